What follows belongs to an exercise in optimizing a design on an open flow for small area, a short achievable clock period and few clock cycles; a production flow would make more cautious choices.
Function was checked by simulation only, so behaviour that the tests miss may differ from the original.
The runs stand in the order in which they began. Some may have run side by side, so a run need not build on the results above it, and the first need not be the original design.
The series may have gaps, and a smaller design here may also do less where the tests do not look.

[flow/run.sh]
#!/bin/bash
# synth_recipe.tcl (not shown) runs the flow's synth.tcl, then flattens the netlist and writes it again
# the make line also repeats each setting of config.mk as NAME=value (left out here)
make -C /OpenROAD-flow-scripts/flow DESIGN_CONFIG=/design/flow/config.mk WORK_HOME=/design/flow/orfs CLKGATE_MAP_FILE= SYNTH_SCRIPT=/design/flow/synth_recipe.tcl finish
[flow/config.mk]
export PLATFORM = sky130hd
export DESIGN_NAME = mult_div_unit
export DESIGN_NICKNAME = mult_div_unit
export VERILOG_FILES = /design/flow/design.v
export SDC_FILE = /design/flow/constraint.sdc
export NUM_CORES = 4
export LEC_CHECK = 0
export CAP_MARGIN = 20
export CORE_MARGIN = 2
export CORE_UTILIZATION = 40
export SLEW_MARGIN = 20
[flow/constraint.sdc]
create_clock -name core_clock -period 90.0 [get_ports {clk}]
set_input_delay 18.0000 -clock core_clock [delete_from_list [all_inputs] [get_ports {clk}]]
set_output_delay 18.0000 -clock core_clock [all_outputs]
set_load 0.01 [all_outputs]
[flow/design.v]
`default_nettype none
module mult_div_unit #(
    parameter int RM = 8,    
    parameter int RD = 2     
) (
    input  logic        clk,
    input  logic        reset,
    input  logic        start,
    input  logic [2:0]  op,
    input  logic [31:0] RD1,
    input  logic [31:0] RD2,
    output logic        busy,
    output logic [31:0] HI,
    output logic [31:0] LO
);
    localparam int ND = RM / 2;           
    localparam int W  = 32 + RM + 1;      
    localparam logic [4:0] c_mul_last = 5'(32 / RM - 1);
    localparam logic [1:0] ST_MUL  = 2'd0;
    localparam logic [1:0] ST_MFIX = 2'd1;
    localparam logic [1:0] ST_PREP = 2'd2;
    localparam logic [1:0] ST_ITER = 2'd3;
    logic        r_busy;
    logic [1:0]  r_st;
    logic [4:0]  r_cnt;
    logic        r_sgnd;      
    logic        r_aneg;      
    logic        r_mprev;     
    logic        r_dummy;     
    logic [31:0] r_b;
    logic [31:0] r_hi;
    logic [31:0] r_lo;
    wire w_mul  = (r_st == ST_MUL);
    wire w_mfix = (r_st == ST_MFIX);
    wire w_prep = (r_st == ST_PREP);
    wire w_iter = (r_st == ST_ITER);
    wire w_div  = r_st[1];
    wire w_bneg = r_sgnd & r_b[31];
    wire w_qneg = r_aneg ^ w_bneg;
    logic [4:0]  w_amt;
    logic [33:0] w_sh;
    assign w_amt = w_iter ? r_cnt : 5'd0;
    assign w_sh  = {{2{w_bneg}}, r_b} << w_amt;
    logic [32:0] w_a33;           
    logic        w_hext;
    logic [W-1:0] w_sum;
    assign w_a33  = {w_bneg, w_sh[31:0]};
    assign w_hext = r_hi[31] & (r_sgnd | ~w_div);
    always_comb begin
        logic [W-1:0] acc;
        logic [2:0]   bits;
        logic         one, two, neg;
        logic [33:0]  pp;
        acc = {{(W-32){w_hext}}, r_hi};
        for (int j = 0; j < ND; j++) begin
            bits = {r_lo[2*j+1], r_lo[2*j], (j == 0) ? r_mprev : r_lo[2*j-1]};
            one  = bits[1] ^ bits[0];
            two  = (bits == 3'b100) || (bits == 3'b011);
            neg  = bits[2];
            if (!w_mul) begin
                one = (j == 0);
                two = 1'b0;
                neg = (j == 0) && w_div && !w_qneg;
            end
            pp  = ({34{one}} & {w_a33[32], w_a33}) | ({34{two}} & {w_a33, 1'b0});
            pp  = pp ^ {34{neg}};
            acc = acc + (W'({{(W-34){pp[33]}}, pp}) << (2*j)) + (W'(neg) << (2*j));
        end
        w_sum = acc;
    end
    logic [34:0] w_t1;
    logic        w_acc1;
    assign w_t1   = w_sum[34:0];
    assign w_acc1 = r_aneg ? (w_t1[34] || (w_t1 == 35'd0)) : !w_t1[34];
    logic [31:0]   w_r_nxt;
    logic [RD-1:0] w_q;
    logic          w_take1;
    logic [31:0]   w_r1;
    assign w_take1 = w_acc1 && !r_dummy;
    assign w_r1    = w_take1 ? w_t1[31:0] : r_hi;
    generate
        if (RD == 2) begin : g_rd2
            logic [32:0] w_d2;
            logic [34:0] w_t2;
            logic        w_acc2;
            assign w_d2   = w_sh[33:1];
            assign w_t2   = w_qneg ? ({{3{w_r1[31] & r_sgnd}}, w_r1} + {{2{w_d2[32]}}, w_d2})
                                   : ({{3{w_r1[31] & r_sgnd}}, w_r1} - {{2{w_d2[32]}}, w_d2});
            assign w_acc2 = r_aneg ? (w_t2[34] || (w_t2 == 35'd0)) : !w_t2[34];
            assign w_r_nxt = w_acc2 ? w_t2[31:0] : w_r1;
            assign w_q     = {w_take1 ^ w_qneg, w_acc2 ^ w_qneg};
        end else begin : g_rd1
            assign w_r_nxt = w_r1;
            assign w_q     = w_take1 ^ w_qneg;
        end
    endgenerate
    logic [31:0] w_am, w_bm;
    logic [5:0]  w_la, w_lb;
    logic [5:0]  w_s;
    logic [4:0]  w_cnt0;
    assign w_am = r_hi ^ {32{r_aneg}};
    assign w_bm = r_b ^ {32{w_bneg}};
    always_comb begin
        w_la = 6'd0;
        w_lb = 6'd1;
        for (int i = 0; i < 32; i++) begin
            if (w_am[i]) w_la = 6'(i + 1);
            if (w_bm[i]) w_lb = 6'(i + 1);
        end
    end
    assign w_s    = w_la + {5'd0, r_aneg} - w_lb;
    assign w_cnt0 = (RD == 2) ? (w_s[4:0] | 5'd1) : w_s[4:0];
    wire w_div0 = (r_b == 32'd0);
    wire w_acc_md = !r_busy && start && !op[2];
    wire w_mthi   = !r_busy && start && (op == 3'd4);
    wire w_mtlo   = !r_busy && start && (op == 3'd5);
    wire w_last   = (RD == 2) ? (r_cnt == 5'd1) : (r_cnt == 5'd0);
    wire w_m31    = r_lo[RM-1];
    always_ff @(posedge clk or negedge reset) begin
        if (!reset) begin
            r_busy  <= 1'b0;
            r_st    <= ST_MUL;
            r_cnt   <= 5'd0;
            r_sgnd  <= 1'b0;
            r_aneg  <= 1'b0;
            r_mprev <= 1'b0;
            r_dummy <= 1'b0;
        end else if (!r_busy) begin
            if (w_acc_md) begin
                r_busy  <= 1'b1;
                r_st    <= op[1] ? ST_PREP : ST_MUL;
                r_cnt   <= c_mul_last;
                r_sgnd  <= !op[0];
                r_aneg  <= !op[0] && RD1[31];
                r_mprev <= 1'b0;
            end
        end else begin
            case (r_st)
                ST_MUL: begin
                    r_mprev <= r_lo[RM-1];
                    r_cnt   <= r_cnt - 5'd1;
                    if (r_cnt == 5'd0) begin
                        if (!r_sgnd && w_m31) r_st <= ST_MFIX;
                        else r_busy <= 1'b0;
                    end
                end
                ST_MFIX: r_busy <= 1'b0;
                ST_PREP: begin
                    r_cnt   <= w_cnt0;
                    r_dummy <= (RD == 2) && !w_s[0];
                    r_st    <= ST_ITER;
                    if (w_div0 || !w_acc1) r_busy <= 1'b0;
                end
                default: begin
                    r_cnt   <= r_cnt - 5'(RD);
                    r_dummy <= 1'b0;
                    if (w_last) r_busy <= 1'b0;
                end
            endcase
        end
    end
    always_ff @(posedge clk) begin
        if (w_acc_md) r_b <= RD2;
    end
    always_ff @(posedge clk or negedge reset) begin
        if (!reset) begin
            r_hi <= '0;
            r_lo <= '0;
        end else if (!r_busy) begin
            if (w_acc_md || w_mthi) r_hi <= RD1 & {32{op[1] | op[2]}};
            if (w_acc_md || w_mtlo) r_lo <= RD1;
        end else begin
            case (r_st)
                ST_MUL: begin
                    r_hi <= w_sum[RM+31:RM];
                    r_lo <= {w_sum[RM-1:0], r_lo[31:RM]};
                end
                ST_MFIX: r_hi <= w_sum[31:0];
                ST_PREP: begin
                    if (w_acc1 && w_qneg) r_hi <= w_sum[31:0];
                    r_lo <= {32{w_div0 || (w_acc1 && w_qneg)}};
                end
                default: begin
                    r_hi <= w_r_nxt;
                    r_lo <= {r_lo[31-RD:0], w_q};
                end
            endcase
        end
    end
    assign busy = r_busy;
    assign HI   = r_hi;
    assign LO   = r_lo;
endmodule
`default_nettype wire
==> impl_metrics.csv, run 1 <==
group,metric,value,unit
drt,final_antenna_net_count,0,
global_routing,grt_util_all_layers,0.337,
synth,synth_edf_count,32,
sta,whs,557,ps
clock_tree,root_buffer,"clkbuf_16",
drt,wl_per_cell,27.4,um
sta,fmax,0.0505,GHz
sta,rsz0062_at_grt,"false",
sta,setup_viol,0,
global_routing,grt_pass1_wl,147000,um
finish,fill_cells,5564,
setup_path,cp_slowest_cell,"dfrtp_1",
synth,ys_seq_elements,108,
place,dp_hpwl,76100,um
drt,drt-total-wl,98300,um
setup_path,crit_arrival,1820,ps
clock_tree,cts_hold_buf,0,
finish,area_delta_synth_final,9.78,%
clock_tree,worst_skew_pair.late_latency,410,ps
finish,n_antenna_cell,0,
floorplanning,die_h,240,um
synth,yosys.cell_types.count,105,
setup_path,crit_end,"HI[18]",
global_routing,grt-ovfl-total,0,
drt,route.vias.total,24000,
setup_path,reg2reg_from,"r_cnt[2]",
setup_path,critPathLaunchType,"register",
floorplanning,placementRows,86,
sta,setup_slack,70180,ps
synth,synth.avg_cell_area,7.80,um^2
finish,final_cell_mix,"201 x inv_1, 192 x nor2_1, 184 x nand2_1",
finish,nets,3146,
place,port_buffers,134,
setup_path,reg2reg_setup_slack,74270,ps
floorplanning,die_w,240,um
global_routing,antenna_found_initial,5,
setup_path,path_class,"reg2out",
clock_tree,cts_tree,"built",
clock_tree,max-clock-path-buffers,2,
synth,synth-main-ff-cell,"dfrtp_1",
clock_tree,clk_pin_slew,100,ps
clock_tree,numCtsBuffers,9,
sta,slew_violations,0,
setup_path,worstPathRequired,72000,ps
run,drv_cap,0,
sta,period_needed,19820,ps
global_routing,grt_max_degree,77,
clock_tree,htreeDepth,3,
global_routing,grt_pass1_vias,22900,
setup_path,r2r_end,"r_hi[24]",
clock_tree,cts_setup_buffers,0,
synth,syn-num-nets,3183,
synth,yosysWarningCount,1,
min_path,hold_path.class,"reg2reg",
drt,route.detailed.drc,0,
place,place_ws,69710,ps
drt,dr.pass1.iters,6,
setup_path,critPathTopFamily,"flip-flops",
synth,synthArstFlopShare,0.704,
setup_path,cpPeakStageDelay,750,ps
sta,maxSlewHeadroom,0.220,
setup_path,path_max_fanout,11,
sta,fin_crit_sh,0.220,
floorplanning,ioPinCount,135,
setup_path,worst-r2r-cell-count,41,
clock_tree,cts.sinks,108,
synth,syn-cell-area,22400,um^2
floorplanning,coreArea,55200,um^2
floorplanning,start_util,0.405,
finish,final_common_cell,"inv_1",
setup_path,path_buf_inv,1,
drt,vias_per_cell,6.68,
sta,worstMarginPinSlew,1140,ps
sta,finalHoldViolations,0,
clock_tree,cts_resized,0,
setup_path,crit_path_end_kind,"primary output",
place,gp_congestion,0.960,
synth,seq_area_frac_synth,0.128,
finish,final_core_util,0.445,
synth,syn_inst,2869,
sta,clock_skew,25.7,ps
drt,drt-initial-drc-count,3070,
outcome,outcome,"timing/DRC/antenna clean",
setup_path,cp_cell_sequence,"clkdlybuf4s50_1",
setup_path,critPathLaunch,"r_hi[18]",
finish,drive_above_1_share,0.0656,
floorplanning,die_area,57800,um^2
setup_path,crit_cells,1,
sta,fin_tns_setup,0,ps
==> logic make-up (layout without fill, tap and decap cells) <==
group | Yosys count | count (layout) | share of synthesized area
AND/OR/NAND/NOR | 734 | 734 | 0.160
flip-flops | 108 | 108 | 0.128
adder cells (fa/ha/maj) | 244 | 244 | 0.173
AO/OA/AOI/OAI | 994 | 994 | 0.306
buffers and inverters | 453 | 421 | 0.0805
multiplexers | 101 | 101 | 0.0604
XOR/XNOR | 235 | 235 | 0.0920
==> state kept, by name, summed over array words and instances (netlist names) <==
| name | flops |
|---|---|
| r_cnt | 5 |
| r_dummy | 1 |
| r_lo | 32 |
| r_b | 32 |
| r_busy | 1 |
| r_sgnd | 1 |
| r_mprev | 1 |
| r_st | 2 |
| r_aneg | 1 |
| r_hi | 32 |
==> cells in the mapped netlist (all sizes together) (12+ instances only) <==
master	instances	area, um^2
inv	202	758
clkbuf	195	733
nor2	194	728
a21oi	188	960
nand2	188	708
xnor2	169	1480
o22ai	148	926
ha	135	1690
o21ai	134	671
fa	109	2180
a21o	88	661
nand3	82	410
a221oi	79	698
dfrtp	76	1900
xor2	66	578
a211oi	58	440
mux2i	58	593
buf	53	298
nor3	51	260
a22oi	43	342
and2	38	240
and3	38	243
a31oi	33	213
edfxtp	32	961
o211ai	27	203
or3	26	163
o31ai	25	188
mux4	24	541
nand4	24	150
mux2	19	218
o221ai	19	173
a221o	17	170
nor2b	17	106
or2	14	87.6
nand2b	13	81.3
o21a	13	97.6
o21bai	12	93.8
==> how the worst min path moves through the flow <==
| stage | end | cells past startpoint | slack, ps | start |
|---|---|---|---|---|
| after floorplan | r_lo[30] | 1 | 540 | r_lo[30] |
| after global placement | r_lo[31] | 1 | 530 | r_lo[31] |
| after detailed placement | r_lo[31] | 1 | 540 | r_lo[31] |
| after CTS | r_lo[31] | 1 | 560 | r_lo[31] |
| after global routing | r_lo[31] | 1 | 580 | r_lo[31] |
| final | r_lo[31] | 1 | 560 | r_lo[31] |
==> worst reg2reg max path: cells and delay by family, from the launching register on <==
kind	cells	cell delay [ps]
xor gates and xnor gates	3	790
DFF	1	950
and+or+nand+nor	12	4040
buffers and inverters	4	690
muxes	2	820
AOI/OAI and AO/OA	15	6240
adders and majority gates	5	2120
==> metrics by stage <==
step	std cells	cell area, um^2
after floorplan	2869	22400
after global placement	3567	24200
after detailed placement	3568	24200
after CTS	3584	24500
after global routing	3585	24600
final	3585	24600
==> metal layers <==
metal	track usage	routed length (um)	part of all wire	vias up
li1	-	-	-	10600
met1	0.461	40800	0.42	11800
met2	0.506	42200	0.43	1383
met3	0.0651	9780	0.099	233
met4	0.169	5400	0.055	2
met5	0	12	0.00012	-
==> layout make-up <==
| class | count | area (um^2) | area share |
|---|---|---|---|
| clock buffer | 9 | 225 | 0.00917 |
| clock inverter | 7 | 91.3 | 0.00372 |
| inverter | 205 | 769 | 0.0313 |
| multi-input combinational | 2308 | 17800 | 0.726 |
| sequential | 108 | 2870 | 0.117 |
| tap | 748 | 936 | 0.0381 |
| timing repair buffer | 200 | 1850 | 0.0751 |
Testbench counts, summed over its fixed seeds: cycles 11,306.
Power of run 1 is not shown: default switching activity piles up to over one toggle a cycle in this logic, so the estimate is an artifact.
==> inputs of run 2 (changes only) <==
==> flow/design.v (replaced) <==
`default_nettype none
module mult_div_unit #(
    parameter int RM  = 8,     
    parameter int BS  = 8     
) (
    input  logic        clk,
    input  logic        reset,
    input  logic        start,
    input  logic [2:0]  op,
    input  logic [31:0] RD1,
    input  logic [31:0] RD2,
    output logic        busy,
    output logic [31:0] HI,
    output logic [31:0] LO
);
    localparam int ND = RM / 2;                         
    localparam int W  = (32 + RM > 35) ? 32 + RM : 35;  
    localparam int NR = ND + 2;                         
    localparam logic [4:0] c_mul_last = 5'(32 / RM - 1);
    localparam logic [1:0] ST_MUL  = 2'd0;
    localparam logic [1:0] ST_MFIX = 2'd1;
    localparam logic [1:0] ST_PREP = 2'd2;
    localparam logic [1:0] ST_ITER = 2'd3;
    logic        r_busy;
    logic [1:0]  r_st;
    logic [4:0]  r_cnt;
    logic        r_sgnd;      
    logic        r_aneg;      
    logic        r_mprev;     
    logic [31:0] r_b;
    logic [31:0] r_hi;
    logic [31:0] r_lo;
    wire w_mul  = (r_st == ST_MUL);
    wire w_prep = (r_st == ST_PREP);
    wire w_iter = (r_st == ST_ITER);
    wire w_div  = r_st[1];
    wire w_bneg = r_sgnd & r_b[31];
    wire w_qneg = r_aneg ^ w_bneg;
    logic [31:0] w_am, w_bm;
    logic [5:0]  w_la, w_lb;
    logic [5:0]  w_s;
    assign w_am = r_hi ^ {32{r_aneg}};
    assign w_bm = r_b ^ {32{w_bneg}};
    always_comb begin
        w_la = 6'd0;
        w_lb = 6'd1;
        for (int i = 0; i < 32; i++) begin
            if (w_am[i]) w_la = 6'(i + 1);
            if (w_bm[i]) w_lb = 6'(i + 1);
        end
    end
    assign w_s = w_la + {5'd0, r_aneg} - w_lb;
    wire w_sneg = w_s[5];
    wire w_div0 = (r_b == 32'd0);
    logic [4:0]  w_amt;
    logic [31:0] w_sh;
    always_comb begin
        w_amt = 5'd0;
        if (w_iter) w_amt = r_cnt;
        else if (w_prep && !w_qneg) w_amt = w_s[4:0];
    end
    always_comb begin
        case (w_amt[4:3])
            2'd0: w_sh = r_b;
            2'd1: w_sh = {r_b[23:0], 8'd0};
            2'd2: w_sh = {r_b[15:0], 16'd0};
            default: w_sh = {r_b[7:0], 24'd0};
        endcase
    end
    logic [32:0]  w_a33;
    logic         w_hext;
    logic [W-1:0] w_hrow;
    logic [W-1:0] w_pp [ND];
    logic [W-1:0] w_krow;
    assign w_a33  = {w_bneg, w_sh};
    assign w_hext = r_hi[31] & (r_sgnd | ~w_div);
    assign w_hrow = W'({~w_hext, r_hi});
    always_comb begin
        logic [2:0]  bits;
        logic        one, two, neg, nprev;
        logic [33:0] pp;
        logic [W-1:0] k;
        k = W'(-(64'd1 << 32));
        nprev = 1'b0;
        for (int j = 0; j < ND; j++) begin
            bits = {r_lo[2*j+1], r_lo[2*j], (j == 0) ? r_mprev : r_lo[2*j-1]};
            one  = bits[1] ^ bits[0];
            two  = (bits == 3'b100) || (bits == 3'b011);
            neg  = bits[2];
            if (!w_mul) begin
                one = (j == 32'(w_amt[2:1])) && !w_amt[0];
                two = (j == 32'(w_amt[2:1])) && w_amt[0];
                neg = (j == 32'(w_amt[2:1])) && w_div && !w_qneg;
            end
            pp = ({34{one}} & {w_a33[32], w_a33}) | ({34{two}} & {w_a33, 1'b0});
            pp = pp ^ {34{neg}};
            w_pp[j] = W'({~pp[33], pp[32:0]}) << (2*j);
            if (j > 0) w_pp[j][2*j-2] = nprev;
            nprev = neg;
            k = k - W'(64'd1 << (33 + 2*j));
        end
        w_krow = k;
        w_krow[2*ND-2] = nprev;
    end
    logic [W-1:0] w_csa_s, w_csa_c;
    always_comb begin
        logic [W-1:0] x, y, z;
        x = w_krow;
        y = w_pp[ND-1];
        for (int i = 0; i < NR - 2; i++) begin
            if (i < ND - 1) z = w_pp[ND-2-i];
            else            z = w_hrow;
            w_csa_s = x ^ y ^ z;
            w_csa_c = ((x & y) | (x & z) | (y & z)) << 1;
            x = w_csa_s;
            y = w_csa_c;
        end
        w_csa_s = x;
        w_csa_c = y;
    end
    logic [W-1:0] w_sum;
    always_comb begin
        logic c, cb, g, p, inc;
        logic [W-1:0] s0;
        cb = 1'b0;
        for (int lo = 0; lo < W; lo += BS) begin
            c = 1'b0;
            p = 1'b1;
            for (int i = lo; i < lo + BS && i < W; i++) begin
                s0[i] = w_csa_s[i] ^ w_csa_c[i] ^ c;
                c = (w_csa_s[i] & w_csa_c[i]) | (w_csa_s[i] & c) | (w_csa_c[i] & c);
            end
            g = c;
            inc = cb;
            for (int i = lo; i < lo + BS && i < W; i++) begin
                w_sum[i] = s0[i] ^ inc;
                inc = inc & s0[i];
                p = p & s0[i];
            end
            cb = g | (p & cb);
        end
    end
    logic [34:0] w_t;
    logic        w_take;
    assign w_t    = w_sum[34:0];
    assign w_take = r_aneg ? (w_t[34] || (w_t == 35'd0)) : !w_t[34];
    wire w_acc_md = start && !op[2];
    wire w_pre_go = w_qneg ? w_take : !w_sneg;    
    always_ff @(posedge clk or negedge reset) begin
        if (!reset) begin
            r_busy <= 1'b0;
        end else if (!r_busy) begin
            r_busy <= w_acc_md;
        end else begin
            case (r_st)
                ST_MUL:  if (r_cnt == 5'd0 && (r_sgnd || !r_lo[RM-1])) r_busy <= 1'b0;
                ST_MFIX: r_busy <= 1'b0;
                ST_PREP: if (w_div0 || !w_pre_go || (!w_qneg && w_s[4:0] == 5'd0)) r_busy <= 1'b0;
                default: if (r_cnt == 5'd0) r_busy <= 1'b0;
            endcase
        end
    end
    always_ff @(posedge clk or negedge reset) begin
        if (!reset) begin
            r_st    <= ST_MUL;
            r_cnt   <= 5'd0;
            r_sgnd  <= 1'b0;
            r_aneg  <= 1'b0;
            r_mprev <= 1'b0;
        end else if (!r_busy) begin
            r_st    <= {op[1], 1'b0};
            r_cnt   <= c_mul_last;
            r_sgnd  <= !op[0];
            r_aneg  <= !op[0] && RD1[31];
            r_mprev <= 1'b0;
        end else begin
            case (r_st)
                ST_MUL: begin
                    r_mprev <= r_lo[RM-1];
                    r_cnt   <= r_cnt - 5'd1;
                    if (r_cnt == 5'd0) r_st <= ST_MFIX;
                end
                ST_PREP: begin
                    r_cnt <= w_s[4:0] - {4'd0, !w_qneg};
                    r_st  <= ST_ITER;
                end
                ST_ITER: r_cnt <= r_cnt - 5'd1;
                default: ;
            endcase
        end
    end
    always_ff @(posedge clk) begin
        if (!r_busy) r_b <= RD2;
    end
    logic [31:0] w_hi_int, w_lo_int;
    always_comb begin
        w_hi_int = r_hi;
        w_lo_int = r_lo;
        if (r_busy) begin
            case (r_st)
                ST_MUL: begin
                    w_hi_int = w_sum[RM+31:RM];
                    w_lo_int = {w_sum[RM-1:0], r_lo[31:RM]};
                end
                ST_MFIX: w_hi_int = w_sum[31:0];
                ST_PREP: begin
                    if (w_take && w_pre_go) w_hi_int = w_sum[31:0];
                    if (w_div0)       w_lo_int = '1;
                    else if (w_qneg)  w_lo_int = {32{w_take}};
                    else              w_lo_int = {31'd0, w_take && !w_sneg};
                end
                default: begin
                    if (w_take) w_hi_int = w_sum[31:0];
                    w_lo_int = {r_lo[30:0], w_take ^ w_qneg};
                end
            endcase
        end
    end
    wire w_ld_hi = !r_busy && start && (op[2] == 1'b0 || op == 3'd4);
    wire w_ld_lo = !r_busy && start && (op[2] == 1'b0 || op == 3'd5);
    always_ff @(posedge clk or negedge reset) begin
        if (!reset) begin
            r_hi <= '0;
            r_lo <= '0;
        end else begin
            r_hi <= w_ld_hi ? (RD1 & {32{op[1] | op[2]}}) : w_hi_int;
            r_lo <= w_ld_lo ? RD1 : w_lo_int;
        end
    end
    assign busy = r_busy;
    assign HI   = r_hi;
    assign LO   = r_lo;
endmodule
`default_nettype wire
--- a/flow/config.mk
+++ b/flow/config.mk
@@ -6,4 +6,5 @@
 export NUM_CORES = 4
 export LEC_CHECK = 0
+export ABC_AREA = 1
 export CAP_MARGIN = 20
 export CORE_MARGIN = 2
==> run 2 against run 1 <==
Net effect:
- still clean on timing, DRC and antenna
- global-route usage decreased by 9.1 points
- die area decreased by 35%
- hold slack improved by 42 ps
- maximum frequency decreased by 4.8%
- final area decreased by 33%
- highest routed layer is now met4
==> impl_metrics.csv, run 2 <==
group,metric,value,unit
setup_path,worst-r2r-cell-count,90,
synth,synth_compound_area_frac,0.200,
synth,seq_area_frac_synth,0.196,
finish,drive_above_1_share,0.0608,
clock_tree,cts_hold_buf,0,
clock_tree,htreeDepth,3,
clock_tree,cts_tree,"built",
setup_path,crit_arrival,21080,ps
drt,route.vias.total,13200,
place,dp_hpwl,36100,um
setup_path,r2r_end,"r_hi[7]",
drt,met1_length,20500,um
place,dp_cells,2237,
finish,area_delta_synth_final,14.0,%
drt,wl_per_cell,20.7,um
sta,period_needed,20810,ps
finish,n_antenna_cell,0,
drt,drt-initial-drc-count,1171,
setup_path,path_buf_inv,5,
global_routing,grt_util_all_layers,0.246,
sta,setup_viol,0,
synth,synth_comb_area_leader,"adder cells",
setup_path,cp_cell_sequence,"clkdlybuf4s50_1 -> o21ai_0 -> nand2_2 -> buf_4 -> clkinv_1 -> nor2_1 -> nand3_1 -> nand3_2 -> inv_1 -> buf_4 -> nand2_1 -> o21ai_0",
finish,final_cell_mix,"247 x nand2_1, 236 x inv_1, 166 x o22ai_1",
drt,drt-total-wl,46700,um
synth,synth_edf_count,32,
clock_tree,max-clock-path-buffers,2,
synth,synth.avg_cell_area,8.44,um^2
finish,fin_cells,2253,
min_path,hold_end,"r_mprev",
synth,ys_seq_elements,107,
clock_tree,clk_pin_slew,90,ps
synth,synthAdderAreaFrac,0.271,
finish,multiInputGateArea,10400,um^2
setup_path,cp_slowest_cell,"clkdlybuf4s50_1",
setup_path,path_max_fanout,58,
setup_path,reg2reg_from,"r_aneg",
synth,yosysMostFrequentCell,"nand2_1",
global_routing,grt_max_degree,77,
floorplanning,placementRows,69,
drt,top_layer_used,"met4",
synth,netlist.top_cell.by_area,"fa_1",
synth,synth.area.mux_share,0,
synth,yosys.cell_types.count,58,
floorplanning,ioPinCount,135,
outcome,outcome,"timing/DRC/antenna clean",
min_path,hold_path.class,"reg2reg",
clock_tree,cts_resized,0,
floorplanning,die_h,194,um
synth,synth-main-ff-cell,"dfrtp_1",
sta,fin_crit_sh,0.231,
setup_path,critPathLaunchType,"input pin",
floorplanning,die_area,37800,um^2
finish,fill_cells,3516,
synth,syn-cell-area,14500,um^2
sta,setup_slack,69190,ps
setup_path,worstPathRequired,90260,ps
setup_path,critPathTopFamily,"buffers and inverters",
synth,synth_common_cells,"248 x nand2_1, 236 x inv_1, 166 x o22ai_1, 140 x xor2_1, 125 x fa_1",
synth,synthXorXnorAreaFrac,0.126,
finish,final_common_cell,"nand2_1",
place,gp_congestion,0.937,
clock_tree,worst_skew_pair.late_latency,400,ps
sta,rsz0062_at_grt,"false",
clock_tree,numCtsBuffers,9,
run,drv_cap,0,
global_routing,grt_pass1_wl,72600,um
finish,register_area,2840,um^2
clock_tree,cts_setup_buffers,0,
clock_tree,root_buffer,"clkbuf_16",
place,port_buffers,134,
finish,top_regs,"r_b (32), r_hi (32), r_lo (32)",
floorplanning,start_util,0.407,
global_routing,antenna_found_initial,1,
sta,fin_tns_setup,0,ps
synth,synth_top_area_share,0.173,
clock_tree,cts.sinks,107,
setup_path,path_class,"in2reg",
drt,vias_per_cell,5.84,
synth,syn_inst,1718,
min_path,holdCritStartpoint,"r_mprev",
drt,route.detailed.drc,0,
floorplanning,die_w,194,um
drt,wl_met2,22100,um
drt,dr.pass1.iters,25,
sta,fmax,0.0480,GHz
global_routing,grt-ovfl-total,0,
drt,final_antenna_net_count,0,
synth,synth-simple-area-share,0.113,
setup_path,reg2reg_setup_slack,71960,ps
setup_path,crit_path_end_kind,"register",
min_path,min_path_cells,2,
synth,synth.area.top_cells,"fa_1 17%, dfrtp_1 13%, ha_1 9.8%, xor2_1 8.5%, o22ai_1 7.2%",
floorplanning,coreArea,35700,um^2
synth,synthArstFlopShare,0.701,
sta,worstMarginPinSlew,1110,ps
sta,maxSlewHeadroom,0.259,
synth,syn-num-nets,2027,
synth,yosysWarningCount,2,
setup_path,cpPeakStageDelay,510,ps
place,place_ws,68860,ps
sta,clock_skew,18.2,ps
sta,finalHoldViolations,0,
finish,nets,2096,
sta,slew_violations,0,
drt,dr_wl_met3,3190,um
global_routing,grt_pass1_vias,12500,
[run 2: cell count changes after synthesis, moves of 57 or more]
cell / before / now
clkbuf_1: 194 / 57
nor2_1: 194 / 60
a21oi_1: 185 / 62
xnor2_1: 169 / 65
a21o_1: 88 / 0
xor2_1: 66 / 140
nand2_1: 187 / 248
mux2i_1: 57 / 0
[run 2: per-stage QoR]
stage	cell area [um^2]	hold WS (ps)	utilization
3_3_place_gp	16200	567	0.455
5_1_grt	16500	621	0.463
6_report	16500	599	0.463
3_5_place_dp	16200	581	0.455
2_1_floorplan	14500	528	-
4_1_cts	16500	594	0.463
[run 2: worst reg2reg max path: cells and delay by family, from the launching register on]
kind	cells	cell delay, ps
DFF	1	1110
buffers and inverters	13	2480
adders and majority gates	22	7270
and+or+nand+nor	45	4510
AOI/OAI and AO/OA	8	2140
xor gates and xnor gates	2	460
[run 2: per-layer routing]
metal  vias to the layer above  global-route usage
met2                       544               0.403
met1                      6544               0.341
li1                       6012                   -
met4                         0              0.0667
met3                        64              0.0361
met5                         -                   0
[run 2: logic make-up after synthesis]
| logic type | after synthesis |
|---|---|
| AOI/OAI and AO/OA | 438 |
| and+or+nand+nor | 385 |
| buffers and inverters | 343 |
| adders and majority gates | 239 |
| xor gates and xnor gates | 206 |
| DFF | 107 |
[run 2: worst max path at each step]
stage / from / end / slack (ps) / depth (start not counted)
3_5_place_dp: op[2] / r_hi[29] / 68860 / 12
3_3_place_gp: op[2] / r_hi[7] / 69000 / 11
5_1_grt: op[2] / r_hi[29] / 68910 / 12
2_1_floorplan: start / r_hi[26] / 70670 / 12
6_report: op[2] / r_hi[3] / 69190 / 12
4_1_cts: op[2] / r_hi[29] / 69280 / 12
[run 2: final cells by class]
cell class,instances,share of cell area
inverters,244,0.0554
well taps,461,0.0349
clock buffers,9,0.0136
flip-flops and latches,107,0.172
repair buffers,157,0.0917
multi-input cells,1268,0.627
clock inverters,7,0.00500
Testbench counts for the RTL of run 2, summed over its fixed seeds: cycles 13,407.
Power of run 2 is left out for the same reason.
==> inputs of run 3 (changes only) <==
==> flow/flow/run.sh (new file) <==
#!/bin/bash
# Layout flow: the standard synthesis and layout steps, with buf_4 port
# buffers and timing repair aimed at a setup margin that covers the clock
# period left over by the fixed 18 ns input and output delays.
set -uo pipefail
bash standard.sh synth > synth.log 2>&1 || exit 1
bash standard.sh SETUP_SLACK_MARGIN=71 \
    'BUFFER_PORTS_ARGS=-buffer_cell sky130_fd_sc_hd__buf_4' \
    finish > layout.log 2>&1 || exit 1
==> flow/standard.sh (new file) <==
#!/bin/bash
# synth_recipe.tcl (not shown) runs the flow's synth.tcl, then flattens the netlist and writes it again
# the make line also repeats each setting of config.mk as NAME=value (left out here)
make -C /OpenROAD-flow-scripts/flow DESIGN_CONFIG=/design/flow/config.mk WORK_HOME=/design/flow/orfs CLKGATE_MAP_FILE= SYNTH_SCRIPT=/design/flow/synth_recipe.tcl "${@:-finish}"
removed: flow/run.sh
==> run 3 against run 2 <==
Net effect:
- final cell count is 4.3% higher
- global-route usage is 1.7 points higher
- clock skew is 4.3 ps higher
- final area is 5.1% higher
- register-to-register slack better by 880 ps
- via count is 4.9% higher
- worst setup slack better by 1800 ps
==> impl_metrics.csv, run 3 <==
group,metric,value,unit
drt,drt-initial-drc-count,1403,
setup_path,reg2reg_from,"r_aneg",
floorplanning,coreArea,35700,um^2
clock_tree,worst_skew_pair.late_latency,400,ps
setup_path,reg2reg_setup_slack,72840,ps
sta,maxSlewHeadroom,0.316,
setup_path,critPathLaunchType,"register",
synth,synth_comb_area_leader,"adder cells",
synth,synth.area.mux_share,0,
floorplanning,die_w,194,um
drt,vias_per_cell,5.88,
global_routing,antenna_found_initial,2,
setup_path,worstPathRequired,72000,ps
setup_path,cpPeakStageDelay,470,ps
setup_path,path_class,"reg2out",
min_path,hold_end,"r_mprev",
drt,dr.pass1.iters,25,
setup_path,crit_arrival,1000,ps
floorplanning,die_h,194,um
setup_path,path_buf_inv,1,
finish,nets,2192,
synth,synth.area.top_cells,"fa_1 17%, dfrtp_1 13%, ha_1 9.8%, xor2_1 8.5%, o22ai_1 7.2%",
synth,seq_area_frac_synth,0.196,
place,dp_hpwl,35900,um
synth,synth.avg_cell_area,8.44,um^2
global_routing,grt_max_degree,76,
clock_tree,cts_tree,"built",
global_routing,grt_util_all_layers,0.263,
clock_tree,numCtsBuffers,9,
drt,drt-total-wl,51000,um
clock_tree,root_buffer,"clkbuf_16",
clock_tree,clk_pin_slew,80,ps
floorplanning,start_util,0.407,
synth,synth_compound_area_frac,0.200,
synth,synthAdderAreaFrac,0.271,
min_path,min_path_cells,2,
finish,fill_cells,3402,
drt,wl_per_cell,21.7,um
sta,period_needed,19000,ps
setup_path,critPathTopFamily,"flip-flops",
finish,top_regs,"r_b (32), r_hi (32), r_lo (32)",
clock_tree,htreeDepth,3,
sta,clock_skew,22.6,ps
setup_path,path_max_fanout,2,
setup_path,cp_slowest_cell,"dfrtp_2",
synth,syn-cell-area,14500,um^2
global_routing,grt_pass1_wl,76600,um
drt,route.detailed.drc,0,
synth,syn_inst,1718,
synth,yosysMostFrequentCell,"nand2_1",
place,port_buffers,134,
finish,drive_above_1_share,0.207,
finish,area_delta_synth_final,19.8,%
floorplanning,placementRows,69,
floorplanning,die_area,37800,um^2
sta,slew_violations,0,
run,drv_cap,0,
sta,finalHoldViolations,0,
finish,final_cell_mix,"245 x nand2_1, 232 x inv_1, 215 x buf_4",
sta,fmax,0.0526,GHz
synth,synth-main-ff-cell,"dfrtp_1",
sta,worstMarginPinSlew,1020,ps
synth,synth_top_area_share,0.173,
sta,rsz0062_at_grt,"true",
setup_path,worst-r2r-cell-count,91,
min_path,holdCritStartpoint,"r_mprev",
synth,synth_common_cells,"248 x nand2_1, 236 x inv_1, 166 x o22ai_1, 140 x xor2_1, 125 x fa_1",
synth,yosys.cell_types.count,58,
clock_tree,cts_hold_buf,0,
clock_tree,max-clock-path-buffers,2,
synth,synthArstFlopShare,0.701,
synth,synth-simple-area-share,0.113,
floorplanning,ioPinCount,135,
setup_path,crit_path_end_kind,"primary output",
setup_path,r2r_end,"r_hi[21]",
drt,final_antenna_net_count,0,
place,gp_congestion,0.939,
synth,ys_seq_elements,107,
finish,final_common_cell,"nand2_1",
synth,yosysWarningCount,2,
global_routing,grt_pass1_vias,12800,
sta,fin_tns_setup,0,ps
sta,fin_crit_sh,0.211,
sta,setup_viol,0,
synth,synth_edf_count,32,
synth,netlist.top_cell.by_area,"fa_1",
setup_path,cp_cell_sequence,"buf_6",
min_path,hold_path.class,"reg2reg",
setup_path,critPathLaunch,"r_hi[26]",
clock_tree,cts.sinks,107,
global_routing,grt-ovfl-total,0,
drt,route.vias.total,13800,
synth,syn-num-nets,2027,
synth,synthXorXnorAreaFrac,0.126,
outcome,outcome,"timing/DRC/antenna clean",
## run 3: worst max-delay path by stage
stage,end,slack (ps),depth (start not counted)
floorplan,r_hi[26],70910,12
global placement,r_hi[7],69740,12
detailed placement,r_hi[7],69670,12
CTS,r_hi[7],70980,13
global route,r_hi[7],70960,12
finish,HI[26],71000,1
## run 3: what timing repair did
item	in CTS	in global routing
setup buffers	64	17
pin swaps	3	6
gates resized for setup	65	36
gates cloned	8	6
endpoints found under the setup margin	112	82
## run 3: area by class of cell
| cell class | count | area, um^2 | share of cell area |
|---|---|---|---|
| inverter | 244 | 961 | 0.0553 |
| timing repair buffer | 245 | 2080 | 0.120 |
| sequential | 107 | 2880 | 0.166 |
| timing repair inverter | 8 | 98.8 | 0.00569 |
| clock inverter | 5 | 42.5 | 0.00245 |
| multi-input combinational | 1268 | 10500 | 0.603 |
| antenna | 2 | 5.00 | 0.000288 |
| tap | 461 | 577 | 0.0332 |
| clock buffer | 11 | 243 | 0.0140 |
## run 3: metrics by stage
stage               hold WS (ps)  std cells  utilization  worst slack (ps)  instance area (um^2)
floorplan                    528       1718            -             70910                 14600
global placement             551       2238        0.447             69740                 15900
detailed placement           558       2238        0.447             69670                 15900
CTS                          568       2326        0.476             70980                 17000
global route                 599       2349        0.487             70960                 17400
finish                       570       2351        0.487             71000                 17400
## run 3: logic make-up after synthesis
logic type / Yosys count
AOI/OAI and AO/OA: 438
DFF: 107
xor gates and xnor gates: 206
buffers and inverters: 343
adders and majority gates: 239
and+or+nand+nor: 385
## run 3: routing by layer
layer,share of wire,global-route usage
met3,0.097,0.0599
met5,0.00024,0
met4,0.031,0.0781
met2,0.45,0.407
met1,0.42,0.368
Power of run 3 is left out for the same reason.
==> inputs of run 4 (changes only) <==
--- a/flow/design.v
+++ b/flow/design.v
@@ -42,12 +42,16 @@
     assign w_am = r_hi ^ {32{r_aneg}};
     assign w_bm = r_b ^ {32{w_bneg}};
-    always_comb begin
-        w_la = 6'd0;
-        w_lb = 6'd1;
-        for (int i = 0; i < 32; i++) begin
-            if (w_am[i]) w_la = 6'(i + 1);
-            if (w_bm[i]) w_lb = 6'(i + 1);
-        end
-    end
+    function automatic logic [4:0] f_len16(input logic [15:0] x);
+        f_len16 = 5'd0;
+        for (int i = 0; i < 16; i++) begin
+            if (x[i]) f_len16 = 5'(i + 1);
+        end
+    endfunction
+    function automatic logic [5:0] f_len(input logic [31:0] x);
+        if (x[31:16] != 16'd0) f_len = 6'd16 + {1'b0, f_len16(x[31:16])};
+        else                   f_len = {1'b0, f_len16(x[15:0])};
+    endfunction
+    assign w_la = f_len(w_am);
+    assign w_lb = (w_bm[31:1] == 31'd0) ? 6'd1 : f_len(w_bm);
     assign w_s = w_la + {5'd0, r_aneg} - w_lb;
     wire w_sneg = w_s[5];
==> flow/run.sh (new file) <==
#!/bin/bash
# synth_recipe.tcl (not shown) runs the flow's synth.tcl, then flattens the netlist and writes it again
# the make line also repeats each setting of config.mk as NAME=value (left out here)
make -C /OpenROAD-flow-scripts/flow DESIGN_CONFIG=/design/flow/config.mk WORK_HOME=/design/flow/orfs CLKGATE_MAP_FILE= SYNTH_SCRIPT=/design/flow/synth_recipe.tcl finish
removed: flow/flow/run.sh
removed: flow/standard.sh
==> run 4 against run 3 <==
Net effect:
- synthesized area grew 1.9%
- utilization is 2.6 points lower
- via count fell by 1.3%
- final area shrank 3.0%
- non-clock buffer count is 93 lower
- hold slack worse by 5.7 ps
- worst setup slack lost 1900 ps
- wire length is 3.2% lower
- register-to-register slack better by 1400 ps
==> impl_metrics.csv, run 4 <==
group,metric,value,unit
clock_tree,cts_setup_buffers,0,
finish,nets,2236,
drt,top_layer_used,"met4",
place,place_ws,68810,ps
place,gp_congestion,0.915,
drt,route.vias.total,13600,
floorplanning,die_h,196,um
min_path,hold_path.class,"reg2reg",
sta,fin_crit_sh,0.232,
setup_path,reg2reg_setup_slack,74280,ps
floorplanning,coreArea,36500,um^2
synth,seq_area_frac_synth,0.192,
finish,finalInstanceArea,16800,um^2
clock_tree,cts.sinks,107,
finish,top_regs,"r_b (32), r_hi (32), r_lo (32)",
sta,finalHoldViolations,0,
global_routing,grt_pass1_vias,13100,
synth,ys_seq_elements,107,
setup_path,reg2reg_from,"r_aneg",
sta,fmax,0.0479,GHz
clock_tree,numCtsBuffers,9,
clock_tree,root_buffer,"clkbuf_16",
drt,vias_per_cell,5.68,
min_path,min_path_cells,2,
synth,syn_inst,1850,
clock_tree,clk_pin_slew,80,ps
finish,drive_above_1_share,0.0476,
global_routing,grt_pass1_wl,76600,um
min_path,holdCritStartpoint,"r_mprev",
sta,setup_slack,69140,ps
synth,yosysWarningCount,2,
clock_tree,cts_tree,"built",
synth,yosysMostFrequentCell,"nand2_1",
drt,met1_length,21700,um
setup_path,path_max_fanout,57,
floorplanning,placementRows,70,
setup_path,worstPathRequired,90250,ps
clock_tree,htreeDepth,3,
synth,syn-num-nets,2159,
finish,final_cell_mix,"351 x nand2_1, 261 x inv_1, 163 x xor2_1",
synth,syn-cell-area,14800,um^2
finish,fill_cells,3644,
place,port_buffers,134,
drt,wl_per_cell,20.6,um
synth,synthArstFlopShare,0.701,
synth,yosys.cell_types.count,52,
drt,wl_met2,22500,um
synth,synth.area.top_cells,"fa_1 17%, dfrtp_1 13%, xor2_1 9.7%, ha_1 9.7%, nand2_1 8.9%",
synth,synth_common_cells,"352 x nand2_1, 261 x inv_1, 163 x xor2_1, 125 x fa_1, 120 x o22ai_1",
drt,drt-initial-drc-count,1175,
floorplanning,die_area,38500,um^2
floorplanning,ioPinCount,135,
synth,synth-main-ff-cell,"dfrtp_1",
floorplanning,die_w,196,um
sta,worstMarginPinSlew,1140,ps
setup_path,worst-r2r-cell-count,56,
setup_path,path_class,"in2reg",
place,dp_hpwl,38700,um
synth,synth_edf_count,32,
setup_path,critPathLaunchType,"input pin",
drt,drt-total-wl,49400,um
drt,route.detailed.drc,0,
sta,maxSlewHeadroom,0.242,
clock_tree,max-clock-path-buffers,2,
outcome,outcome,"timing/DRC/antenna clean",
clock_tree,cts_hold_buf,0,
global_routing,grt_max_degree,85,
finish,n_antenna_cell,0,
sta,clock_skew,18.9,ps
drt,final_antenna_net_count,0,
drt,dr.pass1.iters,5,
min_path,hold_end,"r_mprev",
setup_path,r2r_end,"r_hi[21]",
sta,period_needed,20860,ps
clock_tree,cts_resized,0,
sta,fin_tns_setup,0,ps
finish,area_delta_synth_final,14.0,%
setup_path,crit_path_end_kind,"register",
sta,slew_violations,0,
sta,setup_viol,0,
clock_tree,worst_skew_pair.late_latency,400,ps
sta,rsz0062_at_grt,"false",
drt,dr_wl_met3,3590,um
global_routing,antenna_found_initial,0,
synth,netlist.top_cell.by_area,"fa_1",
place,dpl_cell_area,16500,um^2
finish,final_common_cell,"nand2_1",
global_routing,grt-ovfl-total,0,
synth,synth_top_area_share,0.169,
run,drv_cap,0,
synth,synth.avg_cell_area,7.99,um^2
floorplanning,start_util,0.405,
setup_path,crit_arrival,21110,ps
global_routing,grt_util_all_layers,0.259,
## run 4: cell types whose count changed in the layout (fill, tap and decap cells not counted), moves of 18 or more
cell,before,now
nand2_1,245,351
dfrtp_1,40,74
xnor2_1,65,38
buf_4,215,18
o21ai_0,47,104
o22ai_1,166,120
xor2_1,140,163
inv_1,232,261
buf_6,18,0
dfrtp_2,35,1
clkdlybuf4s50_1,0,133
## run 4: cell type report
| cell class | count | area [um^2] | share of cell area |
|---|---|---|---|
| clock buffers | 9 | 225 | 0.0134 |
| well taps | 468 | 586 | 0.0348 |
| repair buffers | 152 | 1490 | 0.0887 |
| flip-flops and latches | 107 | 2840 | 0.169 |
| inverters | 277 | 1040 | 0.0617 |
| clock inverters | 7 | 103 | 0.00609 |
| multi-input cells | 1380 | 10600 | 0.627 |
## run 4: stage by stage
step,std cells,utilization,hold slack [ps]
final,2400,0.461,564
after global routing,2400,0.461,599
after CTS,2399,0.460,567
after detailed placement,2383,0.451,556
after global placement,2383,0.451,548
after floorplan,1850,-,528
## run 4: worst max-delay path, cell delays in order
cell and delay, ps:
clkdlybuf4s50_1 520, o21ai_0 120, nand2_2 60, buf_4 470, clkinv_1 420, nor2_1 180
nand3_1 100, nand2_1 490, inv_2 470, nand2_1 160, o21ai_0 90
## run 4: routing by layer
| layer | track usage | vias to the layer above |
|---|---|---|
| met2 | 0.411 | 564 |
| met4 | 0.0878 | 0 |
| met3 | 0.0366 | 97 |
| met5 | 0 | - |
| met1 | 0.363 | 6618 |
| li1 | - | 6350 |
## run 4: worst max-delay path by stage
stage	startpoint	endpoint	slack (ps)	cells past startpoint
finish	op[2]	r_hi[26]	69140	11
CTS	op[2]	r_hi[26]	69230	11
global placement	op[2]	r_hi[26]	68920	11
floorplan	start	r_hi[5]	70780	8
global route	op[1]	r_hi[21]	68840	11
detailed placement	op[2]	r_hi[26]	68810	11
## run 4: cell families (layout without fill, tap and decap cells)
group | count (synthesis) | after routing | synth area share
compound gates | 424 | 424 | 0.179
xor+xnor | 202 | 202 | 0.120
fa+ha+maj | 239 | 239 | 0.266
buf+inv | 363 | 445 | 0.0969
flops | 107 | 107 | 0.192
simple gates | 515 | 515 | 0.146
Testbench counts for the RTL of run 4, summed over its fixed seeds: cycles 13,407.
Power of run 4 is left out for the same reason.
==> inputs of run 5 (changes only) <==
==> flow/flow/run.sh (new file) <==
#!/bin/bash
# Layout flow: the standard synthesis and layout steps, with buf_2 port
# buffers and timing repair aimed at a setup margin that covers the clock
# period left over by the fixed 18 ns input and output delays.
set -uo pipefail
bash standard.sh synth > synth.log 2>&1 || exit 1
bash standard.sh SETUP_SLACK_MARGIN=71 \
    'BUFFER_PORTS_ARGS=-buffer_cell sky130_fd_sc_hd__buf_2' \
    finish > layout.log 2>&1 || exit 1
==> flow/standard.sh (new file) <==
#!/bin/bash
# synth_recipe.tcl (not shown) runs the flow's synth.tcl, then flattens the netlist and writes it again
# the make line also repeats each setting of config.mk as NAME=value (left out here)
make -C /OpenROAD-flow-scripts/flow DESIGN_CONFIG=/design/flow/config.mk WORK_HOME=/design/flow/orfs CLKGATE_MAP_FILE= SYNTH_SCRIPT=/design/flow/synth_recipe.tcl "${@:-finish}"
removed: flow/run.sh
==> run 5 against run 4 <==
Net effect:
- final area grew 1.1%
- still clean on timing, DRC and antenna
- critical endpoint is now LO[12]
- final cell count grew 3.3%
- critical path depth down 10
- global-route usage increased by 0.64 points
- clock skew is 4.5 ps higher
==> impl_metrics.csv, run 5 <==
group,metric,value,unit
drt,vias_per_cell,5.74,
synth,yosysMostFrequentCell,"nand2_1",
place,dp_hpwl,38200,um
clock_tree,cts_hold_buf,0,
min_path,hold_path.class,"reg2reg",
finish,fill_cells,3593,
finish,multiInputGateArea,10700,um^2
setup_path,critPathLaunch,"r_lo[12]",
drt,route.vias.total,14200,
synth,syn-cell-area,14800,um^2
floorplanning,ioPinCount,135,
global_routing,grt_max_degree,85,
finish,area_delta_synth_final,15.3,%
global_routing,antenna_found_initial,1,
floorplanning,start_util,0.405,
floorplanning,die_w,196,um
global_routing,grt_pass1_vias,13500,
floorplanning,die_area,38500,um^2
synth,synth.area.top_cells,"fa_1 17%, dfrtp_1 13%, xor2_1 9.7%, ha_1 9.7%, nand2_1 8.9%",
sta,finalHoldViolations,0,
min_path,holdCritStartpoint,"r_mprev",
outcome,outcome,"timing/DRC/antenna clean",
sta,fin_crit_sh,0.211,
global_routing,grt_util_all_layers,0.265,
setup_path,cpPeakStageDelay,460,ps
finish,final_cell_mix,"349 x nand2_1, 258 x inv_1, 163 x xor2_1",
setup_path,cp_slowest_cell,"dfrtp_2",
floorplanning,placementRows,70,
setup_path,path_max_fanout,4,
finish,final_common_cell,"nand2_1",
floorplanning,coreArea,36500,um^2
synth,yosys.cell_types.count,52,
drt,final_antenna_net_count,0,
finish,register_area,2880,um^2
synth,yosysWarningCount,2,
sta,fmax,0.0526,GHz
synth,synth-main-ff-cell,"dfrtp_1",
drt,drt-initial-drc-count,1466,
synth,synthArstFlopShare,0.701,
setup_path,critPathLaunchType,"register",
setup_path,crit_cells,1,
clock_tree,worst_skew_pair.late_latency,380,ps
setup_path,crit_arrival,1000,ps
finish,top_regs,"r_b (32), r_hi (32), r_lo (32)",
synth,syn_inst,1850,
synth,syn-num-nets,2159,
global_routing,grtUsageMet2,0.417,
drt,route.detailed.drc,0,
setup_path,reg2reg_from,"r_aneg",
sta,rsz0062_at_grt,"true",
synth,ys_seq_elements,107,
finish,drive_above_1_share,0.173,
sta,setup_viol,0,
finish,nets,2315,
drt,dr.pass1.iters,11,
run,drv_cap,0,
sta,slew_violations,0,
drt,drt-total-wl,52300,um
global_routing,grt_use_met1,0.371,
global_routing,grt_pass1_wl,78600,um
clock_tree,cts.sinks,107,
finish,n_antenna_cell,0,
setup_path,cp_cell_sequence,"buf_2",
place,gp_congestion,0.944,
synth,synth_top_area_share,0.169,
setup_path,critPathTopFamily,"flip-flops",
sta,whs,586,ps
sta,worstMarginPinSlew,966,ps
place,port_buffers,134,
sta,period_needed,19000,ps
synth,synth_edf_count,32,
setup_path,worst-r2r-cell-count,62,
setup_path,path_class,"reg2out",
global_routing,busiest_layer,"met2",
sta,maxSlewHeadroom,0.356,
synth,synth.avg_cell_area,7.99,um^2
floorplanning,die_h,196,um
synth,seq_area_frac_synth,0.192,
synth,synth_common_cells,"352 x nand2_1, 261 x inv_1, 163 x xor2_1, 125 x fa_1, 120 x o22ai_1",
global_routing,grt-ovfl-total,0,
global_routing,gr-usage-met3,0.0507,
min_path,min_path_cells,2,
clock_tree,cts_tree,"built",
clock_tree,htreeDepth,3,
clock_tree,numCtsBuffers,9,
clock_tree,clk_pin_slew,100,ps
sta,clock_skew,23.4,ps
clock_tree,root_buffer,"clkbuf_16",
sta,fin_tns_setup,0,ps
synth,netlist.top_cell.by_area,"fa_1",
setup_path,path_buf_inv,1,
setup_path,crit_path_end_kind,"primary output",
setup_path,worstPathRequired,72000,ps
clock_tree,max-clock-path-buffers,2,
drt,wl_per_cell,21.1,um
==> run 5: repair_timing <==
item / in CTS / in global routing
setup buffers: 43 / 29
cloned: 7 / 3
pin swaps: 4 / 3
setup endpoints to repair: 93 / 88
resized for setup: 47 / 20
==> run 5: through the flow <==
step                      setup WS [ps]   util  area (um^2)  cells
after global placement            69570  0.433        15800   2381
after global routing              70980  0.466        17000   2479
final                             71000  0.466        17000   2479
after floorplan                   70990      -        14800   1850
after CTS                         71000  0.456        16700   2447
after detailed placement          69460  0.433        15800   2381
==> run 5: tightest hold or removal path, delay by kind of cell, from the launching register on <==
kind             cells  cell delay [ps]
AO/OA/AOI/OAI        1               50
flip-flops           1              420
AND/OR/NAND/NOR      1               80
==> run 5: kinds of logic after synthesis <==
logic type / synth area share
AO/OA/AOI/OAI: 0.179
XOR/XNOR: 0.120
adder cells (fa/ha/maj): 0.266
buffers and inverters: 0.0969
flip-flops: 0.192
AND/OR/NAND/NOR: 0.146
==> run 5: area by class of cell <==
cell class / count / share of cell area
Sequential cell: 107 / 0.169
Tap cell: 468 / 0.0344
Multi-Input combinational cell: 1384 / 0.628
Timing Repair Buffer: 224 / 0.0874
Clock inverter: 6 / 0.00367
Timing Repair inverter: 3 / 0.00140
Clock buffer: 10 / 0.0140
Inverter: 277 / 0.0622
==> run 5: final timing paths <==
| kind | endpoint | slack (ps) |
|---|---|---|
| min in group asynchronous | r_st[0] | 17450 |
| max in group asynchronous | r_hi[11] | 71370 |
| max | LO[12] | 71000 |
| min | r_mprev | 590 |
| max reg2reg | r_hi[2] | 75300 |
| min reg2reg | r_mprev | 590 |
==> run 5: routing by layer <==
layer  vias up  share of wire
li1       6496              -
met1      6902           0.43
met2       715           0.45
met3       117          0.090
met4         2          0.032
met5         -        0.00025
Power of run 5 is left out for the same reason.
==> inputs of run 6 (changes only) <==
==> flow/flow/run.sh (replaced) <==
#!/bin/bash
# Layout flow: the standard synthesis and layout steps, with buf_1 port
# buffers and timing repair aimed at a setup margin that covers the clock
# period left over by the fixed 18 ns input and output delays.
set -uo pipefail
bash standard.sh synth > synth.log 2>&1 || exit 1
bash standard.sh SETUP_SLACK_MARGIN=71 \
    'BUFFER_PORTS_ARGS=-buffer_cell sky130_fd_sc_hd__buf_1' \
    finish > layout.log 2>&1 || exit 1
==> run 6 against run 5 <==
Net effect:
- worst setup slack worse by 11 ps
- synthesized cell count unchanged
- final area is 0.87% lower
- sequential share of layout area rose by 0.15 points
- synthesized area unchanged
- global-route usage is 0.27 points higher
- still clean
- critical endpoint is now LO[30]
- register-to-register slack lost 40 ps
- count of clock-buffer cells in the layout is 3 higher
- utilization down 0.41 points
- maximum frequency about the same
- first-iteration DRC count is 2.4% higher
==> impl_metrics.csv, run 6 <==
group,metric,value,unit
sta,setup_viol,0,
synth,synth_common_cells,"352 x nand2_1, 261 x inv_1, 163 x xor2_1, 125 x fa_1, 120 x o22ai_1",
drt,met1_length,22200,um
min_path,hold_end,"r_mprev",
clock_tree,max-clock-path-buffers,2,
clock_tree,numCtsBuffers,9,
drt,dr_wl_met3,4810,um
place,port_buffers,134,
setup_path,path_class,"reg2out",
sta,rsz0062_at_grt,"true",
setup_path,r2r_end,"r_hi[24]",
synth,yosys.cell_types.count,52,
clock_tree,htreeDepth,3,
outcome,outcome,"timing/DRC/antenna clean",
setup_path,cp_cell_sequence,"buf_1",
synth,syn-num-nets,2159,
sta,maxSlewHeadroom,0.327,
finish,register_area,2880,um^2
synth,synth_edf_count,32,
global_routing,grt_max_degree,85,
synth,netlist.top_cell.by_area,"fa_1",
finish,multiInputGateArea,10700,um^2
sta,fin_crit_sh,0.211,
finish,final_cell_mix,"349 x nand2_1, 258 x inv_1, 163 x xor2_1",
finish,top_regs,"r_b (32), r_hi (32), r_lo (32)",
setup_path,cpPeakStageDelay,420,ps
synth,yosysMostFrequentCell,"nand2_1",
synth,yosysWarningCount,2,
setup_path,crit_path_end_kind,"primary output",
drt,route.detailed.drc,0,
sta,fin_tns_setup,0,ps
sta,setup_slack,70990,ps
clock_tree,worst_skew_pair.late_latency,390,ps
sta,worstMarginPinSlew,1010,ps
finish,nets,2322,
finish,fill_cells,3663,
drt,drt-initial-drc-count,1501,
global_routing,grt-ovfl-total,0,
setup_path,worst-r2r-cell-count,57,
floorplanning,die_area,38500,um^2
floorplanning,coreArea,36500,um^2
setup_path,path_max_fanout,2,
synth,synth-main-ff-cell,"dfrtp_1",
global_routing,grt_pass1_wl,79500,um
drt,top_layer_used,"met5",
drt,wl_per_cell,20.9,um
clock_tree,cts_hold_buf,0,
drt,vias_per_cell,5.72,
setup_path,critPathLaunchType,"register",
clock_tree,cts_tree,"built",
finish,final_common_cell,"nand2_1",
global_routing,antenna_found_initial,1,
run,drv_cap,0,
sta,finalHoldViolations,0,
sta,slew_violations,0,
setup_path,reg2reg_setup_slack,75260,ps
global_routing,grt_util_all_layers,0.268,
clock_tree,cts.sinks,107,
setup_path,critPathTopFamily,"flip-flops",
clock_tree,root_buffer,"clkbuf_16",
drt,dr.pass1.iters,7,
sta,fmax,0.0526,GHz
min_path,holdCritStartpoint,"r_mprev",
setup_path,worstPathRequired,72000,ps
floorplanning,start_util,0.405,
sta,period_needed,19010,ps
setup_path,path_buf_inv,1,
synth,ys_seq_elements,107,
synth,synth.area.top_cells,"fa_1 17%, dfrtp_1 13%, xor2_1 9.7%, ha_1 9.7%, nand2_1 8.9%",
synth,seq_area_frac_synth,0.192,
floorplanning,die_h,196,um
drt,wl_met2,23500,um
finish,final_core_util,0.462,
sta,clock_skew,22.1,ps
drt,final_antenna_net_count,0,
min_path,hold_path.class,"reg2reg",
finish,drive_above_1_share,0.116,
place,dp_hpwl,37900,um
drt,route.vias.total,14200,
floorplanning,ioPinCount,135,
global_routing,grt_pass1_vias,13500,
place,gp_congestion,0.940,
setup_path,crit_arrival,1010,ps
synth,syn_inst,1850,
synth,synth_top_area_share,0.169,
synth,synth.avg_cell_area,7.99,um^2
drt,drt-total-wl,51900,um
floorplanning,die_w,196,um
setup_path,reg2reg_from,"r_aneg",
floorplanning,placementRows,70,
finish,area_delta_synth_final,14.3,%
place,place_ws,69430,ps
synth,synthArstFlopShare,0.701,
synth,syn-cell-area,14800,um^2
finish,n_antenna_cell,0,
clock_tree,clk_pin_slew,80,ps
setup_path,cp_slowest_cell,"dfrtp_1",
min_path,min_path_cells,2,
run 6: worst max-delay path by stage:
stage | from | end | slack (ps) | depth (start not counted)
after floorplan | op[0] | r_lo[6] | 70990 | 7
after global placement | op[1] | r_hi[26] | 69540 | 10
after detailed placement | op[2] | r_hi[14] | 69430 | 10
after CTS | r_lo[0] | LO[0] | 71000 | 1
after global routing | r_hi[30] | HI[30] | 70990 | 1
final | r_lo[30] | LO[30] | 70990 | 1
run 6: cell type report:
cell class | count | area share
Clock buffer | 13 | 0.0154
Clock inverter | 3 | 0.00170
Inverter | 277 | 0.0628
Multi-Input combinational cell | 1384 | 0.634
Sequential cell | 107 | 0.170
Tap cell | 468 | 0.0347
Timing Repair Buffer | 231 | 0.0795
Timing Repair inverter | 3 | 0.00141
run 6: timing repair:
action / in CTS / in global routing
endpoints found under the setup margin: 105 / 91
endpoints found under the hold margin: 0 / 0
resized for setup: 56 / 23
setup buffers: 44 / 34
pin swaps: 4 / 5
gates cloned: 9 / 2
run 6: metrics by stage:
stage	cell area [um^2]	instances	hold WS [ps]
after global placement	15700	2381	555
after floorplan	14800	1850	528
after global routing	16900	2486	637
after CTS	16500	2450	575
after detailed placement	15700	2381	564
final	16900	2486	601
run 6: kinds of logic (layout without fill, tap and decap cells):
kind of cell,count (synthesis),in the layout,share of synthesized area
fa+ha+maj,239,239,0.266
buf+inv,363,527,0.0969
compound gates,424,424,0.179
simple gates,515,519,0.146
flops,107,107,0.192
xor+xnor,202,202,0.120
run 6: worst register-to-register path: cells and delay by family (launching register included):
kind / cells / cell delay (ps)
AO/OA/AOI/OAI: 5 / 1690
XOR/XNOR: 2 / 740
adder cells (fa/ha/maj): 21 / 6890
buffers and inverters: 8 / 1080
flip-flops: 1 / 450
AND/OR/NAND/NOR: 21 / 3770
run 6: per-layer routing:
metal,vias to the layer above,global-route usage
li1,6523,-
met1,6845,0.374
met2,737,0.427
met3,102,0.0511
met4,4,0.0715
met5,-,0
Power of run 6 is left out for the same reason.
==> inputs of run 7 (changes only) <==
==> flow/flow/run.sh (replaced) <==
#!/bin/bash
# Layout flow: the standard synthesis and layout steps, with buf_2 port
# buffers and timing repair aimed at a setup margin that covers the clock
# period left over by the fixed 18 ns input and output delays.
set -uo pipefail
bash standard.sh synth > synth.log 2>&1 || exit 1
bash standard.sh SETUP_SLACK_MARGIN=71 \
    'BUFFER_PORTS_ARGS=-buffer_cell sky130_fd_sc_hd__buf_2' \
    finish > layout.log 2>&1 || exit 1
--- a/flow/config.mk
+++ b/flow/config.mk
@@ -6,5 +6,4 @@
 export NUM_CORES = 4
 export LEC_CHECK = 0
-export ABC_AREA = 1
 export CAP_MARGIN = 20
 export CORE_MARGIN = 2
==> run 7 against run 6 <==
Net effect:
- still clean
- utilization up 0.47 points
- flip-flop and latch count unchanged
- hold slack worse by 38 ps
- synthesized area up 0.70%
- count of clock-buffer cells in the layout down 3
- critical path type unchanged
==> impl_metrics.csv, run 7 <==
group,metric,value,unit
floorplanning,placementRows,70,
sta,setup_slack,71020,ps
floorplanning,die_h,197,um
finish,top_regs,"r_b (32), r_hi (32), r_lo (32)",
drt,drt-total-wl,52500,um
synth,netlist.top_cell.by_area,"fa_1",
sta,worstMarginPinSlew,1110,ps
synth,synth.area.top_cells,"fa_1 17%, dfrtp_1 13%, ha_1 9.6%, edfxtp_1 6.5%, a22oi_1 6.1%",
min_path,hold_path.class,"reg2reg",
sta,rsz0062_at_grt,"false",
setup_path,critPathTopFamily,"flip-flops",
synth,yosysMostFrequentCell,"inv_1",
finish,area_delta_synth_final,14.9,%
sta,setup_viol,0,
finish,final_common_cell,"inv_1",
clock_tree,root_buffer,"clkbuf_16",
drt,final_antenna_net_count,0,
outcome,outcome,"timing/DRC/antenna clean",
synth,seq_area_frac_synth,0.191,
drt,route.detailed.drc,0,
sta,fin_crit_sh,0.211,
synth,syn-cell-area,14900,um^2
global_routing,antenna_found_initial,1,
drt,route.vias.total,13900,
clock_tree,cts_tree,"built",
floorplanning,coreArea,36600,um^2
place,gp_congestion,0.913,
setup_path,critPathLaunchType,"register",
synth,synth_common_cells,"188 x inv_1, 125 x fa_1, 121 x a22oi_1, 116 x nor2_1, 114 x ha_1",
sta,slew_violations,0,
global_routing,grt_pass1_vias,13400,
drt,wl_per_cell,22.7,um
floorplanning,start_util,0.406,
place,port_buffers,134,
synth,synth.avg_cell_area,8.74,um^2
setup_path,worstPathRequired,72000,ps
sta,fmax,0.0527,GHz
clock_tree,cts.sinks,107,
setup_path,cp_cell_sequence,"buf_6",
clock_tree,worst_skew_pair.late_latency,380,ps
floorplanning,die_area,38800,um^2
synth,synth_edf_count,32,
setup_path,crit_path_end_kind,"primary output",
synth,yosysWarningCount,2,
clock_tree,htreeDepth,3,
sta,fin_tns_setup,0,ps
drt,dr.pass1.iters,5,
finish,final_cell_mix,"188 x inv_1, 126 x buf_2, 125 x fa_1",
drt,drt-initial-drc-count,1515,
floorplanning,die_w,197,um
synth,syn_inst,1703,
synth,synthArstFlopShare,0.701,
global_routing,grt_util_all_layers,0.269,
floorplanning,ioPinCount,135,
setup_path,path_buf_inv,1,
global_routing,grt_max_degree,76,
global_routing,grt-ovfl-total,0,
synth,ys_seq_elements,107,
setup_path,crit_arrival,980,ps
place,place_ws,70150,ps
drt,vias_per_cell,6.04,
synth,synth_top_area_share,0.168,
setup_path,path_max_fanout,2,
finish,nets,2144,
setup_path,cp_slowest_cell,"dfrtp_2",
synth,syn-num-nets,2012,
sta,period_needed,18980,ps
setup_path,path_class,"reg2out",
place,dp_hpwl,38500,um
synth,yosys.cell_types.count,78,
synth,synth-main-ff-cell,"dfrtp_1",
run,drv_cap,0,
sta,maxSlewHeadroom,0.258,
sta,clock_skew,19.0,ps
clock_tree,numCtsBuffers,9,
setup_path,cpPeakStageDelay,460,ps
global_routing,grt_pass1_wl,79800,um
finish,drive_above_1_share,0.196,
clock_tree,clk_pin_slew,90,ps
clock_tree,max-clock-path-buffers,2,
finish,final_core_util,0.467,
sta,whs,563,ps
sta,finalHoldViolations,0,
-- run 7: cell types whose count changed in the layout (fill, tap and decap cells not counted), moves of 39 or more --
cell and change:
a22oi_1 +109, buf_1 -120, buf_2 +120, inv_1 -70, mux2i_1 +47, nand2_1 -262
nor2_1 +49, o21ai_0 -47, o22ai_1 -39, xnor2_1 +65, xor2_1 -111
-- run 7: timing repair --
item	in CTS	in global routing
setup buffers	57	13
endpoints found under the hold margin	0	0
endpoints found under the setup margin	104	70
hold buffers	0	0
pin swaps	3	6
gates resized for setup	64	23
cloned	6	2
-- run 7: cell type report --
cell class	count	area, um^2
timing repair buffer	236	1650
multi-input combinational	1288	10900
fill	3563	19500
clock buffer	10	229
sequential	107	2890
clock inverter	6	62.6
inverter	193	724
tap	468	586
antenna	1	2.50
-- run 7: cells by family (layout without fill, tap and decap cells) --
| kind of cell | Yosys count | after routing | share of synthesized area |
|---|---|---|---|
| compound gates | 490 | 490 | 0.221 |
| xor+xnor | 155 | 155 | 0.0912 |
| fa+ha+maj | 239 | 239 | 0.264 |
| buf+inv | 311 | 445 | 0.0834 |
| flops | 107 | 107 | 0.191 |
| mux | 61 | 61 | 0.0430 |
| other cells | 0 | 1 | 0 |
| simple gates | 340 | 343 | 0.106 |
-- run 7: final timing paths --
kind                          from        to  slack, ps  depth (start not counted)
min                        r_mprev   r_mprev        560                          2
max in group asynchronous    reset    r_busy      71470                          1
max                        r_hi[8]     HI[8]      71020                          1
min reg2reg                r_mprev   r_mprev        560                          2
max reg2reg                 r_aneg   r_lo[7]      74060                         56
min in group asynchronous    reset  r_lo[10]      17770                          1
-- run 7: stage by stage --
| stage | area [um^2] | instances |
|---|---|---|
| floorplan | 15000 | 1703 |
| global placement | 15900 | 2213 |
| detailed placement | 15900 | 2213 |
| CTS | 16900 | 2292 |
| global route | 17100 | 2308 |
| finish | 17100 | 2309 |
-- run 7: layer usage --
layer  track usage  routed length (um)  up-vias  part of all wire
met3        0.0702                5260      104              0.10
met4        0.0958                1780        0             0.034
met5             0                   0        -                 0
met1         0.362               21600     6838              0.41
met2         0.417               23900      722              0.46
li1              -                   -     6278                 -
-- run 7: worst reg2reg max path: cells and delay by family, from the launching register on --
| family | cells | cell delay, ps |
|---|---|---|
| compound gates | 10 | 4000 |
| xor+xnor | 3 | 530 |
| fa+ha+maj | 23 | 7280 |
| buf+inv | 8 | 1800 |
| flops | 1 | 330 |
| simple gates | 12 | 1870 |
Power of run 7 is left out for the same reason.
==> inputs of run 8 (changes only) <==
==> flow/flow/run.sh (replaced) <==
#!/bin/bash
# Layout flow: the standard synthesis and layout steps, with buf_1 port
# buffers and timing repair aimed at a setup margin that covers the clock
# period left over by the fixed 18 ns input and output delays.
set -uo pipefail
bash standard.sh synth > synth.log 2>&1 || exit 1
bash standard.sh SETUP_SLACK_MARGIN=71 \
    'BUFFER_PORTS_ARGS=-buffer_cell sky130_fd_sc_hd__buf_1' \
    finish > layout.log 2>&1 || exit 1
--- a/flow/config.mk
+++ b/flow/config.mk
@@ -6,6 +6,7 @@
 export NUM_CORES = 4
 export LEC_CHECK = 0
+export ABC_AREA = 1
 export CAP_MARGIN = 20
 export CORE_MARGIN = 2
-export CORE_UTILIZATION = 40
+export CORE_UTILIZATION = 60
 export SLEW_MARGIN = 20
==> run 8 against run 7 <==
Net effect:
- via count is 5.3% higher
- largest cell class unchanged
- worst setup slack got worse by 33 ps
- synthesized cell count grew 8.6%
- die area fell by 33%
- final area is 2.5% lower
- wire length shrank 2.0%
- flip-flop and latch count did not move
- hold slack gained 6.8 ps
- synthesized area down 0.70%
- clock skew is 1.0 ps lower
- first-iteration DRC count increased by 26%
==> impl_metrics.csv, run 8 <==
group,metric,value,unit
outcome,outcome,"timing/DRC/antenna clean",
setup_path,reg2reg_setup_slack,74750,ps
global_routing,grt_pass1_wl,77800,um
global_routing,antenna_found_initial,0,
synth,yosysWarningCount,2,
place,port_buffers,134,
setup_path,path_class,"reg2out",
clock_tree,htreeDepth,3,
global_routing,grt_util_all_layers,0.389,
floorplanning,start_util,0.609,
synth,netlist.top_cell.by_area,"fa_1",
setup_path,crit_arrival,1020,ps
synth,synth.avg_cell_area,7.99,um^2
synth,synth_top_area_share,0.169,
global_routing,grt_pass1_vias,13700,
clock_tree,root_buffer,"clkbuf_16",
global_routing,grt_max_degree,85,
sta,setup_viol,0,
finish,top_regs,"r_b (32), r_hi (32), r_lo (32)",
floorplanning,coreArea,24200,um^2
finish,area_delta_synth_final,12.8,%
setup_path,reg2reg_from,"r_aneg",
drt,final_antenna_net_count,0,
run,drv_cap,0,
sta,finalHoldViolations,0,
setup_path,critPathLaunch,"r_hi[31]",
finish,nets,2301,
clock_tree,worst_skew_pair.late_latency,380,ps
setup_path,path_buf_inv,1,
synth,syn_inst,1850,
clock_tree,cts.sinks,107,
synth,yosys.cell_types.count,52,
synth,syn-num-nets,2159,
setup_path,crit_end,"HI[31]",
synth,synth-main-ff-cell,"dfrtp_1",
setup_path,crit_cells,1,
sta,worstMarginPinSlew,1050,ps
setup_path,r2r_end,"r_hi[31]",
drt,route.detailed.drc,0,
clock_tree,max-clock-path-buffers,2,
floorplanning,die_area,25900,um^2
clock_tree,cts_hold_buf,0,
finish,drive_above_1_share,0.108,
place,dp_hpwl,37700,um
sta,maxSlewHeadroom,0.301,
synth,yosysMostFrequentCell,"nand2_1",
sta,fmax,0.0526,GHz
clock_tree,numCtsBuffers,9,
min_path,hold_path.class,"reg2reg",
setup_path,path_max_fanout,2,
clock_tree,clk_pin_slew,100,ps
floorplanning,die_h,161,um
synth,seq_area_frac_synth,0.192,
drt,dr.pass1.iters,6,
drt,vias_per_cell,6.32,
setup_path,critPathLaunchType,"register",
finish,final_cell_mix,"349 x nand2_1, 258 x inv_1, 163 x xor2_1",
place,gp_congestion,1.01,
drt,route.vias.total,14700,
sta,fin_tns_setup,0,ps
sta,slew_violations,0,
finish,n_antenna_cell,0,
setup_path,cp_slowest_cell,"dfrtp_2",
sta,clock_skew,18.0,ps
sta,period_needed,19020,ps
synth,synth_edf_count,32,
synth,ys_seq_elements,107,
setup_path,worstPathRequired,72000,ps
global_routing,grt-ovfl-total,0,
drt,drt-total-wl,51400,um
floorplanning,ioPinCount,135,
setup_path,crit_path_end_kind,"primary output",
finish,final_core_util,0.687,
synth,syn-cell-area,14800,um^2
setup_path,critPathTopFamily,"flip-flops",
drt,wl_per_cell,22.1,um
synth,synth.area.top_cells,"fa_1 17%, dfrtp_1 13%, xor2_1 9.7%, ha_1 9.7%, nand2_1 8.9%",
clock_tree,cts_tree,"built",
sta,rsz0062_at_grt,"true",
synth,synthArstFlopShare,0.701,
floorplanning,die_w,161,um
drt,drt-initial-drc-count,1914,
setup_path,cp_cell_sequence,"buf_6",
sta,fin_crit_sh,0.211,
setup_path,cpPeakStageDelay,490,ps
floorplanning,placementRows,57,
synth,synth_common_cells,"352 x nand2_1, 261 x inv_1, 163 x xor2_1, 125 x fa_1, 120 x o22ai_1",
finish,final_common_cell,"nand2_1",
setup_path,worst-r2r-cell-count,57,
[run 8: cell types whose count changed after synthesis, sizes merged, moves of 14 or more]
cell / change
a21oi: -44
a221oi: +30
a22oi: -111
a31oi: +14
clkbuf: -25
inv: +84
mux2i: -48
nand2: +272
nor2: -49
nor3: -16
o21ai: +55
o22ai: +39
xnor2: -64
xor2: +111
[run 8: kinds of logic after synthesis]
family | Yosys count | share of synthesized area
xor+xnor | 202 | 0.120
compound gates | 424 | 0.179
simple gates | 515 | 0.146
fa+ha+maj | 239 | 0.266
buf+inv | 363 | 0.0969
flops | 107 | 0.192
[run 8: layout make-up]
cell class	count	area [um^2]
multi-input combinational	1381	10700
inverter	277	1070
clock inverter	7	90.1
clock buffer	9	225
timing repair buffer	212	1300
timing repair inverter	4	32.5
sequential	107	2880
fill	2070	7580
tap	324	405
[run 8: worst reg2reg max path, delay by kind of cell (launching register included)]
kind / cells / cell delay (ps)
adders and majority gates: 21 / 6960
and+or+nand+nor: 22 / 3900
AOI/OAI and AO/OA: 4 / 1860
xor gates and xnor gates: 2 / 850
buffers and inverters: 8 / 850
DFF: 1 / 770
[run 8: timing repair]
| item | CTS | global route |
|---|---|---|
| endpoints found under the setup margin | 90 | 82 |
| pin swaps | 3 | 1 |
| gates cloned | 7 | 5 |
| resized for setup | 49 | 38 |
| setup buffers | 28 | 23 |
[run 8: per-layer routing]
| layer | vias up | routed length (um) | track usage |
|---|---|---|---|
| met1 | 7051 | 19200 | 0.498 |
| met5 | - | 0 | 0 |
| met4 | 0 | 2620 | 0.164 |
| met2 | 936 | 23200 | 0.615 |
| met3 | 200 | 6420 | 0.116 |
| li1 | 6489 | - | - |
[run 8: worst min-delay path by stage]
stage | startpoint | depth (start not counted) | slack [ps] | to
2_1_floorplan | r_mprev | 2 | 530 | r_mprev
3_3_place_gp | r_mprev | 2 | 560 | r_mprev
3_5_place_dp | r_mprev | 2 | 560 | r_mprev
4_1_cts | r_mprev | 2 | 570 | r_mprev
5_1_grt | r_mprev | 2 | 600 | r_mprev
6_report | r_mprev | 2 | 570 | r_mprev
[run 8: through the flow]
step | setup slack, ps | cells | hold WS [ps] | instance area (um^2)
CTS | 71000 | 2293 | 574 | 16300
floorplan | 70990 | 1850 | 528 | 14800
detailed placement | 69710 | 2242 | 562 | 15500
finish | 70980 | 2321 | 569 | 16700
global route | 70940 | 2321 | 603 | 16700
global placement | 69850 | 2242 | 556 | 15500
Power of run 8 is left out for the same reason.
==> inputs of run 9 (changes only) <==
--- a/flow/flow/run.sh
+++ b/flow/flow/run.sh
@@ -5,5 +5,5 @@
 set -uo pipefail
 bash standard.sh synth > synth.log 2>&1 || exit 1
-bash standard.sh SETUP_SLACK_MARGIN=71 \
+bash standard.sh SETUP_SLACK_MARGIN=71 SKIP_GATE_CLONING=1 \
     'BUFFER_PORTS_ARGS=-buffer_cell sky130_fd_sc_hd__buf_1' \
     finish > layout.log 2>&1 || exit 1
--- a/flow/config.mk
+++ b/flow/config.mk
@@ -9,4 +9,4 @@
 export CAP_MARGIN = 20
 export CORE_MARGIN = 2
-export CORE_UTILIZATION = 60
+export CORE_UTILIZATION = 40
 export SLEW_MARGIN = 20
==> run 9 against run 8 <==
Net effect:
- wire length about the same
- worst setup slack better by 12 ps
- via count down 3.1%
- count of clock-buffer cells in the layout up 4
- non-clock buffer count up 16
- sequential share of layout area down 0.23 points
- still clean on timing, DRC and antenna
- synthesized area unchanged
- flip-flop and latch count unchanged
- clock skew about the same
- critical path type unchanged
- die area up 49%
==> impl_metrics.csv, run 9 <==
group,metric,value,unit
drt,route.detailed.drc,0,
clock_tree,clk_pin_slew,80,ps
synth,yosys.cell_types.count,52,
global_routing,antenna_found_initial,0,
sta,clock_skew,18.1,ps
floorplanning,ioPinCount,135,
floorplanning,coreArea,36500,um^2
floorplanning,die_h,196,um
synth,netlist.top_cell.by_area,"fa_1",
clock_tree,root_buffer,"clkbuf_16",
clock_tree,htreeDepth,3,
setup_path,worstPathRequired,72000,ps
outcome,outcome,"timing/DRC/antenna clean",
drt,drt-initial-drc-count,1373,
sta,whs,577,ps
clock_tree,numCtsBuffers,9,
synth,seq_area_frac_synth,0.192,
place,dpl_cell_area,15700,um^2
synth,synthArstFlopShare,0.701,
drt,wl_per_cell,20.7,um
setup_path,path_class,"reg2out",
setup_path,crit_path_end_kind,"primary output",
synth,syn_inst,1850,
finish,drive_above_1_share,0.113,
drt,drt-total-wl,51400,um
floorplanning,start_util,0.405,
floorplanning,die_w,196,um
synth,synth.area.top_cells,"fa_1 17%, dfrtp_1 13%, xor2_1 9.7%, ha_1 9.7%, nand2_1 8.9%",
synth,synth_common_cells,"352 x nand2_1, 261 x inv_1, 163 x xor2_1, 125 x fa_1, 120 x o22ai_1",
drt,route.vias.total,14200,
synth,synth_top_area_share,0.169,
global_routing,grt_pass1_wl,78100,um
drt,final_antenna_net_count,0,
global_routing,grt_util_all_layers,0.263,
sta,setup_viol,0,
global_routing,grt_max_degree,85,
synth,yosysMostFrequentCell,"nand2_1",
sta,fmax,0.0526,GHz
setup_path,reg2reg_setup_slack,75150,ps
sta,slew_violations,0,
finish,top_regs,"r_b (32), r_hi (32), r_lo (32)",
finish,n_antenna_cell,0,
setup_path,cp_slowest_cell,"dfrtp_2",
clock_tree,cts_hold_buf,0,
finish,final_cell_mix,"350 x nand2_1, 258 x inv_1, 163 x xor2_1",
synth,yosysWarningCount,2,
place,dp_hpwl,37900,um
sta,period_needed,19000,ps
min_path,hold_path.class,"reg2reg",
drt,dr.pass1.iters,5,
global_routing,grt_pass1_vias,13400,
synth,syn-cell-area,14800,um^2
sta,rsz0062_at_grt,"true",
clock_tree,cts.sinks,107,
finish,finalInstanceArea,16900,um^2
finish,final_common_cell,"nand2_1",
synth,synth-main-ff-cell,"dfrtp_1",
synth,ys_seq_elements,107,
sta,setup_slack,71000,ps
sta,finalHoldViolations,0,
finish,area_delta_synth_final,14.1,%
setup_path,cpPeakStageDelay,470,ps
setup_path,critPathLaunchType,"register",
clock_tree,max-clock-path-buffers,2,
floorplanning,die_area,38500,um^2
clock_tree,cts_tree,"built",
sta,fin_tns_setup,0,ps
place,place_ws,69430,ps
setup_path,critPathTopFamily,"flip-flops",
place,gp_congestion,0.940,
setup_path,path_buf_inv,1,
floorplanning,placementRows,70,
sta,maxSlewHeadroom,0.318,
setup_path,cp_cell_sequence,"buf_6",
run,drv_cap,0,
sta,worstMarginPinSlew,1020,ps
sta,fin_crit_sh,0.211,
place,port_buffers,134,
synth,synth_edf_count,32,
global_routing,grt-ovfl-total,0,
synth,synth.avg_cell_area,7.99,um^2
setup_path,path_max_fanout,4,
setup_path,crit_arrival,1000,ps
finish,nets,2312,
drt,vias_per_cell,5.74,
clock_tree,worst_skew_pair.late_latency,390,ps
synth,syn-num-nets,2159,
==> run 9: cell types whose count changed in the layout (fill, tap and decap cells not counted), moves of 4 or more <==
cell      before  now
buf_4         67   78
clkbuf_2       3   12
buf_1        125  117
buf_6          1    7
a21oi_1       49   54
a21oi_2        7    2
a221oi_1      30   26
a221oi_2       3    7
buf_12         3    7
==> run 9: worst register-to-register path, delay by kind of cell, from the launching register on <==
family | cells | cell delay, ps
compound gates | 5 | 1780
xor+xnor | 2 | 740
flops | 1 | 450
fa+ha+maj | 21 | 6890
simple gates | 20 | 3660
buf+inv | 9 | 1220
==> run 9: cell families (layout without fill, tap and decap cells) <==
kind of cell,Yosys count,after routing,synth area share
AND/OR/NAND/NOR,515,515,0.146
AO/OA/AOI/OAI,424,424,0.179
buffers and inverters,363,521,0.0969
adder cells (fa/ha/maj),239,239,0.266
XOR/XNOR,202,202,0.120
flip-flops,107,107,0.192
==> run 9: final timing paths <==
kind / startpoint / endpoint / depth (start not counted)
max in group asynchronous: reset / r_hi[13] / 2
hold / removal: r_mprev / r_mprev / 2
min in group asynchronous: reset / r_cnt[3] / 1
setup reg to reg: r_aneg / r_hi[17] / 57
hold reg to reg: r_mprev / r_mprev / 2
setup / recovery: r_lo[13] / LO[13] / 1
==> run 9: layout make-up <==
cell class / instances / area, um^2
clock buffers: 13 / 260
clock inverters: 3 / 28.8
multi-input cells: 1380 / 10600
fillers: 3659 / 19700
repair buffers: 228 / 1400
inverters: 277 / 1070
well taps: 468 / 586
flip-flops and latches: 107 / 2880
==> run 9: routing by layer <==
| layer | share of wire | global-route usage | vias up |
|---|---|---|---|
| li1 | - | - | 6499 |
| met2 | 0.45 | 0.420 | 733 |
| met3 | 0.089 | 0.0397 | 94 |
| met5 | 0 | 0 | - |
| met1 | 0.43 | 0.373 | 6892 |
| met4 | 0.026 | 0.0707 | 0 |
==> run 9: timing repair <==
| item | 4_1_cts | 5_1_grt |
|---|---|---|
| pin swaps | 3 | 4 |
| endpoints found under the setup margin | 105 | 82 |
| cloned | 0 | 0 |
| resized for setup | 44 | 41 |
| setup buffers | 43 | 36 |
==> run 9: per-stage QoR <==
stage | utilization | instances
after floorplan | - | 1850
after global placement | 0.429 | 2381
after detailed placement | 0.429 | 2381
after CTS | 0.450 | 2440
after global routing | 0.462 | 2476
final | 0.462 | 2476
Power of run 9 is left out for the same reason.
==> inputs of run 10 (changes only) <==
--- a/flow/flow/run.sh
+++ b/flow/flow/run.sh
@@ -5,5 +5,5 @@
 set -uo pipefail
 bash standard.sh synth > synth.log 2>&1 || exit 1
-bash standard.sh SETUP_SLACK_MARGIN=71 SKIP_GATE_CLONING=1 \
+bash standard.sh SETUP_SLACK_MARGIN=71 \
     'BUFFER_PORTS_ARGS=-buffer_cell sky130_fd_sc_hd__buf_1' \
     finish > layout.log 2>&1 || exit 1
--- a/flow/config.mk
+++ b/flow/config.mk
@@ -7,6 +7,6 @@
 export LEC_CHECK = 0
 export ABC_AREA = 1
-export CAP_MARGIN = 20
+export CAP_MARGIN = 5
 export CORE_MARGIN = 2
-export CORE_UTILIZATION = 40
-export SLEW_MARGIN = 20
+export CORE_UTILIZATION = 60
+export SLEW_MARGIN = 5
==> run 10 against run 9 <==
Net effect:
- via count increased by 3.2%
- still clean
- flip-flop and latch count did not move
- hold slack got worse by 8.0 ps
- sequential share of layout area grew 0.23 points
==> impl_metrics.csv, run 10 <==
group,metric,value,unit
outcome,outcome,"timing/DRC/antenna clean",
global_routing,antenna_found_initial,0,
setup_path,crit_arrival,1020,ps
synth,yosysMostFrequentCell,"nand2_1",
synth,synthArstFlopShare,0.701,
synth,synth_top_area_share,0.169,
synth,syn-num-nets,2159,
synth,syn-cell-area,14800,um^2
finish,top_regs,"r_b (32), r_hi (32), r_lo (32)",
drt,route.vias.total,14700,
drt,wl_per_cell,22.1,um
setup_path,path_buf_inv,1,
synth,synth_edf_count,32,
global_routing,grt_max_degree,85,
drt,dr.pass1.iters,6,
finish,area_delta_synth_final,12.8,%
place,dp_hpwl,37700,um
min_path,holdCritStartpoint,"r_mprev",
global_routing,gr-usage-met3,0.116,
sta,fin_crit_sh,0.211,
synth,synth_common_cells,"352 x nand2_1, 261 x inv_1, 163 x xor2_1, 125 x fa_1, 120 x o22ai_1",
setup_path,worst-r2r-cell-count,57,
floorplanning,die_area,25900,um^2
drt,drt-total-wl,51400,um
min_path,hold_path.class,"reg2reg",
clock_tree,clk_pin_slew,100,ps
floorplanning,start_util,0.609,
clock_tree,cts_tree,"built",
clock_tree,cts_hold_buf,0,
floorplanning,ioPinCount,135,
drt,route.detailed.drc,0,
global_routing,busiest_layer,"met2",
sta,maxSlewHeadroom,0.301,
sta,clock_skew,18.0,ps
synth,netlist.top_cell.by_area,"fa_1",
sta,setup_viol,0,
global_routing,grtUsageMet2,0.615,
clock_tree,cts.sinks,107,
setup_path,path_max_fanout,2,
sta,fmax,0.0526,GHz
place,port_buffers,134,
place,gp_congestion,1.01,
floorplanning,die_h,161,um
finish,final_common_cell,"nand2_1",
floorplanning,coreArea,24200,um^2
clock_tree,htreeDepth,3,
finish,drive_above_1_share,0.108,
setup_path,r2r_end,"r_hi[31]",
global_routing,grt_pass1_vias,13700,
global_routing,grt_use_met1,0.498,
global_routing,grt-ovfl-total,0,
run,drv_cap,0,
synth,synth-main-ff-cell,"dfrtp_1",
synth,syn_inst,1850,
setup_path,reg2reg_from,"r_aneg",
clock_tree,max-clock-path-buffers,2,
sta,period_needed,19020,ps
drt,final_antenna_net_count,0,
setup_path,cp_cell_sequence,"buf_6",
setup_path,worstPathRequired,72000,ps
sta,fin_tns_setup,0,ps
setup_path,cpPeakStageDelay,490,ps
synth,yosys.cell_types.count,52,
global_routing,grt_util_all_layers,0.389,
drt,vias_per_cell,6.32,
synth,ys_seq_elements,107,
sta,worstMarginPinSlew,1050,ps
synth,yosysWarningCount,2,
setup_path,cp_slowest_cell,"dfrtp_2",
setup_path,critPathTopFamily,"flip-flops",
clock_tree,root_buffer,"clkbuf_16",
setup_path,path_class,"reg2out",
min_path,hold_end,"r_mprev",
floorplanning,placementRows,57,
finish,fill_cells,2070,
finish,final_cell_mix,"349 x nand2_1, 258 x inv_1, 163 x xor2_1",
setup_path,reg2reg_setup_slack,74750,ps
floorplanning,die_w,161,um
synth,synth.avg_cell_area,7.99,um^2
setup_path,critPathLaunchType,"register",
drt,drt-initial-drc-count,1914,
sta,slew_violations,0,
synth,seq_area_frac_synth,0.192,
sta,finalHoldViolations,0,
global_routing,grt_pass1_wl,77800,um
finish,nets,2301,
clock_tree,worst_skew_pair.late_latency,380,ps
min_path,min_path_cells,2,
sta,rsz0062_at_grt,"true",
setup_path,crit_path_end_kind,"primary output",
clock_tree,numCtsBuffers,9,
synth,synth.area.top_cells,"fa_1 17%, dfrtp_1 13%, xor2_1 9.7%, ha_1 9.7%, nand2_1 8.9%",
finish,n_antenna_cell,0,
[run 10: layer usage]
metal / routed length [um] / up-vias
met2: 23200 / 936
met1: 19200 / 7051
li1: - / 6489
met5: 0 / -
met4: 2620 / 0
met3: 6420 / 200
[run 10: kinds of logic (layout without fill, tap and decap cells)]
logic type,count (synthesis),count (layout),synth area share
xor gates and xnor gates,202,202,0.120
buffers and inverters,363,509,0.0969
and+or+nand+nor,515,516,0.146
DFF,107,107,0.192
adders and majority gates,239,239,0.266
AOI/OAI and AO/OA,424,424,0.179
[run 10: worst max path at each step]
| stage | from | end | slack [ps] | cells after the start |
|---|---|---|---|---|
| global placement | op[1] | r_hi[14] | 69850 | 11 |
| finish | r_hi[31] | HI[31] | 70980 | 1 |
| floorplan | op[0] | r_lo[6] | 70990 | 7 |
| CTS | op[1] | r_hi[29] | 71000 | 11 |
| detailed placement | op[1] | r_hi[29] | 69710 | 11 |
| global route | op[0] | r_lo[18] | 70940 | 9 |
[run 10: timing repair]
item / in CTS / in global routing
setup buffers: 28 / 23
pin swaps: 3 / 1
gates resized for setup: 49 / 38
cloned: 7 / 5
endpoints found under the setup margin: 90 / 82
[run 10: through the flow]
step / worst slack [ps] / util / std cells / cell area [um^2] / hold WS [ps]
2_1_floorplan: 70990 / - / 1850 / 14800 / 528
6_report: 70980 / 0.687 / 2321 / 16700 / 569
3_5_place_dp: 69710 / 0.640 / 2242 / 15500 / 562
3_3_place_gp: 69850 / 0.640 / 2242 / 15500 / 556
5_1_grt: 70940 / 0.687 / 2321 / 16700 / 603
4_1_cts: 71000 / 0.672 / 2293 / 16300 / 574
[run 10: area by class of cell]
| type | instances | area [um^2] | share of cell area |
|---|---|---|---|
| clock buffers | 9 | 225 | 0.0135 |
| multi-input cells | 1381 | 10700 | 0.640 |
| repair inverters | 4 | 32.5 | 0.00195 |
| repair buffers | 212 | 1300 | 0.0781 |
| clock inverters | 7 | 90.1 | 0.00541 |
| well taps | 324 | 405 | 0.0243 |
| inverters | 277 | 1070 | 0.0640 |
| flip-flops and latches | 107 | 2880 | 0.173 |
Power of run 10 is left out for the same reason.
==> inputs of run 11 (changes only) <==
--- a/flow/flow/run.sh
+++ b/flow/flow/run.sh
@@ -5,5 +5,5 @@
 set -uo pipefail
 bash standard.sh synth > synth.log 2>&1 || exit 1
-bash standard.sh SETUP_SLACK_MARGIN=71 \
+bash standard.sh SETUP_SLACK_MARGIN=71.3 \
     'BUFFER_PORTS_ARGS=-buffer_cell sky130_fd_sc_hd__buf_1' \
     finish > layout.log 2>&1 || exit 1
--- a/flow/config.mk
+++ b/flow/config.mk
@@ -7,6 +7,6 @@
 export LEC_CHECK = 0
 export ABC_AREA = 1
-export CAP_MARGIN = 5
+export CAP_MARGIN = 20
 export CORE_MARGIN = 2
 export CORE_UTILIZATION = 60
-export SLEW_MARGIN = 5
+export SLEW_MARGIN = 20
==> run 11 against run 10 <==
Net effect:
- maximum frequency fell by 0.26%
- die area stayed put
- sequential share of layout area is 1.9 points lower
- clock skew is 15 ps higher
- first-iteration DRC count up 26%
- hold slack improved by 32 ps
- highest routed layer is now met5
- critical endpoint is now r_hi[30]
- final cell count up 3.3%
- critical path depth increased by 12
- non-clock buffer count grew 63
- still clean
==> impl_metrics.csv, run 11 <==
group,metric,value,unit
place,gp_congestion,0.945,
global_routing,antenna_found_initial,3,
global_routing,grt_max_degree,84,
synth,synth_common_cells,"352 x nand2_1, 261 x inv_1, 163 x xor2_1, 125 x fa_1, 120 x o22ai_1",
drt,wl_per_cell,25.0,um
min_path,hold_end,"r_cnt[3]",
synth,netlist.top_cell.by_area,"fa_1",
clock_tree,worst_skew_pair.late_latency,390,ps
drt,vias_per_cell,6.72,
synth,syn-num-nets,2159,
clock_tree,max-clock-path-buffers,2,
finish,final_cell_mix,"332 x nand2_1, 257 x inv_1, 163 x xor2_1",
sta,worstMarginPinSlew,1090,ps
global_routing,grt_pass1_wl,87600,um
setup_path,reg2reg_from,"r_aneg",
setup_path,cp_slowest_cell,"nor2_4",
setup_path,cpPeakStageDelay,190,ps
synth,seq_area_frac_synth,0.192,
finish,multiInputGateArea,11700,um^2
finish,fill_cells,1690,
synth,synthArstFlopShare,0.701,
min_path,hold_path.class,"reg2reg",
place,port_buffers,134,
synth,synth.area.mux_share,0,
floorplanning,die_area,25900,um^2
floorplanning,start_util,0.609,
drt,final_antenna_net_count,0,
setup_path,critPathLaunchType,"input pin",
drt,drt-initial-drc-count,2418,
finish,top_regs,"r_b (32), r_hi (32), r_lo (32)",
setup_path,worst-r2r-cell-count,57,
setup_path,path_buf_inv,6,
drt,drt-total-wl,60000,um
synth,synthAdderAreaFrac,0.266,
place,dp_hpwl,37200,um
drt,route.detailed.drc,0,
clock_tree,root_buffer,"clkbuf_16",
synth,synth.avg_cell_area,7.99,um^2
sta,period_needed,19060,ps
setup_path,crit_arrival,19360,ps
sta,maxSlewHeadroom,0.273,
floorplanning,die_h,161,um
synth,synth-main-ff-cell,"dfrtp_1",
drt,dr.pass1.iters,9,
synth,synth-simple-area-share,0.146,
synth,yosysWarningCount,2,
sta,fin_crit_sh,0.212,
sta,fin_tns_setup,0,ps
synth,ys_seq_elements,107,
synth,yosysMostFrequentCell,"nand2_1",
sta,setup_viol,0,
clock_tree,cts.sinks,107,
setup_path,path_max_fanout,6,
finish,register_area,2890,um^2
synth,synth_top_area_share,0.169,
floorplanning,die_w,161,um
sta,rsz0062_at_grt,"true",
outcome,outcome,"timing/DRC/antenna clean",
clock_tree,numCtsBuffers,9,
sta,setup_slack,70940,ps
clock_tree,htreeDepth,3,
floorplanning,placementRows,57,
setup_path,r2r_end,"r_hi[30]",
synth,syn-cell-area,14800,um^2
clock_tree,cts_tree,"built",
setup_path,crit_path_end_kind,"register",
global_routing,grt-ovfl-total,0,
setup_path,worstPathRequired,90290,ps
finish,final_core_util,0.773,
global_routing,grt_pass1_vias,15300,
min_path,holdCritStartpoint,"r_cnt[3]",
finish,finalInstanceArea,18800,um^2
synth,synthXorXnorAreaFrac,0.120,
finish,final_common_cell,"nand2_1",
sta,finalHoldViolations,0,
run,drv_cap,0,
floorplanning,ioPinCount,135,
floorplanning,coreArea,24200,um^2
setup_path,reg2reg_setup_slack,74310,ps
sta,fmax,0.0525,GHz
min_path,min_path_cells,2,
synth,synth_edf_count,32,
synth,syn_inst,1850,
setup_path,cp_cell_sequence,"buf_8 -> inv_12 -> nor2_4 -> buf_12 -> nand2_8 -> clkinv_8 -> nor2_4 -> nand3_4 -> buf_12 -> nand2_8 -> inv_8 -> nand2_1 -> o21ai_1",
sta,slew_violations,0,
global_routing,grt_util_all_layers,0.443,
place,place_ws,69490,ps
finish,drive_above_1_share,0.229,
finish,nets,2376,
clock_tree,clk_pin_slew,90,ps
setup_path,path_class,"in2reg",
synth,synth_comb_area_leader,"adder cells",
finish,area_delta_synth_final,26.9,%
synth,yosys.cell_types.count,52,
sta,clock_skew,33.4,ps
setup_path,critPathTopFamily,"simple AND/OR/NAND/NOR gates",
drt,route.vias.total,16100,
synth,synth.area.top_cells,"fa_1 17%, dfrtp_1 13%, xor2_1 9.7%, ha_1 9.7%, nand2_1 8.9%",
place,dpl_cell_area,15700,um^2
synth,synth_compound_area_frac,0.179,
run 11: cell count changes in the layout (fill, tap and decap cells not counted), moves of 21 or more:
cell      change
buf_1        -57
o22ai_1      -29
o22ai_2      +21
clkbuf_2     +26
a221oi_2     +27
buf_4        +41
o21ai_0      -27
buf_6        +38
a221oi_1     -27
run 11: final cells by class:
type | count | share of cell area
repair inverters | 8 | 0.00527
flip-flops and latches | 107 | 0.154
repair buffers | 275 | 0.119
well taps | 324 | 0.0216
clock inverters | 5 | 0.00294
clock buffers | 11 | 0.0135
multi-input cells | 1389 | 0.626
diodes | 1 | 0.000133
inverters | 277 | 0.0579
run 11: worst max path at each step:
stage | from | endpoint | slack, ps | cells past startpoint
after global routing | start | r_lo[20] | 70930 | 11
after detailed placement | start | r_hi[21] | 69490 | 11
after floorplan | start | r_hi[22] | 71040 | 11
final | start | r_hi[30] | 70940 | 13
after CTS | r_hi[31] | HI[31] | 71040 | 1
after global placement | start | r_hi[12] | 69640 | 11
run 11: logic make-up after synthesis:
group,count (synthesis)
buf+inv,363
fa+ha+maj,239
flops,107
compound gates,424
xor+xnor,202
simple gates,515
run 11: layer usage:
metal	up-vias	part of all wire	GRT usage
li1	6660	-	-
met1	7563	0.34	0.562
met2	1382	0.43	0.665
met3	496	0.13	0.144
met4	4	0.085	0.254
met5	-	0.0016	0.0114
run 11: stage by stage:
stage | std cells | hold WS (ps)
2_1_floorplan | 1850 | 528
3_3_place_gp | 2238 | 543
3_5_place_dp | 2238 | 568
4_1_cts | 2376 | 582
5_1_grt | 2396 | 611
6_report | 2397 | 602
run 11: repair_timing:
| action | 4_1_cts | 5_1_grt |
|---|---|---|
| hold buffers | 0 | 0 |
| resized for setup | 243 | 115 |
| gates cloned | 24 | 1 |
| pin swaps | 27 | 9 |
| endpoints found under the setup margin | 129 | 129 |
| setup buffers | 98 | 18 |
run 11: worst reg2reg max path, delay by kind of cell, from the launching register on:
family	cells	cell delay (ps)
adder cells (fa/ha/maj)	21	6990
AND/OR/NAND/NOR	21	3920
AO/OA/AOI/OAI	5	2080
XOR/XNOR	2	960
buffers and inverters	8	880
flip-flops	1	770
Power of run 11 is left out for the same reason.
==> inputs of run 12 (changes only) <==
--- a/flow/design.v
+++ b/flow/design.v
@@ -42,16 +42,12 @@
     assign w_am = r_hi ^ {32{r_aneg}};
     assign w_bm = r_b ^ {32{w_bneg}};
-    function automatic logic [4:0] f_len16(input logic [15:0] x);
-        f_len16 = 5'd0;
-        for (int i = 0; i < 16; i++) begin
-            if (x[i]) f_len16 = 5'(i + 1);
-        end
-    endfunction
-    function automatic logic [5:0] f_len(input logic [31:0] x);
-        if (x[31:16] != 16'd0) f_len = 6'd16 + {1'b0, f_len16(x[31:16])};
-        else                   f_len = {1'b0, f_len16(x[15:0])};
-    endfunction
-    assign w_la = f_len(w_am);
-    assign w_lb = (w_bm[31:1] == 31'd0) ? 6'd1 : f_len(w_bm);
+    always_comb begin
+        w_la = 6'd0;
+        w_lb = 6'd1;
+        for (int i = 0; i < 32; i++) begin
+            if (w_am[i]) w_la = 6'(i + 1);
+            if (w_bm[i]) w_lb = 6'(i + 1);
+        end
+    end
     assign w_s = w_la + {5'd0, r_aneg} - w_lb;
     wire w_sneg = w_s[5];
--- a/flow/flow/run.sh
+++ b/flow/flow/run.sh
@@ -5,5 +5,5 @@
 set -uo pipefail
 bash standard.sh synth > synth.log 2>&1 || exit 1
-bash standard.sh SETUP_SLACK_MARGIN=71.3 \
+bash standard.sh SETUP_SLACK_MARGIN=71 \
     'BUFFER_PORTS_ARGS=-buffer_cell sky130_fd_sc_hd__buf_1' \
     finish > layout.log 2>&1 || exit 1
==> run 12 against run 11 <==
Net effect:
- critical path type unchanged
- largest cell class unchanged
- register-to-register slack got worse by 630 ps
- still clean
- utilization fell by 7.3 points
- critical path depth fell by 3
- clock skew fell by 16 ps
==> impl_metrics.csv, run 12 <==
group,metric,value,unit
finish,nets,2164,
clock_tree,worst_skew_pair.late_latency,370,ps
clock_tree,cts.sinks,107,
floorplanning,coreArea,23600,um^2
sta,rsz0062_at_grt,"true",
finish,final_common_cell,"nand2_1",
synth,synth.avg_cell_area,8.44,um^2
synth,synth_edf_count,32,
synth,syn_inst,1718,
synth,synth_comb_area_leader,"adder cells",
place,dp_hpwl,33600,um
clock_tree,htreeDepth,3,
synth,seq_area_frac_synth,0.196,
setup_path,worstPathRequired,90270,ps
clock_tree,cts_hold_buf,0,
synth,synth_top_area_share,0.173,
setup_path,critPathLaunchType,"input pin",
sta,whs,583,ps
setup_path,path_max_fanout,7,
sta,maxSlewHeadroom,0.332,
sta,fmax,0.0526,GHz
global_routing,grt_util_all_layers,0.366,
floorplanning,die_area,25400,um^2
min_path,hold_end,"r_hi[7]",
floorplanning,die_h,159,um
finish,area_delta_synth_final,14.1,%
synth,synth-main-ff-cell,"dfrtp_1",
min_path,holdCritStartpoint,"r_hi[7]",
sta,clock_skew,17.4,ps
clock_tree,numCtsBuffers,9,
clock_tree,clk_pin_slew,80,ps
drt,drt-total-wl,47500,um
synth,synthArstFlopShare,0.701,
sta,fin_tns_setup,0,ps
clock_tree,root_buffer,"clkbuf_16",
synth,synth_compound_area_frac,0.200,
synth,ys_seq_elements,107,
setup_path,path_class,"in2reg",
setup_path,worst-r2r-cell-count,90,
min_path,min_path_cells,1,
sta,fin_crit_sh,0.211,
synth,synth-simple-area-share,0.113,
synth,synthAdderAreaFrac,0.271,
finish,final_cell_mix,"244 x nand2_1, 232 x inv_1, 166 x o22ai_1",
clock_tree,cts_tree,"built",
drt,final_antenna_net_count,0,
synth,yosys.cell_types.count,58,
synth,syn-cell-area,14500,um^2
synth,yosysWarningCount,2,
finish,top_regs,"r_b (32), r_hi (32), r_lo (32)",
place,gp_congestion,1.00,
finish,n_antenna_cell,0,
finish,drive_above_1_share,0.130,
place,place_ws,69190,ps
global_routing,grt_pass1_wl,73000,um
sta,setup_viol,0,
synth,syn-num-nets,2027,
place,port_buffers,134,
setup_path,crit_path_end_kind,"register",
drt,route.vias.total,13700,
setup_path,r2r_end,"r_hi[0]",
drt,vias_per_cell,6.30,
setup_path,reg2reg_from,"r_aneg",
global_routing,grt-ovfl-total,0,
run,drv_cap,0,
sta,slew_violations,0,
floorplanning,start_util,0.614,
floorplanning,die_w,159,um
sta,period_needed,19030,ps
clock_tree,max-clock-path-buffers,2,
global_routing,antenna_found_initial,0,
synth,synth_common_cells,"248 x nand2_1, 236 x inv_1, 166 x o22ai_1, 140 x xor2_1, 125 x fa_1",
drt,route.detailed.drc,0,
drt,dr.pass1.iters,7,
outcome,outcome,"timing/DRC/antenna clean",
floorplanning,placementRows,56,
setup_path,reg2reg_setup_slack,73680,ps
drt,wl_per_cell,21.8,um
sta,setup_slack,70970,ps
synth,synth.area.top_cells,"fa_1 17%, dfrtp_1 13%, ha_1 9.8%, xor2_1 8.5%, o22ai_1 7.2%",
setup_path,crit_arrival,19300,ps
synth,yosysMostFrequentCell,"nand2_1",
finish,fill_cells,1952,
synth,synth.area.mux_share,0,
global_routing,grt_pass1_vias,13000,
synth,netlist.top_cell.by_area,"fa_1",
sta,finalHoldViolations,0,
floorplanning,ioPinCount,135,
drt,drt-initial-drc-count,1559,
sta,worstMarginPinSlew,1000,ps
global_routing,grt_max_degree,76,
min_path,hold_path.class,"reg2reg",
synth,synthXorXnorAreaFrac,0.126,
-- run 12: cell count changes after synthesis, moves of 8 or more --
| cell | delta |
|---|---|
| nand3_1 | -8 |
| clkbuf_1 | +8 |
| xnor2_1 | +27 |
| inv_1 | -25 |
| xor2_1 | -23 |
| nor2_1 | -9 |
| nand2_1 | -104 |
| a21oi_1 | +8 |
| o21ai_0 | -46 |
| inv_2 | -8 |
| a22oi_2 | +8 |
| o22ai_1 | +46 |
-- run 12: critical path, cell delays in order --
cell and delay (ps):
buf_6 100, inv_12 30, nor2_4 210, nand2_4 90, buf_12 150, o21ai_4 100, buf_6 180, clkbuf_16 160
o22ai_1 80, a31oi_1 190
-- run 12: cell type report --
class,count,area [um^2],area share
Clock buffer,10,229,0.0138
Clock inverter,6,48.8,0.00295
Inverter,244,961,0.0581
Multi-Input combinational cell,1271,10600,0.639
Sequential cell,107,2870,0.174
Tap cell,319,399,0.0241
Timing Repair Buffer,216,1400,0.0846
Timing Repair inverter,6,57.6,0.00348
-- run 12: worst max-delay path by stage --
| stage | start | to | cells past startpoint |
|---|---|---|---|
| after floorplan | start | r_hi[26] | 12 |
| after global placement | start | r_hi[7] | 11 |
| after detailed placement | start | r_hi[7] | 11 |
| after CTS | r_lo[27] | LO[27] | 1 |
| after global routing | start | r_lo[0] | 8 |
| final | start | r_lo[2] | 10 |
-- run 12: logic make-up (layout without fill, tap and decap cells) --
logic type,after synthesis,count (layout)
compound gates,438,438
xor+xnor,206,206
simple gates,385,388
fa+ha+maj,239,239
buf+inv,343,482
flops,107,107
-- run 12: what timing repair did --
action / CTS / global route
gates cloned: 11 / 4
pin swaps: 5 / 7
gates resized for setup: 59 / 55
setup buffers: 31 / 23
setup endpoints to repair: 88 / 86
-- run 12: stage by stage --
step                instance area [um^2]  instances  utilization
detailed placement                 15200       2094        0.645
CTS                                16100       2152        0.683
global route                       16500       2179        0.701
floorplan                          14600       1718            -
global placement                   15200       2094        0.645
finish                             16500       2179        0.701
-- run 12: routing by layer --
metal	vias to the layer above	wire length, um	track usage
li1	6163	-	-
met1	6607	18500	0.495
met2	799	21500	0.565
met3	168	5310	0.0875
met4	0	2220	0.152
met5	-	0	0
Testbench counts for the RTL of run 12, summed over its fixed seeds: cycles 13,407.
Power of run 12 is left out for the same reason.
==> inputs of run 13 (changes only) <==
--- a/flow/flow/run.sh
+++ b/flow/flow/run.sh
@@ -5,5 +5,5 @@
 set -uo pipefail
 bash standard.sh synth > synth.log 2>&1 || exit 1
-bash standard.sh SETUP_SLACK_MARGIN=71 \
+bash standard.sh SETUP_SLACK_MARGIN=70.7 \
     'BUFFER_PORTS_ARGS=-buffer_cell sky130_fd_sc_hd__buf_1' \
     finish > layout.log 2>&1 || exit 1
==> run 13 against run 12 <==
Net effect:
- still clean
- final area shrank 5.1%
- non-clock buffer count fell by 50
- utilization decreased by 3.5 points
- critical path type unchanged
- highest routed layer unchanged
==> impl_metrics.csv, run 13 <==
group,metric,value,unit
floorplanning,ioPinCount,135,
synth,synthAdderAreaFrac,0.271,
finish,top_regs,"r_b (32), r_hi (32), r_lo (32)",
setup_path,path_class,"in2reg",
setup_path,crit_path_end_kind,"register",
drt,wl_per_cell,21.0,um
finish,n_antenna_cell,0,
clock_tree,root_buffer,"clkbuf_16",
global_routing,grt_max_degree,76,
setup_path,path_buf_inv,2,
place,dp_hpwl,33500,um
setup_path,cp_slowest_cell,"nand2_2",
sta,slew_violations,0,
global_routing,grt_pass1_wl,69600,um
finish,final_cell_mix,"247 x nand2_1, 233 x inv_1, 166 x o22ai_1",
floorplanning,placementRows,56,
clock_tree,cts.sinks,107,
setup_path,crit_arrival,19480,ps
drt,route.detailed.drc,0,
clock_tree,clk_pin_slew,80,ps
floorplanning,coreArea,23600,um^2
synth,synth_comb_area_leader,"adder cells",
synth,synthArstFlopShare,0.701,
place,gp_congestion,0.987,
global_routing,grt-ovfl-total,0,
synth,synth-main-ff-cell,"dfrtp_1",
floorplanning,die_w,159,um
clock_tree,worst_skew_pair.late_latency,360,ps
setup_path,critPathTopFamily,"compound AO/OA/AOI/OAI gates",
floorplanning,start_util,0.614,
global_routing,grt_pass1_vias,12500,
synth,yosysWarningCount,2,
finish,finalInstanceArea,15700,um^2
synth,seq_area_frac_synth,0.196,
drt,vias_per_cell,6.26,
finish,final_common_cell,"nand2_1",
clock_tree,numCtsBuffers,9,
setup_path,cp_cell_sequence,"clkbuf_2 -> o21ai_4 -> buf_4 -> nand2_2 -> a21oi_1 -> a31oi_1 -> nand2_1 -> o21ai_0",
run,drv_cap,0,
finish,nets,2109,
synth,synth_compound_area_frac,0.200,
setup_path,cpPeakStageDelay,380,ps
sta,fmax,0.0520,GHz
sta,fin_tns_setup,0,ps
synth,synthXorXnorAreaFrac,0.126,
clock_tree,cts_tree,"built",
sta,period_needed,19250,ps
synth,synth_common_cells,"248 x nand2_1, 236 x inv_1, 166 x o22ai_1, 140 x xor2_1, 125 x fa_1",
drt,dr.pass1.iters,6,
clock_tree,htreeDepth,3,
min_path,holdCritStartpoint,"r_cnt[3]",
global_routing,grt_util_all_layers,0.347,
synth,synth.area.mux_share,0,
sta,rsz0062_at_grt,"false",
setup_path,reg2reg_from,"r_aneg",
place,port_buffers,134,
floorplanning,die_area,25400,um^2
synth,synth_edf_count,32,
place,dp_cells,2095,
setup_path,critPathLaunchType,"input pin",
clock_tree,max-clock-path-buffers,2,
sta,worstMarginPinSlew,814,ps
drt,route.vias.total,13300,
finish,area_delta_synth_final,8.35,%
drt,drt-total-wl,44600,um
synth,ys_seq_elements,107,
drt,drt-initial-drc-count,1198,
synth,syn_inst,1718,
synth,synth.avg_cell_area,8.44,um^2
setup_path,path_max_fanout,29,
synth,yosys.cell_types.count,58,
sta,fin_crit_sh,0.214,
synth,synth_top_area_share,0.173,
synth,synth.area.top_cells,"fa_1 17%, dfrtp_1 13%, ha_1 9.8%, xor2_1 8.5%, o22ai_1 7.2%",
finish,drive_above_1_share,0.0709,
sta,clock_skew,14.8,ps
synth,synth-simple-area-share,0.113,
place,dpl_cell_area,15200,um^2
setup_path,worstPathRequired,90240,ps
sta,maxSlewHeadroom,0.457,
sta,setup_viol,0,
min_path,hold_path.class,"reg2reg",
outcome,outcome,"timing/DRC/antenna clean",
global_routing,antenna_found_initial,0,
floorplanning,die_h,159,um
synth,syn-num-nets,2027,
setup_path,critPathLaunch,"op[1]",
finish,fin_cells,2124,
synth,yosysMostFrequentCell,"nand2_1",
sta,finalHoldViolations,0,
synth,syn-cell-area,14500,um^2
drt,final_antenna_net_count,0,
synth,netlist.top_cell.by_area,"fa_1",
==> run 13: final timing paths <==
path | endpoint | slack (ps) | cells past startpoint
max | r_hi[29] | 70750 | 8
min | r_cnt[3] | 590 | 2
max reg2reg | r_hi[7] | 73830 | 90
min reg2reg | r_cnt[3] | 590 | 2
max in group asynchronous | r_aneg | 71720 | 3
min in group asynchronous | r_lo[18] | 17680 | 2
==> run 13: through the flow <==
stage | util | setup WS, ps | hold WS [ps]
floorplan | - | 70740 | 528
finish | 0.665 | 70750 | 589
CTS | 0.662 | 70590 | 596
detailed placement | 0.644 | 69100 | 576
global placement | 0.644 | 69240 | 556
global route | 0.665 | 70710 | 625
==> run 13: repair_timing <==
item,CTS,global route
gates cloned,3,1
gates resized for setup,14,11
endpoints found under the hold margin,0,0
endpoints found under the setup margin,62,64
setup buffers,5,3
pin swaps,2,2
hold buffers,0,0
==> run 13: layout make-up <==
type	instances	area [um^2]
multi-input combinational	1270	10400
fill	2100	7900
sequential	107	2840
inverter	244	930
timing repair buffer	166	798
tap	319	399
clock buffer	14	275
clock inverter	2	17.5
timing repair inverter	2	15.0
==> run 13: logic make-up after synthesis <==
group | count (synthesis)
AND/OR/NAND/NOR | 385
adder cells (fa/ha/maj) | 239
buffers and inverters | 343
AO/OA/AOI/OAI | 438
flip-flops | 107
XOR/XNOR | 206
==> run 13: routing by layer <==
| metal | GRT usage | vias to the layer above | routed length [um] |
|---|---|---|---|
| li1 | - | 6045 | - |
| met1 | 0.480 | 6422 | 18300 |
| met5 | 0 | - | 0 |
| met4 | 0.123 | 0 | 1610 |
| met3 | 0.0602 | 118 | 4190 |
| met2 | 0.553 | 712 | 20500 |
==> run 13: worst reg2reg max path, delay by kind of cell, from the launching register on <==
family	cells	cell delay, ps
and+or+nand+nor	45	3780
adders and majority gates	22	7200
buffers and inverters	13	2200
AOI/OAI and AO/OA	8	2150
xor gates and xnor gates	2	460
DFF	1	340
Power of run 13 is left out for the same reason.
==> inputs of run 14 (changes only) <==
--- a/flow/flow/run.sh
+++ b/flow/flow/run.sh
@@ -5,5 +5,5 @@
 set -uo pipefail
 bash standard.sh synth > synth.log 2>&1 || exit 1
-bash standard.sh SETUP_SLACK_MARGIN=70.7 \
+bash standard.sh SETUP_SLACK_MARGIN=70.9 \
     'BUFFER_PORTS_ARGS=-buffer_cell sky130_fd_sc_hd__buf_1' \
     finish > layout.log 2>&1 || exit 1
==> run 14 against run 13 <==
Net effect:
- sequential share of layout area decreased by 0.23 points
- count of clock-buffer cells in the layout decreased by 4
- highest routed layer unchanged
- global-route usage up 0.66 points
- flip-flop and latch count unchanged
- clock skew up 1.0 ps
- worst setup slack better by 150 ps
- final area increased by 1.7%
- utilization increased by 1.1 points
- critical path depth decreased by 7
- hold slack gained 3.3 ps
- synthesized cell count unchanged
==> impl_metrics.csv, run 14 <==
group,metric,value,unit
setup_path,critPathLaunchType,"register",
synth,syn_inst,1718,
global_routing,grt_pass1_wl,70900,um
synth,syn-num-nets,2027,
clock_tree,htreeDepth,3,
setup_path,path_max_fanout,4,
sta,slew_violations,0,
drt,drt-total-wl,46400,um
sta,fmax,0.0524,GHz
synth,yosys.cell_types.count,58,
finish,final_cell_mix,"246 x nand2_1, 232 x inv_1, 166 x o22ai_1",
synth,synth_comb_area_leader,"adder cells",
finish,area_delta_synth_final,10.2,%
synth,yosysMostFrequentCell,"nand2_1",
sta,finalHoldViolations,0,
place,dpl_cell_area,15200,um^2
clock_tree,cts_hold_buf,0,
setup_path,path_class,"reg2out",
global_routing,grt_max_degree,76,
setup_path,cp_cell_sequence,"buf_1",
drt,vias_per_cell,6.36,
finish,top_regs,"r_b (32), r_hi (32), r_lo (32)",
min_path,hold_path.class,"reg2reg",
synth,yosysWarningCount,2,
synth,synthArstFlopShare,0.701,
finish,n_antenna_cell,0,
synth,seq_area_frac_synth,0.196,
drt,wl_per_cell,21.7,um
clock_tree,cts.sinks,107,
place,dp_cells,2094,
synth,synth.area.top_cells,"fa_1 17%, dfrtp_1 13%, ha_1 9.8%, xor2_1 8.5%, o22ai_1 7.2%",
global_routing,grt_pass1_vias,12900,
place,dp_hpwl,33400,um
drt,drt-initial-drc-count,1437,
sta,maxSlewHeadroom,0.315,
outcome,outcome,"timing/DRC/antenna clean",
drt,dr.pass1.iters,6,
clock_tree,root_buffer,"clkbuf_16",
finish,drive_above_1_share,0.0875,
clock_tree,clk_pin_slew,90,ps
synth,synth_common_cells,"248 x nand2_1, 236 x inv_1, 166 x o22ai_1, 140 x xor2_1, 125 x fa_1",
global_routing,antenna_found_initial,0,
clock_tree,cts_tree,"built",
finish,fill_cells,2071,
drt,route.detailed.drc,0,
synth,syn-cell-area,14500,um^2
floorplanning,placementRows,56,
clock_tree,max-clock-path-buffers,2,
floorplanning,ioPinCount,135,
finish,multiInputGateArea,10500,um^2
sta,period_needed,19090,ps
drt,final_antenna_net_count,0,
setup_path,critPathTopFamily,"flip-flops",
finish,register_area,2850,um^2
run,drv_cap,0,
synth,synth_compound_area_frac,0.200,
synth,synth_top_area_share,0.173,
sta,clock_skew,15.8,ps
synth,synth.avg_cell_area,8.44,um^2
place,gp_congestion,1.00,
synth,synth.area.mux_share,0,
setup_path,crit_arrival,1090,ps
finish,final_common_cell,"nand2_1",
clock_tree,worst_skew_pair.late_latency,370,ps
sta,setup_viol,0,
clock_tree,numCtsBuffers,9,
setup_path,crit_path_end_kind,"primary output",
synth,ys_seq_elements,107,
finish,nets,2122,
synth,synth-simple-area-share,0.113,
setup_path,worstPathRequired,72000,ps
floorplanning,die_w,159,um
synth,synthAdderAreaFrac,0.271,
finish,finalInstanceArea,16000,um^2
sta,fin_tns_setup,0,ps
floorplanning,die_h,159,um
setup_path,cp_slowest_cell,"dfrtp_1",
sta,worstMarginPinSlew,1030,ps
drt,route.vias.total,13600,
floorplanning,die_area,25400,um^2
sta,fin_crit_sh,0.212,
place,port_buffers,134,
setup_path,path_buf_inv,1,
synth,synth-main-ff-cell,"dfrtp_1",
sta,rsz0062_at_grt,"true",
floorplanning,coreArea,23600,um^2
global_routing,grt_util_all_layers,0.354,
synth,synthXorXnorAreaFrac,0.126,
synth,synth_edf_count,32,
setup_path,cpPeakStageDelay,530,ps
global_routing,grt-ovfl-total,0,
finish,fin_cells,2137,
synth,netlist.top_cell.by_area,"fa_1",
floorplanning,start_util,0.614,
[run 14: timing repair]
item	4_1_cts	5_1_grt
resized for setup	27	18
cloned	6	6
setup buffers	12	3
endpoints found under the setup margin	71	56
pin swaps	4	1
hold endpoints to repair	0	0
[run 14: worst paths after layout]
check / from / end / slack [ps] / depth (start not counted)
min: r_mprev / r_mprev / 590 / 2
min in group asynchronous: reset / r_lo[26] / 17900 / 2
max reg2reg: r_aneg / r_hi[1] / 73670 / 89
max: r_lo[16] / LO[16] / 70910 / 1
max in group asynchronous: reset / r_aneg / 71370 / 2
min reg2reg: r_mprev / r_mprev / 590 / 2
[run 14: routing by layer]
metal	up-vias	track usage	routed length, um
li1	6072	-	-
met1	6502	0.476	17900
met2	854	0.547	20900
met3	166	0.0755	5380
met4	0	0.168	2240
met5	-	0	0
[run 14: cell families (layout without fill, tap and decap cells)]
| family | Yosys count | after routing |
|---|---|---|
| adder cells (fa/ha/maj) | 239 | 239 |
| AO/OA/AOI/OAI | 438 | 438 |
| XOR/XNOR | 206 | 206 |
| flip-flops | 107 | 107 |
| AND/OR/NAND/NOR | 385 | 387 |
| buffers and inverters | 343 | 441 |
[run 14: cell type report]
class / instances / share of cell area
inverters: 244 / 0.0586
flip-flops and latches: 107 / 0.178
clock buffers: 10 / 0.0157
repair buffers: 176 / 0.0597
clock inverters: 6 / 0.00392
well taps: 319 / 0.0250
repair inverters: 5 / 0.00321
multi-input cells: 1270 / 0.656
[run 14: worst reg2reg max path: cells and delay by family (launching register included)]
family	cells	cell delay, ps
buffers and inverters	13	2200
DFF	1	340
and+or+nand+nor	44	4010
adders and majority gates	22	7170
AOI/OAI and AO/OA	8	2060
xor gates and xnor gates	2	450
[run 14: stage by stage]
step | worst slack (ps) | hold slack (ps) | util
floorplan | 70900 | 528 | -
global placement | 69410 | 558 | 0.644
detailed placement | 69280 | 573 | 0.644
CTS | 70900 | 586 | 0.667
global route | 70890 | 618 | 0.677
finish | 70910 | 593 | 0.677
Power of run 14 is left out for the same reason.
==> inputs of run 15 (changes only) <==
--- a/flow/flow/run.sh
+++ b/flow/flow/run.sh
@@ -5,5 +5,5 @@
 set -uo pipefail
 bash standard.sh synth > synth.log 2>&1 || exit 1
-bash standard.sh SETUP_SLACK_MARGIN=70.9 \
+bash standard.sh SETUP_SLACK_MARGIN=70.4 \
     'BUFFER_PORTS_ARGS=-buffer_cell sky130_fd_sc_hd__buf_1' \
     finish > layout.log 2>&1 || exit 1
==> run 15 against run 14 <==
Net effect:
- via count decreased by 2.0%
- worst setup slack got worse by 360 ps
- wire length decreased by 2.7%
- flip-flop and latch count unchanged
- critical path depth increased by 6
- synthesized cell count unchanged
- synthesized area unchanged
- register-to-register slack got worse by 100 ps
- maximum frequency decreased by 1.9%
- largest cell class unchanged
- utilization decreased by 1.5 points
- count of clock-buffer cells in the layout decreased by 1
- hold slack improved by 5.6 ps
==> impl_metrics.csv, run 15 <==
group,metric,value,unit
finish,area_delta_synth_final,7.84,%
floorplanning,start_util,0.614,
setup_path,crit_arrival,19700,ps
synth,syn-num-nets,2027,
finish,final_common_cell,"nand2_1",
finish,drive_above_1_share,0.0699,
drt,route.vias.total,13300,
synth,synth_common_cells,"248 x nand2_1, 236 x inv_1, 166 x o22ai_1, 140 x xor2_1, 125 x fa_1",
clock_tree,clk_pin_slew,80,ps
drt,dr.pass1.iters,6,
synth,yosys.cell_types.count,58,
clock_tree,root_buffer,"clkbuf_16",
floorplanning,placementRows,56,
sta,finalHoldViolations,0,
sta,rsz0062_at_grt,"false",
drt,drt-initial-drc-count,1282,
floorplanning,coreArea,23600,um^2
synth,yosysWarningCount,2,
floorplanning,die_area,25400,um^2
synth,synth_top_area_share,0.173,
global_routing,grt-ovfl-total,0,
setup_path,critPathLaunchType,"input pin",
synth,syn_inst,1718,
global_routing,grt_pass1_wl,69900,um
run,drv_cap,0,
drt,drt-total-wl,45200,um
setup_path,path_class,"in2reg",
global_routing,grt_util_all_layers,0.348,
outcome,outcome,"timing/DRC/antenna clean",
sta,worstMarginPinSlew,959,ps
synth,synth-main-ff-cell,"dfrtp_1",
sta,fmax,0.0514,GHz
sta,maxSlewHeadroom,0.360,
floorplanning,ioPinCount,135,
clock_tree,htreeDepth,3,
setup_path,path_max_fanout,31,
drt,route.detailed.drc,0,
finish,n_antenna_cell,0,
sta,clock_skew,10.8,ps
synth,seq_area_frac_synth,0.196,
finish,fill_cells,2123,
setup_path,crit_path_end_kind,"register",
synth,synth_edf_count,32,
finish,final_cell_mix,"247 x nand2_1, 234 x inv_1, 166 x o22ai_1",
floorplanning,die_w,159,um
sta,period_needed,19450,ps
clock_tree,numCtsBuffers,9,
synth,synth.area.top_cells,"fa_1 17%, dfrtp_1 13%, ha_1 9.8%, xor2_1 8.5%, o22ai_1 7.2%",
drt,vias_per_cell,6.28,
min_path,hold_path.class,"reg2reg",
synth,yosysMostFrequentCell,"nand2_1",
finish,nets,2106,
setup_path,worstPathRequired,90250,ps
clock_tree,worst_skew_pair.late_latency,370,ps
global_routing,grt_pass1_vias,12600,
sta,setup_viol,0,
clock_tree,max-clock-path-buffers,2,
global_routing,antenna_found_initial,0,
synth,syn-cell-area,14500,um^2
place,dp_hpwl,33900,um
global_routing,grt_max_degree,76,
drt,final_antenna_net_count,0,
synth,synthArstFlopShare,0.701,
place,gp_congestion,1.02,
synth,ys_seq_elements,107,
synth,synth.avg_cell_area,8.44,um^2
synth,netlist.top_cell.by_area,"fa_1",
clock_tree,cts_tree,"built",
sta,slew_violations,0,
sta,fin_tns_setup,0,ps
floorplanning,die_h,159,um
place,port_buffers,134,
drt,wl_per_cell,21.3,um
clock_tree,cts.sinks,107,
finish,top_regs,"r_b (32), r_hi (32), r_lo (32)",
clock_tree,cts_hold_buf,0,
sta,fin_crit_sh,0.216,
[run 15: cell counts after synthesis]
Identical to the previous run, type by type.
[run 15: metal layers]
layer	global-route usage	wire length [um]	part of all wire
met5	0	0	0
met4	0.119	1650	0.036
met3	0.0547	4270	0.095
met2	0.564	21000	0.47
met1	0.479	18200	0.40
[run 15: cell type report]
type,count,area (um^2),share of cell area
clock buffer,9,225,0.0144
timing repair inverter,1,7.51,0.000480
tap,319,399,0.0255
timing repair buffer,163,738,0.0472
clock inverter,7,58.8,0.00376
inverter,244,925,0.0591
sequential,107,2840,0.182
multi-input combinational,1271,10400,0.668
[run 15: worst paths after layout]
path                       cells past startpoint  slack [ps]    start        to
max                                            7       70550    op[1]   r_hi[0]
min                                            2         600  r_mprev   r_mprev
max reg2reg                                   90       73570   r_aneg   r_hi[7]
min reg2reg                                    2         600  r_mprev   r_mprev
max in group asynchronous                      1       71790    reset    r_aneg
min in group asynchronous                      1       17650    reset  r_lo[18]
[run 15: timing repair]
item,in CTS,in global routing
hold endpoints to repair,0,0
cloned,1,3
endpoints found under the setup margin,32,59
resized for setup,11,5
pin swaps,1,4
setup buffers,1,6
[run 15: kinds of logic (layout without fill, tap and decap cells)]
group / Yosys count / in the layout / share of synthesized area
compound gates: 438 / 439 / 0.200
simple gates: 385 / 387 / 0.113
buf+inv: 343 / 424 / 0.0950
fa+ha+maj: 239 / 239 / 0.271
xor+xnor: 206 / 206 / 0.126
flops: 107 / 107 / 0.196
[run 15: worst max-delay path: stages]
cell,delay (ps)
clkbuf_2,120
nor2_1,310
inv_1,520
a21oi_1,470
a31oi_1,90
nand2_1,100
o21ai_0,80
[run 15: through the flow]
stage	std cells	instance area [um^2]	util	hold WS [ps]	setup WS [ps]
3_3_place_gp	2094	15200	0.644	558	69090
5_1_grt	2121	15600	0.662	621	70420
6_report	2121	15600	0.662	598	70550
3_5_place_dp	2094	15200	0.644	570	68970
4_1_cts	2112	15500	0.658	583	70380
2_1_floorplan	1718	14500	-	528	70670
Power of run 15 is left out for the same reason.
==> inputs of run 16 (changes only) <==
--- a/flow/flow/run.sh
+++ b/flow/flow/run.sh
@@ -5,5 +5,5 @@
 set -uo pipefail
 bash standard.sh synth > synth.log 2>&1 || exit 1
-bash standard.sh SETUP_SLACK_MARGIN=70.4 \
+bash standard.sh SETUP_SLACK_MARGIN=70.0 \
     'BUFFER_PORTS_ARGS=-buffer_cell sky130_fd_sc_hd__buf_1' \
     finish > layout.log 2>&1 || exit 1
==> run 16 against run 15 <==
Net effect:
- sequential share of layout area rose by 0.079 points
- maximum frequency fell by 1.8%
- critical endpoint is now r_hi[7]
- via count is 0.27% lower
- final area is 0.43% lower
- worst setup slack worse by 360 ps
- final cell count decreased by 0.28%
- largest cell class unchanged
- wire length is 0.97% lower
- hold slack worse by 7.2 ps
- register-to-register slack got worse by 180 ps
- count of clock-buffer cells in the layout stayed put
==> impl_metrics.csv, run 16 <==
group,metric,value,unit
floorplanning,die_area,25400,um^2
finish,final_common_cell,"nand2_1",
synth,yosysMostFrequentCell,"nand2_1",
floorplanning,coreArea,23600,um^2
synth,synth-main-ff-cell,"dfrtp_1",
global_routing,grt_util_all_layers,0.348,
synth,yosys.cell_types.count,58,
drt,wl_per_cell,21.1,um
drt,drt-total-wl,44700,um
sta,worstMarginPinSlew,991,ps
place,gp_congestion,1.02,
sta,setup_viol,0,
clock_tree,cts.sinks,107,
clock_tree,cts_tree,"built",
sta,fin_crit_sh,0.220,
synth,synth.area.top_cells,"fa_1 17%, dfrtp_1 13%, ha_1 9.8%, xor2_1 8.5%, o22ai_1 7.2%",
floorplanning,die_w,159,um
synth,synth_top_area_share,0.173,
global_routing,antenna_found_initial,0,
finish,n_antenna_cell,0,
clock_tree,worst_skew_pair.late_latency,370,ps
finish,nets,2100,
finish,fill_cells,2129,
global_routing,grt_pass1_vias,12600,
finish,drive_above_1_share,0.0651,
global_routing,grt-ovfl-total,0,
clock_tree,numCtsBuffers,9,
finish,top_regs,"r_b (32), r_hi (32), r_lo (32)",
finish,fin_cells,2115,
synth,syn-num-nets,2027,
setup_path,path_class,"in2reg",
synth,synthArstFlopShare,0.701,
global_routing,grt_max_degree,76,
setup_path,critPathLaunchType,"input pin",
floorplanning,placementRows,56,
setup_path,reg2reg_setup_slack,73390,ps
drt,dr.pass1.iters,5,
synth,yosysWarningCount,2,
sta,clock_skew,9.88,ps
synth,synth_common_cells,"248 x nand2_1, 236 x inv_1, 166 x o22ai_1, 140 x xor2_1, 125 x fa_1",
place,dp_cells,2094,
sta,slew_violations,0,
drt,route.detailed.drc,0,
run,drv_cap,0,
place,place_ws,68970,ps
synth,syn_inst,1718,
synth,synth.avg_cell_area,8.44,um^2
sta,fmax,0.0505,GHz
drt,final_antenna_net_count,0,
place,dp_hpwl,33900,um
floorplanning,die_h,159,um
min_path,hold_path.class,"reg2reg",
place,port_buffers,134,
finish,final_cell_mix,"247 x nand2_1, 235 x inv_1, 166 x o22ai_1",
setup_path,worstPathRequired,90260,ps
synth,netlist.top_cell.by_area,"fa_1",
sta,period_needed,19820,ps
sta,maxSlewHeadroom,0.338,
synth,ys_seq_elements,107,
outcome,outcome,"timing/DRC/antenna clean",
clock_tree,root_buffer,"clkbuf_16",
global_routing,grt_pass1_wl,69900,um
clock_tree,max-clock-path-buffers,2,
sta,finalHoldViolations,0,
floorplanning,start_util,0.614,
synth,seq_area_frac_synth,0.196,
synth,synth_edf_count,32,
floorplanning,ioPinCount,135,
clock_tree,clk_pin_slew,80,ps
drt,vias_per_cell,6.28,
sta,fin_tns_setup,0,ps
finish,area_delta_synth_final,7.37,%
setup_path,crit_arrival,20080,ps
setup_path,path_max_fanout,37,
sta,rsz0062_at_grt,"false",
drt,drt-initial-drc-count,1357,
sta,setup_slack,70180,ps
synth,syn-cell-area,14500,um^2
clock_tree,htreeDepth,3,
setup_path,crit_path_end_kind,"register",
drt,route.vias.total,13300,
==> run 16: cell counts after synthesis <==
No cell type changed its count.
==> run 16: layout make-up <==
type	count	area, um^2	area share
Multi-Input combinational cell	1269	10400	0.669
Sequential cell	107	2840	0.182
Inverter	244	921	0.0592
Timing Repair Buffer	160	709	0.0456
Tap cell	319	399	0.0256
Clock buffer	9	225	0.0145
Clock inverter	7	58.8	0.00378
==> run 16: layer usage <==
layer | global-route usage | wire length [um]
met3 | 0.0576 | 4110
met1 | 0.477 | 18100
met5 | 0 | 0
met2 | 0.562 | 20900
met4 | 0.121 | 1640
==> run 16: cells by family (layout without fill, tap and decap cells) <==
group,Yosys count,in the layout,synth area share
adder cells (fa/ha/maj),239,239,0.271
XOR/XNOR,206,206,0.126
buffers and inverters,343,420,0.0950
AO/OA/AOI/OAI,438,438,0.200
flip-flops,107,107,0.196
AND/OR/NAND/NOR,385,386,0.113
==> run 16: final timing paths <==
path / start / endpoint / cells past startpoint
worst max-delay path: op[0] / r_hi[7] / 11
worst min-delay path: r_mprev / r_mprev / 2
worst max register to register: r_aneg / r_hi[7] / 90
worst min register to register: r_mprev / r_mprev / 2
max in group asynchronous: reset / r_aneg / 1
min in group asynchronous: reset / r_lo[18] / 1
==> run 16: what timing repair did <==
action                     CTS  global route
setup endpoints to repair   31            19
pin swaps                    1             0
cloned                       1             0
hold buffers                 0             0
setup buffers                0             4
gates resized for setup      7             3
==> run 16: metrics by stage <==
stage / hold WS, ps / util / cell area (um^2)
3_3_place_gp: 558 / 0.644 / 15200
5_1_grt: 621 / 0.659 / 15600
2_1_floorplan: 528 / - / 14500
3_5_place_dp: 570 / 0.644 / 15200
4_1_cts: 583 / 0.657 / 15500
6_report: 591 / 0.659 / 15600
==> run 16: critical path, stage by stage <==
cell        delay [ps]
buf_1              120
o21ai_4            320
nand2_8            190
clkinv_2           180
nor2_1              50
nand3_1            100
nand3_2            310
clkinvlp_4         270
buf_6              270
nand3_1            110
o21a_1             120
Power of run 16 is left out for the same reason.
==> inputs of run 17 (changes only) <==
--- a/flow/design.v
+++ b/flow/design.v
@@ -42,12 +42,16 @@
     assign w_am = r_hi ^ {32{r_aneg}};
     assign w_bm = r_b ^ {32{w_bneg}};
-    always_comb begin
-        w_la = 6'd0;
-        w_lb = 6'd1;
-        for (int i = 0; i < 32; i++) begin
-            if (w_am[i]) w_la = 6'(i + 1);
-            if (w_bm[i]) w_lb = 6'(i + 1);
-        end
-    end
+    function automatic logic [4:0] f_len16(input logic [15:0] x);
+        f_len16 = 5'd0;
+        for (int i = 0; i < 16; i++) begin
+            if (x[i]) f_len16 = 5'(i + 1);
+        end
+    endfunction
+    function automatic logic [5:0] f_len(input logic [31:0] x);
+        if (x[31:16] != 16'd0) f_len = 6'd16 + {1'b0, f_len16(x[31:16])};
+        else                   f_len = {1'b0, f_len16(x[15:0])};
+    endfunction
+    assign w_la = f_len(w_am);
+    assign w_lb = (w_bm[31:1] == 31'd0) ? 6'd1 : f_len(w_bm);
     assign w_s = w_la + {5'd0, r_aneg} - w_lb;
     wire w_sneg = w_s[5];
--- a/flow/flow/run.sh
+++ b/flow/flow/run.sh
@@ -5,5 +5,5 @@
 set -uo pipefail
 bash standard.sh synth > synth.log 2>&1 || exit 1
-bash standard.sh SETUP_SLACK_MARGIN=70.0 \
+bash standard.sh SETUP_SLACK_MARGIN=70.7 \
     'BUFFER_PORTS_ARGS=-buffer_cell sky130_fd_sc_hd__buf_1' \
     finish > layout.log 2>&1 || exit 1
==> run 17 against run 16 <==
Net effect:
- register-to-register slack better by 1400 ps
- critical path type unchanged
- via count up 6.1%
- worst setup slack gained 630 ps
- synthesized area up 1.9%
- flip-flop and latch count unchanged
- non-clock buffer count up 3
- global-route usage grew 2.9 points
- final area rose by 3.0%
- clock skew increased by 12 ps
- final cell count rose by 7.4%
- utilization is 0.18 points higher
- highest routed layer unchanged
- first-iteration DRC count up 22%
==> impl_metrics.csv, run 17 <==
group,metric,value,unit
place,dp_cells,2241,
setup_path,crit_path_end_kind,"register",
floorplanning,die_h,161,um
finish,fin_cells,2271,
floorplanning,placementRows,57,
min_path,hold_path.class,"reg2reg",
clock_tree,cts.sinks,107,
floorplanning,start_util,0.609,
drt,wl_per_cell,21.5,um
finish,fill_cells,2180,
finish,drive_above_1_share,0.0581,
drt,vias_per_cell,6.20,
place,gp_congestion,0.982,
finish,multiInputGateArea,10600,um^2
global_routing,grt_pass1_vias,13500,
drt,final_antenna_net_count,0,
synth,synth_top_area_share,0.169,
global_routing,antenna_found_initial,1,
setup_path,path_max_fanout,43,
synth,synth_edf_count,32,
synth,synth.area.top_cells,"fa_1 17%, dfrtp_1 13%, xor2_1 9.7%, ha_1 9.7%, nand2_1 8.9%",
sta,fin_crit_sh,0.213,
setup_path,worstPathRequired,90240,ps
sta,worstMarginPinSlew,1070,ps
clock_tree,cts_hold_buf,0,
place,dp_hpwl,37100,um
clock_tree,max-clock-path-buffers,2,
drt,drt-initial-drc-count,1660,
global_routing,grt_max_degree,85,
sta,fmax,0.0521,GHz
sta,whs,578,ps
place,port_buffers,134,
finish,final_common_cell,"nand2_1",
finish,final_cell_mix,"350 x nand2_1, 259 x inv_1, 163 x xor2_1",
clock_tree,root_buffer,"clkbuf_16",
global_routing,grt_pass1_wl,75600,um
synth,ys_seq_elements,107,
synth,netlist.top_cell.by_area,"fa_1",
global_routing,grt_util_all_layers,0.377,
floorplanning,die_w,161,um
run,drv_cap,0,
drt,route.detailed.drc,0,
setup_path,path_class,"in2reg",
setup_path,critPathLaunchType,"input pin",
clock_tree,cts_tree,"built",
sta,maxSlewHeadroom,0.287,
finish,area_delta_synth_final,8.49,%
synth,synthArstFlopShare,0.701,
sta,clock_skew,22.0,ps
sta,setup_viol,0,
clock_tree,worst_skew_pair.late_latency,380,ps
drt,drt-total-wl,48900,um
drt,route.vias.total,14100,
floorplanning,coreArea,24200,um^2
sta,period_needed,19180,ps
synth,yosysWarningCount,2,
clock_tree,htreeDepth,3,
synth,syn-cell-area,14800,um^2
floorplanning,die_area,25900,um^2
sta,fin_tns_setup,0,ps
sta,slew_violations,0,
synth,synth-main-ff-cell,"dfrtp_1",
floorplanning,ioPinCount,135,
finish,register_area,2840,um^2
setup_path,crit_arrival,19420,ps
sta,rsz0062_at_grt,"false",
synth,seq_area_frac_synth,0.192,
clock_tree,numCtsBuffers,9,
synth,syn-num-nets,2159,
drt,dr.pass1.iters,5,
clock_tree,clk_pin_slew,90,ps
finish,top_regs,"r_b (32), r_hi (32), r_lo (32)",
synth,yosys.cell_types.count,52,
synth,syn_inst,1850,
sta,finalHoldViolations,0,
synth,yosysMostFrequentCell,"nand2_1",
synth,synth.avg_cell_area,7.99,um^2
setup_path,reg2reg_setup_slack,74780,ps
synth,synth_common_cells,"352 x nand2_1, 261 x inv_1, 163 x xor2_1, 125 x fa_1, 120 x o22ai_1",
outcome,outcome,"timing/DRC/antenna clean",
global_routing,grt-ovfl-total,0,
finish,nets,2250,
-- run 17: area by class of cell --
| class | count | area share |
|---|---|---|
| repair inverters | 2 | 0.000937 |
| well taps | 324 | 0.0253 |
| multi-input cells | 1381 | 0.660 |
| flip-flops and latches | 107 | 0.177 |
| repair buffers | 163 | 0.0497 |
| clock inverters | 7 | 0.00640 |
| inverters | 277 | 0.0658 |
| diodes | 1 | 0.000156 |
| clock buffers | 9 | 0.0141 |
-- run 17: metal layers --
metal  global-route usage  up-vias  part of all wire
met5                    0        -                 0
met4                0.163        0             0.049
met3               0.0746      155              0.10
met2                0.601      793              0.46
met1                0.502     6770              0.39
li1                     -     6370                 -
-- run 17: timing repair --
action | 4_1_cts | 5_1_grt
setup buffers | 5 | 3
gates cloned | 3 | 2
endpoints found under the setup margin | 64 | 64
resized for setup | 13 | 9
pin swaps | 1 | 2
-- run 17: worst max-delay path: stages --
cell and delay [ps]:
buf_1 110, o21ai_0 200, nand2_2 120, buf_12 170, inv_4 100, nor2_1 60
nand3_2 140, nand2_4 120, inv_6 240, o21ai_0 130
-- run 17: cells by family after synthesis --
logic type,Yosys count,share of synthesized area
and+or+nand+nor,515,0.146
adders and majority gates,239,0.266
DFF,107,0.192
AOI/OAI and AO/OA,424,0.179
xor gates and xnor gates,202,0.120
buffers and inverters,363,0.0969
-- run 17: worst paths after layout --
kind	start	endpoint	cells past startpoint
hold / removal	r_mprev	r_mprev	2
setup / recovery	op[1]	r_hi[0]	10
setup reg to reg	r_aneg	r_hi[0]	55
max in group asynchronous	reset	r_aneg	2
hold reg to reg	r_mprev	r_mprev	2
min in group asynchronous	reset	r_busy	2
-- run 17: per-stage QoR --
| step | setup slack [ps] | utilization | instance area (um^2) |
|---|---|---|---|
| 2_1_floorplan | 70780 | - | 14800 |
| 3_3_place_gp | 69300 | 0.639 | 15500 |
| 3_5_place_dp | 69120 | 0.639 | 15500 |
| 4_1_cts | 70730 | 0.658 | 16000 |
| 5_1_grt | 70700 | 0.661 | 16000 |
| 6_report | 70820 | 0.661 | 16000 |
Testbench counts for the RTL of run 17, summed over its fixed seeds: cycles 13,407.
Power of run 17 is left out for the same reason.
==> inputs of run 18 (changes only) <==
--- a/flow/design.v
+++ b/flow/design.v
@@ -42,16 +42,12 @@
     assign w_am = r_hi ^ {32{r_aneg}};
     assign w_bm = r_b ^ {32{w_bneg}};
-    function automatic logic [4:0] f_len16(input logic [15:0] x);
-        f_len16 = 5'd0;
-        for (int i = 0; i < 16; i++) begin
-            if (x[i]) f_len16 = 5'(i + 1);
-        end
-    endfunction
-    function automatic logic [5:0] f_len(input logic [31:0] x);
-        if (x[31:16] != 16'd0) f_len = 6'd16 + {1'b0, f_len16(x[31:16])};
-        else                   f_len = {1'b0, f_len16(x[15:0])};
-    endfunction
-    assign w_la = f_len(w_am);
-    assign w_lb = (w_bm[31:1] == 31'd0) ? 6'd1 : f_len(w_bm);
+    always_comb begin
+        w_la = 6'd0;
+        w_lb = 6'd1;
+        for (int i = 0; i < 32; i++) begin
+            if (w_am[i]) w_la = 6'(i + 1);
+            if (w_bm[i]) w_lb = 6'(i + 1);
+        end
+    end
     assign w_s = w_la + {5'd0, r_aneg} - w_lb;
     wire w_sneg = w_s[5];
--- a/flow/config.mk
+++ b/flow/config.mk
@@ -6,5 +6,4 @@
 export NUM_CORES = 4
 export LEC_CHECK = 0
-export ABC_AREA = 1
 export CAP_MARGIN = 20
 export CORE_MARGIN = 2
==> run 18 against run 17 <==
Net effect:
- synthesized cell count is 7.5% lower
- final area decreased by 1.0%
- critical path depth fell by 9
- sequential share of layout area is 0.18 points higher
- clock skew shrank 4.7 ps
- count of clock-buffer cells in the layout stayed put
- utilization is 0.87 points lower
- via count fell by 1.3%
- non-clock buffer count rose by 2
- final cell count down 7.5%
- critical endpoint is now HI[15]
==> impl_metrics.csv, run 18 <==
group,metric,value,unit
sta,setup_viol,0,
synth,synth.area.top_cells,"fa_1 17%, dfrtp_1 13%, ha_1 9.6%, xnor2_1 7.3%, a22oi_1 7.0%",
setup_path,reg2reg_from,"r_b[31]",
synth,synthArstFlopShare,0.701,
outcome,outcome,"timing/DRC/antenna clean",
setup_path,reg2reg_setup_slack,74800,ps
floorplanning,start_util,0.611,
sta,worstMarginPinSlew,994,ps
setup_path,path_buf_inv,1,
synth,netlist.top_cell.by_area,"fa_1",
sta,maxSlewHeadroom,0.337,
finish,drive_above_1_share,0.0518,
place,port_buffers,134,
sta,slew_violations,0,
setup_path,r2r_end,"r_busy",
setup_path,critPathLaunchType,"register",
synth,yosysWarningCount,2,
synth,syn_inst,1712,
setup_path,worst-r2r-cell-count,54,
drt,final_antenna_net_count,0,
run,drv_cap,0,
synth,yosysMostFrequentCell,"inv_1",
floorplanning,coreArea,24300,um^2
drt,route.vias.total,13900,
finish,nets,2080,
drt,vias_per_cell,6.62,
floorplanning,die_w,161,um
sta,fin_crit_sh,0.214,
global_routing,grt-ovfl-total,0,
setup_path,critPathTopFamily,"flip-flops",
drt,dr.pass1.iters,7,
finish,multiInputGateArea,10900,um^2
clock_tree,worst_skew_pair.late_latency,370,ps
synth,yosys.cell_types.count,77,
finish,n_antenna_cell,0,
clock_tree,max-clock-path-buffers,2,
synth,syn-num-nets,2021,
finish,final_core_util,0.652,
place,dpl_cell_area,15600,um^2
clock_tree,root_buffer,"clkbuf_16",
clock_tree,cts.sinks,107,
finish,fill_cells,2165,
finish,final_cell_mix,"190 x inv_1, 135 x a22oi_1, 133 x buf_1",
synth,seq_area_frac_synth,0.191,
setup_path,critPathLaunch,"r_hi[15]",
setup_path,path_class,"reg2out",
setup_path,crit_end,"HI[15]",
sta,finalHoldViolations,0,
drt,drt-initial-drc-count,1399,
min_path,hold_path.class,"reg2reg",
place,dp_hpwl,36500,um
synth,synth_top_area_share,0.169,
floorplanning,placementRows,57,
setup_path,cp_cell_sequence,"buf_1",
setup_path,path_max_fanout,8,
global_routing,grt_util_all_layers,0.374,
global_routing,grt_pass1_vias,13600,
clock_tree,htreeDepth,3,
global_routing,grt_max_degree,76,
floorplanning,ioPinCount,135,
setup_path,cp_slowest_cell,"dfrtp_1",
drt,wl_per_cell,23.2,um
clock_tree,cts_tree,"built",
clock_tree,clk_pin_slew,90,ps
sta,clock_skew,17.3,ps
finish,final_common_cell,"inv_1",
setup_path,crit_path_end_kind,"primary output",
finish,area_delta_synth_final,6.83,%
finish,top_regs,"r_b (32), r_hi (32), r_lo (32)",
floorplanning,die_area,26000,um^2
synth,synth_edf_count,32,
floorplanning,die_h,161,um
sta,period_needed,19230,ps
finish,register_area,2840,um^2
synth,synth-main-ff-cell,"dfrtp_1",
synth,synth.avg_cell_area,8.67,um^2
sta,fin_tns_setup,0,ps
setup_path,crit_arrival,1230,ps
drt,route.detailed.drc,0,
sta,fmax,0.0520,GHz
place,gp_congestion,1.02,
setup_path,worstPathRequired,72000,ps
global_routing,grt_pass1_wl,75900,um
sta,rsz0062_at_grt,"true",
finish,finalInstanceArea,15900,um^2
global_routing,antenna_found_initial,0,
synth,ys_seq_elements,107,
clock_tree,numCtsBuffers,9,
drt,drt-total-wl,48700,um
synth,synth_common_cells,"190 x inv_1, 138 x a22oi_1, 125 x fa_1, 124 x xnor2_1, 116 x nor2_1",
setup_path,crit_cells,1,
synth,syn-cell-area,14800,um^2
setup_path,cpPeakStageDelay,660,ps
min_path,holdCritStartpoint,"r_mprev",
==> run 18: cell count changes in the layout (fill, tap and decap cells not counted), sizes merged, moves of 81 or more <==
| cell | previous run | this run |
|---|---|---|
| nand2 | 360 | 91 |
| xor2 | 163 | 29 |
| a22oi | 10 | 138 |
| xnor2 | 39 | 124 |
| inv | 279 | 197 |
| o21ai | 123 | 42 |
==> run 18: layer usage <==
metal | track usage | vias to the layer above | part of all wire
met5 | 0 | - | 0
met4 | 0.163 | 0 | 0.043
met3 | 0.0650 | 148 | 0.089
met2 | 0.619 | 790 | 0.48
met1 | 0.484 | 6788 | 0.39
li1 | - | 6180 | -
==> run 18: cell type report <==
cell class | instances | share of cell area
multi-input combinational | 1293 | 0.685
sequential | 107 | 0.179
timing repair buffer | 165 | 0.0471
inverter | 195 | 0.0461
tap | 324 | 0.0256
clock buffer | 9 | 0.0142
clock inverter | 7 | 0.00363
==> run 18: metrics by stage <==
| stage | hold WS [ps] | worst slack [ps] | cells |
|---|---|---|---|
| detailed placement | 552 | 70340 | 2084 |
| global placement | 532 | 70070 | 2084 |
| CTS | 572 | 70730 | 2100 |
| finish | 568 | 70770 | 2100 |
| floorplan | 513 | 70880 | 1712 |
| global route | 600 | 70690 | 2100 |
==> run 18: worst min-delay path by stage <==
stage	to	slack [ps]	cells past startpoint
after detailed placement	r_mprev	550	2
after CTS	r_mprev	570	2
after global routing	r_mprev	600	2
after floorplan	r_mprev	510	2
after global placement	r_mprev	530	2
final	r_mprev	570	2
==> run 18: cell families (layout without fill, tap and decap cells) <==
kind of cell	after synthesis	after routing	synth area share
AOI/OAI and AO/OA	474	474	0.218
xor gates and xnor gates	153	153	0.0902
adders and majority gates	239	239	0.265
buffers and inverters	312	376	0.0823
DFF	107	107	0.191
muxes	48	48	0.0341
and+or+nand+nor	379	379	0.119
==> run 18: worst reg2reg max path, delay by kind of cell, from the launching register on <==
| family | cells | cell delay (ps) |
|---|---|---|
| fa+ha+maj | 21 | 7050 |
| compound gates | 13 | 3080 |
| simple gates | 11 | 2010 |
| buf+inv | 6 | 1330 |
| flops | 1 | 670 |
| xor+xnor | 2 | 620 |
| mux | 1 | 340 |
==> run 18: timing repair <==
item / in CTS / in global routing
endpoints found under the setup margin: 0 / 60
hold buffers: 0 / 0
setup buffers: 0 / 0
endpoints found under the hold margin: 0 / 0
gates resized for setup: 0 / 4
Testbench counts for the RTL of run 18, summed over its fixed seeds: cycles 13,407.
Power of run 18 is left out for the same reason.
==> inputs of run 19 (changes only) <==
--- a/flow/design.v
+++ b/flow/design.v
@@ -74,6 +74,8 @@
     logic [W-1:0] w_krow;
     assign w_a33  = {w_bneg, w_sh};
-    assign w_hext = r_hi[31] & (r_sgnd | ~w_div);
-    assign w_hrow = W'({~w_hext, r_hi});
+    logic [31:0] w_hi_in;
+    assign w_hi_in = r_hi & {32{!(w_mul && r_cnt == c_mul_last)}};
+    assign w_hext  = w_hi_in[31] & (r_sgnd | ~w_div);
+    assign w_hrow  = W'({~w_hext, w_hi_in});
     always_comb begin
         logic [2:0]  bits;
@@ -224,5 +226,5 @@
             r_lo <= '0;
         end else begin
-            r_hi <= w_ld_hi ? (RD1 & {32{op[1] | op[2]}}) : w_hi_int;
+            r_hi <= w_ld_hi ? RD1 : w_hi_int;
             r_lo <= w_ld_lo ? RD1 : w_lo_int;
         end
--- a/flow/config.mk
+++ b/flow/config.mk
@@ -6,4 +6,5 @@
 export NUM_CORES = 4
 export LEC_CHECK = 0
+export ABC_AREA = 1
 export CAP_MARGIN = 20
 export CORE_MARGIN = 2
==> run 19 against run 18 <==
Net effect:
- flip-flop and latch count did not move
- non-clock buffer count increased by 8
- utilization up 2.5 points
- first-iteration DRC count up 20%
- sequential share of layout area shrank 0.081 points
- hold slack got worse by 8.0 ps
- synthesized area shrank 2.6%
- final cell count grew 2.2%
- global-route usage down 0.87 points
- worst setup slack gained 39 ps
- via count shrank 0.76%
==> impl_metrics.csv, run 19 <==
group,metric,value,unit
outcome,outcome,"timing/DRC/antenna clean",
synth,syn-num-nets,2042,
sta,fmax,0.0521,GHz
min_path,hold_path.class,"reg2reg",
setup_path,critPathLaunchType,"register",
synth,synth_comb_area_leader,"adder cells",
setup_path,crit_end,"HI[31]",
place,dp_hpwl,34600,um
sta,worstMarginPinSlew,1130,ps
setup_path,r2r_end,"r_hi[20]",
finish,nets,2133,
synth,synthAdderAreaFrac,0.273,
sta,fin_crit_sh,0.213,
sta,clock_skew,13.7,ps
floorplanning,placementRows,56,
drt,wl_per_cell,22.0,um
setup_path,cp_slowest_cell,"dfrtp_1",
floorplanning,ioPinCount,135,
synth,synthXorXnorAreaFrac,0.127,
setup_path,path_class,"reg2out",
clock_tree,worst_skew_pair.late_latency,380,ps
clock_tree,htreeDepth,3,
finish,final_cell_mix,"255 x nand2_1, 234 x inv_1, 167 x o22ai_1",
setup_path,worstPathRequired,72000,ps
synth,netlist.top_cell.by_area,"fa_1",
clock_tree,clk_pin_slew,90,ps
floorplanning,coreArea,23500,um^2
synth,synth_common_cells,"257 x nand2_1, 235 x inv_1, 167 x o22ai_1, 146 x xor2_1, 125 x fa_1",
setup_path,critPathLaunch,"r_hi[31]",
drt,drt-initial-drc-count,1679,
drt,drt-total-wl,47200,um
clock_tree,root_buffer,"clkbuf_16",
setup_path,cp_cell_sequence,"buf_1",
drt,vias_per_cell,6.43,
floorplanning,start_util,0.614,
synth,synth.area.mux_share,0,
synth,yosys.cell_types.count,55,
sta,setup_viol,0,
sta,period_needed,19190,ps
finish,top_regs,"r_b (32), r_hi (32), r_lo (32)",
setup_path,crit_path_end_kind,"primary output",
synth,synth.area.top_cells,"fa_1 17%, dfrtp_1 13%, ha_1 9.9%, xor2_1 8.8%, o22ai_1 7.2%",
global_routing,grt-ovfl-total,0,
synth,seq_area_frac_synth,0.196,
synth,synth_compound_area_frac,0.189,
setup_path,reg2reg_from,"r_aneg",
sta,slew_violations,0,
sta,whs,560,ps
setup_path,crit_arrival,1190,ps
place,dp_cells,2110,
synth,yosysWarningCount,2,
setup_path,cpPeakStageDelay,620,ps
synth,synth.avg_cell_area,8.35,um^2
sta,fin_tns_setup,0,ps
drt,route.vias.total,13800,
clock_tree,cts_tree,"built",
clock_tree,cts.sinks,107,
floorplanning,die_h,159,um
drt,dr.pass1.iters,6,
synth,synth-main-ff-cell,"dfrtp_1",
synth,yosysMostFrequentCell,"nand2_1",
floorplanning,die_area,25400,um^2
global_routing,antenna_found_initial,0,
drt,final_antenna_net_count,0,
place,gp_congestion,0.974,
setup_path,reg2reg_setup_slack,73070,ps
synth,synth_edf_count,32,
sta,finalHoldViolations,0,
synth,synthArstFlopShare,0.701,
global_routing,grt_max_degree,76,
clock_tree,numCtsBuffers,9,
setup_path,worst-r2r-cell-count,86,
synth,synth-simple-area-share,0.123,
synth,ys_seq_elements,107,
global_routing,grt_pass1_wl,72500,um
global_routing,grt_pass1_vias,12900,
finish,drive_above_1_share,0.0728,
setup_path,critPathTopFamily,"flip-flops",
finish,n_antenna_cell,0,
sta,maxSlewHeadroom,0.248,
setup_path,path_buf_inv,1,
setup_path,crit_cells,1,
setup_path,path_max_fanout,5,
synth,synth_top_area_share,0.173,
floorplanning,die_w,159,um
finish,final_common_cell,"nand2_1",
synth,syn-cell-area,14500,um^2
clock_tree,max-clock-path-buffers,2,
global_routing,grt_util_all_layers,0.365,
sta,rsz0062_at_grt,"false",
finish,area_delta_synth_final,10.2,%
drt,route.detailed.drc,0,
run,drv_cap,0,
synth,syn_inst,1732,
finish,fin_cells,2147,
place,port_buffers,134,
==> run 19: cell count changes after synthesis, moves of 36 or more <==
| cell | before | now |
|---|---|---|
| inv_1 | 190 | 235 |
| a22oi_1 | 138 | 14 |
| xnor2_1 | 124 | 60 |
| nand3_1 | 57 | 20 |
| mux2i_1 | 36 | 0 |
| xor2_1 | 29 | 146 |
| a21oi_1 | 97 | 34 |
| nand2_1 | 91 | 257 |
| o22ai_1 | 64 | 167 |
==> run 19: logic make-up (layout without fill, tap and decap cells) <==
logic type,Yosys count,in the layout
AOI/OAI and AO/OA,409,409
and+or+nand+nor,428,433
xor gates and xnor gates,207,207
adders and majority gates,240,240
buffers and inverters,341,432
DFF,107,107
==> run 19: worst min path at each step <==
stage | slack, ps | cells after the start | end | from
floorplan | 530 | 2 | r_mprev | r_mprev
detailed placement | 550 | 2 | r_mprev | r_mprev
global route | 590 | 2 | r_mprev | r_mprev
finish | 560 | 2 | r_mprev | r_mprev
global placement | 540 | 2 | r_mprev | r_mprev
CTS | 560 | 2 | r_mprev | r_mprev
==> run 19: final cells by class <==
| class | count | area [um^2] |
|---|---|---|
| Clock inverter | 5 | 55.1 |
| Tap cell | 319 | 399 |
| Clock buffer | 11 | 254 |
| Inverter | 242 | 930 |
| Fill cell | 2086 | 7600 |
| Timing Repair inverter | 1 | 7.51 |
| Timing Repair Buffer | 173 | 891 |
| Sequential cell | 107 | 2840 |
| Multi-Input combinational cell | 1289 | 10600 |
==> run 19: metrics by stage <==
| stage | utilization | setup WS, ps | cell area (um^2) |
|---|---|---|---|
| floorplan | - | 70710 | 14500 |
| global placement | 0.646 | 69000 | 15200 |
| detailed placement | 0.646 | 68910 | 15200 |
| CTS | 0.666 | 70680 | 15700 |
| global route | 0.677 | 70710 | 15900 |
| finish | 0.677 | 70810 | 15900 |
==> run 19: repair_timing <==
item / CTS / global route
pin swaps: 2 / 4
setup buffers: 8 / 5
hold buffers: 0 / 0
gates resized for setup: 13 / 29
endpoints found under the setup margin: 63 / 64
cloned: 3 / 5
==> run 19: routing by layer <==
metal,track usage,vias up,part of all wire
li1,-,6098,-
met1,0.511,6705,0.40
met2,0.569,838,0.45
met3,0.0682,160,0.10
met4,0.132,0,0.044
met5,0,-,0
Testbench counts for the RTL of run 19, summed over its fixed seeds: cycles 13,407.
Power of run 19 is left out for the same reason.
==> inputs of run 20 (changes only) <==
--- a/flow/design.v
+++ b/flow/design.v
@@ -74,8 +74,6 @@
     logic [W-1:0] w_krow;
     assign w_a33  = {w_bneg, w_sh};
-    logic [31:0] w_hi_in;
-    assign w_hi_in = r_hi & {32{!(w_mul && r_cnt == c_mul_last)}};
-    assign w_hext  = w_hi_in[31] & (r_sgnd | ~w_div);
-    assign w_hrow  = W'({~w_hext, w_hi_in});
+    assign w_hext = r_hi[31] & (r_sgnd | ~w_div);
+    assign w_hrow = W'({~w_hext, r_hi});
     always_comb begin
         logic [2:0]  bits;
@@ -226,5 +224,5 @@
             r_lo <= '0;
         end else begin
-            r_hi <= w_ld_hi ? RD1 : w_hi_int;
+            r_hi <= w_ld_hi ? (RD1 & {32{op[1] | op[2]}}) : w_hi_int;
             r_lo <= w_ld_lo ? RD1 : w_lo_int;
         end
--- a/flow/flow/run.sh
+++ b/flow/flow/run.sh
@@ -5,5 +5,5 @@
 set -uo pipefail
 bash standard.sh synth > synth.log 2>&1 || exit 1
-bash standard.sh SETUP_SLACK_MARGIN=70.7 \
+bash standard.sh SETUP_SLACK_MARGIN=70.6 \
     'BUFFER_PORTS_ARGS=-buffer_cell sky130_fd_sc_hd__buf_1' \
     finish > layout.log 2>&1 || exit 1
==> run 20 against run 19 <==
Net effect:
- critical endpoint is now r_hi[9]
- final cell count decreased by 0.75%
- sequential share of layout area is 0.23 points higher
- wire length shrank 3.4%
- critical path type is now in2reg
- synthesized cell count shrank 0.81%
- final area fell by 1.3%
- still clean
- via count shrank 2.8%
==> impl_metrics.csv, run 20 <==
group,metric,value,unit
place,dp_cells,2094,
sta,slew_violations,0,
synth,synthAdderAreaFrac,0.271,
synth,synth_compound_area_frac,0.200,
sta,fin_crit_sh,0.215,
outcome,outcome,"timing/DRC/antenna clean",
drt,route.vias.total,13400,
drt,final_antenna_net_count,0,
clock_tree,cts_tree,"built",
finish,n_antenna_cell,0,
global_routing,grt-ovfl-total,0,
sta,worstMarginPinSlew,807,ps
finish,final_common_cell,"nand2_1",
setup_path,path_buf_inv,3,
global_routing,antenna_found_initial,0,
global_routing,grt_pass1_vias,12700,
synth,yosysWarningCount,2,
global_routing,grt_pass1_wl,70400,um
floorplanning,ioPinCount,135,
clock_tree,cts.sinks,107,
setup_path,cp_slowest_cell,"a21oi_1",
clock_tree,clk_pin_slew,80,ps
sta,clock_skew,10.0,ps
setup_path,critPathTopFamily,"compound AO/OA/AOI/OAI gates",
synth,synthXorXnorAreaFrac,0.126,
run,drv_cap,0,
finish,fin_cells,2131,
setup_path,worst-r2r-cell-count,90,
synth,yosysMostFrequentCell,"nand2_1",
drt,top_layer_used,"met4",
synth,synth_top_area_share,0.173,
floorplanning,die_area,25400,um^2
finish,register_area,2840,um^2
synth,syn-num-nets,2027,
setup_path,crit_path_end_kind,"register",
clock_tree,numCtsBuffers,9,
finish,drive_above_1_share,0.0762,
clock_tree,cts_hold_buf,0,
min_path,min_path_cells,2,
floorplanning,coreArea,23600,um^2
finish,multiInputGateArea,10400,um^2
place,gp_congestion,1.02,
synth,yosys.cell_types.count,58,
synth,syn_inst,1718,
setup_path,path_class,"in2reg",
sta,fmax,0.0518,GHz
clock_tree,max-clock-path-buffers,2,
drt,wl_met2,21300,um
global_routing,grt_max_degree,76,
place,dp_hpwl,33900,um
floorplanning,placementRows,56,
drt,route.detailed.drc,0,
sta,finalHoldViolations,0,
min_path,hold_path.class,"reg2reg",
setup_path,cpPeakStageDelay,430,ps
setup_path,cp_common_cell,"buf_4",
synth,netlist.top_cell.by_area,"fa_1",
floorplanning,die_h,159,um
finish,nets,2116,
place,port_buffers,134,
setup_path,crit_cells,7,
synth,synth_comb_area_leader,"adder cells",
synth,synthArstFlopShare,0.701,
finish,top_regs,"r_b (32), r_hi (32), r_lo (32)",
sta,rsz0062_at_grt,"false",
drt,met1_length,18300,um
drt,dr.pass1.iters,6,
synth,synth_common_cells,"248 x nand2_1, 236 x inv_1, 166 x o22ai_1, 140 x xor2_1, 125 x fa_1",
floorplanning,start_util,0.614,
sta,period_needed,19320,ps
setup_path,worstPathRequired,90240,ps
setup_path,path_max_fanout,29,
clock_tree,htreeDepth,3,
drt,drt-total-wl,45600,um
setup_path,critPathLaunchType,"input pin",
synth,synth.area.top_cells,"fa_1 17%, dfrtp_1 13%, ha_1 9.8%, xor2_1 8.5%, o22ai_1 7.2%",
synth,synth.area.mux_share,0,
sta,maxSlewHeadroom,0.462,
finish,area_delta_synth_final,8.57,%
clock_tree,worst_skew_pair.late_latency,360,ps
drt,drt-initial-drc-count,1479,
sta,fin_tns_setup,0,ps
synth,seq_area_frac_synth,0.196,
drt,wl_per_cell,21.4,um
floorplanning,die_w,159,um
setup_path,critPathLaunch,"op[0]",
drt,vias_per_cell,6.30,
sta,setup_viol,0,
finish,final_cell_mix,"247 x nand2_1, 233 x inv_1, 166 x o22ai_1",
global_routing,grt_util_all_layers,0.351,
synth,ys_seq_elements,107,
synth,synth.avg_cell_area,8.44,um^2
synth,synth-main-ff-cell,"dfrtp_1",
min_path,holdCritStartpoint,"r_mprev",
setup_path,cp_cell_sequence,"buf_1 -> o21ai_4 -> buf_4 -> buf_4 -> nand2_2 -> a21oi_1 -> o31ai_1",
setup_path,reg2reg_from,"r_aneg",
clock_tree,root_buffer,"clkbuf_16",
drt,dr_wl_met3,4290,um
finish,fill_cells,2102,
synth,synth_edf_count,32,
setup_path,crit_arrival,19560,ps
synth,synth-simple-area-share,0.113,
synth,syn-cell-area,14500,um^2
## run 20: cell count changes in the layout (fill, tap and decap cells not counted), moves of 7 or more
cell     before  now
a22oi_2       3   10
a22oi_1      11    3
o31ai_1      11    2
nand2_1     255  247
a21oi_1      31   59
nand3_1      19   27
nor2_1       97   57
o21ai_1       8    1
a31oi_1      33   53
o21ai_0      39   56
o31ai_2      17    0
## run 20: through the flow
stage / hold WS (ps) / utilization / instance area (um^2) / setup slack [ps]
after global placement: 558 / 0.644 / 15200 / 69090
final: 591 / 0.667 / 15700 / 70680
after detailed placement: 570 / 0.644 / 15200 / 68970
after floorplan: 528 / - / 14500 / 70670
after CTS: 583 / 0.661 / 15600 / 70590
after global routing: 621 / 0.667 / 15700 / 70600
## run 20: cells by family after synthesis
kind of cell	after synthesis
compound gates	438
simple gates	385
buf+inv	343
fa+ha+maj	239
xor+xnor	206
flops	107
## run 20: final timing paths
| check | to | slack, ps |
|---|---|---|
| setup / recovery | r_hi[9] | 70680 |
| hold / removal | r_mprev | 590 |
| setup reg to reg | r_hi[7] | 73720 |
| hold reg to reg | r_mprev | 590 |
| max in group asynchronous | r_aneg | 71780 |
| min in group asynchronous | r_lo[18] | 17650 |
## run 20: layout make-up
type	count	share of cell area
clock buffers	9	0.0143
clock inverters	7	0.00374
well taps	319	0.0254
inverters	244	0.0592
repair buffers	172	0.0525
multi-input cells	1271	0.664
flip-flops and latches	107	0.180
repair inverters	2	0.000954
## run 20: what timing repair did
action,in CTS,in global routing
setup buffers,6,10
resized for setup,15,11
gates cloned,3,2
endpoints found under the setup margin,63,64
pin swaps,4,3
## run 20: per-layer routing
layer  track usage  vias up
met2         0.563      727
li1              -     6064
met3        0.0578      116
met1         0.483     6508
met4         0.124        0
met5             0        -
## run 20: worst min-delay path, cell delays in order, from the launching register on
cell and delay (ps):
dfrtp_1 420, nand2_1 80, a21oi_1 60
Testbench counts for the RTL of run 20, summed over its fixed seeds: cycles 13,407.
Power of run 20 is left out for the same reason.
==> inputs of run 21 (changes only) <==
--- a/flow/flow/run.sh
+++ b/flow/flow/run.sh
@@ -5,5 +5,5 @@
 set -uo pipefail
 bash standard.sh synth > synth.log 2>&1 || exit 1
-bash standard.sh SETUP_SLACK_MARGIN=70.6 \
+bash standard.sh SETUP_SLACK_MARGIN=70.8 \
     'BUFFER_PORTS_ARGS=-buffer_cell sky130_fd_sc_hd__buf_1' \
     finish > layout.log 2>&1 || exit 1
==> run 21 against run 20 <==
Net effect:
- final area rose by 0.20%
- synthesized cell count did not move
- die area did not move
- critical path depth fell by 6
- highest routed layer unchanged
- sequential share of layout area barely moved
- critical path type is now reg2out
- synthesized area did not move
- maximum frequency rose by 0.95%
- clock skew rose by 5.2 ps
- wire length rose by 0.12%
- worst setup slack improved by 180 ps
- flip-flop and latch count did not move
==> impl_metrics.csv, run 21 <==
group,metric,value,unit
floorplanning,die_h,159,um
setup_path,path_buf_inv,1,
drt,vias_per_cell,6.35,
sta,clock_skew,15.2,ps
global_routing,antenna_found_initial,0,
clock_tree,worst_skew_pair.late_latency,380,ps
place,dp_hpwl,33500,um
setup_path,r2r_end,"r_hi[24]",
global_routing,grt_util_all_layers,0.355,
min_path,min_path_cells,2,
setup_path,critPathTopFamily,"flip-flops",
synth,yosys.cell_types.count,58,
floorplanning,die_w,159,um
clock_tree,cts.sinks,107,
setup_path,cp_slowest_cell,"dfrtp_1",
global_routing,grt_max_degree,76,
synth,yosysWarningCount,2,
setup_path,critPathLaunch,"r_hi[17]",
sta,whs,587,ps
finish,final_cell_mix,"247 x nand2_1, 233 x inv_1, 166 x o22ai_1",
finish,area_delta_synth_final,8.79,%
setup_path,crit_arrival,1140,ps
min_path,holdCritStartpoint,"r_mprev",
sta,slew_violations,0,
setup_path,cp_cell_sequence,"buf_1",
setup_path,path_max_fanout,4,
synth,syn_inst,1718,
synth,seq_area_frac_synth,0.196,
finish,finalInstanceArea,15800,um^2
sta,setup_viol,0,
sta,fmax,0.0522,GHz
drt,route.detailed.drc,0,
synth,synth_top_area_share,0.173,
outcome,outcome,"timing/DRC/antenna clean",
setup_path,worst-r2r-cell-count,90,
floorplanning,die_area,25400,um^2
clock_tree,cts_tree,"built",
setup_path,crit_path_end_kind,"primary output",
synth,netlist.top_cell.by_area,"fa_1",
setup_path,path_class,"reg2out",
sta,maxSlewHeadroom,0.459,
min_path,hold_path.class,"reg2reg",
sta,rsz0062_at_grt,"true",
synth,synth_common_cells,"248 x nand2_1, 236 x inv_1, 166 x o22ai_1, 140 x xor2_1, 125 x fa_1",
finish,top_regs,"r_b (32), r_hi (32), r_lo (32)",
finish,final_common_cell,"nand2_1",
floorplanning,ioPinCount,135,
synth,synth.avg_cell_area,8.44,um^2
synth,ys_seq_elements,107,
global_routing,grt_pass1_wl,71100,um
clock_tree,numCtsBuffers,9,
synth,synth.area.top_cells,"fa_1 17%, dfrtp_1 13%, ha_1 9.8%, xor2_1 8.5%, o22ai_1 7.2%",
setup_path,worstPathRequired,72000,ps
sta,fin_tns_setup,0,ps
clock_tree,clk_pin_slew,90,ps
setup_path,critPathLaunchType,"register",
synth,yosysMostFrequentCell,"nand2_1",
synth,synth-main-ff-cell,"dfrtp_1",
place,dp_cells,2094,
drt,drt-initial-drc-count,1526,
clock_tree,htreeDepth,3,
global_routing,grt-ovfl-total,0,
sta,finalHoldViolations,0,
floorplanning,start_util,0.614,
synth,syn-cell-area,14500,um^2
finish,fill_cells,2081,
min_path,hold_end,"r_mprev",
sta,worstMarginPinSlew,811,ps
sta,period_needed,19140,ps
drt,dr.pass1.iters,5,
sta,fin_crit_sh,0.213,
drt,route.vias.total,13500,
drt,drt-total-wl,45600,um
clock_tree,root_buffer,"clkbuf_16",
clock_tree,max-clock-path-buffers,2,
drt,wl_per_cell,21.4,um
synth,synthArstFlopShare,0.701,
place,dpl_cell_area,15200,um^2
place,gp_congestion,0.983,
finish,n_antenna_cell,0,
run,drv_cap,0,
finish,fin_cells,2132,
place,port_buffers,134,
setup_path,reg2reg_setup_slack,73570,ps
finish,drive_above_1_share,0.0778,
setup_path,cpPeakStageDelay,560,ps
drt,final_antenna_net_count,0,
finish,nets,2117,
synth,syn-num-nets,2027,
floorplanning,coreArea,23600,um^2
floorplanning,placementRows,56,
global_routing,grt_pass1_vias,12800,
setup_path,reg2reg_from,"r_aneg",
synth,synth_edf_count,32,
[run 21: changes by cell type in the layout (fill, tap and decap cells not counted), sizes merged]
cell | before | now
clkbuf | 11 | 13
clkinv | 5 | 3
inv | 243 | 245
buf | 170 | 169
clkinvlp | 5 | 6
o21ai | 75 | 74
[run 21: metal layers]
metal  up-vias  routed length (um)  GRT usage
li1       6072                   -          -
met1      6588               18200      0.484
met2       756               21300      0.570
met3       116                4400     0.0638
met4         0                1700      0.131
met5         -                   0          0
[run 21: cells by family after synthesis]
group | synth area share
AO/OA/AOI/OAI | 0.200
XOR/XNOR | 0.126
adder cells (fa/ha/maj) | 0.271
buffers and inverters | 0.0950
flip-flops | 0.196
AND/OR/NAND/NOR | 0.113
[run 21: cell type report]
| type | count | area, um^2 | area share |
|---|---|---|---|
| repair buffers | 173 | 848 | 0.0538 |
| clock inverters | 7 | 57.6 | 0.00365 |
| repair inverters | 3 | 21.3 | 0.00135 |
| clock buffers | 9 | 225 | 0.0143 |
| flip-flops and latches | 107 | 2840 | 0.180 |
| multi-input cells | 1270 | 10400 | 0.662 |
| inverters | 244 | 933 | 0.0592 |
| well taps | 319 | 399 | 0.0253 |
[run 21: through the flow]
stage	worst slack, ps	util
3_5_place_dp	69240	0.644
4_1_cts	70790	0.664
2_1_floorplan	70820	-
5_1_grt	70770	0.668
6_report	70860	0.668
3_3_place_gp	69320	0.644
[run 21: worst max path at each step]
stage	endpoint	slack [ps]	cells after the start
after global routing	r_lo[30]	70770	9
after CTS	r_hi[7]	70790	9
after detailed placement	r_hi[7]	69240	10
final	HI[17]	70860	1
after floorplan	r_hi[15]	70820	12
after global placement	r_hi[7]	69320	10
[run 21: what timing repair did]
item,4_1_cts,5_1_grt
hold buffers,0,0
gates cloned,5,1
gates resized for setup,21,6
pin swaps,4,4
endpoints found under the setup margin,64,64
hold endpoints to repair,0,0
setup buffers,9,7
Power of run 21 is left out for the same reason.
==> inputs of run 22 (changes only) <==
--- a/flow/design.v
+++ b/flow/design.v
@@ -1,6 +1,5 @@
 `default_nettype none
 module mult_div_unit #(
-    parameter int RM  = 8,     
-    parameter int BS  = 8     
+    parameter int BS  = 8      
 ) (
     input  logic        clk,
@@ -14,7 +13,7 @@
     output logic [31:0] LO
 );
+    localparam int RM = 8;                              
     localparam int ND = RM / 2;                         
     localparam int W  = (32 + RM > 35) ? 32 + RM : 35;  
-    localparam int NR = ND + 2;                         
     localparam logic [4:0] c_mul_last = 5'(32 / RM - 1);
     localparam logic [1:0] ST_MUL  = 2'd0;
@@ -68,19 +67,14 @@
         endcase
     end
-    logic [32:0]  w_a33;
-    logic         w_hext;
-    logic [W-1:0] w_hrow;
-    logic [W-1:0] w_pp [ND];
-    logic [W-1:0] w_krow;
+    logic [32:0] w_a33;
+    logic        w_hext;
+    logic [33:0] w_ppr0, w_ppr1, w_ppr2, w_ppr3;
+    logic [3:0]  w_neg;
     assign w_a33  = {w_bneg, w_sh};
     assign w_hext = r_hi[31] & (r_sgnd | ~w_div);
-    assign w_hrow = W'({~w_hext, r_hi});
     always_comb begin
         logic [2:0]  bits;
-        logic        one, two, neg, nprev;
-        logic [33:0] pp;
-        logic [W-1:0] k;
-        k = W'(-(64'd1 << 32));
-        nprev = 1'b0;
+        logic        one, two, neg;
+        logic [33:0] pp [ND];
         for (int j = 0; j < ND; j++) begin
             bits = {r_lo[2*j+1], r_lo[2*j], (j == 0) ? r_mprev : r_lo[2*j-1]};
@@ -93,30 +87,627 @@
                 neg = (j == 32'(w_amt[2:1])) && w_div && !w_qneg;
             end
-            pp = ({34{one}} & {w_a33[32], w_a33}) | ({34{two}} & {w_a33, 1'b0});
-            pp = pp ^ {34{neg}};
-            w_pp[j] = W'({~pp[33], pp[32:0]}) << (2*j);
-            if (j > 0) w_pp[j][2*j-2] = nprev;
-            nprev = neg;
-            k = k - W'(64'd1 << (33 + 2*j));
+            pp[j] = ({34{one}} & {w_a33[32], w_a33}) | ({34{two}} & {w_a33, 1'b0});
+            pp[j] = pp[j] ^ {34{neg}};
+            w_neg[j] = neg;
         end
-        w_krow = k;
-        w_krow[2*ND-2] = nprev;
+        w_ppr0 = pp[0];
+        w_ppr1 = pp[1];
+        w_ppr2 = pp[2];
+        w_ppr3 = pp[3];
     end
     logic [W-1:0] w_csa_s, w_csa_c;
-    always_comb begin
-        logic [W-1:0] x, y, z;
-        x = w_krow;
-        y = w_pp[ND-1];
-        for (int i = 0; i < NR - 2; i++) begin
-            if (i < ND - 1) z = w_pp[ND-2-i];
-            else            z = w_hrow;
-            w_csa_s = x ^ y ^ z;
-            w_csa_c = ((x & y) | (x & z) | (y & z)) << 1;
-            x = w_csa_s;
-            y = w_csa_c;
-        end
-        w_csa_s = x;
-        w_csa_c = y;
-    end
+    logic
+                 w_t1,
+                 w_t2,
+                 w_t3,
+                 w_t4,
+                 w_t5,
+                 w_t6,
+                 w_t7,
+                 w_t8,
+                 w_t9,
+                 w_t10,
+                 w_t11,
+                 w_t12,
+                 w_t13,
+                 w_t14,
+                 w_t15,
+                 w_t16,
+                 w_t17,
+                 w_t18,
+                 w_t19,
+                 w_t20,
+                 w_t21,
+                 w_t22,
+                 w_t23,
+                 w_t24,
+                 w_t25,
+                 w_t26,
+                 w_t27,
+                 w_t28,
+                 w_t29,
+                 w_t30,
+                 w_t31,
+                 w_t32,
+                 w_t33,
+                 w_t34,
+                 w_t35,
+                 w_t36,
+                 w_t37,
+                 w_t38,
+                 w_t39,
+                 w_t40,
+                 w_t41,
+                 w_t42,
+                 w_t43,
+                 w_t44,
+                 w_t45,
+                 w_t46,
+                 w_t47,
+                 w_t48,
+                 w_t49,
+                 w_t50,
+                 w_t51,
+                 w_t52,
+                 w_t53,
+                 w_t54,
+                 w_t55,
+                 w_t56,
+                 w_t57,
+                 w_t58,
+                 w_t59,
+                 w_t60,
+                 w_t61,
+                 w_t62,
+                 w_t63,
+                 w_t64,
+                 w_t65,
+                 w_t66,
+                 w_t67,
+                 w_t68,
+                 w_t69,
+                 w_t70,
+                 w_t71,
+                 w_t72,
+                 w_t73,
+                 w_t74,
+                 w_t75,
+                 w_t76,
+                 w_t77,
+                 w_t78,
+                 w_t79,
+                 w_t80,
+                 w_t81,
+                 w_t82,
+                 w_t83,
+                 w_t84,
+                 w_t85,
+                 w_t86,
+                 w_t87,
+                 w_t88,
+                 w_t89,
+                 w_t90,
+                 w_t91,
+                 w_t92,
+                 w_t93,
+                 w_t94,
+                 w_t95,
+                 w_t96,
+                 w_t97,
+                 w_t98,
+                 w_t99,
+                 w_t100,
+                 w_t101,
+                 w_t102,
+                 w_t103,
+                 w_t104,
+                 w_t105,
+                 w_t106,
+                 w_t107,
+                 w_t108,
+                 w_t109,
+                 w_t110,
+                 w_t111,
+                 w_t112,
+                 w_t113,
+                 w_t114,
+                 w_t115,
+                 w_t116,
+                 w_t117,
+                 w_t118,
+                 w_t119,
+                 w_t120,
+                 w_t121,
+                 w_t122,
+                 w_t123,
+                 w_t124,
+                 w_t125,
+                 w_t126,
+                 w_t127,
+                 w_t128,
+                 w_t129,
+                 w_t130,
+                 w_t131,
+                 w_t132,
+                 w_t133,
+                 w_t134,
+                 w_t135,
+                 w_t136,
+                 w_t137,
+                 w_t138,
+                 w_t139,
+                 w_t140,
+                 w_t141,
+                 w_t142,
+                 w_t143,
+                 w_t144,
+                 w_t145,
+                 w_t146,
+                 w_t147,
+                 w_t148,
+                 w_t149,
+                 w_t150,
+                 w_t151,
+                 w_t152,
+                 w_t153,
+                 w_t154,
+                 w_t155,
+                 w_t156,
+                 w_t157,
+                 w_t158,
+                 w_t159,
+                 w_t160,
+                 w_t161,
+                 w_t162,
+                 w_t163,
+                 w_t164,
+                 w_t165,
+                 w_t166,
+                 w_t167,
+                 w_t168,
+                 w_t169,
+                 w_t170,
+                 w_t171,
+                 w_t172,
+                 w_t173,
+                 w_t174,
+                 w_t175,
+                 w_t176,
+                 w_t177,
+                 w_t178,
+                 w_t179,
+                 w_t180,
+                 w_t181,
+                 w_t182,
+                 w_t183,
+                 w_t184,
+                 w_t185,
+                 w_t186,
+                 w_t187,
+                 w_t188,
+                 w_t189,
+                 w_t190,
+                 w_t191,
+                 w_t192,
+                 w_t193,
+                 w_t194,
+                 w_t195,
+                 w_t196,
+                 w_t197,
+                 w_t198,
+                 w_t199,
+                 w_t200,
+                 w_t201,
+                 w_t202,
+                 w_t203,
+                 w_t204,
+                 w_t205,
+                 w_t206,
+                 w_t207,
+                 w_t208,
+                 w_t209,
+                 w_t210,
+                 w_t211,
+                 w_t212,
+                 w_t213,
+                 w_t214,
+                 w_t215,
+                 w_t216,
+                 w_t217,
+                 w_t218,
+                 w_t219,
+                 w_t220,
+                 w_t221,
+                 w_t222,
+                 w_t223,
+                 w_t224,
+                 w_t225,
+                 w_t226,
+                 w_t227,
+                 w_t228,
+                 w_t229,
+                 w_t230,
+                 w_t231,
+                 w_t232,
+                 w_t233,
+                 w_t234,
+                 w_t235,
+                 w_t236,
+                 w_t237,
+                 w_t238,
+                 w_t239,
+                 w_t240,
+                 w_t241,
+                 w_t242,
+                 w_t243,
+                 w_t244,
+                 w_t245,
+                 w_t246,
+                 w_t247,
+                 w_t248,
+                 w_t249,
+                 w_t250,
+                 w_t251,
+                 w_t252,
+                 w_t253,
+                 w_t254,
+                 w_t255,
+                 w_t256,
+                 w_t257,
+                 w_t258,
+                 w_t259,
+                 w_t260,
+                 w_t261,
+                 w_t262,
+                 w_t263,
+                 w_t264,
+                 w_t265,
+                 w_t266;
+    assign w_t1 = r_hi[4] ^ w_ppr0[4];
+    assign w_t2 = r_hi[4] & w_ppr0[4];
+    assign w_t3 = r_hi[5] ^ w_ppr0[5];
+    assign w_t4 = r_hi[5] & w_ppr0[5];
+    assign w_t5 = r_hi[6] ^ w_ppr0[6] ^ w_ppr1[4];
+    assign w_t6 = (r_hi[6] & w_ppr0[6]) | (r_hi[6] & w_ppr1[4]) | (w_ppr0[6] & w_ppr1[4]);
+    assign w_t7 = w_ppr2[2] ^ w_ppr3[0];
+    assign w_t8 = w_ppr2[2] & w_ppr3[0];
+    assign w_t9 = r_hi[7] ^ w_ppr0[7] ^ w_ppr1[5];
+    assign w_t10 = (r_hi[7] & w_ppr0[7]) | (r_hi[7] & w_ppr1[5]) | (w_ppr0[7] & w_ppr1[5]);
+    assign w_t11 = w_ppr2[3] ^ w_ppr3[1];
+    assign w_t12 = w_ppr2[3] & w_ppr3[1];
+    assign w_t13 = r_hi[8] ^ w_ppr0[8] ^ w_ppr1[6];
+    assign w_t14 = (r_hi[8] & w_ppr0[8]) | (r_hi[8] & w_ppr1[6]) | (w_ppr0[8] & w_ppr1[6]);
+    assign w_t15 = w_ppr2[4] ^ w_ppr3[2];
+    assign w_t16 = w_ppr2[4] & w_ppr3[2];
+    assign w_t17 = r_hi[9] ^ w_ppr0[9] ^ w_ppr1[7];
+    assign w_t18 = (r_hi[9] & w_ppr0[9]) | (r_hi[9] & w_ppr1[7]) | (w_ppr0[9] & w_ppr1[7]);
+    assign w_t19 = w_ppr2[5] ^ w_ppr3[3];
+    assign w_t20 = w_ppr2[5] & w_ppr3[3];
+    assign w_t21 = r_hi[10] ^ w_ppr0[10] ^ w_ppr1[8];
+    assign w_t22 = (r_hi[10] & w_ppr0[10]) | (r_hi[10] & w_ppr1[8]) | (w_ppr0[10] & w_ppr1[8]);
+    assign w_t23 = w_ppr2[6] ^ w_ppr3[4];
+    assign w_t24 = w_ppr2[6] & w_ppr3[4];
+    assign w_t25 = r_hi[11] ^ w_ppr0[11] ^ w_ppr1[9];
+    assign w_t26 = (r_hi[11] & w_ppr0[11]) | (r_hi[11] & w_ppr1[9]) | (w_ppr0[11] & w_ppr1[9]);
+    assign w_t27 = w_ppr2[7] ^ w_ppr3[5];
+    assign w_t28 = w_ppr2[7] & w_ppr3[5];
+    assign w_t29 = r_hi[12] ^ w_ppr0[12] ^ w_ppr1[10];
+    assign w_t30 = (r_hi[12] & w_ppr0[12]) | (r_hi[12] & w_ppr1[10]) | (w_ppr0[12] & w_ppr1[10]);
+    assign w_t31 = w_ppr2[8] ^ w_ppr3[6];
+    assign w_t32 = w_ppr2[8] & w_ppr3[6];
+    assign w_t33 = r_hi[13] ^ w_ppr0[13] ^ w_ppr1[11];
+    assign w_t34 = (r_hi[13] & w_ppr0[13]) | (r_hi[13] & w_ppr1[11]) | (w_ppr0[13] & w_ppr1[11]);
+    assign w_t35 = w_ppr2[9] ^ w_ppr3[7];
+    assign w_t36 = w_ppr2[9] & w_ppr3[7];
+    assign w_t37 = r_hi[14] ^ w_ppr0[14] ^ w_ppr1[12];
+    assign w_t38 = (r_hi[14] & w_ppr0[14]) | (r_hi[14] & w_ppr1[12]) | (w_ppr0[14] & w_ppr1[12]);
+    assign w_t39 = w_ppr2[10] ^ w_ppr3[8];
+    assign w_t40 = w_ppr2[10] & w_ppr3[8];
+    assign w_t41 = r_hi[15] ^ w_ppr0[15] ^ w_ppr1[13];
+    assign w_t42 = (r_hi[15] & w_ppr0[15]) | (r_hi[15] & w_ppr1[13]) | (w_ppr0[15] & w_ppr1[13]);
+    assign w_t43 = w_ppr2[11] ^ w_ppr3[9];
+    assign w_t44 = w_ppr2[11] & w_ppr3[9];
+    assign w_t45 = r_hi[16] ^ w_ppr0[16] ^ w_ppr1[14];
+    assign w_t46 = (r_hi[16] & w_ppr0[16]) | (r_hi[16] & w_ppr1[14]) | (w_ppr0[16] & w_ppr1[14]);
+    assign w_t47 = w_ppr2[12] ^ w_ppr3[10];
+    assign w_t48 = w_ppr2[12] & w_ppr3[10];
+    assign w_t49 = r_hi[17] ^ w_ppr0[17] ^ w_ppr1[15];
+    assign w_t50 = (r_hi[17] & w_ppr0[17]) | (r_hi[17] & w_ppr1[15]) | (w_ppr0[17] & w_ppr1[15]);
+    assign w_t51 = w_ppr2[13] ^ w_ppr3[11];
+    assign w_t52 = w_ppr2[13] & w_ppr3[11];
+    assign w_t53 = r_hi[18] ^ w_ppr0[18] ^ w_ppr1[16];
+    assign w_t54 = (r_hi[18] & w_ppr0[18]) | (r_hi[18] & w_ppr1[16]) | (w_ppr0[18] & w_ppr1[16]);
+    assign w_t55 = w_ppr2[14] ^ w_ppr3[12];
+    assign w_t56 = w_ppr2[14] & w_ppr3[12];
+    assign w_t57 = r_hi[19] ^ w_ppr0[19] ^ w_ppr1[17];
+    assign w_t58 = (r_hi[19] & w_ppr0[19]) | (r_hi[19] & w_ppr1[17]) | (w_ppr0[19] & w_ppr1[17]);
+    assign w_t59 = w_ppr2[15] ^ w_ppr3[13];
+    assign w_t60 = w_ppr2[15] & w_ppr3[13];
+    assign w_t61 = r_hi[20] ^ w_ppr0[20] ^ w_ppr1[18];
+    assign w_t62 = (r_hi[20] & w_ppr0[20]) | (r_hi[20] & w_ppr1[18]) | (w_ppr0[20] & w_ppr1[18]);
+    assign w_t63 = w_ppr2[16] ^ w_ppr3[14];
+    assign w_t64 = w_ppr2[16] & w_ppr3[14];
+    assign w_t65 = r_hi[21] ^ w_ppr0[21] ^ w_ppr1[19];
+    assign w_t66 = (r_hi[21] & w_ppr0[21]) | (r_hi[21] & w_ppr1[19]) | (w_ppr0[21] & w_ppr1[19]);
+    assign w_t67 = w_ppr2[17] ^ w_ppr3[15];
+    assign w_t68 = w_ppr2[17] & w_ppr3[15];
+    assign w_t69 = r_hi[22] ^ w_ppr0[22] ^ w_ppr1[20];
+    assign w_t70 = (r_hi[22] & w_ppr0[22]) | (r_hi[22] & w_ppr1[20]) | (w_ppr0[22] & w_ppr1[20]);
+    assign w_t71 = w_ppr2[18] ^ w_ppr3[16];
+    assign w_t72 = w_ppr2[18] & w_ppr3[16];
+    assign w_t73 = r_hi[23] ^ w_ppr0[23] ^ w_ppr1[21];
+    assign w_t74 = (r_hi[23] & w_ppr0[23]) | (r_hi[23] & w_ppr1[21]) | (w_ppr0[23] & w_ppr1[21]);
+    assign w_t75 = w_ppr2[19] ^ w_ppr3[17];
+    assign w_t76 = w_ppr2[19] & w_ppr3[17];
+    assign w_t77 = r_hi[24] ^ w_ppr0[24] ^ w_ppr1[22];
+    assign w_t78 = (r_hi[24] & w_ppr0[24]) | (r_hi[24] & w_ppr1[22]) | (w_ppr0[24] & w_ppr1[22]);
+    assign w_t79 = w_ppr2[20] ^ w_ppr3[18];
+    assign w_t80 = w_ppr2[20] & w_ppr3[18];
+    assign w_t81 = r_hi[25] ^ w_ppr0[25] ^ w_ppr1[23];
+    assign w_t82 = (r_hi[25] & w_ppr0[25]) | (r_hi[25] & w_ppr1[23]) | (w_ppr0[25] & w_ppr1[23]);
+    assign w_t83 = w_ppr2[21] ^ w_ppr3[19];
+    assign w_t84 = w_ppr2[21] & w_ppr3[19];
+    assign w_t85 = r_hi[26] ^ w_ppr0[26] ^ w_ppr1[24];
+    assign w_t86 = (r_hi[26] & w_ppr0[26]) | (r_hi[26] & w_ppr1[24]) | (w_ppr0[26] & w_ppr1[24]);
+    assign w_t87 = w_ppr2[22] ^ w_ppr3[20];
+    assign w_t88 = w_ppr2[22] & w_ppr3[20];
+    assign w_t89 = r_hi[27] ^ w_ppr0[27] ^ w_ppr1[25];
+    assign w_t90 = (r_hi[27] & w_ppr0[27]) | (r_hi[27] & w_ppr1[25]) | (w_ppr0[27] & w_ppr1[25]);
+    assign w_t91 = w_ppr2[23] ^ w_ppr3[21];
+    assign w_t92 = w_ppr2[23] & w_ppr3[21];
+    assign w_t93 = r_hi[28] ^ w_ppr0[28] ^ w_ppr1[26];
+    assign w_t94 = (r_hi[28] & w_ppr0[28]) | (r_hi[28] & w_ppr1[26]) | (w_ppr0[28] & w_ppr1[26]);
+    assign w_t95 = w_ppr2[24] ^ w_ppr3[22];
+    assign w_t96 = w_ppr2[24] & w_ppr3[22];
+    assign w_t97 = r_hi[29] ^ w_ppr0[29] ^ w_ppr1[27];
+    assign w_t98 = (r_hi[29] & w_ppr0[29]) | (r_hi[29] & w_ppr1[27]) | (w_ppr0[29] & w_ppr1[27]);
+    assign w_t99 = w_ppr2[25] ^ w_ppr3[23];
+    assign w_t100 = w_ppr2[25] & w_ppr3[23];
+    assign w_t101 = r_hi[30] ^ w_ppr0[30] ^ w_ppr1[28];
+    assign w_t102 = (r_hi[30] & w_ppr0[30]) | (r_hi[30] & w_ppr1[28]) | (w_ppr0[30] & w_ppr1[28]);
+    assign w_t103 = w_ppr2[26] ^ w_ppr3[24];
+    assign w_t104 = w_ppr2[26] & w_ppr3[24];
+    assign w_t105 = r_hi[31] ^ w_ppr0[31] ^ w_ppr1[29];
+    assign w_t106 = (r_hi[31] & w_ppr0[31]) | (r_hi[31] & w_ppr1[29]) | (w_ppr0[31] & w_ppr1[29]);
+    assign w_t107 = w_ppr2[27] ^ w_ppr3[25];
+    assign w_t108 = w_ppr2[27] & w_ppr3[25];
+    assign w_t109 = w_hext ^ w_ppr0[32] ^ w_ppr1[30];
+    assign w_t110 = (w_hext & w_ppr0[32]) | (w_hext & w_ppr1[30]) | (w_ppr0[32] & w_ppr1[30]);
+    assign w_t111 = w_ppr2[28] ^ w_ppr3[26];
+    assign w_t112 = w_ppr2[28] & w_ppr3[26];
+    assign w_t113 = ~w_hext ^ ~w_ppr0[33] ^ w_ppr1[31];
+    assign w_t114 = (~w_hext & ~w_ppr0[33]) | (~w_hext & w_ppr1[31]) | (~w_ppr0[33] & w_ppr1[31]);
+    assign w_t115 = w_ppr2[29] ^ w_ppr3[27];
+    assign w_t116 = w_ppr2[29] & w_ppr3[27];
+    assign w_t117 = w_ppr1[32] ^ w_ppr2[30] ^ w_ppr3[28];
+    assign w_t118 = (w_ppr1[32] & w_ppr2[30]) | (w_ppr1[32] & w_ppr3[28]) | (w_ppr2[30] & w_ppr3[28]);
+    assign w_t119 = r_hi[2] ^ w_ppr0[2];
+    assign w_t120 = r_hi[2] & w_ppr0[2];
+    assign w_t121 = r_hi[3] ^ w_ppr0[3];
+    assign w_t122 = r_hi[3] & w_ppr0[3];
+    assign w_t123 = w_ppr1[2] ^ w_ppr2[0] ^ w_neg[2];
+    assign w_t124 = (w_ppr1[2] & w_ppr2[0]) | (w_ppr1[2] & w_neg[2]) | (w_ppr2[0] & w_neg[2]);
+    assign w_t125 = w_ppr1[3] ^ w_ppr2[1] ^ w_t3;
+    assign w_t126 = (w_ppr1[3] & w_ppr2[1]) | (w_ppr1[3] & w_t3) | (w_ppr2[1] & w_t3);
+    assign w_t127 = w_neg[3] ^ w_t5 ^ w_t7;
+    assign w_t128 = (w_neg[3] & w_t5) | (w_neg[3] & w_t7) | (w_t5 & w_t7);
+    assign w_t129 = w_t9 ^ w_t11 ^ w_t6;
+    assign w_t130 = (w_t9 & w_t11) | (w_t9 & w_t6) | (w_t11 & w_t6);
+    assign w_t131 = w_t13 ^ w_t15 ^ w_t10;
+    assign w_t132 = (w_t13 & w_t15) | (w_t13 & w_t10) | (w_t15 & w_t10);
+    assign w_t133 = w_t17 ^ w_t19 ^ w_t14;
+    assign w_t134 = (w_t17 & w_t19) | (w_t17 & w_t14) | (w_t19 & w_t14);
+    assign w_t135 = w_t21 ^ w_t23 ^ w_t18;
+    assign w_t136 = (w_t21 & w_t23) | (w_t21 & w_t18) | (w_t23 & w_t18);
+    assign w_t137 = w_t25 ^ w_t27 ^ w_t22;
+    assign w_t138 = (w_t25 & w_t27) | (w_t25 & w_t22) | (w_t27 & w_t22);
+    assign w_t139 = w_t29 ^ w_t31 ^ w_t26;
+    assign w_t140 = (w_t29 & w_t31) | (w_t29 & w_t26) | (w_t31 & w_t26);
+    assign w_t141 = w_t33 ^ w_t35 ^ w_t30;
+    assign w_t142 = (w_t33 & w_t35) | (w_t33 & w_t30) | (w_t35 & w_t30);
+    assign w_t143 = w_t37 ^ w_t39 ^ w_t34;
+    assign w_t144 = (w_t37 & w_t39) | (w_t37 & w_t34) | (w_t39 & w_t34);
+    assign w_t145 = w_t41 ^ w_t43 ^ w_t38;
+    assign w_t146 = (w_t41 & w_t43) | (w_t41 & w_t38) | (w_t43 & w_t38);
+    assign w_t147 = w_t45 ^ w_t47 ^ w_t42;
+    assign w_t148 = (w_t45 & w_t47) | (w_t45 & w_t42) | (w_t47 & w_t42);
+    assign w_t149 = w_t49 ^ w_t51 ^ w_t46;
+    assign w_t150 = (w_t49 & w_t51) | (w_t49 & w_t46) | (w_t51 & w_t46);
+    assign w_t151 = w_t53 ^ w_t55 ^ w_t50;
+    assign w_t152 = (w_t53 & w_t55) | (w_t53 & w_t50) | (w_t55 & w_t50);
+    assign w_t153 = w_t57 ^ w_t59 ^ w_t54;
+    assign w_t154 = (w_t57 & w_t59) | (w_t57 & w_t54) | (w_t59 & w_t54);
+    assign w_t155 = w_t61 ^ w_t63 ^ w_t58;
+    assign w_t156 = (w_t61 & w_t63) | (w_t61 & w_t58) | (w_t63 & w_t58);
+    assign w_t157 = w_t65 ^ w_t67 ^ w_t62;
+    assign w_t158 = (w_t65 & w_t67) | (w_t65 & w_t62) | (w_t67 & w_t62);
+    assign w_t159 = w_t69 ^ w_t71 ^ w_t66;
+    assign w_t160 = (w_t69 & w_t71) | (w_t69 & w_t66) | (w_t71 & w_t66);
+    assign w_t161 = w_t73 ^ w_t75 ^ w_t70;
+    assign w_t162 = (w_t73 & w_t75) | (w_t73 & w_t70) | (w_t75 & w_t70);
+    assign w_t163 = w_t77 ^ w_t79 ^ w_t74;
+    assign w_t164 = (w_t77 & w_t79) | (w_t77 & w_t74) | (w_t79 & w_t74);
+    assign w_t165 = w_t81 ^ w_t83 ^ w_t78;
+    assign w_t166 = (w_t81 & w_t83) | (w_t81 & w_t78) | (w_t83 & w_t78);
+    assign w_t167 = w_t85 ^ w_t87 ^ w_t82;
+    assign w_t168 = (w_t85 & w_t87) | (w_t85 & w_t82) | (w_t87 & w_t82);
+    assign w_t169 = w_t89 ^ w_t91 ^ w_t86;
+    assign w_t170 = (w_t89 & w_t91) | (w_t89 & w_t86) | (w_t91 & w_t86);
+    assign w_t171 = w_t93 ^ w_t95 ^ w_t90;
+    assign w_t172 = (w_t93 & w_t95) | (w_t93 & w_t90) | (w_t95 & w_t90);
+    assign w_t173 = w_t97 ^ w_t99 ^ w_t94;
+    assign w_t174 = (w_t97 & w_t99) | (w_t97 & w_t94) | (w_t99 & w_t94);
+    assign w_t175 = w_t101 ^ w_t103 ^ w_t98;
+    assign w_t176 = (w_t101 & w_t103) | (w_t101 & w_t98) | (w_t103 & w_t98);
+    assign w_t177 = w_t105 ^ w_t107 ^ w_t102;
+    assign w_t178 = (w_t105 & w_t107) | (w_t105 & w_t102) | (w_t107 & w_t102);
+    assign w_t179 = w_t109 ^ w_t111 ^ w_t106;
+    assign w_t180 = (w_t109 & w_t111) | (w_t109 & w_t106) | (w_t111 & w_t106);
+    assign w_t181 = w_t113 ^ w_t115 ^ w_t110;
+    assign w_t182 = (w_t113 & w_t115) | (w_t113 & w_t110) | (w_t115 & w_t110);
+    assign w_t183 = 1'b1 ^ w_t117 ^ w_t114;
+    assign w_t184 = (1'b1 & w_t117) | (1'b1 & w_t114) | (w_t117 & w_t114);
+    assign w_t185 = ~w_ppr1[33] ^ w_ppr2[31] ^ w_ppr3[29];
+    assign w_t186 = (~w_ppr1[33] & w_ppr2[31]) | (~w_ppr1[33] & w_ppr3[29]) | (w_ppr2[31] & w_ppr3[29]);
+    assign w_t187 = w_ppr2[32] ^ w_ppr3[30];
+    assign w_t188 = w_ppr2[32] & w_ppr3[30];
+    assign w_t189 = r_hi[0] ^ w_ppr0[0];
+    assign w_t190 = r_hi[0] & w_ppr0[0];
+    assign w_t191 = r_hi[1] ^ w_ppr0[1];
+    assign w_t192 = r_hi[1] & w_ppr0[1];
+    assign w_t193 = w_ppr1[0] ^ w_neg[1] ^ w_t119;
+    assign w_t194 = (w_ppr1[0] & w_neg[1]) | (w_ppr1[0] & w_t119) | (w_neg[1] & w_t119);
+    assign w_t195 = w_ppr1[1] ^ w_t121 ^ w_t120;
+    assign w_t196 = (w_ppr1[1] & w_t121) | (w_ppr1[1] & w_t120) | (w_t121 & w_t120);
+    assign w_t197 = w_t1 ^ w_t123 ^ w_t122;
+    assign w_t198 = (w_t1 & w_t123) | (w_t1 & w_t122) | (w_t123 & w_t122);
+    assign w_t199 = w_t2 ^ w_t125 ^ w_t124;
+    assign w_t200 = (w_t2 & w_t125) | (w_t2 & w_t124) | (w_t125 & w_t124);
+    assign w_t201 = w_t4 ^ w_t127 ^ w_t126;
+    assign w_t202 = (w_t4 & w_t127) | (w_t4 & w_t126) | (w_t127 & w_t126);
+    assign w_t203 = w_t8 ^ w_t129 ^ w_t128;
+    assign w_t204 = (w_t8 & w_t129) | (w_t8 & w_t128) | (w_t129 & w_t128);
+    assign w_t205 = w_t12 ^ w_t131 ^ w_t130;
+    assign w_t206 = (w_t12 & w_t131) | (w_t12 & w_t130) | (w_t131 & w_t130);
+    assign w_t207 = w_t16 ^ w_t133 ^ w_t132;
+    assign w_t208 = (w_t16 & w_t133) | (w_t16 & w_t132) | (w_t133 & w_t132);
+    assign w_t209 = w_t20 ^ w_t135 ^ w_t134;
+    assign w_t210 = (w_t20 & w_t135) | (w_t20 & w_t134) | (w_t135 & w_t134);
+    assign w_t211 = w_t24 ^ w_t137 ^ w_t136;
+    assign w_t212 = (w_t24 & w_t137) | (w_t24 & w_t136) | (w_t137 & w_t136);
+    assign w_t213 = w_t28 ^ w_t139 ^ w_t138;
+    assign w_t214 = (w_t28 & w_t139) | (w_t28 & w_t138) | (w_t139 & w_t138);
+    assign w_t215 = w_t32 ^ w_t141 ^ w_t140;
+    assign w_t216 = (w_t32 & w_t141) | (w_t32 & w_t140) | (w_t141 & w_t140);
+    assign w_t217 = w_t36 ^ w_t143 ^ w_t142;
+    assign w_t218 = (w_t36 & w_t143) | (w_t36 & w_t142) | (w_t143 & w_t142);
+    assign w_t219 = w_t40 ^ w_t145 ^ w_t144;
+    assign w_t220 = (w_t40 & w_t145) | (w_t40 & w_t144) | (w_t145 & w_t144);
+    assign w_t221 = w_t44 ^ w_t147 ^ w_t146;
+    assign w_t222 = (w_t44 & w_t147) | (w_t44 & w_t146) | (w_t147 & w_t146);
+    assign w_t223 = w_t48 ^ w_t149 ^ w_t148;
+    assign w_t224 = (w_t48 & w_t149) | (w_t48 & w_t148) | (w_t149 & w_t148);
+    assign w_t225 = w_t52 ^ w_t151 ^ w_t150;
+    assign w_t226 = (w_t52 & w_t151) | (w_t52 & w_t150) | (w_t151 & w_t150);
+    assign w_t227 = w_t56 ^ w_t153 ^ w_t152;
+    assign w_t228 = (w_t56 & w_t153) | (w_t56 & w_t152) | (w_t153 & w_t152);
+    assign w_t229 = w_t60 ^ w_t155 ^ w_t154;
+    assign w_t230 = (w_t60 & w_t155) | (w_t60 & w_t154) | (w_t155 & w_t154);
+    assign w_t231 = w_t64 ^ w_t157 ^ w_t156;
+    assign w_t232 = (w_t64 & w_t157) | (w_t64 & w_t156) | (w_t157 & w_t156);
+    assign w_t233 = w_t68 ^ w_t159 ^ w_t158;
+    assign w_t234 = (w_t68 & w_t159) | (w_t68 & w_t158) | (w_t159 & w_t158);
+    assign w_t235 = w_t72 ^ w_t161 ^ w_t160;
+    assign w_t236 = (w_t72 & w_t161) | (w_t72 & w_t160) | (w_t161 & w_t160);
+    assign w_t237 = w_t76 ^ w_t163 ^ w_t162;
+    assign w_t238 = (w_t76 & w_t163) | (w_t76 & w_t162) | (w_t163 & w_t162);
+    assign w_t239 = w_t80 ^ w_t165 ^ w_t164;
+    assign w_t240 = (w_t80 & w_t165) | (w_t80 & w_t164) | (w_t165 & w_t164);
+    assign w_t241 = w_t84 ^ w_t167 ^ w_t166;
+    assign w_t242 = (w_t84 & w_t167) | (w_t84 & w_t166) | (w_t167 & w_t166);
+    assign w_t243 = w_t88 ^ w_t169 ^ w_t168;
+    assign w_t244 = (w_t88 & w_t169) | (w_t88 & w_t168) | (w_t169 & w_t168);
+    assign w_t245 = w_t92 ^ w_t171 ^ w_t170;
+    assign w_t246 = (w_t92 & w_t171) | (w_t92 & w_t170) | (w_t171 & w_t170);
+    assign w_t247 = w_t96 ^ w_t173 ^ w_t172;
+    assign w_t248 = (w_t96 & w_t173) | (w_t96 & w_t172) | (w_t173 & w_t172);
+    assign w_t249 = w_t100 ^ w_t175 ^ w_t174;
+    assign w_t250 = (w_t100 & w_t175) | (w_t100 & w_t174) | (w_t175 & w_t174);
+    assign w_t251 = w_t104 ^ w_t177 ^ w_t176;
+    assign w_t252 = (w_t104 & w_t177) | (w_t104 & w_t176) | (w_t177 & w_t176);
+    assign w_t253 = w_t108 ^ w_t179 ^ w_t178;
+    assign w_t254 = (w_t108 & w_t179) | (w_t108 & w_t178) | (w_t179 & w_t178);
+    assign w_t255 = w_t112 ^ w_t181 ^ w_t180;
+    assign w_t256 = (w_t112 & w_t181) | (w_t112 & w_t180) | (w_t181 & w_t180);
+    assign w_t257 = w_t116 ^ w_t183 ^ w_t182;
+    assign w_t258 = (w_t116 & w_t183) | (w_t116 & w_t182) | (w_t183 & w_t182);
+    assign w_t259 = w_t118 ^ w_t185 ^ w_t184;
+    assign w_t260 = (w_t118 & w_t185) | (w_t118 & w_t184) | (w_t185 & w_t184);
+    assign w_t261 = 1'b1 ^ w_t187 ^ w_t186;
+    assign w_t262 = (1'b1 & w_t187) | (1'b1 & w_t186) | (w_t187 & w_t186);
+    assign w_t263 = ~w_ppr2[33] ^ w_ppr3[31] ^ w_t188;
+    assign w_t264 = (~w_ppr2[33] & w_ppr3[31]) | (~w_ppr2[33] & w_t188) | (w_ppr3[31] & w_t188);
+    assign w_t265 = w_ppr3[32] ^ 1'b1;
+    assign w_t266 = w_ppr3[32] & 1'b1;
+    assign w_csa_s[0] = w_neg[0];
+    assign w_csa_c[0] = w_t189;
+    assign w_csa_s[1] = w_t191;
+    assign w_csa_c[1] = w_t190;
+    assign w_csa_s[2] = w_t193;
+    assign w_csa_c[2] = w_t192;
+    assign w_csa_s[3] = w_t195;
+    assign w_csa_c[3] = w_t194;
+    assign w_csa_s[4] = w_t197;
+    assign w_csa_c[4] = w_t196;
+    assign w_csa_s[5] = w_t199;
+    assign w_csa_c[5] = w_t198;
+    assign w_csa_s[6] = w_t201;
+    assign w_csa_c[6] = w_t200;
+    assign w_csa_s[7] = w_t203;
+    assign w_csa_c[7] = w_t202;
+    assign w_csa_s[8] = w_t205;
+    assign w_csa_c[8] = w_t204;
+    assign w_csa_s[9] = w_t207;
+    assign w_csa_c[9] = w_t206;
+    assign w_csa_s[10] = w_t209;
+    assign w_csa_c[10] = w_t208;
+    assign w_csa_s[11] = w_t211;
+    assign w_csa_c[11] = w_t210;
+    assign w_csa_s[12] = w_t213;
+    assign w_csa_c[12] = w_t212;
+    assign w_csa_s[13] = w_t215;
+    assign w_csa_c[13] = w_t214;
+    assign w_csa_s[14] = w_t217;
+    assign w_csa_c[14] = w_t216;
+    assign w_csa_s[15] = w_t219;
+    assign w_csa_c[15] = w_t218;
+    assign w_csa_s[16] = w_t221;
+    assign w_csa_c[16] = w_t220;
+    assign w_csa_s[17] = w_t223;
+    assign w_csa_c[17] = w_t222;
+    assign w_csa_s[18] = w_t225;
+    assign w_csa_c[18] = w_t224;
+    assign w_csa_s[19] = w_t227;
+    assign w_csa_c[19] = w_t226;
+    assign w_csa_s[20] = w_t229;
+    assign w_csa_c[20] = w_t228;
+    assign w_csa_s[21] = w_t231;
+    assign w_csa_c[21] = w_t230;
+    assign w_csa_s[22] = w_t233;
+    assign w_csa_c[22] = w_t232;
+    assign w_csa_s[23] = w_t235;
+    assign w_csa_c[23] = w_t234;
+    assign w_csa_s[24] = w_t237;
+    assign w_csa_c[24] = w_t236;
+    assign w_csa_s[25] = w_t239;
+    assign w_csa_c[25] = w_t238;
+    assign w_csa_s[26] = w_t241;
+    assign w_csa_c[26] = w_t240;
+    assign w_csa_s[27] = w_t243;
+    assign w_csa_c[27] = w_t242;
+    assign w_csa_s[28] = w_t245;
+    assign w_csa_c[28] = w_t244;
+    assign w_csa_s[29] = w_t247;
+    assign w_csa_c[29] = w_t246;
+    assign w_csa_s[30] = w_t249;
+    assign w_csa_c[30] = w_t248;
+    assign w_csa_s[31] = w_t251;
+    assign w_csa_c[31] = w_t250;
+    assign w_csa_s[32] = w_t253;
+    assign w_csa_c[32] = w_t252;
+    assign w_csa_s[33] = w_t255;
+    assign w_csa_c[33] = w_t254;
+    assign w_csa_s[34] = w_t257;
+    assign w_csa_c[34] = w_t256;
+    assign w_csa_s[35] = w_t259;
+    assign w_csa_c[35] = w_t258;
+    assign w_csa_s[36] = w_t261;
+    assign w_csa_c[36] = w_t260;
+    assign w_csa_s[37] = w_t263;
+    assign w_csa_c[37] = w_t262;
+    assign w_csa_s[38] = w_t265;
+    assign w_csa_c[38] = w_t264;
+    assign w_csa_s[39] = ~w_ppr3[33];
+    assign w_csa_c[39] = w_t266;
     logic [W-1:0] w_sum;
     always_comb begin
==> run 22 against run 21 <==
Net effect:
- still clean
- worst setup slack worse by 30 ps
- non-clock buffer count fell by 7
- register-to-register slack gained 400 ps
- flip-flop and latch count is the same
- synthesized area down 0.77%
- final cell count decreased by 0.28%
- maximum frequency is 0.16% lower
- via count shrank 0.69%
- critical endpoint is now HI[15]
==> impl_metrics.csv, run 22 <==
group,metric,value,unit
synth,syn-num-nets,2011,
setup_path,path_class,"reg2out",
finish,drive_above_1_share,0.0792,
sta,clock_skew,21.3,ps
sta,worstMarginPinSlew,981,ps
floorplanning,coreArea,23500,um^2
clock_tree,root_buffer,"clkbuf_16",
global_routing,grt-ovfl-total,0,
floorplanning,die_area,25200,um^2
setup_path,worstPathRequired,72000,ps
setup_path,cp_slowest_cell,"dfrtp_1",
clock_tree,max-clock-path-buffers,2,
setup_path,path_buf_inv,1,
drt,dr.pass1.iters,6,
synth,syn-cell-area,14400,um^2
global_routing,grt_pass1_vias,13000,
setup_path,crit_path_end_kind,"primary output",
global_routing,grt_util_all_layers,0.373,
finish,nets,2096,
synth,synth-main-ff-cell,"dfrtp_1",
finish,top_regs,"r_b (32), r_hi (32), r_lo (32)",
synth,synth.avg_cell_area,8.38,um^2
place,gp_congestion,1.01,
global_routing,grt_pass1_wl,73700,um
floorplanning,die_h,159,um
min_path,hold_path.class,"reg2reg",
sta,rsz0062_at_grt,"true",
run,drv_cap,0,
drt,vias_per_cell,6.32,
setup_path,crit_arrival,1170,ps
drt,wl_per_cell,22.2,um
drt,route.detailed.drc,0,
setup_path,cpPeakStageDelay,600,ps
sta,period_needed,19170,ps
sta,fin_tns_setup,0,ps
setup_path,cp_cell_sequence,"buf_1",
synth,synth.area.top_cells,"fa_1 18%, dfrtp_1 13%, xor2_1 10%, ha_1 8.4%, o22ai_1 7.4%",
synth,yosysWarningCount,2,
sta,fin_crit_sh,0.213,
clock_tree,htreeDepth,3,
sta,setup_viol,0,
synth,synth_common_cells,"265 x inv_1, 256 x nand2_1, 172 x xor2_1, 171 x o22ai_1, 128 x fa_1",
global_routing,antenna_found_initial,1,
floorplanning,die_w,159,um
synth,synth_top_area_share,0.178,
sta,fmax,0.0522,GHz
sta,slew_violations,0,
synth,yosysMostFrequentCell,"inv_1",
clock_tree,cts_hold_buf,0,
floorplanning,placementRows,56,
clock_tree,cts.sinks,107,
clock_tree,numCtsBuffers,9,
drt,route.vias.total,13400,
synth,netlist.top_cell.by_area,"fa_1",
synth,synth_edf_count,32,
drt,drt-initial-drc-count,1562,
place,dp_hpwl,34400,um
synth,yosys.cell_types.count,60,
setup_path,critPathLaunchType,"register",
global_routing,grt_max_degree,76,
outcome,outcome,"timing/DRC/antenna clean",
synth,synthArstFlopShare,0.701,
synth,ys_seq_elements,107,
clock_tree,cts_tree,"built",
place,port_buffers,134,
synth,syn_inst,1716,
sta,finalHoldViolations,0,
drt,final_antenna_net_count,0,
floorplanning,ioPinCount,135,
setup_path,critPathTopFamily,"flip-flops",
synth,seq_area_frac_synth,0.197,
finish,final_common_cell,"inv_1",
drt,drt-total-wl,47100,um
clock_tree,worst_skew_pair.late_latency,380,ps
floorplanning,start_util,0.613,
finish,final_cell_mix,"263 x inv_1, 253 x nand2_1, 172 x xor2_1",
clock_tree,clk_pin_slew,100,ps
setup_path,path_max_fanout,4,
finish,area_delta_synth_final,9.41,%
sta,maxSlewHeadroom,0.346,
-- run 22: cell count changes after synthesis, moves of 8 or more --
| cell | change |
|---|---|
| inv_1 | +29 |
| xor2_1 | +32 |
| xnor2_1 | -32 |
| ha_1 | -17 |
| o21ai_0 | -10 |
| a31oi_1 | -12 |
| a31o_2 | +15 |
| nor2_1 | -18 |
| nand3_1 | -10 |
| nand2_1 | +8 |
-- run 22: layer usage --
layer / track usage / wire (um) / vias up
met4: 0.163 / 2340 / 0
met3: 0.0671 / 5020 / 161
li1: - / - / 6008
met5: 0 / 0 / -
met1: 0.508 / 18200 / 6447
met2: 0.587 / 21500 / 822
-- run 22: kinds of logic after synthesis --
family | synth area share
and+or+nand+nor | 0.110
buffers and inverters | 0.101
muxes | 0.000696
AOI/OAI and AO/OA | 0.202
xor gates and xnor gates | 0.127
DFF | 0.197
adders and majority gates | 0.262
-- run 22: area by class of cell --
class,count,area (um^2)
Clock inverter,7,103
Fill cell,2033,7730
Timing Repair inverter,2,15.0
Timing Repair Buffer,166,840
Multi-Input combinational cell,1241,10300
Clock buffer,9,225
Inverter,274,1040
Antenna cell,1,2.50
Sequential cell,107,2840
Tap cell,319,399
-- run 22: per-stage QoR --
step	worst slack [ps]	utilization	cell area, um^2	hold WS [ps]	cells
floorplan	70780	-	14400	528	1716
global placement	69500	0.644	15100	542	2093
detailed placement	69360	0.644	15100	559	2093
CTS	70810	0.668	15700	575	2124
global route	70770	0.670	15700	618	2125
finish	70830	0.671	15700	580	2126
-- run 22: timing repair --
action | in CTS | in global routing
gates resized for setup | 16 | 15
cloned | 6 | 0
endpoints found under the setup margin | 64 | 64
setup buffers | 9 | 1
pin swaps | 2 | 1
-- run 22: worst paths after layout --
path | from | endpoint | slack [ps] | depth (start not counted)
max in group asynchronous | reset | r_hi[28] | 71590 | 1
setup / recovery | r_hi[15] | HI[15] | 70830 | 1
hold reg to reg | r_mprev | r_mprev | 580 | 2
setup reg to reg | r_aneg | r_hi[7] | 73970 | 81
min in group asynchronous | reset | r_lo[3] | 17750 | 1
hold / removal | r_mprev | r_mprev | 580 | 2
Testbench counts for the RTL of run 22, summed over its fixed seeds: cycles 13,407.
Power of run 22 is left out for the same reason.

[static timing again, ports no longer ideal]
No port has a modelled driver above. Below, the same layouts with a new extraction and two added sets of constraints. Step 1, drivers: a clkbuf_16 drives clk and a buf_2 each remaining input, both assumed. Step 2, shift: input delay + t, output delay - t, t = (earliest + latest rising clock arrival at the registers) / 2. This alone moves slack from input paths to output paths. Slacks: no drivers / after step 1 / after step 2; pairs: no drivers / after step 1.
| run | shift t [ns] | slack for setup (ns) | hold WS [ns] |
|---|---|---|---|
| run 1 | 0.454 | 70.181 / 70.126 / 69.832 | 0.557 / 0.557 / 0.557 |
| run 2 | 0.434 | 69.187 / 69.202 / 68.768 | 0.599 / 0.599 / 0.599 |
| run 3 | 0.436 | 70.998 / 70.949 / 70.583 | 0.570 / 0.570 / 0.570 |
| run 4 | 0.443 | 69.142 / 69.168 / 68.726 | 0.564 / 0.564 / 0.564 |
| run 5 | 0.423 | 71.002 / 70.952 / 70.640 | 0.586 / 0.586 / 0.586 |
| run 6 | 0.434 | 70.991 / 70.939 / 70.646 | 0.601 / 0.601 / 0.601 |
| run 7 | 0.428 | 71.018 / 70.963 / 70.643 | 0.563 / 0.563 / 0.563 |
| run 8 | 0.419 | 70.985 / 70.933 / 70.606 | 0.569 / 0.569 / 0.569 |
| run 9 | 0.431 | 70.997 / 70.945 / 70.602 | 0.577 / 0.577 / 0.577 |
| run 10 | 0.419 | 70.985 / 70.933 / 70.606 | 0.569 / 0.569 / 0.569 |
| run 11 | 0.428 | 70.935 / 70.929 / 70.501 | 0.602 / 0.602 / 0.602 |
| run 12 | 0.409 | 70.972 / 70.948 / 70.563 | 0.583 / 0.583 / 0.583 |
| run 13 | 0.404 | 70.754 / 70.780 / 70.375 | 0.589 / 0.589 / 0.589 |
| run 14 | 0.417 | 70.909 / 70.855 / 70.549 | 0.593 / 0.593 / 0.593 |
| run 15 | 0.413 | 70.546 / 70.575 / 70.162 | 0.598 / 0.598 / 0.598 |
| run 16 | 0.414 | 70.181 / 70.212 / 69.798 | 0.591 / 0.591 / 0.591 |
| run 17 | 0.418 | 70.816 / 70.771 / 70.425 | 0.578 / 0.578 / 0.578 |
| run 18 | 0.413 | 70.768 / 70.717 / 70.452 | 0.568 / 0.568 / 0.568 |
| run 19 | 0.418 | 70.807 / 70.757 / 70.417 | 0.560 / 0.560 / 0.560 |
| run 20 | 0.410 | 70.678 / 70.708 / 70.298 | 0.591 / 0.591 / 0.591 |
| run 21 | 0.421 | 70.861 / 70.811 / 70.461 | 0.587 / 0.587 / 0.587 |
| run 22 | 0.418 | 70.831 / 70.780 / 70.462 | 0.580 / 0.580 / 0.580 |
After both steps every run listed still meets setup and hold. For run 11, which loses most, drivers alone change the setup slack by -0.006 ns; drivers and shift together by -0.434 ns.
